Background: an optimization exercise with open tools, aiming at small area and few clock cycles per item. Do not read the settings as production practice.
In this exercise RTL edits were held to simulation tests only and were not proved equivalent to the original.
Runs are listed by start time; runs that overlapped did not see each other's results, and the first one shown may already differ from the original design.
The series may have gaps, and a smaller design here may also do less where the tests do not look.

`design/flow/run.sh`:
```
#!/bin/bash
# synth_recipe.tcl (not shown) runs the flow's synth.tcl, then flattens the netlist and writes it again
# the make line also repeats each setting of config.mk as NAME=value (left out here)
make -C /OpenROAD-flow-scripts/flow DESIGN_CONFIG=/design/flow/config.mk WORK_HOME=/design/flow/orfs CLKGATE_MAP_FILE= SYNTH_SCRIPT=/design/flow/synth_recipe.tcl finish
```
`design/flow/config.mk`:
```
export PLATFORM = sky130hd
export DESIGN_NAME = angle_position_pid_loop
export DESIGN_NICKNAME = angle_position_pid_loop
export VERILOG_FILES = /design/flow/design.v
export SDC_FILE = /design/flow/constraint.sdc
export NUM_CORES = 4
export LEC_CHECK = 0
export CAP_MARGIN = 20
export CORE_MARGIN = 2
export CORE_UTILIZATION = 40
export SLEW_MARGIN = 20
```
`design/flow/constraint.sdc`:
```
create_clock -name core_clock -period 10.5 [get_ports {clk_i}]
set_input_delay 2.1000 -clock core_clock [delete_from_list [all_inputs] [get_ports {clk_i}]]
set_output_delay 2.1000 -clock core_clock [all_outputs]
set_load 0.01 [all_outputs]
```
`design/flow/design.v`:
```
`timescale 1ns / 1ps
`default_nettype none
package appl_pkg;
  localparam int ENCODER_BITS_DEF   = 14;
  localparam int GAIN_FRAC_BITS_DEF = 16;
  localparam int ENC_W      = 14;   
  localparam int GAIN_W     = 24;
  localparam int LIM_W      = 16;
  localparam int CUR_W      = 16;
  localparam int LIMIT_MAX  = 16384;
  localparam int CFG_IDX_W  = 3;
  localparam int CFG_DATA_W = 24;
  typedef enum logic [CFG_IDX_W-1:0] {
    CFG_PROP_GAIN    = 3'd0,
    CFG_INTEG_GAIN   = 3'd1,
    CFG_DERIV_GAIN   = 3'd2,
    CFG_OUTPUT_LOW   = 3'd3,
    CFG_OUTPUT_HIGH  = 3'd4,
    CFG_TARGET_ANGLE = 3'd5,
    CFG_ZERO_ANGLE   = 3'd6,
    CFG_REVERSE_DIR  = 3'd7
  } cfg_idx_e;
  typedef struct packed {
    logic [ENC_W-1:0] target_angle;
    logic [ENC_W-1:0] zero_angle;
    logic             reverse_dir;
  } angle_cfg_t;
endpackage
`default_nettype wire
`timescale 1ns / 1ps
`default_nettype none
module appl_angle_err #(
  parameter int ENCODER_BITS = appl_pkg::ENCODER_BITS_DEF
) (
  input  appl_pkg::angle_cfg_t             cfg_i,
  input  logic [appl_pkg::ENC_W-1:0]       count_i,
  output logic signed [ENCODER_BITS-2:0]   err_o
);
  localparam int E    = ENCODER_BITS;
  localparam int CW   = (E > appl_pkg::ENC_W) ? E : appl_pkg::ENC_W;
  localparam int TURN = 2 ** E;
  localparam logic signed [E+1:0] HALF_S  = (E+2)'(TURN / 2);
  localparam logic signed [E+1:0] TURN_S  = (E+2)'(TURN);
  localparam logic signed [E+1:0] LIMIT_S = (E+2)'((TURN + 3) / 6);
  logic [CW-1:0]          cnt_w, tgt_w, zero_w;
  logic [E-1:0]           cnt, cnt_dir, rel;
  logic signed [E+1:0]    raw, wrapped, clamped;
  assign cnt_w  = CW'(count_i);
  assign tgt_w  = CW'(cfg_i.target_angle);
  assign zero_w = CW'(cfg_i.zero_angle);
  assign cnt     = cnt_w[E-1:0];
  assign cnt_dir = cfg_i.reverse_dir ? (E'(0) - cnt) : cnt;
  assign rel     = cnt_dir - zero_w[E-1:0];
  assign raw     = $signed({2'b00, tgt_w[E-1:0]}) - $signed({2'b00, rel});
  always_comb begin
    if (raw > HALF_S) begin
      wrapped = raw - TURN_S;
    end else if (raw < -HALF_S) begin
      wrapped = raw + TURN_S;
    end else begin
      wrapped = raw;
    end
    if (wrapped > LIMIT_S) begin
      clamped = LIMIT_S;
    end else if (wrapped < -LIMIT_S) begin
      clamped = -LIMIT_S;
    end else begin
      clamped = wrapped;
    end
  end
  assign err_o = clamped[E-2:0];
endmodule
`default_nettype wire
`timescale 1ns / 1ps
`default_nettype none
module angle_position_pid_loop #(
  parameter int ENCODER_BITS   = appl_pkg::ENCODER_BITS_DEF,
  parameter int GAIN_FRAC_BITS = appl_pkg::GAIN_FRAC_BITS_DEF
) (
  input  logic                                clk_i,
  input  logic                                rst_ni,
  input  logic                                in_valid_i,
  output logic                                in_ready_o,
  input  logic [appl_pkg::ENC_W-1:0]          encoder_count_i,
  output logic                                out_valid_o,
  input  logic                                out_ready_i,
  output logic signed [appl_pkg::CUR_W-1:0]   current_ref_o,
  input  logic                                cfg_we_i,
  input  logic [appl_pkg::CFG_IDX_W-1:0]      cfg_idx_i,
  input  logic [appl_pkg::CFG_DATA_W-1:0]     cfg_data_i
);
  localparam int E   = ENCODER_BITS;
  localparam int F   = GAIN_FRAC_BITS;
  localparam int GW  = appl_pkg::GAIN_W;
  localparam int EW  = E - 1;             
  localparam int DW  = E;                 
  localparam int IW  = F + 16;            
  localparam int PA  = E + 23;
  localparam int PB  = F + 15;
  localparam int SW  = ((PA > PB) ? PA : PB) + 2;   
  localparam int LW  = appl_pkg::LIM_W + 1;          
  logic signed [GW-1:0]  prop_gain_q, integ_gain_q, deriv_gain_q;
  logic signed [appl_pkg::LIM_W-1:0] output_low_q, output_high_q;
  appl_pkg::angle_cfg_t  angle_cfg_q;
  always_ff @(posedge clk_i or negedge rst_ni) begin
    if (!rst_ni) begin
      prop_gain_q   <= '0;
      integ_gain_q  <= '0;
      deriv_gain_q  <= '0;
      output_low_q  <= (appl_pkg::LIM_W)'(-appl_pkg::LIMIT_MAX);
      output_high_q <= (appl_pkg::LIM_W)'(appl_pkg::LIMIT_MAX);
      angle_cfg_q   <= '0;
    end else if (cfg_we_i) begin
      case (cfg_idx_i)
        appl_pkg::CFG_PROP_GAIN:    prop_gain_q   <= cfg_data_i;
        appl_pkg::CFG_INTEG_GAIN:   integ_gain_q  <= cfg_data_i;
        appl_pkg::CFG_DERIV_GAIN:   deriv_gain_q  <= cfg_data_i;
        appl_pkg::CFG_OUTPUT_LOW:   output_low_q  <= cfg_data_i[appl_pkg::LIM_W-1:0];
        appl_pkg::CFG_OUTPUT_HIGH:  output_high_q <= cfg_data_i[appl_pkg::LIM_W-1:0];
        appl_pkg::CFG_TARGET_ANGLE: angle_cfg_q.target_angle <= cfg_data_i[appl_pkg::ENC_W-1:0];
        appl_pkg::CFG_ZERO_ANGLE:   angle_cfg_q.zero_angle   <= cfg_data_i[appl_pkg::ENC_W-1:0];
        appl_pkg::CFG_REVERSE_DIR:  angle_cfg_q.reverse_dir  <= cfg_data_i[0];
        default: ;
      endcase
    end
  end
  localparam logic signed [LW-1:0] LIM_MAX_S = LW'(appl_pkg::LIMIT_MAX);
  logic signed [LW-1:0] low_ext, high_ext, lim_lo, lim_hi;
  assign low_ext  = LW'(output_low_q);
  assign high_ext = LW'(output_high_q);
  always_comb begin
    lim_lo = low_ext;
    if (low_ext > LIM_MAX_S)  lim_lo = LIM_MAX_S;
    if (low_ext < -LIM_MAX_S) lim_lo = -LIM_MAX_S;
    lim_hi = high_ext;
    if (high_ext > LIM_MAX_S)  lim_hi = LIM_MAX_S;
    if (high_ext < -LIM_MAX_S) lim_hi = -LIM_MAX_S;
  end
  logic adv;
  logic v1_q, v2_q, v3_q, v4_q, out_valid_q;
  assign adv        = !out_valid_q || out_ready_i;
  assign in_ready_o = adv;
  always_ff @(posedge clk_i or negedge rst_ni) begin
    if (!rst_ni) begin
      v1_q        <= 1'b0;
      v2_q        <= 1'b0;
      v3_q        <= 1'b0;
      v4_q        <= 1'b0;
      out_valid_q <= 1'b0;
    end else if (adv) begin
      v1_q        <= in_valid_i;
      v2_q        <= v1_q;
      v3_q        <= v2_q;
      v4_q        <= v3_q;
      out_valid_q <= v4_q;
    end
  end
  logic [appl_pkg::ENC_W-1:0] enc_q;
  always_ff @(posedge clk_i) begin
    if (adv) enc_q <= encoder_count_i;
  end
  logic signed [EW-1:0] err_d, err_q;
  appl_angle_err #(
    .ENCODER_BITS(ENCODER_BITS)
  ) u_angle_err (
    .cfg_i   (angle_cfg_q),
    .count_i (enc_q),
    .err_o   (err_d)
  );
  always_ff @(posedge clk_i) begin
    if (adv) err_q <= err_d;
  end
  logic signed [EW-1:0]    prev_q;
  logic signed [DW-1:0]    derr;
  logic signed [GW+EW-1:0] pe_q, ie_q;
  logic signed [GW+DW-1:0] de_q;
  assign derr = DW'(err_q) - DW'(prev_q);
  always_ff @(posedge clk_i) begin
    if (adv) begin
      pe_q <= GW'(prop_gain_q) * (GW+EW)'(err_q);
      ie_q <= (GW+EW)'(integ_gain_q) * (GW+EW)'(err_q);
      de_q <= (GW+DW)'(deriv_gain_q) * (GW+DW)'(derr);
    end
  end
  always_ff @(posedge clk_i or negedge rst_ni) begin
    if (!rst_ni) begin
      prev_q <= '0;
    end else if (adv && v2_q) begin
      prev_q <= err_q;
    end
  end
  logic signed [IW-1:0] integ_q, integ_d;
  logic signed [SW-1:0] integ_sum, int_lo, int_hi, ppd_q;
  assign int_lo    = SW'(lim_lo) <<< F;
  assign int_hi    = SW'(lim_hi) <<< F;
  assign integ_sum = SW'(integ_q) + SW'(ie_q);
  always_comb begin
    if (integ_sum > int_hi) begin
      integ_d = int_hi[IW-1:0];
    end else if (integ_sum < int_lo) begin
      integ_d = int_lo[IW-1:0];
    end else begin
      integ_d = integ_sum[IW-1:0];
    end
  end
  always_ff @(posedge clk_i or negedge rst_ni) begin
    if (!rst_ni) begin
      integ_q <= '0;
    end else if (adv && v3_q) begin
      integ_q <= integ_d;
    end
  end
  always_ff @(posedge clk_i) begin
    if (adv) ppd_q <= SW'(pe_q) + SW'(de_q);
  end
  localparam logic signed [SW-1:0] HALF_LSB = SW'(1) <<< (F - 1);
  logic signed [SW-1:0] total, cur_raw, out_lo, out_hi;
  logic signed [appl_pkg::CUR_W-1:0] cur_d, current_ref_q;
  assign total   = ppd_q + SW'(integ_q) + HALF_LSB;
  assign cur_raw = total >>> F;
  assign out_lo  = SW'(lim_lo);
  assign out_hi  = SW'(lim_hi);
  always_comb begin
    if (cur_raw > out_hi) begin
      cur_d = out_hi[appl_pkg::CUR_W-1:0];
    end else if (cur_raw < out_lo) begin
      cur_d = out_lo[appl_pkg::CUR_W-1:0];
    end else begin
      cur_d = cur_raw[appl_pkg::CUR_W-1:0];
    end
  end
  always_ff @(posedge clk_i) begin
    if (adv) current_ref_q <= cur_d;
  end
  assign out_valid_o   = out_valid_q;
  assign current_ref_o = current_ref_q;
endmodule
`default_nettype wire
```
==> results of run 1 <==
-- final timing paths --
| path | from | endpoint | depth (start not counted) |
|---|---|---|---|
| min in group asynchronous | rst_ni | deriv_gain_q[14] | 1 |
| min | v4_q | out_valid_q | 2 |
| max reg2reg | err_q[1] | de_q[37] | 32 |
| max | err_q[1] | de_q[37] | 32 |
| min reg2reg | v4_q | out_valid_q | 2 |
| max in group asynchronous | rst_ni | angle_cfg_q[10] | 2 |
-- state kept, by name, indices dropped and copies added, names as in the netlist, 16 cells and up --
name	cells
angle_cfg_q	29
current_ref_q	16
de_q	38
deriv_gain_q	24
ie_q	37
integ_gain_q	24
integ_q	32
output_high_q	16
output_low_q	16
pe_q	37
ppd_q	39
prop_gain_q	24
-- tightest hold or removal path, cell delays in order (launching register included) --
cell     delay (ns)
dfrtp_1        0.32
inv_1          0.04
nand2_1        0.05
-- cells by family (layout without fill, tap and decap cells) --
| family | Yosys count | in the layout | synth area share [%] |
|---|---|---|---|
| AOI/OAI and AO/OA | 719 | 719 | 8.54 |
| xor gates and xnor gates | 240 | 240 | 3.77 |
| adders and majority gates | 1428 | 1428 | 43.9 |
| buffers and inverters | 1138 | 1137 | 7.70 |
| DFF | 377 | 377 | 18.6 |
| muxes | 199 | 199 | 3.90 |
| other | 0 | 8 | 0 |
| and+or+nand+nor | 1562 | 1562 | 13.5 |
-- synthesized netlist by cell type (51+ instances only) --
cell and number:
nand2_1 695, clkbuf_1 198, o21ai_0 121, nor2b_1 55, xor2_1 55, nor2_1 182, inv_1 933, fa_1 886
mux2i_1 51, nand2b_1 74, dfrtp_1 180, edfxtp_1 194, a21oi_1 202, a21o_1 122, xnor2_1 185, mux2_2 148
and2_1 329, ha_1 542
-- area by class of cell --
type | instances | area, um2 | area share (%)
clock buffer | 66 | 1370 | 2.28
clock inverter | 29 | 359 | 0.596
multi-input combinational | 4148 | 41200 | 68.5
tap | 1876 | 2350 | 3.90
antenna | 8 | 20.0 | 0.0332
timing repair buffer | 109 | 975 | 1.62
inverter | 933 | 3500 | 5.82
sequential | 377 | 10400 | 17.3
-- layer usage --
metal | vias to the layer above | share of wire (%) | wire, um | track usage [%]
met4 | 2 | 3.4 | 5160 | 7.18
met1 | 20100 | 44 | 66900 | 30.1
li1 | 18200 | - | - | -
met3 | 214 | 6.1 | 9370 | 2.75
met5 | - | 0.0072 | 11 | 0
met2 | 1144 | 47 | 72000 | 36.8
-- metrics by stage --
step	setup slack (ns)	cell area [um2]	hold slack (ns)
after detailed placement	1.06	58500	0.437
after CTS	1.01	60200	0.453
final	0.990	60200	0.443
after global placement	1.16	58500	0.437
after global routing	0.452	60200	0.483
after floorplan	0.362	55800	0.411
==> impl_metrics.env, run 1 <==
export IMPL_synth_top_area_share_pct=31.8
export IMPL_drc=0
export IMPL_synth_edff_count=194
export IMPL_hold_viol_final=0
export IMPL_final_layout_size_suffix_gt1_share_pct=6.00
export IMPL_grt_max_degree=76
export IMPL_end_kind="flop"
export IMPL_ys_flop_type="edfxtp_1"
export IMPL_coreArea_um2=139000
export IMPL_fp_dieW_um=378
export IMPL_period_minus_slack_ns=9.51
export IMPL_ys_seq_area_share_pct=18.6
export IMPL_port_buffers=63
export IMPL_track_usage_pct=22.2
export IMPL_drt_vias_per_instance=5.25
export IMPL_initial_utilization_pct=40.2
export IMPL_synth_area_leader_cell="fa_1"
export IMPL_synth_area_per_cell_um2=9.86
export IMPL_tightest_slew_ns=1.21
export IMPL_cts_tree="done"
export IMPL_synth_area_top_cells="fa_1 (32%), ha_1 (12%), edfxtp_1 (10%), dfrtp_1 (8.1%), inv_1 (6.3%)"
export IMPL_critPathRequiredTime_ns=10.86
export IMPL_numCtsBuffers=51
export IMPL_cts_repair_resized=0
export IMPL_area_growth_synth_to_final_pct=7.87
export IMPL_finalMaxSlewViolations=0
export IMPL_finClkSkew_ns=0.0379
export IMPL_hpwl_mm=121
export IMPL_grt_overflow=0
export IMPL_cp_max_fo=50
export IMPL_slowest_stage="a2111oi_0"
export IMPL_root_buffer="clkbuf_16"
export IMPL_dp_cells=7443
export IMPL_h_tree_depth=2
export IMPL_critPathKind="flop to flop"
export IMPL_die_y_um=378
export IMPL_max_freq_ghz=0.105
export IMPL_path_clk_slew_ns=0.06
export IMPL_via_count=39600
export IMPL_max_stage_delay_ns=0.60
export IMPL_max_cap_violations=0
export IMPL_gp_congestion=0.909
export IMPL_tns_ns=0
export IMPL_first_global_vias=42400
export IMPL_drt_iter0_drc=2555
export IMPL_antenna_found_initial=12
export IMPL_clock_path_buffers=3
export IMPL_start_kind="flop"
export IMPL_ys_ff_latch=377
export IMPL_cp_num_buf_inv=4
export IMPL_postCtsSetupBuffers=0
export IMPL_timing_slew_headroom_pct=19.2
export IMPL_die_area_um2=143000
export IMPL_ios=64
export IMPL_wl_per_cell_um=20.3
export IMPL_fillCellCount=13300
export IMPL_layout_cells_non_filler=7546
export IMPL_clock_sinks=377
export IMPL_antenna_left=0
export IMPL_rsz0062_at_grt="no"
export IMPL_setup_viol=0
export IMPL_status="finished clean"
export IMPL_syn_area_um2=55800
export IMPL_cts_hold_buffers=0
export IMPL_insertion_delay_ns=0.66
export IMPL_syn_inst=5663
export IMPL_final_common_cell="inv_1"
export IMPL_path_common_cell="fa_1"
export IMPL_reg2reg_slack_ns=0.99
export IMPL_final_cell_mix="inv_1 (933), fa_1 (886), nand2_1 (695)"
export IMPL_drt_wl_total_mm=153
export IMPL_cp_arrival_ns=9.87
export IMPL_yosys_warnings=2
export IMPL_hold_path_class="flop to flop"
export IMPL_fin_nets=7094
export IMPL_fin_util_pct=43.3
export IMPL_dr_pass1_iters=5
export IMPL_critPathTopFamily="compound AO/OA/AOI/OAI gates"
export IMPL_fin_crit_sh_pct=90.6
export IMPL_placementRows=137
export IMPL_async_flop_share_pct=48.5
export IMPL_grt_pass1_wl_mm=244
export IMPL_ys_types=90
Testbench counts, summed over its fixed seeds: cycles 14,640, items 14,400.
Power of run 1 is left out: the tool's default activity adds up to more than one toggle a clock period on the data nets, which glitch-free logic cannot reach.
==> run 2: too many edits to list; what changed since run 1 <==
design/flow/design.v: 238 -> 3114 lines; modules unchanged: 0
  appl_angle_err: edited, 41 -> 27 lines
  angle_position_pid_loop: edited, 162 -> 150 lines
  appl_pid_isum: new, 983 lines, not shown
  appl_pid_acc: new, 1919 lines, shown in part
==> module appl_angle_err as of run 2 <==
module appl_angle_err #(
  parameter int ENCODER_BITS = appl_pkg::ENCODER_BITS_DEF
) (
  input  appl_pkg::angle_cfg_t             cfg_i,
  input  logic [appl_pkg::ENC_W-1:0]       count_i,
  output logic signed [ENCODER_BITS-2:0]   err_o
);
  logic [13:0] tz, d;
  logic        pos, pos_big, neg_big, half;
  assign tz = cfg_i.target_angle + cfg_i.zero_angle;
  assign d  = cfg_i.reverse_dir ? (tz + count_i) : (tz - count_i);
  assign half  = (d == 14'd8192);
  assign pos   = !d[13];
  assign pos_big   = (d[12:0] > 13'd2731);     
  assign neg_big = (d[12:0] < 13'd5461);     
  always_comb begin
    if (half) begin
      err_o = cfg_i.target_angle[13] ? 13'sd2731 : -13'sd2731;
    end else if (pos && pos_big) begin
      err_o = 13'sd2731;
    end else if (!pos && neg_big) begin
      err_o = -13'sd2731;
    end else begin
      err_o = d[12:0];
    end
  end
endmodule
==> module angle_position_pid_loop as of run 2 <==
module angle_position_pid_loop #(
  parameter int ENCODER_BITS   = appl_pkg::ENCODER_BITS_DEF,
  parameter int GAIN_FRAC_BITS = appl_pkg::GAIN_FRAC_BITS_DEF
) (
  input  logic                                clk_i,
  input  logic                                rst_ni,
  input  logic                                in_valid_i,
  output logic                                in_ready_o,
  input  logic [appl_pkg::ENC_W-1:0]          encoder_count_i,
  output logic                                out_valid_o,
  input  logic                                out_ready_i,
  output logic signed [appl_pkg::CUR_W-1:0]   current_ref_o,
  input  logic                                cfg_we_i,
  input  logic [appl_pkg::CFG_IDX_W-1:0]      cfg_idx_i,
  input  logic [appl_pkg::CFG_DATA_W-1:0]     cfg_data_i
);
  localparam int GW = appl_pkg::GAIN_W;
  logic signed [GW-1:0]  prop_gain_q, integ_gain_q, deriv_gain_q;
  logic signed [15:0]    output_low_q, output_high_q;    
  appl_pkg::angle_cfg_t  angle_cfg_q;
  logic signed [15:0]    lim_wr, lim_sat;
  assign lim_wr = cfg_data_i[15:0];
  always_comb begin
    lim_sat = lim_wr;
    if (lim_wr > 16'sd16384)  lim_sat = 16'sd16384;
    if (lim_wr < -16'sd16384) lim_sat = -16'sd16384;
  end
  always_ff @(posedge clk_i or negedge rst_ni) begin
    if (!rst_ni) begin
      prop_gain_q   <= '0;
      integ_gain_q  <= '0;
      deriv_gain_q  <= '0;
      output_low_q  <= -16'sd16384;
      output_high_q <= 16'sd16384;
      angle_cfg_q   <= '0;
    end else if (cfg_we_i) begin
      case (cfg_idx_i)
        appl_pkg::CFG_PROP_GAIN:    prop_gain_q   <= cfg_data_i;
        appl_pkg::CFG_INTEG_GAIN:   integ_gain_q  <= cfg_data_i;
        appl_pkg::CFG_DERIV_GAIN:   deriv_gain_q  <= cfg_data_i;
        appl_pkg::CFG_OUTPUT_LOW:   output_low_q  <= lim_sat;
        appl_pkg::CFG_OUTPUT_HIGH:  output_high_q <= lim_sat;
        appl_pkg::CFG_TARGET_ANGLE: angle_cfg_q.target_angle <= cfg_data_i[appl_pkg::ENC_W-1:0];
        appl_pkg::CFG_ZERO_ANGLE:   angle_cfg_q.zero_angle   <= cfg_data_i[appl_pkg::ENC_W-1:0];
        appl_pkg::CFG_REVERSE_DIR:  angle_cfg_q.reverse_dir  <= cfg_data_i[0];
        default: ;
      endcase
    end
  end
  logic adv, valid_a_q, valid_b_q, out_valid_q, step_b;
  assign adv        = !out_valid_q || out_ready_i;
  assign in_ready_o = adv;
  assign step_b     = adv && valid_a_q;     
  always_ff @(posedge clk_i or negedge rst_ni) begin
    if (!rst_ni) begin
      valid_a_q   <= 1'b0;
      valid_b_q   <= 1'b0;
      out_valid_q <= 1'b0;
    end else if (adv) begin
      valid_a_q   <= in_valid_i;
      valid_b_q   <= valid_a_q;
      out_valid_q <= valid_b_q;
    end
  end
  logic signed [12:0] err_d, err_a_q;
  appl_angle_err #(
    .ENCODER_BITS(ENCODER_BITS)
  ) u_angle_err (
    .cfg_i   (angle_cfg_q),
    .count_i (encoder_count_i),
    .err_o   (err_d)
  );
  always_ff @(posedge clk_i) begin
    if (adv) err_a_q <= err_d;
  end
  logic signed [12:0] err_b_q;
  logic signed [13:0] derr_b_q;
  always_ff @(posedge clk_i or negedge rst_ni) begin
    if (!rst_ni) begin
      err_b_q <= '0;
    end else if (step_b) begin
      err_b_q <= err_a_q;
    end
  end
  always_ff @(posedge clk_i) begin
    if (step_b) derr_b_q <= 14'(err_a_q) - 14'(err_b_q);
  end
  logic        [35:0] isum_a, isum_b;
  logic signed [35:0] isum;
  logic signed [31:0] integ_q, integ_d;
  logic signed [19:0] isum_hi;
  logic               isum_frac, above, below;
  appl_pid_isum u_isum (
    .integ_i (integ_q),
    .ki_i    (integ_gain_q),
    .err_i   (err_a_q),
    .sa_o    (isum_a),
    .sb_o    (isum_b)
  );
  assign isum      = $signed(isum_a + isum_b);
  assign isum_hi   = $signed(isum[35:16]);
  assign isum_frac = |isum[15:0];
  assign above = (isum_hi > 20'(output_high_q)) || (isum_hi == 20'(output_high_q) && isum_frac);
  assign below = isum_hi < 20'(output_low_q);
  always_comb begin
    if (above) begin
      integ_d = {output_high_q, 16'd0};
    end else if (below) begin
      integ_d = {output_low_q, 16'd0};
    end else begin
      integ_d = isum[31:0];
    end
  end
  always_ff @(posedge clk_i or negedge rst_ni) begin
    if (!rst_ni) begin
      integ_q <= '0;
    end else if (step_b) begin
      integ_q <= integ_d;
    end
  end
  logic        [37:0] acc_a, acc_b;
  logic signed [37:0] acc;
  logic signed [21:0] cur_raw;
  appl_pid_acc u_acc (
    .integ_i (integ_q),
    .kp_i    (prop_gain_q),
    .kd_i    (deriv_gain_q),
    .err_i   (err_b_q),
    .derr_i  (derr_b_q),
    .sa_o    (acc_a),
    .sb_o    (acc_b)
  );
  assign acc     = acc_a + acc_b;
  assign cur_raw = $signed(acc[37:16]);
  logic signed [15:0] cur_d, current_ref_q;
  always_comb begin
    if (cur_raw > 22'(output_high_q)) begin
      cur_d = output_high_q;
    end else if (cur_raw < 22'(output_low_q)) begin
      cur_d = output_low_q;
    end else begin
      cur_d = cur_raw[15:0];
    end
  end
  always_ff @(posedge clk_i) begin
    if (adv) current_ref_q <= cur_d;
  end
  assign out_valid_o   = out_valid_q;
  assign current_ref_o = current_ref_q;
endmodule
==> module appl_pid_acc as of run 2, first 107 of 1919 lines <==
module appl_pid_acc (
  input  logic [31:0] integ_i,
  input  logic [23:0] kp_i,
  input  logic [23:0] kd_i,
  input  logic [12:0] err_i,
  input  logic [13:0] derr_i,
  output logic [37:0] sa_o,
  output logic [37:0] sb_o
);
  logic ac_n0;
  logic ac_n1;
  logic ac_n2;
  logic ac_n3;
  logic ac_n4;
  logic ac_n5;
  logic ac_n6;
  logic ac_n7;
  logic ac_n8;
  logic ac_n9;
  logic ac_n10;
  logic ac_n11;
  logic ac_n12;
  logic ac_n13;
  logic ac_n14;
  logic ac_n15;
  logic ac_n16;
  logic ac_n17;
  logic ac_n18;
  logic ac_n19;
  logic ac_n20;
  logic ac_n21;
  logic ac_n22;
  logic ac_n23;
  logic ac_n24;
  logic ac_n25;
  logic ac_n26;
  logic ac_n27;
  logic ac_n28;
  logic ac_n29;
  logic ac_n30;
  logic ac_n31;
  logic ac_n32;
  logic ac_n33;
  logic ac_n34;
  logic ac_n35;
  logic ac_n36;
  logic ac_n37;
  logic ac_n38;
  logic ac_n39;
  logic ac_n40;
  logic ac_n41;
  logic ac_n42;
  logic ac_n43;
  logic ac_n44;
  logic ac_n45;
  logic ac_n46;
  logic ac_n47;
  logic ac_n48;
  logic ac_n49;
  logic ac_n50;
  logic ac_n51;
  logic ac_n52;
  logic ac_n53;
  logic ac_n54;
  logic ac_n55;
  logic ac_n56;
  logic ac_n57;
  logic ac_n58;
  logic ac_n59;
  logic ac_n60;
  logic ac_n61;
  logic ac_n62;
  logic ac_n63;
  logic ac_n64;
  logic ac_n65;
  logic ac_n66;
  logic ac_n67;
  logic ac_n68;
  logic ac_n69;
  logic ac_n70;
  logic ac_n71;
  logic ac_n72;
  logic ac_n73;
  logic ac_n74;
  logic ac_n75;
  logic ac_n76;
  logic ac_n77;
  logic ac_n78;
  logic ac_n79;
  logic ac_n80;
  logic ac_n81;
  logic ac_n82;
  logic ac_n83;
  logic ac_n84;
  logic ac_n85;
  logic ac_n86;
  logic ac_n87;
  logic ac_n88;
  logic ac_n89;
  logic ac_n90;
  logic ac_n91;
  logic ac_n92;
  logic ac_n93;
  logic ac_n94;
  logic ac_n95;
  logic ac_n96;
  logic ac_n97;
==> impl_metrics.env, run 2 <==
export IMPL_status="finished clean"
export IMPL_synth_simple_area_share_pct=13.0
export IMPL_worstReg2RegEnd="current_ref_q[2]"
export IMPL_syn_area_um2=44500
export IMPL_setup_viol=0
export IMPL_fin_nets=6204
export IMPL_synth_area_leader_cell="fa_1"
export IMPL_area_growth_synth_to_final_pct=6.93
export IMPL_root_buffer="clkbuf_16"
export IMPL_reg2reg_from="err_b_q[4]"
export IMPL_async_flop_share_pct=80.8
export IMPL_ys_ff_latch=224
export IMPL_grt_max_degree=121
export IMPL_drc=0
export IMPL_period_minus_slack_ns=10.0
export IMPL_cts_hold_buffers=0
export IMPL_max_freq_ghz=0.100
export IMPL_critPathTopFamily="adder cells"
export IMPL_tightest_slew_ns=1.07
export IMPL_dp_slack_ns=0.432
export IMPL_via_count=42700
export IMPL_postCtsSetupBuffers=0
export IMPL_dr_pass1_iters=6
export IMPL_port_buffers=63
export IMPL_synth_top_area_share_pct=20.6
export IMPL_coreArea_um2=111000
export IMPL_drt_wl_total_mm=168
export IMPL_finalMaxSlewViolations=0
export IMPL_antenna_found_initial=14
export IMPL_max_stage_delay_ns=0.57
export IMPL_clock_sinks=224
export IMPL_synth_area_per_cell_um2=7.77
export IMPL_track_usage_pct=29.2
export IMPL_timing_slew_headroom_pct=28.4
export IMPL_cp_max_fo=23
export IMPL_fillCellCount=11200
export IMPL_drt_vias_per_instance=6.14
export IMPL_hold_viol_final=0
export IMPL_synth_fa_ha_area_share_pct=29.7
export IMPL_insertion_delay_ns=0.65
export IMPL_gp_congestion=1.02
export IMPL_startpoint="err_b_q[4]"
export IMPL_fin_crit_sh_pct=95.2
export IMPL_wl_per_cell_um=24.1
export IMPL_cp_endpoint="current_ref_q[2]"
export IMPL_synth_xor_xnor_area_share_pct=2.69
export IMPL_hold_path_class="flop to flop"
export IMPL_die_area_um2=114000
export IMPL_clock_path_buffers=3
export IMPL_antenna_left=0
export IMPL_critPathRequiredTime_ns=10.89
export IMPL_cp_arrival_ns=10.38
export IMPL_numCtsBuffers=31
export IMPL_reg2reg_slack_ns=0.50
export IMPL_registers_top_by_ff_count="integ_q"
export IMPL_final_common_cell="a21oi_1"
export IMPL_grt_overflow=0
export IMPL_r2r_cells=34
export IMPL_fp_dieW_um=338
export IMPL_hpwl_mm=129
export IMPL_synth_most_common_cell="a21oi_1"
export IMPL_path_clk_slew_ns=0.06
export IMPL_crit_cells=34
export IMPL_grt_pass1_wl_mm=255
export IMPL_final_layout_size_suffix_gt1_share_pct=8.55
export IMPL_critPathKind="flop to flop"
export IMPL_max_cap_violations=0
export IMPL_min_path_cells=2
export IMPL_synth_area_top_cells="fa_1 (21%), dfrtp_1 (10%), ha_1 (7.3%), a21oi_1 (6.0%), o21ai_0 (5.5%)"
export IMPL_start_kind="flop"
export IMPL_end_kind="flop"
export IMPL_synth_edff_count=43
export IMPL_largest_reg_flops=32
export IMPL_yosys_warnings=2
export IMPL_cts_repair_resized=0
export IMPL_path_common_cell="fa_1"
export IMPL_ys_seq_area_share_pct=13.1
export IMPL_synth_comb_area_leader="adder cells"
export IMPL_slowest_stage="fa_1"
export IMPL_cp_num_buf_inv=5
export IMPL_ios=64
export IMPL_syn_inst=5732
export IMPL_ys_types=101
export IMPL_final_setup_worst_slack_ns=0.501
export IMPL_cts_tree="done"
export IMPL_synth_compound_area_share_pct=27.9
export IMPL_tns_ns=0
export IMPL_die_y_um=338
export IMPL_initial_utilization_pct=40.3
export IMPL_h_tree_depth=1
export IMPL_synth_top_cells_by_count="a21oi_1 (538), clkbuf_1 (516), o21ai_0 (493)"
export IMPL_drt_iter0_drc=5008
export IMPL_reg_top3="integ_q: 32 flops, angle_cfg_q: 29 flops"
export IMPL_muxShareOfSynthArea_pct=4.30
export IMPL_rsz0062_at_grt="no"
export IMPL_finClkSkew_ns=0.0141
export IMPL_placementRows=122
export IMPL_first_global_vias=39700
export IMPL_final_cell_mix="a21oi_1 (537), o21ai_0 (492), nand2_1 (474)"
export IMPL_ys_flop_type="dfrtp_1"
-- run 2: cell count changes after synthesis, moves of 220 or more --
cell / previous run / this run
fa_1: 886 / 458
ha_1: 542 / 261
o22ai_1: 5 / 251
a22oi_1: 3 / 229
a21oi_1: 202 / 538
nand2_1: 695 / 475
inv_1: 933 / 467
nor2_1: 182 / 460
clkbuf_1: 198 / 516
o21ai_0: 121 / 493
and2_1: 329 / 29
-- run 2: how the worst min path moves through the flow --
stage / start / end / slack [ns]
detailed placement: valid_b_q / out_valid_q / 0.44
global placement: valid_b_q / out_valid_q / 0.43
finish: valid_b_q / out_valid_q / 0.44
floorplan: valid_b_q / out_valid_q / 0.41
global route: valid_b_q / out_valid_q / 0.49
CTS: valid_b_q / out_valid_q / 0.45
-- run 2: per-stage QoR --
stage                     utilization [%]  hold WS (ns)  std cells  area [um2]
after floorplan                         -         0.411       5732       44500
after global placement               42.1         0.426       6894       46500
after detailed placement             42.1         0.437       6894       46500
after CTS                            43.0         0.452       6952       47500
after global routing                 43.0         0.492       6952       47600
final                                43.1         0.443       6961       47600
-- run 2: final cells by class --
| type | instances | area (um2) | area share (%) |
|---|---|---|---|
| Clock inverter | 20 | 188 | 0.394 |
| Timing Repair Buffer | 299 | 2470 | 5.18 |
| Clock buffer | 38 | 832 | 1.75 |
| Tap cell | 1488 | 1860 | 3.91 |
| Antenna cell | 9 | 22.5 | 0.0473 |
| Multi-Input combinational cell | 4412 | 34600 | 72.7 |
| Inverter | 471 | 1770 | 3.71 |
| Sequential cell | 224 | 5840 | 12.3 |
-- run 2: worst min-delay path, cell delays in order, from the launching register on --
cell and delay (ns):
dfrtp_1 0.32, inv_1 0.04, nand2_1 0.05
-- run 2: routing by layer --
metal / vias up / routed length, um / track usage, %
met5: - / 99 / 0
met4: 16 / 8210 / 12.6
met3: 319 / 16200 / 5.85
met2: 2011 / 74100 / 45.2
met1: 20800 / 69000 / 39.7
li1: 19600 / - / -
-- run 2: logic make-up (layout without fill, tap and decap cells) --
kind of cell / count (synthesis) / in the layout
other: 0 / 9
adders and majority gates: 798 / 798
muxes: 178 / 178
DFF: 224 / 224
xor gates and xnor gates: 136 / 136
buffers and inverters: 1096 / 828
and+or+nand+nor: 1301 / 1301
AOI/OAI and AO/OA: 1999 / 1999
Testbench counts for the RTL of run 2, summed over its fixed seeds: cycles 14,544, items 14,400.
Power of run 2 is left out for the same reason.
==> run 3: too many edits to list; what changed since run 2 <==
design/flow/design.v: 3114 -> 3197 lines; modules unchanged: 2
  appl_fa: new, 10 lines
  appl_bsel: new, 10 lines
  appl_ha: new, 9 lines
  appl_pid_isum: edited, 983 -> 1001 lines, not shown
  appl_pid_acc: edited, 1919 -> 1955 lines, shown in part
==> module appl_fa as of run 3 <==
module appl_fa (
  input  logic a,
  input  logic b,
  input  logic c,
  output logic s,
  output logic co
);
  assign s  = a ^ b ^ c;
  assign co = (a & b) | (a & c) | (b & c);
endmodule
==> module appl_bsel as of run 3 <==
module appl_bsel (
  input  logic one,
  input  logic two,
  input  logic neg,
  input  logic k0,
  input  logic k1,
  output logic pp
);
  assign pp = ((one & k0) | (two & k1)) ^ neg;
endmodule
==> module appl_ha as of run 3 <==
module appl_ha (
  input  logic a,
  input  logic b,
  output logic s,
  output logic co
);
  assign s  = a ^ b;
  assign co = a & b;
endmodule
==> module appl_pid_acc, changes in run 3, first 97 of 1742 lines <==
@@ -385,36 +385,21 @@
   logic ac_n375;
   logic ac_n376;
   logic ac_n377;
-  logic ac_s378;
-  logic ac_c378;
-  logic ac_s379;
-  logic ac_c379;
-  logic ac_s380;
-  logic ac_c380;
-  logic ac_s381;
-  logic ac_c381;
-  logic ac_s382;
-  logic ac_c382;
-  logic ac_s383;
-  logic ac_c383;
-  logic ac_s384;
-  logic ac_c384;
-  logic ac_s385;
-  logic ac_c385;
-  logic ac_s386;
-  logic ac_c386;
-  logic ac_s387;
-  logic ac_c387;
-  logic ac_s388;
-  logic ac_c388;
-  logic ac_s389;
-  logic ac_c389;
-  logic ac_s390;
-  logic ac_c390;
-  logic ac_s391;
-  logic ac_c391;
-  logic ac_s392;
-  logic ac_c392;
+  logic ac_n378;
+  logic ac_n379;
+  logic ac_n380;
+  logic ac_n381;
+  logic ac_n382;
+  logic ac_n383;
+  logic ac_n384;
+  logic ac_n385;
+  logic ac_n386;
+  logic ac_n387;
+  logic ac_n388;
+  logic ac_n389;
+  logic ac_n390;
+  logic ac_n391;
+  logic ac_n392;
   logic ac_s393;
   logic ac_c393;
   logic ac_s394;
@@ -983,8 +968,7 @@
   logic ac_c675;
   logic ac_s676;
   logic ac_c676;
-  logic ac_s677;
-  logic ac_c677;
+  logic ac_n677;
   logic ac_s678;
   logic ac_c678;
   logic ac_s679;
@@ -1103,817 +1087,869 @@
   logic ac_c735;
   logic ac_s736;
   logic ac_c736;
+  logic ac_s737;
+  logic ac_c737;
+  logic ac_s738;
+  logic ac_c738;
+  logic ac_s739;
+  logic ac_c739;
+  logic ac_s740;
+  logic ac_c740;
+  logic ac_s741;
+  logic ac_c741;
+  logic ac_s742;
+  logic ac_c742;
+  logic ac_s743;
+  logic ac_c743;
+  logic ac_s744;
+  logic ac_c744;
+  logic ac_s745;
+  logic ac_c745;
+  logic ac_s746;
+  logic ac_c746;
+  logic ac_s747;
+  logic ac_c747;
+  logic ac_s748;
+  logic ac_c748;
+  logic ac_s749;
+  logic ac_c749;
+  logic ac_s750;
+  logic ac_c750;
+  logic ac_s751;
+  logic ac_c751;
   assign ac_n0 = err_i[0] ^ 1'b0;
--- a/design/flow/config.mk
+++ b/design/flow/config.mk
@@ -9,3 +9,4 @@
 export CORE_MARGIN = 2
 export CORE_UTILIZATION = 40
 export SLEW_MARGIN = 20
+export SYNTH_HIERARCHICAL = 1
==> impl_metrics.env, run 3 <==
export IMPL_cp_max_fo=16
export IMPL_via_count=28200
export IMPL_synth_top_cells_by_count="xnor2_1 (574), a22oi_2 (524), fa_1 (467)"
export IMPL_rsz0062_at_grt="no"
export IMPL_initial_utilization_pct=40.4
export IMPL_port_buffers=63
export IMPL_h_tree_depth=1
export IMPL_max_freq_ghz=0.101
export IMPL_hold_path_class="flop to flop"
export IMPL_timing_slew_headroom_pct=27.5
export IMPL_slowest_stage="dfrtp_2"
export IMPL_numCtsBuffers=29
export IMPL_registers_top_by_ff_count="integ_q"
export IMPL_fin_nets=4413
export IMPL_synth_area_leader_cell="fa_1"
export IMPL_synth_top_area_share_pct=23.9
export IMPL_tightest_slew_ns=1.08
export IMPL_synth_area_top_cells="fa_1 (24%), a22oi_2 (17%), xnor2_1 (13%), dfrtp_1 (11%), ha_1 (8.4%)"
export IMPL_layout_cells_non_filler=4941
export IMPL_ys_ff_latch=224
export IMPL_max_stage_delay_ns=0.66
export IMPL_hold_viol_final=0
export IMPL_cts_tree="done"
export IMPL_dp_cells=4874
export IMPL_grt_pass1_wl_mm=188
export IMPL_critPathKind="flop to flop"
export IMPL_ys_seq_area_share_pct=14.9
export IMPL_wl_per_cell_um=24.7
export IMPL_insertion_delay_ns=0.59
export IMPL_die_y_um=317
export IMPL_finClkSkew_ns=0.0249
export IMPL_status="finished clean"
export IMPL_syn_area_um2=39100
export IMPL_synth_edff_count=43
export IMPL_path_common_cell="fa_1"
export IMPL_clock_sinks=224
export IMPL_drt_vias_per_instance=5.72
export IMPL_fp_dieW_um=317
export IMPL_yosys_warnings=8
export IMPL_antenna_left=0
export IMPL_fillCellCount=9104
export IMPL_ys_flop_type="dfrtp_1"
export IMPL_clock_path_buffers=3
export IMPL_cp_arrival_ns=10.25
export IMPL_first_global_vias=28800
export IMPL_area_growth_synth_to_final_pct=10.3
export IMPL_period_minus_slack_ns=9.90
export IMPL_grt_overflow=0
export IMPL_ios=64
export IMPL_grt_max_degree=74
export IMPL_setup_viol=0
export IMPL_reg_top3="integ_q: 32 flops, angle_cfg_q: 29 flops"
export IMPL_finalMaxSlewViolations=0
export IMPL_gp_congestion=0.934
export IMPL_ys_types=85
export IMPL_critPathRequiredTime_ns=10.85
export IMPL_start_kind="flop"
export IMPL_path_clk_slew_ns=0.07
export IMPL_tns_ns=0
export IMPL_syn_inst=3484
export IMPL_end_kind="flop"
export IMPL_final_cell_mix="xnor2_1 (574), a22oi_2 (524), fa_1 (467)"
export IMPL_max_cap_violations=0
export IMPL_final_layout_size_suffix_gt1_share_pct=26.2
export IMPL_placementRows=114
export IMPL_coreArea_um2=96700
export IMPL_drt_wl_total_mm=122
export IMPL_antenna_found_initial=6
export IMPL_hpwl_mm=98.3
export IMPL_root_buffer="clkbuf_16"
export IMPL_drt_iter0_drc=2209
export IMPL_synth_most_common_cell="xnor2_1"
export IMPL_drc=0
export IMPL_async_flop_share_pct=80.8
export IMPL_fin_crit_sh_pct=94.3
export IMPL_die_area_um2=100000
export IMPL_final_common_cell="xnor2_1"
export IMPL_largest_reg_flops=32
export IMPL_dr_pass1_iters=8
export IMPL_track_usage_pct=24.8
export IMPL_synth_area_per_cell_um2=11.2
## run 3: changes by cell type after synthesis, sizes merged, moves of 45 or more
cell    previous run  this run
buf              108       154
a211oi            62        17
o21ai            506       139
nor2b             59        14
maj3              79         0
a21oi            540        84
o22ai            251         6
inv              468       166
a22oi            229       524
a221oi            70         6
nand2            476       144
nor2             462        99
xnor2             75       575
clkbuf           517        30
## run 3: worst max-delay path: cells and delay by family, from the launching register on
family	cells	cell delay, ns
flops	1	0.66
mux	1	0.27
compound gates	9	2.17
buf+inv	2	0.53
simple gates	9	2.07
xor+xnor	1	0.26
fa+ha+maj	8	3.67
## run 3: final cells by class
type	count	area (um2)	area share [%]
multi-input cells	2977	32100	74.4
flip-flops and latches	224	5830	13.5
repair buffers	240	2000	4.63
well taps	1276	1600	3.70
clock buffers	38	831	1.93
inverters	167	627	1.45
clock inverters	16	158	0.366
diodes	3	7.51	0.0174
## run 3: kinds of logic (layout without fill, tap and decap cells)
group / after synthesis / after routing / synth area share [%]
AOI/OAI and AO/OA: 947 / 947 / 23.7
xor gates and xnor gates: 625 / 625 / 14.0
adders and majority gates: 728 / 728 / 32.3
buffers and inverters: 351 / 461 / 4.87
DFF: 224 / 224 / 14.9
muxes: 161 / 161 / 4.55
other: 2 / 73 / 0.0192
and+or+nand+nor: 446 / 446 / 5.62
## run 3: path summary, 6_finish.rpt
| check | from | endpoint | slack, ns | cells after the start |
|---|---|---|---|---|
| max | err_b_q[5] | current_ref_q[10] | 0.60 | 30 |
| min | valid_b_q | out_valid_q | 0.44 | 2 |
| max reg2reg | err_b_q[5] | current_ref_q[10] | 0.60 | 30 |
| min reg2reg | valid_b_q | out_valid_q | 0.44 | 2 |
| max in group asynchronous | rst_ni | err_b_q[11] | 6.82 | 3 |
| min in group asynchronous | rst_ni | valid_a_q | 1.55 | 1 |
## run 3: routing by layer
metal	vias to the layer above	share of wire, %	track usage [%]
li1	12800	-	-
met1	14500	45	35.0
met2	830	45	39.1
met3	146	7.0	4.79
met4	10	2.7	6.16
met5	-	0.063	0
## run 3: modules after synthesis, one instance, submodules excluded, excerpt
module	times used	area [um2]	cells	flops+latches
appl_ha	57	12.5	1	0
appl_fa	463	20.0	1	0
appl_bsel	524	21.3	2	0
appl_pid_isum	1	841	124	0
appl_pid_acc	1	1150	175	0
angle_position_pid_loop	1	14000	1344	224
## run 3: repair_timing
item	in CTS	in global routing
setup buffers	0	10
endpoints found under the setup margin	0	9
hold buffers	0	0
resized for setup	0	2
## run 3: metrics by stage
stage                     cell area, um2  worst slack, ns  hold WS, ns  util [%]
after detailed placement           42100            0.426        0.439      43.5
after CTS                          43000            0.382        0.454      44.5
after global placement             42000            0.552        0.438      43.5
after floorplan                    39500          0.00182        0.411         -
final                              43100            0.601        0.444      44.6
after global routing               43100            0.122        0.496      44.6
Testbench counts for the RTL of run 3, summed over its fixed seeds: cycles 14,544, items 14,400.
Power of run 3 is left out for the same reason.
--- run 4: outline of the changes from run 3 ---
design/flow/design.v: 3197 -> 3247 lines; modules unchanged: 5
  appl_bsel1: new, 8 lines
  appl_pid_isum: edited, 1001 -> 1015 lines, not shown
  appl_pid_acc: edited, 1955 -> 1983 lines, shown in part
==> module appl_bsel1 as of run 4 <==
module appl_bsel1 (
  input  logic sel,
  input  logic neg,
  input  logic k,
  output logic pp
);
  assign pp = (sel & k) ^ neg;
endmodule
==> module appl_pid_acc, changes in run 4, first 99 of 1783 lines <==
@@ -400,34 +400,20 @@
   logic ac_n390;
   logic ac_n391;
   logic ac_n392;
-  logic ac_s393;
-  logic ac_c393;
-  logic ac_s394;
-  logic ac_c394;
-  logic ac_s395;
-  logic ac_c395;
-  logic ac_s396;
-  logic ac_c396;
-  logic ac_s397;
-  logic ac_c397;
-  logic ac_s398;
-  logic ac_c398;
-  logic ac_s399;
-  logic ac_c399;
-  logic ac_s400;
-  logic ac_c400;
-  logic ac_s401;
-  logic ac_c401;
-  logic ac_s402;
-  logic ac_c402;
-  logic ac_s403;
-  logic ac_c403;
-  logic ac_s404;
-  logic ac_c404;
-  logic ac_s405;
-  logic ac_c405;
-  logic ac_s406;
-  logic ac_c406;
+  logic ac_n393;
+  logic ac_n394;
+  logic ac_n395;
+  logic ac_n396;
+  logic ac_n397;
+  logic ac_n398;
+  logic ac_n399;
+  logic ac_n400;
+  logic ac_n401;
+  logic ac_n402;
+  logic ac_n403;
+  logic ac_n404;
+  logic ac_n405;
+  logic ac_n406;
   logic ac_s407;
   logic ac_c407;
   logic ac_s408;
@@ -968,7 +954,8 @@
   logic ac_c675;
   logic ac_s676;
   logic ac_c676;
-  logic ac_n677;
+  logic ac_s677;
+  logic ac_c677;
   logic ac_s678;
   logic ac_c678;
   logic ac_s679;
@@ -995,8 +982,7 @@
   logic ac_c689;
   logic ac_s690;
   logic ac_c690;
-  logic ac_s691;
-  logic ac_c691;
+  logic ac_n691;
   logic ac_s692;
   logic ac_c692;
   logic ac_s693;
@@ -1117,839 +1103,881 @@
   logic ac_c750;
   logic ac_s751;
   logic ac_c751;
+  logic ac_s752;
+  logic ac_c752;
+  logic ac_s753;
+  logic ac_c753;
+  logic ac_s754;
+  logic ac_c754;
+  logic ac_s755;
+  logic ac_c755;
+  logic ac_s756;
+  logic ac_c756;
+  logic ac_s757;
+  logic ac_c757;
+  logic ac_s758;
+  logic ac_c758;
+  logic ac_s759;
+  logic ac_c759;
+  logic ac_s760;
+  logic ac_c760;
+  logic ac_s761;
+  logic ac_c761;
+  logic ac_s762;
+  logic ac_c762;
+  logic ac_s763;
+  logic ac_c763;
+  logic ac_s764;
+  logic ac_c764;
==> impl_metrics.env, run 4 <==
export IMPL_status="finished clean"
export IMPL_cts_tree="done"
export IMPL_root_buffer="clkbuf_16"
export IMPL_clock_path_buffers=3
export IMPL_numCtsBuffers=27
export IMPL_dr_pass1_iters=5
export IMPL_yosys_warnings=8
export IMPL_final_common_cell="xnor2_1"
export IMPL_critPathRequiredTime_ns=10.88
export IMPL_syn_area_um2=38700
export IMPL_via_count=27900
export IMPL_grt_pass1_wl_mm=184
export IMPL_fin_nets=4361
export IMPL_tns_ns=0
export IMPL_max_freq_ghz=0.0997
export IMPL_r2r_cells=28
export IMPL_min_path_cells=2
export IMPL_synth_top_cells_by_count="xnor2_1 (574), fa_1 (467), a22oi_2 (437)"
export IMPL_drc=0
export IMPL_hold_start="valid_b_q"
export IMPL_cp_max_fo=19
export IMPL_hold_end="out_valid_q"
export IMPL_die_y_um=315
export IMPL_start_kind="flop"
export IMPL_die_area_um2=99300
export IMPL_async_flop_share_pct=80.8
export IMPL_coreArea_um2=96300
export IMPL_max_cap_violations=0
export IMPL_hpwl_mm=95.2
export IMPL_tightest_slew_ns=1.05
export IMPL_rsz0062_at_grt="no"
export IMPL_cts_hold_buffers=0
export IMPL_setup_viol=0
export IMPL_synth_top_area_share_pct=24.1
export IMPL_fin_crit_sh_pct=95.5
export IMPL_gp_congestion=0.922
export IMPL_period_minus_slack_ns=10.03
export IMPL_grt_max_degree=81
export IMPL_area_growth_synth_to_final_pct=8.19
export IMPL_track_usage_pct=24.5
export IMPL_end_kind="flop"
export IMPL_ys_seq_area_share_pct=15.0
export IMPL_port_buffers=63
export IMPL_drt_wl_total_mm=120
export IMPL_critPathKind="flop to flop"
export IMPL_path_common_cell="fa_1"
export IMPL_syn_inst=3546
export IMPL_synth_area_leader_cell="fa_1"
export IMPL_antenna_found_initial=7
export IMPL_h_tree_depth=1
export IMPL_worstReg2RegEnd="current_ref_q[6]"
export IMPL_synth_area_per_cell_um2=10.9
export IMPL_hold_path_class="flop to flop"
export IMPL_insertion_delay_ns=0.61
export IMPL_synth_most_common_cell="xnor2_1"
export IMPL_ios=64
export IMPL_grt_overflow=0
export IMPL_first_global_vias=29000
export IMPL_path_clk_slew_ns=0.06
export IMPL_wl_per_cell_um=24.5
export IMPL_cts_repair_resized=0
export IMPL_drt_iter0_drc=1661
export IMPL_drt_vias_per_instance=5.71
export IMPL_regArea_um2=5830
export IMPL_reg2reg_slack_ns=0.47
export IMPL_max_stage_delay_ns=0.67
export IMPL_finClkSkew_ns=0.0186
export IMPL_placementRows=114
export IMPL_postCtsSetupBuffers=0
export IMPL_hold_viol_final=0
export IMPL_initial_utilization_pct=40.2
export IMPL_ys_types=85
export IMPL_ys_flop_type="dfrtp_1"
export IMPL_reg2reg_from="err_b_q[3]"
export IMPL_timing_slew_headroom_pct=30.0
export IMPL_finalMaxSlewViolations=0
export IMPL_synth_area_top_cells="fa_1 (24%), a22oi_2 (14%), xnor2_1 (13%), dfrtp_1 (12%), ha_1 (8.4%)"
export IMPL_antenna_left=0
export IMPL_fillCellCount=9261
export IMPL_clock_sinks=224
export IMPL_synth_edff_count=43
export IMPL_final_cell_mix="xnor2_1 (574), fa_1 (467), a22oi_2 (437)"
export IMPL_ys_ff_latch=224
export IMPL_registers_top_by_ff_count="integ_q"
export IMPL_slowest_stage="o21ai_2"
export IMPL_reg_top3="integ_q: 32 flops, angle_cfg_q: 29 flops"
export IMPL_fp_dieW_um=315
export IMPL_multiInputGateArea_um2=31200
export IMPL_final_layout_size_suffix_gt1_share_pct=23.1
export IMPL_largest_reg_flops=32
export IMPL_cp_arrival_ns=10.41
## run 4: changes by cell type after synthesis, sizes merged
cell	before	now
nor3	25	41
conb	2	0
buf	154	167
or2	10	13
nor2	99	115
a22oi	524	437
nand2	144	230
o21ai	139	140
and3	7	23
o22ai	6	5
nand3b	17	18
## run 4: stage by stage
step	setup slack, ns	area (um2)	hold slack, ns	cells	utilization (%)
floorplan	0.0164	38800	0.411	3546	-
global placement	0.480	41000	0.439	4834	42.6
detailed placement	0.477	41000	0.442	4834	42.6
CTS	0.470	41900	0.454	4883	43.5
global route	0.0366	41900	0.491	4883	43.5
finish	0.473	41900	0.451	4886	43.5
## run 4: worst max-delay path by stage
stage	from	to	depth (start not counted)
6_report	err_b_q[3]	current_ref_q[6]	28
5_1_grt	err_b_q[3]	current_ref_q[10]	30
4_1_cts	err_b_q[1]	current_ref_q[6]	28
3_5_place_dp	err_b_q[1]	current_ref_q[6]	28
3_3_place_gp	err_b_q[1]	current_ref_q[6]	28
2_1_floorplan	derr_b_q[11]	current_ref_q[12]	28
## run 4: routing by layer
layer	share of wire [%]	up-vias	wire, um	track usage (%)
met4	3.0	0	3600	6.97
met1	43	14300	52100	32.8
met5	0	-	0	0
met2	46	871	55100	39.2
met3	7.6	174	9150	5.97
li1	-	12600	-	-
## run 4: Yosys stat by module (local to each module, per instance), excerpt
| module | cells inside | times used |
|---|---|---|
| appl_pid_acc | 218 | 1 |
| appl_bsel1 | 2 | 87 |
| appl_pid_isum | 143 | 1 |
| appl_fa | 1 | 463 |
| appl_bsel | 2 | 437 |
| angle_position_pid_loop | 1344 | 1 |
| appl_ha | 1 | 57 |
## run 4: kinds of logic after synthesis
kind of cell               after synthesis  synth area share [%]
AOI/OAI and AO/OA                      860                  21.2
adders and majority gates              728                  32.6
xor gates and xnor gates               625                  14.2
and+or+nand+nor                        584                  7.19
buffers and inverters                  364                  5.29
DFF                                    224                  15.0
muxes                                  161                  4.60
## run 4: critical path, delay by kind of cell (launching register included)
| family | cells | cell delay, ns |
|---|---|---|
| and+or+nand+nor | 7 | 1.89 |
| AOI/OAI and AO/OA | 8 | 2.24 |
| DFF | 1 | 0.61 |
| xor gates and xnor gates | 1 | 0.25 |
| buffers and inverters | 2 | 0.64 |
| adders and majority gates | 8 | 3.71 |
| muxes | 2 | 0.45 |
## run 4: final cells by class
class | instances | area share, %
Multi-Input combinational cell | 2958 | 74.4
Sequential cell | 224 | 13.9
Timing Repair Buffer | 209 | 4.19
Tap cell | 1276 | 3.81
Clock buffer | 39 | 1.87
Inverter | 167 | 1.50
Clock inverter | 10 | 0.284
Antenna cell | 3 | 0.0179
Testbench counts for the RTL of run 4, summed over its fixed seeds: cycles 14,544, items 14,400.
Power of run 4 is left out for the same reason.
## Run 5: large edit since run 4, in outline
design/flow/design.v: 3247 -> 3057 lines; modules unchanged: 5
  appl_angle_err: edited, 27 -> 36 lines
  appl_bsel2: new, 10 lines
  appl_pid_isum: edited, 1015 -> 949 lines, not shown
  appl_pid_acc: edited, 1983 -> 1840 lines, shown in part
==> module appl_angle_err as of run 5 <==
module appl_angle_err #(
  parameter int ENCODER_BITS = appl_pkg::ENCODER_BITS_DEF
) (
  input  appl_pkg::angle_cfg_t             cfg_i,
  input  logic [appl_pkg::ENC_W-1:0]       count_i,
  output logic signed [ENCODER_BITS-2:0]   err_o
);
  logic [13:0] x, cs_s, cs_c, d;
  logic        pos, pos_big, neg_big, half;
  assign x = count_i ^ {14{!cfg_i.reverse_dir}};
  for (genvar i = 0; i < 14; i++) begin : g_csa
    appl_fa u_fa (
      .a  (cfg_i.target_angle[i]),
      .b  (cfg_i.zero_angle[i]),
      .c  (x[i]),
      .s  (cs_s[i]),
      .co (cs_c[i])
    );
  end
  assign d = cs_s + {cs_c[12:0], !cfg_i.reverse_dir};
  assign half  = (d == 14'd8192);
  assign pos   = !d[13];
  assign pos_big = (d[12:0] > 13'd2731);     
  assign neg_big = (d[12:0] < 13'd5461);     
  always_comb begin
    if (half) begin
      err_o = cfg_i.target_angle[13] ? 13'sd2731 : -13'sd2731;
    end else if (pos && pos_big) begin
      err_o = 13'sd2731;
    end else if (!pos && neg_big) begin
      err_o = -13'sd2731;
    end else begin
      err_o = d[12:0];
    end
  end
endmodule
==> module appl_bsel2 as of run 5 <==
module appl_bsel2 (
  input  logic       one,
  input  logic       two,
  input  logic       neg,
  input  logic [2:0] k,
  output logic [1:0] pp
);
  assign pp[0] = ((one & k[1]) | (two & k[0])) ^ neg;
  assign pp[1] = ((one & k[2]) | (two & k[1])) ^ neg;
endmodule
==> module appl_pid_acc as of run 5, first 107 of 1840 lines <==
module appl_pid_acc (
  input  logic [31:0] integ_i,
  input  logic [23:0] kp_i,
  input  logic [23:0] kd_i,
  input  logic [12:0] err_i,
  input  logic [13:0] derr_i,
  output logic [37:0] sa_o,
  output logic [37:0] sb_o
);
  logic ac_n0;
  logic ac_n1;
  logic ac_n2;
  logic ac_n3;
  logic ac_n4;
  logic ac_n5;
  logic ac_n6;
  logic ac_n7;
  logic ac_n8;
  logic ac_n9;
  logic ac_n10;
  logic ac_n11;
  logic ac_n12;
  logic ac_n13;
  logic ac_n14;
  logic ac_n15;
  logic ac_n16;
  logic ac_n17;
  logic ac_n18;
  logic ac_n19;
  logic ac_n20;
  logic ac_n21;
  logic ac_n22;
  logic ac_n23;
  logic ac_n24;
  logic ac_n25;
  logic ac_n26;
  logic ac_n27;
  logic ac_n28;
  logic ac_n29;
  logic ac_n30;
  logic ac_n31;
  logic ac_n32;
  logic ac_n33;
  logic ac_n34;
  logic ac_n35;
  logic ac_n36;
  logic ac_n37;
  logic ac_n38;
  logic ac_n39;
  logic ac_n40;
  logic ac_n41;
  logic ac_n42;
  logic ac_n43;
  logic ac_n44;
  logic ac_n45;
  logic ac_n46;
  logic ac_n47;
  logic ac_n48;
  logic ac_n49;
  logic ac_n50;
  logic ac_n51;
  logic ac_n52;
  logic ac_n53;
  logic ac_n54;
  logic ac_n55;
  logic ac_n56;
  logic ac_n57;
  logic ac_n58;
  logic ac_n59;
  logic ac_n60;
  logic ac_n61;
  logic ac_n62;
  logic ac_n63;
  logic ac_n64;
  logic ac_n65;
  logic ac_n66;
  logic ac_n67;
  logic ac_n68;
  logic ac_n69;
  logic ac_n70;
  logic ac_n71;
  logic ac_n72;
  logic ac_n73;
  logic ac_n74;
  logic ac_n75;
  logic ac_n76;
  logic ac_n77;
  logic ac_n78;
  logic ac_n79;
  logic ac_n80;
  logic ac_n81;
  logic ac_n82;
  logic ac_n83;
  logic ac_n84;
  logic ac_n85;
  logic ac_n86;
  logic ac_n87;
  logic ac_n88;
  logic ac_n89;
  logic ac_n90;
  logic ac_n91;
  logic ac_n92;
  logic ac_n93;
  logic ac_n94;
  logic ac_n95;
  logic ac_n96;
  logic ac_n97;
==> impl_metrics.env, run 5 <==
export IMPL_fin_nets=4278
export IMPL_critPathRequiredTime_ns=10.84
export IMPL_final_layout_size_suffix_gt1_share_pct=10.9
export IMPL_status="finished clean"
export IMPL_synth_area_leader_cell="fa_1"
export IMPL_start_kind="flop"
export IMPL_final_common_cell="xnor2_1"
export IMPL_wl_per_cell_um=24.2
export IMPL_period_minus_slack_ns=9.94
export IMPL_hold_viol_final=0
export IMPL_async_flop_share_pct=80.8
export IMPL_synth_edff_count=43
export IMPL_hpwl_mm=90.6
export IMPL_cp_num_buf_inv=2
export IMPL_setup_viol=0
export IMPL_drt_iter0_drc=2314
export IMPL_r2r_cells=31
export IMPL_h_tree_depth=1
export IMPL_worstReg2RegEnd="current_ref_q[8]"
export IMPL_finClkSkew_ns=0.0722
export IMPL_max_cap_violations=0
export IMPL_dr_pass1_iters=5
export IMPL_tns_ns=0
export IMPL_ys_ff_latch=224
export IMPL_cp_arrival_ns=10.28
export IMPL_hold_path_class="flop to flop"
export IMPL_root_buffer="clkbuf_16"
export IMPL_ys_seq_area_share_pct=16.0
export IMPL_numCtsBuffers=30
export IMPL_finalMaxSlewViolations=0
export IMPL_hold_start="valid_b_q"
export IMPL_reg2reg_slack_ns=0.56
export IMPL_syn_area_um2=36400
export IMPL_cp_max_fo=15
export IMPL_clock_path_buffers=3
export IMPL_die_area_um2=93300
export IMPL_max_freq_ghz=0.101
export IMPL_grt_max_degree=68
export IMPL_path_common_cell="fa_1"
export IMPL_port_buffers=63
export IMPL_timing_slew_headroom_pct=31.1
export IMPL_postCtsSetupBuffers=0
export IMPL_rsz0062_at_grt="no"
export IMPL_reg2reg_from="err_b_q[5]"
export IMPL_syn_inst=3486
export IMPL_synth_top_area_share_pct=26.4
export IMPL_largest_reg_flops=32
export IMPL_die_y_um=305
export IMPL_critPathKind="flop to flop"
export IMPL_drt_wl_total_mm=114
export IMPL_synth_area_per_cell_um2=10.4
export IMPL_final_cell_mix="xnor2_1 (571), fa_1 (480), a22oi_1 (419)"
export IMPL_grt_pass1_wl_mm=176
export IMPL_synth_top_cells_by_count="xnor2_1 (571), fa_1 (480), a22oi_1 (419)"
export IMPL_ys_flop_type="dfrtp_1"
export IMPL_antenna_left=0
export IMPL_ys_types=83
export IMPL_placementRows=110
export IMPL_yosys_warnings=8
export IMPL_hold_end="out_valid_q"
export IMPL_track_usage_pct=24.4
export IMPL_drc=0
export IMPL_area_growth_synth_to_final_pct=7.97
export IMPL_ios=64
export IMPL_tightest_slew_ns=1.03
export IMPL_insertion_delay_ns=0.65
export IMPL_grt_overflow=0
export IMPL_via_count=27800
export IMPL_slowest_stage="o21ai_1"
export IMPL_gp_congestion=0.941
export IMPL_critPathTopFamily="adder cells"
export IMPL_reg_top3="integ_q: 32 flops, angle_cfg_q: 29 flops"
export IMPL_coreArea_um2=90000
export IMPL_registers_top_by_ff_count="integ_q"
export IMPL_end_kind="flop"
export IMPL_path_clk_slew_ns=0.06
export IMPL_drt_vias_per_instance=5.90
export IMPL_clock_sinks=224
export IMPL_first_global_vias=28200
export IMPL_cts_tree="done"
export IMPL_synth_area_top_cells="fa_1 (26%), xnor2_1 (14%), dfrtp_1 (12%), a22oi_1 (8.7%), ha_1 (8.5%)"
export IMPL_cts_repair_resized=0
export IMPL_fp_dieW_um=305
export IMPL_min_path_cells=2
export IMPL_initial_utilization_pct=40.4
export IMPL_max_stage_delay_ns=0.62
export IMPL_antenna_found_initial=4
export IMPL_fin_crit_sh_pct=94.7
export IMPL_cts_hold_buffers=0
export IMPL_synth_most_common_cell="xnor2_1"
-- run 5: worst max path at each step --
stage,from,to,slack (ns),cells past startpoint
after global routing,err_b_q[5],current_ref_q[8],0.05,30
after global placement,err_b_q[5],current_ref_q[8],0.70,29
after CTS,err_b_q[5],current_ref_q[8],0.64,31
after floorplan,err_b_q[5],current_ref_q[12],0.07,29
after detailed placement,err_b_q[5],current_ref_q[8],0.66,31
final,err_b_q[5],current_ref_q[8],0.56,31
-- run 5: per-layer routing --
metal  GRT usage [%]  share of wire (%)
met1            35.2                 45
met2            38.0                 45
met3            4.09                7.7
met4            6.36                2.8
met5               0                  0
-- run 5: modules after synthesis, one instance, submodules excluded, excerpt --
| module | flip-flops and latches | cells | area [um2] | times used |
|---|---|---|---|---|
| appl_bsel | 0 | 2 | 21.3 | 19 |
| appl_bsel2 | 0 | 4 | 32.5 | 209 |
| appl_pid_isum | 0 | 143 | 963 | 1 |
| appl_bsel1 | 0 | 2 | 12.5 | 87 |
| appl_pid_acc | 0 | 218 | 1430 | 1 |
| appl_fa | 0 | 1 | 20.0 | 477 |
| angle_position_pid_loop | 224 | 1344 | 14000 | 1 |
| appl_ha | 0 | 1 | 12.5 | 57 |
-- run 5: through the flow --
stage                     setup WS [ns]  util [%]  instances  hold WS (ns)  instance area, um2
after CTS                         0.641      43.6       4705         0.446               39300
after global routing             0.0529      43.6       4705         0.502               39300
after detailed placement          0.662      42.4       4649         0.428               38200
after floorplan                  0.0750         -       3486         0.411               36400
after global placement            0.696      42.4       4649         0.421               38200
final                             0.559      43.6       4707         0.441               39300
-- run 5: kinds of logic (layout without fill, tap and decap cells) --
logic type	Yosys count	in the layout	share of synthesized area (%)
buffers and inverters	370	413	5.75
AND/OR/NAND/NOR	558	558	7.23
adder cells (fa/ha/maj)	727	727	34.9
other	0	2	0
AO/OA/AOI/OAI	835	835	16.5
flip-flops	224	224	16.0
XOR/XNOR	613	613	14.8
multiplexers	159	159	4.83
-- run 5: final cells by class --
| class | instances | area, um2 |
|---|---|---|
| repair buffers | 192 | 1640 |
| fillers | 8675 | 50800 |
| clock buffers | 37 | 860 |
| multi-input cells | 2892 | 28600 |
| inverters | 165 | 619 |
| flip-flops and latches | 224 | 5830 |
| diodes | 2 | 5.00 |
| well taps | 1176 | 1470 |
| clock inverters | 19 | 221 |
-- run 5: worst register-to-register path, delay by kind of cell, from the launching register on --
| family | cells | cell delay [ns] |
|---|---|---|
| fa+ha+maj | 8 | 3.73 |
| simple gates | 10 | 2.14 |
| compound gates | 8 | 2.03 |
| buf+inv | 2 | 0.58 |
| flops | 1 | 0.57 |
| xor+xnor | 2 | 0.38 |
| mux | 1 | 0.27 |
Testbench counts for the RTL of run 5, summed over its fixed seeds: cycles 14,544, items 14,400.
Power of run 5 is left out for the same reason.
## Run 6: large edit since run 5, in outline
design/flow/design.v: 3057 -> 3019 lines; modules unchanged: 6
  angle_position_pid_loop: edited, 150 -> 142 lines
  appl_bsel1n: new, 8 lines
  appl_pid_isum: edited, 949 -> 937 lines, not shown
  appl_pid_acc: edited, 1840 -> 1814 lines, shown in part
==> module angle_position_pid_loop, changes in run 6 <==
@@ -85,7 +85,6 @@
   always_ff @(posedge clk_i) begin
     if (step_b) derr_b_q <= 14'(err_a_q) - 14'(err_b_q);
   end
-  logic        [35:0] isum_a, isum_b;
   logic signed [35:0] isum;
   logic signed [31:0] integ_q, integ_d;
   logic signed [19:0] isum_hi;
@@ -94,10 +93,8 @@
     .integ_i (integ_q),
     .ki_i    (integ_gain_q),
     .err_i   (err_a_q),
-    .sa_o    (isum_a),
-    .sb_o    (isum_b)
+    .sum_o   (isum)
   );
-  assign isum      = $signed(isum_a + isum_b);
   assign isum_hi   = $signed(isum[35:16]);
   assign isum_frac = |isum[15:0];
   assign above = (isum_hi > 20'(output_high_q)) || (isum_hi == 20'(output_high_q) && isum_frac);
@@ -118,8 +115,6 @@
       integ_q <= integ_d;
     end
   end
-  logic        [37:0] acc_a, acc_b;
-  logic signed [37:0] acc;
   logic signed [21:0] cur_raw;
   appl_pid_acc u_acc (
     .integ_i (integ_q),
@@ -127,11 +122,8 @@
     .kd_i    (deriv_gain_q),
     .err_i   (err_b_q),
     .derr_i  (derr_b_q),
-    .sa_o    (acc_a),
-    .sb_o    (acc_b)
+    .sum_o   (cur_raw)
   );
-  assign acc     = acc_a + acc_b;
-  assign cur_raw = $signed(acc[37:16]);
   logic signed [15:0] cur_d, current_ref_q;
   always_comb begin
     if (cur_raw > 22'(output_high_q)) begin
==> module appl_bsel1n as of run 6 <==
module appl_bsel1n (
  input  logic sel,
  input  logic neg,
  input  logic k,
  output logic ppn
);
  assign ppn = ~((sel & k) ^ neg);
endmodule
==> module appl_pid_acc, changes in run 6, first 96 of 1488 lines <==
@@ -4,8 +4,7 @@
   input  logic [23:0] kd_i,
   input  logic [12:0] err_i,
   input  logic [13:0] derr_i,
-  output logic [37:0] sa_o,
-  output logic [37:0] sb_o
+  output logic [37:16] sum_o
 );
   logic ac_n0;
   logic ac_n1;
@@ -400,20 +399,34 @@
   logic ac_n390;
   logic ac_n391;
   logic ac_n392;
-  logic ac_n393;
-  logic ac_n394;
-  logic ac_n395;
-  logic ac_n396;
-  logic ac_n397;
-  logic ac_n398;
-  logic ac_n399;
-  logic ac_n400;
-  logic ac_n401;
-  logic ac_n402;
-  logic ac_n403;
-  logic ac_n404;
-  logic ac_n405;
-  logic ac_n406;
+  logic ac_s393;
+  logic ac_c393;
+  logic ac_s394;
+  logic ac_c394;
+  logic ac_s395;
+  logic ac_c395;
+  logic ac_s396;
+  logic ac_c396;
+  logic ac_s397;
+  logic ac_c397;
+  logic ac_s398;
+  logic ac_c398;
+  logic ac_s399;
+  logic ac_c399;
+  logic ac_s400;
+  logic ac_c400;
+  logic ac_s401;
+  logic ac_c401;
+  logic ac_s402;
+  logic ac_c402;
+  logic ac_s403;
+  logic ac_c403;
+  logic ac_s404;
+  logic ac_c404;
+  logic ac_s405;
+  logic ac_c405;
+  logic ac_s406;
+  logic ac_c406;
   logic ac_s407;
   logic ac_c407;
   logic ac_s408;
@@ -954,8 +967,7 @@
   logic ac_c675;
   logic ac_s676;
   logic ac_c676;
-  logic ac_s677;
-  logic ac_c677;
+  logic ac_n677;
   logic ac_s678;
   logic ac_c678;
   logic ac_s679;
@@ -982,7 +994,8 @@
   logic ac_c689;
   logic ac_s690;
   logic ac_c690;
-  logic ac_n691;
+  logic ac_s691;
+  logic ac_c691;
   logic ac_s692;
   logic ac_c692;
   logic ac_s693;
@@ -1103,34 +1116,7 @@
   logic ac_c750;
   logic ac_s751;
   logic ac_c751;
-  logic ac_s752;
-  logic ac_c752;
-  logic ac_s753;
-  logic ac_c753;
-  logic ac_s754;
-  logic ac_c754;
-  logic ac_s755;
-  logic ac_c755;
-  logic ac_s756;
-  logic ac_c756;
-  logic ac_s757;
-  logic ac_c757;
-  logic ac_s758;
==> impl_metrics.env, run 6 <==
export IMPL_final_setup_worst_slack_ns=0.410
export IMPL_fin_nets=4305
export IMPL_hold_path_class="flop to flop"
export IMPL_cp_arrival_ns=10.47
export IMPL_start_kind="flop"
export IMPL_regArea_um2=5830
export IMPL_final_common_cell="xnor2_1"
export IMPL_die_y_um=303
export IMPL_synth_most_common_cell="xnor2_1"
export IMPL_tns_ns=0
export IMPL_stdcell_area_um2=39700
export IMPL_path_clk_slew_ns=0.07
export IMPL_layout_cells_non_filler=4721
export IMPL_first_global_vias=28700
export IMPL_postCtsSetupBuffers=0
export IMPL_synth_area_leader_cell="fa_1"
export IMPL_synth_area_top_cells="fa_1 (27%), xnor2_1 (14%), dfrtp_1 (12%), a22oi_1 (8.8%), ha_1 (8.6%)"
export IMPL_synth_area_per_cell_um2=10.6
export IMPL_dp_cells=4664
export IMPL_ys_ff_latch=224
export IMPL_track_usage_pct=27.0
export IMPL_insertion_delay_ns=0.65
export IMPL_grt_overflow=0
export IMPL_h_tree_depth=1
export IMPL_fin_crit_sh_pct=96.1
export IMPL_cts_hold_buffers=0
export IMPL_die_area_um2=92000
export IMPL_status="finished clean"
export IMPL_ys_seq_area_share_pct=16.3
export IMPL_yosys_warnings=8
export IMPL_drt_vias_per_instance=6.03
export IMPL_dr_pass1_iters=7
export IMPL_period_minus_slack_ns=10.09
export IMPL_placementRows=109
export IMPL_hpwl_mm=96.4
export IMPL_timing_slew_headroom_pct=18.6
export IMPL_coreArea_um2=88500
export IMPL_syn_area_um2=35800
export IMPL_hold_viol_final=0
export IMPL_synth_edff_count=43
export IMPL_area_growth_synth_to_final_pct=10.8
export IMPL_ios=64
export IMPL_place_area_um2=38600
export IMPL_antenna_found_initial=2
export IMPL_drc=0
export IMPL_cts_tree="done"
export IMPL_critPathRequiredTime_ns=10.88
export IMPL_max_cap_violations=0
export IMPL_grt_max_degree=74
export IMPL_clock_sinks=224
export IMPL_ys_flop_type="dfrtp_1"
export IMPL_tightest_slew_ns=1.22
export IMPL_synth_top_cells_by_count="xnor2_1 (568), fa_1 (480), a22oi_1 (419)"
export IMPL_clock_path_buffers=3
export IMPL_multiInputGateArea_um2=29400
export IMPL_ys_types=105
export IMPL_drt_wl_total_mm=123
export IMPL_via_count=28500
export IMPL_critPathKind="flop to flop"
export IMPL_synth_top_area_share_pct=26.8
export IMPL_rsz0062_at_grt="no"
export IMPL_finalMaxSlewViolations=0
export IMPL_antenna_left=0
export IMPL_max_freq_ghz=0.0991
export IMPL_gp_congestion=0.974
export IMPL_reg_top3="integ_q: 32 flops, angle_cfg_q: 29 flops"
export IMPL_wl_per_cell_um=26.0
export IMPL_drt_iter0_drc=2722
export IMPL_root_buffer="clkbuf_16"
export IMPL_port_buffers=63
export IMPL_cp_max_fo=15
export IMPL_final_layout_size_suffix_gt1_share_pct=11.1
export IMPL_reg2reg_slack_ns=0.41
export IMPL_end_kind="flop"
export IMPL_registers_top_by_ff_count="integ_q"
export IMPL_finClkSkew_ns=0.0589
export IMPL_cts_repair_resized=0
export IMPL_syn_inst=3384
export IMPL_fillCellCount=8384
export IMPL_fp_dieW_um=303
export IMPL_dp_slack_ns=0.538
export IMPL_final_cell_mix="xnor2_1 (568), fa_1 (480), a22oi_1 (419)"
export IMPL_initial_utilization_pct=40.5
export IMPL_setup_viol=0
export IMPL_grt_pass1_wl_mm=187
export IMPL_numCtsBuffers=30
export IMPL_largest_reg_flops=32
export IMPL_async_flop_share_pct=80.8
-- run 6: cells by family (layout without fill, tap and decap cells) --
kind of cell,count (synthesis),after routing,share of synthesized area (%)
AO/OA/AOI/OAI,908,908,18.4
AND/OR/NAND/NOR,540,540,7.47
flip-flops,224,224,16.3
buffers and inverters,201,372,2.31
adder cells (fa/ha/maj),727,727,35.4
multiplexers,154,154,4.68
other,0,1,0
XOR/XNOR,630,630,15.4
-- run 6: stage by stage --
stage	hold slack, ns	utilization [%]
final	0.445	44.8
after global routing	0.462	44.8
after CTS	0.453	44.8
after detailed placement	0.439	43.7
after global placement	0.431	43.7
after floorplan	0.411	-
-- run 6: path summary, 6_finish.rpt --
path / start / end / depth (start not counted)
worst max-delay path: err_b_q[7] / current_ref_q[7] / 26
worst min-delay path: valid_b_q / out_valid_q / 2
worst max register to register: err_b_q[7] / current_ref_q[7] / 26
worst min register to register: valid_b_q / out_valid_q / 2
max in group asynchronous: rst_ni / valid_b_q / 2
min in group asynchronous: rst_ni / integ_gain_q[7] / 1
-- run 6: Yosys stat by module (local to each module, per instance), a selection --
| module | flops+latches | cells | copies in the design | cell area [um2] |
|---|---|---|---|---|
| appl_bsel2 | 0 | 4 | 209 | 32.5 |
| appl_bsel1n | 0 | 2 | 20 | 12.5 |
| appl_pid_acc | 0 | 362 | 1 | 2450 |
| angle_position_pid_loop | 224 | 919 | 1 | 11200 |
| appl_bsel | 0 | 2 | 19 | 21.3 |
| appl_fa | 0 | 1 | 477 | 20.0 |
| appl_bsel1 | 0 | 2 | 67 | 12.5 |
| appl_ha | 0 | 1 | 57 | 12.5 |
| appl_pid_isum | 0 | 322 | 1 | 2220 |
-- run 6: metal layers --
metal,up-vias,GRT usage [%],share of wire [%]
li1,12600,-,-
met1,14400,38.0,43
met2,1312,42.0,44
met3,194,4.88,8.3
met4,0,8.67,3.8
met5,-,0,0
-- run 6: area by class of cell --
type                            instances  share of cell area, %
Timing Repair Buffer                  176                   3.79
Tap cell                             1165                   3.67
Multi-Input combinational cell       2959                   74.0
Sequential cell                       224                   14.7
Inverter                              141                   1.33
Clock inverter                         20                  0.530
Antenna cell                            1                0.00630
Clock buffer                           35                   2.01
-- run 6: critical path: stages, from the launching register on --
cell and delay [ns]:
dfrtp_2 0.51, xor2_2 0.72, buf_4 0.34, a22oi_1 0.12, xnor2_1 0.25, fa_1 0.49, fa_1 0.53, fa_1 0.52
fa_1 0.52, fa_1 0.53, fa_1 0.50, ha_1 0.55, nand2_1 0.18, nor2_1 0.18, and4_1 0.41, nand3b_1 0.27
o211ai_1 0.55, a21oi_1 0.17, xnor2_1 0.49, ha_1 0.35, a2111oi_0 0.46, o21ai_0 0.17, a21oi_1 0.17, o311a_1 0.22
buf_4 0.28, mux2i_1 0.24, mux2i_1 0.10
Testbench counts for the RTL of run 6, summed over its fixed seeds: cycles 14,544, items 14,400.
Power of run 6 is left out for the same reason.
==> run 7, diff against run 6 <==
--- a/design/flow/config.mk
+++ b/design/flow/config.mk
@@ -8,5 +8,6 @@
 export CAP_MARGIN = 20
 export CORE_MARGIN = 2
 export CORE_UTILIZATION = 40
+export CTS_BUF_LIST = sky130_fd_sc_hd__clkbuf_4 sky130_fd_sc_hd__clkbuf_8
 export SLEW_MARGIN = 20
 export SYNTH_HIERARCHICAL = 1
==> impl_metrics.env, run 7 <==
export IMPL_largest_reg_flops=32
export IMPL_postCtsSetupBuffers=0
export IMPL_dr_pass1_iters=6
export IMPL_layout_cells_non_filler=4749
export IMPL_area_growth_synth_to_final_pct=10.7
export IMPL_clock_path_buffers=3
export IMPL_end_kind="flop"
export IMPL_reg_top3="integ_q: 32 flops, angle_cfg_q: 29 flops"
export IMPL_cts_tree="done"
export IMPL_reg2reg_from="err_b_q[5]"
export IMPL_syn_inst=3384
export IMPL_track_usage_pct=27.1
export IMPL_path_clk_slew_ns=0.06
export IMPL_max_stage_delay_ns=0.62
export IMPL_grt_max_degree=74
export IMPL_die_y_um=303
export IMPL_antenna_left=0
export IMPL_grt_pass1_wl_mm=187
export IMPL_synth_area_top_cells="fa_1 (27%), xnor2_1 (14%), dfrtp_1 (12%), a22oi_1 (8.8%), ha_1 (8.6%)"
export IMPL_dp_cells=4664
export IMPL_grt_busiest_layer="met2"
export IMPL_reg2reg_slack_ns=0.39
export IMPL_setup_viol=0
export IMPL_max_cap_violations=0
export IMPL_clock_sinks=224
export IMPL_hold_end="out_valid_q"
export IMPL_final_layout_size_suffix_gt1_share_pct=11.8
export IMPL_ios=64
export IMPL_h_tree_depth=2
export IMPL_hold_start="valid_b_q"
export IMPL_hold_viol_final=0
export IMPL_use_met1_pct=38.0
export IMPL_final_cell_mix="xnor2_1 (568), fa_1 (480), a22oi_1 (419)"
export IMPL_fin_nets=4320
export IMPL_synth_most_common_cell="xnor2_1"
export IMPL_async_flop_share_pct=80.8
export IMPL_cp_arrival_ns=10.52
export IMPL_cp_max_fo=17
export IMPL_finClkSkew_ns=0.0919
export IMPL_period_minus_slack_ns=10.11
export IMPL_numCtsBuffers=45
export IMPL_first_global_vias=28800
export IMPL_ys_seq_area_share_pct=16.3
export IMPL_port_buffers=63
export IMPL_synth_top_cells_by_count="xnor2_1 (568), fa_1 (480), a22oi_1 (419)"
export IMPL_final_common_cell="xnor2_1"
export IMPL_via_count=28600
export IMPL_min_path_cells=2
export IMPL_initial_utilization_pct=40.5
export IMPL_insertion_delay_ns=0.69
export IMPL_yosys_warnings=8
export IMPL_ys_types=105
export IMPL_worstReg2RegEnd="current_ref_q[7]"
export IMPL_timing_slew_headroom_pct=20.9
export IMPL_drt_iter0_drc=2709
export IMPL_coreArea_um2=88500
export IMPL_registers_top_by_ff_count="integ_q"
export IMPL_multiInputGateArea_um2=29400
export IMPL_ys_ff_latch=224
export IMPL_slowest_stage="fa_1"
export IMPL_antenna_found_initial=4
export IMPL_finalMaxSlewViolations=0
export IMPL_synth_area_leader_cell="fa_1"
export IMPL_synth_edff_count=43
export IMPL_ys_flop_type="dfrtp_1"
export IMPL_rsz0062_at_grt="no"
export IMPL_syn_area_um2=35800
export IMPL_tightest_slew_ns=1.19
export IMPL_grt_overflow=0
export IMPL_met3_usage_pct=5.34
export IMPL_start_kind="flop"
export IMPL_r2r_cells=27
export IMPL_path_common_cell="fa_1"
export IMPL_fp_dieW_um=303
export IMPL_synth_area_per_cell_um2=10.6
export IMPL_regArea_um2=5830
export IMPL_use_met2_pct=42.1
export IMPL_drt_vias_per_instance=6.02
export IMPL_placementRows=109
export IMPL_cts_hold_buffers=0
export IMPL_max_freq_ghz=0.0989
export IMPL_cts_repair_resized=0
export IMPL_die_area_um2=92000
export IMPL_hpwl_mm=96.4
export IMPL_critPathRequiredTime_ns=10.91
export IMPL_drc=0
export IMPL_root_buffer="clkbuf_8"
export IMPL_synth_top_area_share_pct=26.8
export IMPL_drt_wl_total_mm=123
export IMPL_fillCellCount=8384
export IMPL_status="finished clean"
export IMPL_hold_path_class="flop to flop"
export IMPL_wl_per_cell_um=26.0
export IMPL_gp_congestion=0.974
export IMPL_fin_crit_sh_pct=96.3
export IMPL_tns_ns=0
export IMPL_critPathKind="flop to flop"
run 7: cell counts after synthesis:
No cell type changed its count.
run 7: critical path, delay by kind of cell, from the launching register on:
family                   cells  cell delay [ns]
adder cells (fa/ha/maj)      8             4.09
buffers and inverters        3             0.84
AO/OA/AOI/OAI                8             2.43
flip-flops                   1             0.44
AND/OR/NAND/NOR              4             1.01
multiplexers                 2             0.34
XOR/XNOR                     2             0.68
run 7: metrics by stage:
step           hold slack (ns)  cell area, um2  util [%]  worst slack (ns)
5_1_grt                  0.462           39700      44.8            0.0180
4_1_cts                  0.452           39600      44.8             0.549
6_report                 0.445           39700      44.8             0.390
2_1_floorplan            0.411           35800         -             0.422
3_5_place_dp             0.439           38600      43.7             0.538
3_3_place_gp             0.431           38600      43.7             0.608
run 7: worst max-delay path by stage:
stage,start,endpoint,slack [ns]
after global placement,err_b_q[7],current_ref_q[15],0.61
after floorplan,err_b_q[3],current_ref_q[0],0.42
after CTS,err_b_q[5],current_ref_q[7],0.55
after global routing,err_b_q[5],current_ref_q[6],0.02
after detailed placement,err_b_q[7],current_ref_q[7],0.54
final,err_b_q[5],current_ref_q[7],0.39
run 7: cells by family (layout without fill, tap and decap cells):
| logic type | Yosys count | after routing | share of synthesized area [%] |
|---|---|---|---|
| compound gates | 908 | 908 | 18.4 |
| fa+ha+maj | 727 | 727 | 35.4 |
| xor+xnor | 630 | 630 | 15.4 |
| simple gates | 540 | 540 | 7.47 |
| flops | 224 | 224 | 16.3 |
| buf+inv | 201 | 399 | 2.31 |
| mux | 154 | 154 | 4.68 |
| other cells | 0 | 2 | 0 |
run 7: area by class of cell:
cell class                 instances  area share (%)
tap                             1165            3.68
timing repair buffer             176            3.79
multi-input combinational       2959            74.0
clock buffer                      69            2.09
clock inverter                    13           0.372
inverter                         141            1.33
antenna                            2          0.0126
sequential                       224            14.7
run 7: per-module statistics from Yosys (local to each module, per instance), a selection:
module,area (um2),times used,cells inside,flops+latches
angle_position_pid_loop,11200,1,919,224
appl_bsel,21.3,19,2,0
appl_bsel1,12.5,67,2,0
appl_bsel1n,12.5,20,2,0
appl_bsel2,32.5,209,4,0
appl_fa,20.0,477,1,0
appl_ha,12.5,57,1,0
appl_pid_acc,2450,1,362,0
appl_pid_isum,2220,1,322,0
run 7: routing by layer:
layer / share of wire [%] / vias up
li1: - / 12600
met1: 43 / 14600
met2: 45 / 1269
met3: 8.8 / 184
met4: 3.5 / 0
met5: 0 / -
Power of run 7 is left out for the same reason.
==> run 8, diff against run 7 <==
==> design/flow/design.v: back to that of run 5 <==
--- a/design/flow/config.mk
+++ b/design/flow/config.mk
@@ -7,7 +7,7 @@
 export LEC_CHECK = 0
 export CAP_MARGIN = 20
 export CORE_MARGIN = 2
-export CORE_UTILIZATION = 40
-export CTS_BUF_LIST = sky130_fd_sc_hd__clkbuf_4 sky130_fd_sc_hd__clkbuf_8
+export CORE_UTILIZATION = 60
+export GPL_TIMING_DRIVEN = 0
 export SLEW_MARGIN = 20
 export SYNTH_HIERARCHICAL = 1
==> impl_metrics.env, run 8 <==
export IMPL_status="finished clean"
export IMPL_cts_tree="done"
export IMPL_coreArea_um2=60100
export IMPL_final_setup_worst_slack_ns=0.206
export IMPL_numCtsBuffers=28
export IMPL_final_layout_size_suffix_gt1_share_pct=16.2
export IMPL_place_area_um2=39900
export IMPL_grt_overflow=0
export IMPL_area_growth_synth_to_final_pct=15.0
export IMPL_yosys_warnings=8
export IMPL_synth_area_per_cell_um2=10.4
export IMPL_hold_viol_final=0
export IMPL_path_common_cell="fa_1"
export IMPL_max_stage_delay_ns=0.58
export IMPL_fin_nets=4494
export IMPL_dr_pass1_iters=7
export IMPL_max_freq_ghz=0.0971
export IMPL_period_minus_slack_ns=10.29
export IMPL_critPathKind="flop to flop"
export IMPL_clock_path_buffers=3
export IMPL_first_global_vias=31100
export IMPL_root_buffer="clkbuf_16"
export IMPL_path_clk_slew_ns=0.06
export IMPL_placementRows=90
export IMPL_insertion_delay_ns=0.62
export IMPL_end_kind="flop"
export IMPL_antenna_found_initial=5
export IMPL_setup_viol=0
export IMPL_fp_dieW_um=250
export IMPL_largest_reg_flops=32
export IMPL_gp_congestion=0.970
export IMPL_grt_max_degree=93
export IMPL_cp_max_fo=12
export IMPL_diodes=0
export IMPL_wl_per_cell_um=28.3
export IMPL_finClkSkew_ns=0.0544
export IMPL_finalMaxSlewViolations=0
export IMPL_hold_path_class="flop to flop"
export IMPL_grt_pass1_wl_mm=190
export IMPL_synth_area_top_cells="fa_1 (26%), xnor2_1 (14%), dfrtp_1 (12%), a22oi_1 (8.7%), ha_1 (8.5%)"
export IMPL_timing_slew_headroom_pct=31.5
export IMPL_final_cell_mix="xnor2_1 (567), fa_1 (480), a22oi_1 (419)"
export IMPL_ios=64
export IMPL_synth_area_leader_cell="fa_1"
export IMPL_track_usage_pct=40.0
export IMPL_h_tree_depth=1
export IMPL_hpwl_mm=96.1
export IMPL_clock_sinks=224
export IMPL_synth_most_common_cell="xnor2_1"
export IMPL_antenna_left=0
export IMPL_reg_top3="integ_q: 32 flops, angle_cfg_q: 29 flops"
export IMPL_critPathTopFamily="adder cells"
export IMPL_fillCellCount=4520
export IMPL_cts_hold_buffers=0
export IMPL_initial_utilization_pct=60.5
export IMPL_cp_arrival_ns=10.60
export IMPL_drc=0
export IMPL_die_area_um2=62600
export IMPL_hold_ws_ns=0.487
export IMPL_via_count=30600
export IMPL_drt_vias_per_instance=6.75
export IMPL_slowest_stage="fa_1"
export IMPL_ys_types=83
export IMPL_cp_num_buf_inv=3
export IMPL_drt_iter0_drc=3614
export IMPL_async_flop_share_pct=80.8
export IMPL_registers_top_by_ff_count="integ_q"
export IMPL_port_buffers=61
export IMPL_ys_flop_type="dfrtp_1"
export IMPL_fin_crit_sh_pct=98.0
export IMPL_max_cap_violations=0
export IMPL_final_common_cell="xnor2_1"
export IMPL_syn_inst=3486
export IMPL_critPathRequiredTime_ns=10.80
export IMPL_dp_slack_ns=-0.770
export IMPL_synth_edff_count=43
export IMPL_drt_wl_total_mm=128
export IMPL_start_kind="flop"
export IMPL_ys_ff_latch=224
export IMPL_tightest_slew_ns=1.01
export IMPL_ys_seq_area_share_pct=16.0
export IMPL_synth_top_area_share_pct=26.4
export IMPL_synth_top_cells_by_count="xnor2_1 (571), fa_1 (480), a22oi_1 (419)"
export IMPL_syn_area_um2=36400
export IMPL_die_y_um=250
export IMPL_stdcell_area_um2=41800
## run 8: per-layer routing
layer,track usage [%],vias to the layer above,part of all wire (%)
met1,50.7,15200,37
li1,-,12800,-
met5,0,-,0.021
met3,10.8,524,11
met2,63.2,2044,45
met4,20.4,4,6.5
## run 8: worst paths after layout
path	startpoint	to	slack, ns	cells after the start
hold reg to reg	output_high_q[13]	output_high_q[13]	0.49	2
max in group asynchronous	rst_ni	err_b_q[11]	7.95	2
min in group asynchronous	rst_ni	angle_cfg_q[10]	1.52	1
setup reg to reg	err_b_q[9]	current_ref_q[0]	0.21	32
setup / recovery	err_b_q[9]	current_ref_q[0]	0.21	32
hold / removal	output_high_q[13]	output_high_q[13]	0.49	2
## run 8: timing repair
item,in CTS,in global routing
endpoints found under the setup margin,46,46
pin swaps,5,5
setup buffers,7,58
resized for setup,11,34
gates cloned,8,3
## run 8: area by class of cell
class | count | area, um2 | share of cell area, %
plain buffers | 205 | 1480 | 3.54
multi-input cells | 2903 | 29300 | 70.1
clock inverters | 20 | 248 | 0.593
inverters | 165 | 619 | 1.48
well taps | 782 | 978 | 2.34
clock buffers | 32 | 747 | 1.79
repair buffers | 194 | 2600 | 6.22
flip-flops and latches | 224 | 5840 | 14.0
## run 8: worst register-to-register path, delay by kind of cell (launching register included)
family,cells,cell delay [ns]
fa+ha+maj,8,3.83
compound gates,11,2.24
simple gates,6,1.43
xor+xnor,3,1.00
buf+inv,3,0.59
flops,1,0.56
mux,1,0.34
## run 8: stage by stage
stage	util, %	TNS [ns]	std cells
2_1_floorplan	-	0	3486
3_3_place_gp	63.1	-162.31	4329
3_5_place_dp	66.4	-9.51	4397
4_1_cts	68.4	0	4464
5_1_grt	69.5	-0.191	4525
6_report	69.5	0	4525
## run 8: per-module statistics from Yosys, one instance, submodules excluded, a selection
module,cell area (um2),flops+latches,times used,cells inside
angle_position_pid_loop,14000,224,1,1344
appl_pid_isum,963,0,1,143
appl_pid_acc,1430,0,1,218
appl_ha,12.5,0,57,1
appl_bsel,21.3,0,19,2
appl_bsel2,32.5,0,209,4
appl_bsel1,12.5,0,87,2
appl_fa,20.0,0,477,1
## run 8: cells by family (layout without fill, tap and decap cells)
family,Yosys count,after routing,share of synthesized area (%)
fa+ha+maj,727,727,34.9
simple gates,558,560,7.23
compound gates,835,841,16.5
flops,224,224,16.0
mux,159,159,4.83
buf+inv,370,616,5.75
xor+xnor,613,616,14.8
Testbench counts for the RTL of run 8, summed over its fixed seeds: cycles 14,544, items 14,400.
Power of run 8 is left out for the same reason.
==> run 9, diff against run 8 <==
--- a/design/flow/config.mk
+++ b/design/flow/config.mk
@@ -5,9 +5,9 @@
 export SDC_FILE = /design/flow/constraint.sdc
 export NUM_CORES = 4
 export LEC_CHECK = 0
-export CAP_MARGIN = 20
+export CAP_MARGIN = 5
 export CORE_MARGIN = 2
-export CORE_UTILIZATION = 60
+export CORE_UTILIZATION = 40
 export GPL_TIMING_DRIVEN = 0
-export SLEW_MARGIN = 20
+export SLEW_MARGIN = 5
 export SYNTH_HIERARCHICAL = 1
==> impl_metrics.env, run 9 <==
export IMPL_root_buffer="clkbuf_16"
export IMPL_registers_top_by_ff_count="integ_q"
export IMPL_synth_area_top_cells="fa_1 (26%), xnor2_1 (14%), dfrtp_1 (12%), a22oi_1 (8.7%), ha_1 (8.5%)"
export IMPL_largest_reg_flops=32
export IMPL_period_minus_slack_ns=10.16
export IMPL_start_kind="flop"
export IMPL_h_tree_depth=1
export IMPL_synth_comb_area_leader="adder cells"
export IMPL_synth_most_common_cell="xnor2_1"
export IMPL_hold_start="valid_b_q"
export IMPL_hold_path_class="flop to flop"
export IMPL_status="finished clean"
export IMPL_numCtsBuffers=30
export IMPL_port_buffers=61
export IMPL_synth_top_area_share_pct=26.4
export IMPL_grt_overflow=0
export IMPL_wl_per_cell_um=24.7
export IMPL_cp_max_fo=16
export IMPL_die_area_um2=93300
export IMPL_tightest_slew_ns=1.19
export IMPL_dr_pass1_iters=6
export IMPL_syn_area_um2=36400
export IMPL_reg2reg_slack_ns=0.34
export IMPL_via_count=28700
export IMPL_drt_wl_total_mm=121
export IMPL_reg_top3="integ_q: 32 flops, angle_cfg_q: 29 flops"
export IMPL_async_flop_share_pct=80.8
export IMPL_placementRows=110
export IMPL_worstReg2RegEnd="current_ref_q[12]"
export IMPL_finalMaxSlewViolations=0
export IMPL_final_cell_mix="xnor2_1 (571), fa_1 (480), a22oi_1 (419)"
export IMPL_synth_xor_xnor_area_share_pct=14.8
export IMPL_final_layout_size_suffix_gt1_share_pct=15.6
export IMPL_antenna_left=0
export IMPL_cts_tree="done"
export IMPL_min_path_cells=2
export IMPL_critPathRequiredTime_ns=10.93
export IMPL_ys_seq_area_share_pct=16.0
export IMPL_dp_slack_ns=-1.19
export IMPL_setup_viol=0
export IMPL_fin_crit_sh_pct=96.7
export IMPL_fillCellCount=8406
export IMPL_synth_compound_area_share_pct=16.5
export IMPL_ys_ff_latch=224
export IMPL_synth_fa_ha_area_share_pct=34.9
export IMPL_cts_hold_buffers=0
export IMPL_hold_viol_final=0
export IMPL_ys_types=83
export IMPL_initial_utilization_pct=40.4
export IMPL_insertion_delay_ns=0.63
export IMPL_hold_end="out_valid_q"
export IMPL_synth_area_leader_cell="fa_1"
export IMPL_drc=0
export IMPL_fin_nets=4467
export IMPL_finClkSkew_ns=0.0493
export IMPL_die_y_um=305
export IMPL_clock_path_buffers=3
export IMPL_reg2reg_from="derr_b_q[3]"
export IMPL_final_setup_worst_slack_ns=0.345
export IMPL_dp_cells=4789
export IMPL_hpwl_mm=92.9
export IMPL_synth_edff_count=43
export IMPL_synth_simple_area_share_pct=7.23
export IMPL_muxShareOfSynthArea_pct=4.83
export IMPL_first_global_vias=29200
export IMPL_max_freq_ghz=0.0985
export IMPL_layout_cells_non_filler=4902
export IMPL_path_common_cell="fa_1"
export IMPL_grt_pass1_wl_mm=183
export IMPL_final_common_cell="xnor2_1"
export IMPL_ios=64
export IMPL_clock_sinks=224
export IMPL_yosys_warnings=8
export IMPL_slowest_stage="a221oi_2"
export IMPL_ys_flop_type="dfrtp_1"
export IMPL_syn_inst=3486
export IMPL_path_clk_slew_ns=0.06
export IMPL_drt_iter0_drc=2727
export IMPL_synth_top_cells_by_count="xnor2_1 (571), fa_1 (480), a22oi_1 (419)"
export IMPL_fp_dieW_um=305
export IMPL_timing_slew_headroom_pct=20.4
export IMPL_max_cap_violations=0
export IMPL_r2r_cells=32
export IMPL_critPathKind="flop to flop"
export IMPL_antenna_found_initial=5
export IMPL_track_usage_pct=25.5
export IMPL_tns_ns=0
export IMPL_coreArea_um2=90000
export IMPL_max_stage_delay_ns=0.62
export IMPL_cp_arrival_ns=10.58
export IMPL_area_growth_synth_to_final_pct=15.2
export IMPL_gp_congestion=0.946
export IMPL_end_kind="flop"
export IMPL_synth_area_per_cell_um2=10.4
export IMPL_drt_vias_per_instance=5.85
export IMPL_grt_max_degree=112
==> run 9: worst max-delay path, delay by kind of cell (launching register included) <==
kind / cells / cell delay [ns]
AOI/OAI and AO/OA: 11 / 2.70
muxes: 1 / 0.35
xor gates and xnor gates: 1 / 0.23
and+or+nand+nor: 6 / 1.26
DFF: 1 / 0.51
buffers and inverters: 5 / 1.21
adders and majority gates: 8 / 3.70
==> run 9: cell families after synthesis <==
logic type                 after synthesis
adders and majority gates              727
AOI/OAI and AO/OA                      835
DFF                                    224
muxes                                  159
and+or+nand+nor                        558
buffers and inverters                  370
xor gates and xnor gates               613
==> run 9: how the worst max path moves through the flow <==
stage                           start           endpoint  slack, ns
final                     derr_b_q[3]  current_ref_q[12]       0.34
after global routing       err_b_q[9]   current_ref_q[0]      -0.04
after CTS                  err_b_q[5]   current_ref_q[0]       0.01
after detailed placement  derr_b_q[1]  current_ref_q[13]      -1.19
after global placement     err_b_q[7]   current_ref_q[4]      -3.16
after floorplan            err_b_q[5]  current_ref_q[12]       0.07
==> run 9: through the flow <==
| stage | hold WS (ns) | util, % | area [um2] |
|---|---|---|---|
| 6_report | 0.448 | 46.5 | 41900 |
| 5_1_grt | 0.477 | 46.5 | 41900 |
| 4_1_cts | 0.457 | 45.9 | 41300 |
| 3_5_place_dp | 0.442 | 44.5 | 40100 |
| 3_3_place_gp | 0.438 | 42.7 | 38400 |
| 2_1_floorplan | 0.411 | - | 36400 |
==> run 9: what timing repair did <==
| action | in CTS | in global routing |
|---|---|---|
| cloned | 3 | 4 |
| resized for setup | 12 | 29 |
| pin swaps | 0 | 6 |
| endpoints found under the setup margin | 25 | 46 |
| setup buffers | 8 | 34 |
==> run 9: per-layer routing <==
layer	track usage [%]	share of wire (%)
met2	40.1	45
met3	5.17	9.2
met4	8.15	3.9
met1	35.2	42
met5	0	0.0099
==> run 9: modules after synthesis (local to each module, per instance), excerpt <==
module	flip-flops and latches	cell area (um2)
appl_bsel	0	21.3
appl_bsel2	0	32.5
appl_pid_acc	0	1430
appl_pid_isum	0	963
appl_fa	0	20.0
appl_bsel1	0	12.5
appl_ha	0	12.5
==> run 9: final cells by class <==
| type | instances | area [um2] | share of cell area (%) |
|---|---|---|---|
| timing repair buffer | 171 | 2380 | 5.68 |
| clock buffer | 40 | 902 | 2.15 |
| clock inverter | 16 | 163 | 0.388 |
| buffer | 205 | 1480 | 3.53 |
| sequential | 224 | 5840 | 13.9 |
| multi-input combinational | 2897 | 29000 | 69.3 |
| inverter | 165 | 619 | 1.48 |
| tap | 1176 | 1470 | 3.51 |
| antenna | 8 | 20.0 | 0.0478 |
Power of run 9 is left out for the same reason.
==> run 10: too many edits to list; what changed since run 9 <==
design/flow/design.v: 3057 -> 3030 lines; modules unchanged: 6
  angle_position_pid_loop: edited, 150 -> 153 lines
  appl_bsel1n: new, 8 lines
  appl_pid_isum: edited, 949 -> 937 lines, not shown
  appl_pid_acc: edited, 1840 -> 1814 lines, shown in part
==> module angle_position_pid_loop, changes in run 10 <==
@@ -85,23 +85,24 @@
   always_ff @(posedge clk_i) begin
     if (step_b) derr_b_q <= 14'(err_a_q) - 14'(err_b_q);
   end
-  logic        [35:0] isum_a, isum_b;
   logic signed [35:0] isum;
   logic signed [31:0] integ_q, integ_d;
-  logic signed [19:0] isum_hi;
-  logic               isum_frac, above, below;
+  logic signed [15:0] isum_hi;
+  logic               isum_frac, isum_pos_ovf, isum_neg_ovf, above, below;
   appl_pid_isum u_isum (
     .integ_i (integ_q),
     .ki_i    (integ_gain_q),
     .err_i   (err_a_q),
-    .sa_o    (isum_a),
-    .sb_o    (isum_b)
+    .sum_o   (isum)
   );
-  assign isum      = $signed(isum_a + isum_b);
-  assign isum_hi   = $signed(isum[35:16]);
-  assign isum_frac = |isum[15:0];
-  assign above = (isum_hi > 20'(output_high_q)) || (isum_hi == 20'(output_high_q) && isum_frac);
-  assign below = isum_hi < 20'(output_low_q);
+  assign isum_pos_ovf = !isum[35] && (|isum[34:31]);
+  assign isum_neg_ovf = isum[35] && !(&isum[34:31]);
+  assign isum_hi      = $signed(isum[31:16]);
+  assign isum_frac    = |isum[15:0];
+  assign above = isum_pos_ovf
+              || (!isum_neg_ovf && ((isum_hi > output_high_q)
+                                    || (isum_hi == output_high_q && isum_frac)));
+  assign below = isum_neg_ovf || (!isum_pos_ovf && isum_hi < output_low_q);
   always_comb begin
     if (above) begin
       integ_d = {output_high_q, 16'd0};
@@ -118,8 +119,6 @@
       integ_q <= integ_d;
     end
   end
-  logic        [37:0] acc_a, acc_b;
-  logic signed [37:0] acc;
   logic signed [21:0] cur_raw;
   appl_pid_acc u_acc (
     .integ_i (integ_q),
@@ -127,19 +126,23 @@
     .kd_i    (deriv_gain_q),
     .err_i   (err_b_q),
     .derr_i  (derr_b_q),
-    .sa_o    (acc_a),
-    .sb_o    (acc_b)
+    .sum_o   (cur_raw)
   );
-  assign acc     = acc_a + acc_b;
-  assign cur_raw = $signed(acc[37:16]);
   logic signed [15:0] cur_d, current_ref_q;
+  logic               cur_pos_ovf, cur_neg_ovf, cur_above, cur_below;
+  logic signed [15:0] cur16;
+  assign cur_pos_ovf = !cur_raw[21] && (|cur_raw[20:15]);
+  assign cur_neg_ovf = cur_raw[21] && !(&cur_raw[20:15]);
+  assign cur16       = cur_raw[15:0];
+  assign cur_above   = cur_pos_ovf || (!cur_neg_ovf && cur16 > output_high_q);
+  assign cur_below   = cur_neg_ovf || (!cur_pos_ovf && cur16 < output_low_q);
   always_comb begin
-    if (cur_raw > 22'(output_high_q)) begin
+    if (cur_above) begin
       cur_d = output_high_q;
-    end else if (cur_raw < 22'(output_low_q)) begin
+    end else if (cur_below) begin
       cur_d = output_low_q;
     end else begin
-      cur_d = cur_raw[15:0];
+      cur_d = cur16;
     end
   end
   always_ff @(posedge clk_i) begin
==> module appl_bsel1n as of run 10 <==
module appl_bsel1n (
  input  logic sel,
  input  logic neg,
  input  logic k,
  output logic ppn
);
  assign ppn = ~((sel & k) ^ neg);
endmodule
==> module appl_pid_acc, changes in run 10, first 96 of 1488 lines <==
@@ -4,8 +4,7 @@
   input  logic [23:0] kd_i,
   input  logic [12:0] err_i,
   input  logic [13:0] derr_i,
-  output logic [37:0] sa_o,
-  output logic [37:0] sb_o
+  output logic [37:16] sum_o
 );
   logic ac_n0;
   logic ac_n1;
@@ -400,20 +399,34 @@
   logic ac_n390;
   logic ac_n391;
   logic ac_n392;
-  logic ac_n393;
-  logic ac_n394;
-  logic ac_n395;
-  logic ac_n396;
-  logic ac_n397;
-  logic ac_n398;
-  logic ac_n399;
-  logic ac_n400;
-  logic ac_n401;
-  logic ac_n402;
-  logic ac_n403;
-  logic ac_n404;
-  logic ac_n405;
-  logic ac_n406;
+  logic ac_s393;
+  logic ac_c393;
+  logic ac_s394;
+  logic ac_c394;
+  logic ac_s395;
+  logic ac_c395;
+  logic ac_s396;
+  logic ac_c396;
+  logic ac_s397;
+  logic ac_c397;
+  logic ac_s398;
+  logic ac_c398;
+  logic ac_s399;
+  logic ac_c399;
+  logic ac_s400;
+  logic ac_c400;
+  logic ac_s401;
+  logic ac_c401;
+  logic ac_s402;
+  logic ac_c402;
+  logic ac_s403;
+  logic ac_c403;
+  logic ac_s404;
+  logic ac_c404;
+  logic ac_s405;
+  logic ac_c405;
+  logic ac_s406;
+  logic ac_c406;
   logic ac_s407;
   logic ac_c407;
   logic ac_s408;
@@ -954,8 +967,7 @@
   logic ac_c675;
   logic ac_s676;
   logic ac_c676;
-  logic ac_s677;
-  logic ac_c677;
+  logic ac_n677;
   logic ac_s678;
   logic ac_c678;
   logic ac_s679;
@@ -982,7 +994,8 @@
   logic ac_c689;
   logic ac_s690;
   logic ac_c690;
-  logic ac_n691;
+  logic ac_s691;
+  logic ac_c691;
   logic ac_s692;
   logic ac_c692;
   logic ac_s693;
@@ -1103,34 +1116,7 @@
   logic ac_c750;
   logic ac_s751;
   logic ac_c751;
-  logic ac_s752;
-  logic ac_c752;
-  logic ac_s753;
-  logic ac_c753;
-  logic ac_s754;
-  logic ac_c754;
-  logic ac_s755;
-  logic ac_c755;
-  logic ac_s756;
-  logic ac_c756;
-  logic ac_s757;
-  logic ac_c757;
-  logic ac_s758;
--- a/design/flow/config.mk
+++ b/design/flow/config.mk
@@ -5,9 +5,8 @@
 export SDC_FILE = /design/flow/constraint.sdc
 export NUM_CORES = 4
 export LEC_CHECK = 0
-export CAP_MARGIN = 5
+export CAP_MARGIN = 20
 export CORE_MARGIN = 2
 export CORE_UTILIZATION = 40
-export GPL_TIMING_DRIVEN = 0
-export SLEW_MARGIN = 5
+export SLEW_MARGIN = 20
 export SYNTH_HIERARCHICAL = 1
==> impl_metrics.env, run 10 <==
export IMPL_place_area_um2=38400
export IMPL_grt_busiest_layer="met2"
export IMPL_root_buffer="clkbuf_16"
export IMPL_fin_nets=4276
export IMPL_timing_slew_headroom_pct=22.3
export IMPL_met3_usage_pct=6.16
export IMPL_synth_most_common_cell="xnor2_1"
export IMPL_status="finished clean"
export IMPL_clock_path_buffers=3
export IMPL_h_tree_depth=1
export IMPL_fp_dieW_um=303
export IMPL_fin_crit_sh_pct=95.7
export IMPL_end_kind="flop"
export IMPL_critPathRequiredTime_ns=10.85
export IMPL_period_minus_slack_ns=10.05
export IMPL_insertion_delay_ns=0.66
export IMPL_cp_max_fo=32
export IMPL_path_clk_slew_ns=0.06
export IMPL_max_cap_violations=0
export IMPL_registers_top_by_ff_count="integ_q"
export IMPL_setup_viol=0
export IMPL_antenna_left=0
export IMPL_hold_ws_ns=0.461
export IMPL_cp_arrival_ns=10.40
export IMPL_syn_inst=3395
export IMPL_drt_iter0_drc=2727
export IMPL_synth_area_per_cell_um2=10.5
export IMPL_antenna_found_initial=3
export IMPL_critPathKind="flop to flop"
export IMPL_start_kind="flop"
export IMPL_gp_congestion=1.01
export IMPL_numCtsBuffers=30
export IMPL_synth_area_top_cells="fa_1 (27%), xnor2_1 (14%), dfrtp_1 (12%), a22oi_1 (8.8%), ha_1 (8.0%)"
export IMPL_clock_sinks=224
export IMPL_synth_top_cells_by_count="xnor2_1 (567), fa_1 (480), a22oi_1 (418)"
export IMPL_die_area_um2=91600
export IMPL_grt_pass1_wl_mm=188
export IMPL_ys_types=106
export IMPL_dp_cells=4655
export IMPL_tightest_slew_ns=1.17
export IMPL_ys_seq_area_share_pct=16.3
export IMPL_cts_tree="done"
export IMPL_fillCellCount=8457
export IMPL_initial_utilization_pct=40.3
export IMPL_finClkSkew_ns=0.0531
export IMPL_wl_per_cell_um=26.3
export IMPL_rsz0062_at_grt="no"
export IMPL_synth_top_area_share_pct=26.9
export IMPL_ios=64
export IMPL_placementRows=109
export IMPL_drt_wl_total_mm=124
export IMPL_grt_overflow=0
export IMPL_via_count=28900
export IMPL_drt_vias_per_instance=6.12
export IMPL_syn_area_um2=35700
export IMPL_grt_max_degree=73
export IMPL_area_growth_synth_to_final_pct=10.5
export IMPL_r2r_cells=25
export IMPL_ys_ff_latch=224
export IMPL_die_y_um=303
export IMPL_dr_pass1_iters=6
export IMPL_max_freq_ghz=0.0995
export IMPL_use_met1_pct=38.6
export IMPL_final_cell_mix="xnor2_1 (567), fa_1 (480), a22oi_1 (418)"
export IMPL_coreArea_um2=88400
export IMPL_min_path_cells=2
export IMPL_yosys_warnings=8
export IMPL_hold_path_class="flop to flop"
export IMPL_hold_viol_final=0
export IMPL_path_common_cell="fa_1"
export IMPL_max_stage_delay_ns=0.66
export IMPL_layout_cells_non_filler=4713
export IMPL_first_global_vias=28900
export IMPL_hpwl_mm=96.7
export IMPL_ys_flop_type="dfrtp_1"
export IMPL_reg_top3="integ_q: 32 flops, angle_cfg_q: 29 flops"
export IMPL_track_usage_pct=27.2
export IMPL_port_buffers=63
export IMPL_async_flop_share_pct=80.8
export IMPL_final_common_cell="xnor2_1"
export IMPL_postCtsSetupBuffers=0
export IMPL_use_met2_pct=41.0
export IMPL_final_layout_size_suffix_gt1_share_pct=10.7
export IMPL_slowest_stage="a31oi_4"
export IMPL_tns_ns=0
export IMPL_drc=0
export IMPL_synth_edff_count=43
export IMPL_stdcell_area_um2=39400
export IMPL_synth_area_leader_cell="fa_1"
export IMPL_finalMaxSlewViolations=0
export IMPL_largest_reg_flops=32
run 10: cell types whose count changed after synthesis, moves of 15 or more:
cell	change
buf_4	-150
a21oi_1	+63
inv_1	-33
ha_1	-20
mux2i_1	-20
xor2_1	+20
mux2_2	-16
a32oi_1	+15
run 10: final cells by class:
class	count	area (um2)	area share [%]
Clock inverter	22	250	0.635
Timing Repair Buffer	163	1390	3.52
Multi-Input combinational cell	2971	29200	74.1
Sequential cell	224	5830	14.8
Clock buffer	34	786	1.99
Antenna cell	1	2.50	0.00635
Tap cell	1165	1460	3.70
Inverter	133	499	1.27
run 10: cell families after synthesis:
family                   count (synthesis)  share of synthesized area [%]
AO/OA/AOI/OAI                          939                           19.1
XOR/XNOR                               631                           15.6
AND/OR/NAND/NOR                        572                           7.89
multiplexers                           122                           3.79
flip-flops                             224                           16.3
adder cells (fa/ha/maj)                707                           34.9
buffers and inverters                  200                           2.32
run 10: routing by layer:
| layer | wire length [um] | part of all wire (%) |
|---|---|---|
| met5 | 29 | 0.023 |
| met3 | 11700 | 9.4 |
| met4 | 4470 | 3.6 |
| met2 | 54400 | 44 |
| met1 | 53400 | 43 |
run 10: worst max-delay path, delay by kind of cell (launching register included):
family                     cells  cell delay (ns)
xor gates and xnor gates       3             1.32
adders and majority gates      8             3.84
AOI/OAI and AO/OA              7             2.22
DFF                            1             0.62
buffers and inverters          1             0.31
and+or+nand+nor                6             1.43
run 10: path summary, 6_finish.rpt:
kind                            start          endpoint  slack (ns)
min reg2reg                 valid_b_q       out_valid_q        0.46
min                         valid_b_q       out_valid_q        0.46
min in group asynchronous      rst_ni   integ_gain_q[9]        1.42
max reg2reg                err_b_q[3]  current_ref_q[0]        0.45
max                        err_b_q[3]  current_ref_q[0]        0.45
max in group asynchronous      rst_ni   output_low_q[9]        7.71
run 10: modules after synthesis (local to each module, per instance), excerpt:
module	flops+latches	cells inside	copies in the design	cell area [um2]
appl_bsel1	0	2	67	12.5
appl_bsel1n	0	2	20	12.5
appl_pid_isum	0	322	1	2220
appl_fa	0	1	477	20.0
appl_bsel	0	2	19	21.3
appl_bsel2	0	4	209	32.5
appl_ha	0	1	57	12.5
appl_pid_acc	0	362	1	2450
angle_position_pid_loop	224	936	1	11000
run 10: metrics by stage:
step / utilization [%] / setup WS [ns]
floorplan: - / 0.457
global placement: 43.4 / 0.618
detailed placement: 43.4 / 0.498
CTS: 44.6 / 0.497
global route: 44.6 / 0.0135
finish: 44.6 / 0.452
run 10: timing repair:
action | in CTS | in global routing
resized for setup | 0 | 1
endpoints found under the setup margin | 0 | 3
hold buffers | 0 | 0
Testbench counts for the RTL of run 10, summed over its fixed seeds: cycles 14,544, items 14,400.
Power of run 10 is left out for the same reason.
==> run 11, diff against run 10 <==
==> design/flow/design.v: back to that of run 5 <==
--- a/design/flow/config.mk
+++ b/design/flow/config.mk
@@ -7,6 +7,6 @@
 export LEC_CHECK = 0
 export CAP_MARGIN = 20
 export CORE_MARGIN = 2
-export CORE_UTILIZATION = 40
+export CORE_UTILIZATION = 30
 export SLEW_MARGIN = 20
 export SYNTH_HIERARCHICAL = 1
==> impl_metrics.env, run 11 <==
export IMPL_track_usage_pct=18.7
export IMPL_diodes=0
export IMPL_grt_max_degree=80
export IMPL_fillCellCount=12300
export IMPL_period_minus_slack_ns=9.91
export IMPL_status="finished clean"
export IMPL_cp_arrival_ns=10.27
export IMPL_critPathKind="flop to flop"
export IMPL_placementRows=127
export IMPL_drt_wl_total_mm=119
export IMPL_synth_top_cells_by_count="xnor2_1 (571), fa_1 (480), a22oi_1 (419)"
export IMPL_coreArea_um2=120000
export IMPL_slowest_stage="dfrtp_2"
export IMPL_root_buffer="clkbuf_16"
export IMPL_path_clk_slew_ns=0.06
export IMPL_first_global_vias=27900
export IMPL_clock_sinks=224
export IMPL_fp_dieW_um=352
export IMPL_critPathRequiredTime_ns=10.85
export IMPL_clock_path_buffers=3
export IMPL_met3_usage_pct=2.82
export IMPL_largest_reg_flops=32
export IMPL_final_cell_mix="xnor2_1 (571), fa_1 (480), a22oi_1 (419)"
export IMPL_ys_flop_type="dfrtp_1"
export IMPL_hold_viol_final=0
export IMPL_cts_repair_resized=0
export IMPL_setup_viol=0
export IMPL_tightest_slew_ns=1.10
export IMPL_ios=64
export IMPL_syn_inst=3486
export IMPL_die_y_um=352
export IMPL_regArea_um2=5830
export IMPL_h_tree_depth=1
export IMPL_max_freq_ghz=0.101
export IMPL_drt_vias_per_instance=5.46
export IMPL_path_common_cell="fa_1"
export IMPL_max_cap_violations=0
export IMPL_max_stage_delay_ns=0.69
export IMPL_wl_per_cell_um=23.1
export IMPL_multiInputGateArea_um2=28600
export IMPL_grt_pass1_wl_mm=180
export IMPL_via_count=28100
export IMPL_initial_utilization_pct=30.3
export IMPL_synth_area_top_cells="fa_1 (26%), xnor2_1 (14%), dfrtp_1 (12%), a22oi_1 (8.7%), ha_1 (8.5%)"
export IMPL_finClkSkew_ns=0.0350
export IMPL_synth_most_common_cell="xnor2_1"
export IMPL_tns_ns=0
export IMPL_numCtsBuffers=29
export IMPL_cp_max_fo=20
export IMPL_async_flop_share_pct=80.8
export IMPL_drc=0
export IMPL_synth_edff_count=43
export IMPL_postCtsSetupBuffers=0
export IMPL_drt_iter0_drc=2680
export IMPL_final_common_cell="xnor2_1"
export IMPL_synth_area_leader_cell="fa_1"
export IMPL_final_layout_size_suffix_gt1_share_pct=10.7
export IMPL_use_met2_pct=29.6
export IMPL_grt_busiest_layer="met2"
export IMPL_grt_overflow=0
export IMPL_cts_tree="done"
export IMPL_start_kind="flop"
export IMPL_dr_pass1_iters=6
export IMPL_die_area_um2=124000
export IMPL_use_met1_pct=26.4
export IMPL_ys_ff_latch=224
export IMPL_registers_top_by_ff_count="integ_q"
export IMPL_synth_top_area_share_pct=26.4
export IMPL_syn_area_um2=36400
export IMPL_ys_seq_area_share_pct=16.0
export IMPL_rsz0062_at_grt="no"
export IMPL_fin_crit_sh_pct=94.4
export IMPL_synth_area_per_cell_um2=10.4
export IMPL_insertion_delay_ns=0.62
export IMPL_ys_types=83
export IMPL_antenna_left=0
export IMPL_yosys_warnings=8
export IMPL_fin_nets=4280
export IMPL_gp_congestion=0.944
export IMPL_finalMaxSlewViolations=0
export IMPL_timing_slew_headroom_pct=26.3
export IMPL_area_growth_synth_to_final_pct=9.03
export IMPL_cts_hold_buffers=0
export IMPL_hold_path_class="flop to flop"
export IMPL_antenna_found_initial=7
export IMPL_end_kind="flop"
export IMPL_port_buffers=63
export IMPL_hpwl_mm=92.8
export IMPL_reg_top3="integ_q: 32 flops, angle_cfg_q: 29 flops"
-- run 11: per-layer routing --
layer	wire length, um	vias up
met5	13	-
met4	3480	2
met3	9040	178
met2	53800	1189
met1	52400	14400
li1	-	12300
-- run 11: logic make-up after synthesis --
family / share of synthesized area, %
multiplexers: 4.83
buffers and inverters: 5.75
AND/OR/NAND/NOR: 7.23
adder cells (fa/ha/maj): 34.9
XOR/XNOR: 14.8
flip-flops: 16.0
AO/OA/AOI/OAI: 16.5
-- run 11: path summary, 6_finish.rpt --
| check | end | depth (start not counted) | slack, ns | start |
|---|---|---|---|---|
| hold reg to reg | out_valid_q | 2 | 0.44 | valid_b_q |
| min in group asynchronous | integ_q[20] | 1 | 1.58 | rst_ni |
| setup reg to reg | current_ref_q[9] | 28 | 0.59 | err_b_q[1] |
| max in group asynchronous | err_b_q[7] | 2 | 7.54 | rst_ni |
| hold / removal | out_valid_q | 2 | 0.44 | valid_b_q |
| setup / recovery | current_ref_q[9] | 28 | 0.59 | err_b_q[1] |
-- run 11: critical path, delay by kind of cell (launching register included) --
kind            cells  cell delay, ns
xor+xnor            3            1.27
buf+inv             2            0.57
fa+ha+maj           8            3.81
flops               1            0.69
mux                 2            0.30
compound gates     12            2.93
simple gates        1            0.09
-- run 11: final cells by class --
class / count / share of cell area, %
Multi-Input combinational cell: 2892 / 72.2
Inverter: 165 / 1.56
Clock buffer: 40 / 2.09
Clock inverter: 14 / 0.259
Tap cell: 1612 / 5.09
Sequential cell: 224 / 14.7
Timing Repair Buffer: 195 / 4.13
-- run 11: per-stage QoR --
step	hold WS [ns]	utilization [%]	instances	cell area, um2	setup slack (ns)
6_report	0.442	33.0	5142	39600	0.588
3_3_place_gp	0.435	32.2	5087	38700	0.750
4_1_cts	0.448	33.0	5141	39600	0.638
2_1_floorplan	0.411	-	3486	36400	0.0750
3_5_place_dp	0.434	32.2	5087	38700	0.665
5_1_grt	0.471	33.0	5142	39600	0.0507
-- run 11: modules after synthesis (local to each module, per instance), a selection --
module	flops+latches	times used
appl_fa	0	477
appl_bsel1	0	87
angle_position_pid_loop	224	1
appl_pid_acc	0	1
appl_bsel2	0	209
appl_bsel	0	19
appl_pid_isum	0	1
appl_ha	0	57
Testbench counts for the RTL of run 11, summed over its fixed seeds: cycles 14,544, items 14,400.
Power of run 11 is left out for the same reason.
==> run 12, diff against run 11 <==
--- a/design/flow/config.mk
+++ b/design/flow/config.mk
@@ -7,6 +7,6 @@
 export LEC_CHECK = 0
 export CAP_MARGIN = 20
 export CORE_MARGIN = 2
-export CORE_UTILIZATION = 30
+export CORE_UTILIZATION = 55
 export SLEW_MARGIN = 20
 export SYNTH_HIERARCHICAL = 1
==> impl_metrics.env, run 12 <==
export IMPL_placementRows=94
export IMPL_hold_start="valid_b_q"
export IMPL_fin_nets=4257
export IMPL_root_buffer="clkbuf_16"
export IMPL_status="finished clean"
export IMPL_ys_types=83
export IMPL_syn_inst=3486
export IMPL_synth_top_area_share_pct=26.4
export IMPL_grt_max_degree=73
export IMPL_min_path_cells=2
export IMPL_synth_area_top_cells="fa_1 (26%), xnor2_1 (14%), dfrtp_1 (12%), a22oi_1 (8.7%), ha_1 (8.5%)"
export IMPL_async_flop_share_pct=80.8
export IMPL_grt_pass1_wl_mm=184
export IMPL_tightest_slew_ns=1.11
export IMPL_fp_dieW_um=261
export IMPL_drt_iter0_drc=2881
export IMPL_reg2reg_from="err_b_q[8]"
export IMPL_dp_cells=4319
export IMPL_cts_hold_buffers=0
export IMPL_synth_area_per_cell_um2=10.4
export IMPL_initial_utilization_pct=55.4
export IMPL_rsz0062_at_grt="no"
export IMPL_drc=0
export IMPL_syn_area_um2=36400
export IMPL_path_clk_slew_ns=0.07
export IMPL_cts_tree="done"
export IMPL_finalMaxSlewViolations=0
export IMPL_largest_reg_flops=32
export IMPL_synth_top_cells_by_count="xnor2_1 (571), fa_1 (480), a22oi_1 (419)"
export IMPL_cp_arrival_ns=10.36
export IMPL_reg_top3="integ_q: 32 flops, angle_cfg_q: 29 flops"
export IMPL_gp_congestion=0.976
export IMPL_track_usage_pct=36.0
export IMPL_wl_per_cell_um=27.9
export IMPL_fin_crit_sh_pct=95.6
export IMPL_postCtsSetupBuffers=0
export IMPL_cts_repair_resized=0
export IMPL_slowest_stage="xor2_2"
export IMPL_r2r_cells=30
export IMPL_end_kind="flop"
export IMPL_h_tree_depth=1
export IMPL_yosys_warnings=8
export IMPL_synth_area_leader_cell="fa_1"
export IMPL_period_minus_slack_ns=10.04
export IMPL_critPathKind="flop to flop"
export IMPL_cp_num_buf_inv=2
export IMPL_hold_viol_final=0
export IMPL_die_y_um=261
export IMPL_antenna_found_initial=4
export IMPL_ys_seq_area_share_pct=16.0
export IMPL_clock_sinks=224
export IMPL_grt_overflow=0
export IMPL_port_buffers=63
export IMPL_dr_pass1_iters=6
export IMPL_setup_viol=0
export IMPL_max_stage_delay_ns=0.66
export IMPL_antenna_left=0
export IMPL_area_growth_synth_to_final_pct=5.94
export IMPL_tns_ns=0
export IMPL_layout_cells_non_filler=4372
export IMPL_drt_wl_total_mm=122
export IMPL_first_global_vias=29000
export IMPL_timing_slew_headroom_pct=25.9
export IMPL_ios=64
export IMPL_die_area_um2=68200
export IMPL_synth_edff_count=43
export IMPL_ys_ff_latch=224
export IMPL_registers_top_by_ff_count="integ_q"
export IMPL_clock_path_buffers=3
export IMPL_drt_vias_per_instance=6.51
export IMPL_hpwl_mm=96.3
export IMPL_worstReg2RegEnd="current_ref_q[11]"
export IMPL_max_freq_ghz=0.0996
export IMPL_finClkSkew_ns=0.0221
export IMPL_final_layout_size_suffix_gt1_share_pct=10.1
export IMPL_cp_max_fo=13
export IMPL_max_cap_violations=0
export IMPL_start_kind="flop"
export IMPL_ys_flop_type="dfrtp_1"
export IMPL_critPathRequiredTime_ns=10.82
export IMPL_hold_path_class="flop to flop"
export IMPL_synth_most_common_cell="xnor2_1"
export IMPL_final_cell_mix="xnor2_1 (571), fa_1 (480), a22oi_1 (419)"
export IMPL_path_common_cell="fa_1"
export IMPL_numCtsBuffers=26
export IMPL_reg2reg_slack_ns=0.46
export IMPL_hold_ws_ns=0.446
export IMPL_coreArea_um2=65600
export IMPL_via_count=28500
export IMPL_insertion_delay_ns=0.57
export IMPL_critPathTopFamily="adder cells"
export IMPL_final_common_cell="xnor2_1"
export IMPL_hold_end="out_valid_q"
[run 12: cell counts after synthesis]
Identical to the previous run, type by type.
[run 12: layer usage]
metal / global-route usage, % / wire length, um / up-vias
met5: 1.04 / 117 / -
met4: 11.3 / 3800 / 6
met3: 5.86 / 9450 / 217
li1: - / - / 12300
met1: 49.9 / 51500 / 14700
met2: 58.1 / 57100 / 1293
[run 12: layout make-up]
type,instances,area (um2)
multi-input combinational,2892,28600
tap,864,1080
clock buffer,35,757
inverter,165,619
antenna,5,12.5
fill,5692,27100
timing repair buffer,175,1500
clock inverter,12,123
sequential,224,5830
[run 12: Yosys stat by module (local to each module, per instance), a selection]
module | area, um2 | copies in the design
appl_bsel | 21.3 | 19
appl_bsel1 | 12.5 | 87
appl_ha | 12.5 | 57
appl_pid_acc | 1430 | 1
appl_bsel2 | 32.5 | 209
angle_position_pid_loop | 14000 | 1
appl_fa | 20.0 | 477
appl_pid_isum | 963 | 1
[run 12: worst reg2reg max path, delay by kind of cell (launching register included)]
kind	cells	cell delay [ns]
mux	1	0.27
buf+inv	2	0.53
compound gates	10	2.33
xor+xnor	3	1.09
flops	1	0.50
simple gates	6	1.34
fa+ha+maj	8	3.76
[run 12: through the flow]
step           instance area [um2]  util [%]  setup WS, ns
2_1_floorplan                36400         -        0.0750
3_3_place_gp                 37600      57.3         0.623
3_5_place_dp                 37600      57.3         0.576
4_1_cts                      38500      58.7         0.528
5_1_grt                      38500      58.7      0.000912
6_report                     38500      58.7         0.464
[run 12: kinds of logic (layout without fill, tap and decap cells)]
family | Yosys count | in the layout | share of synthesized area (%)
mux | 159 | 159 | 4.83
xor+xnor | 613 | 613 | 14.8
simple gates | 558 | 558 | 7.23
other cells | 0 | 5 | 0
buf+inv | 370 | 387 | 5.75
fa+ha+maj | 727 | 727 | 34.9
compound gates | 835 | 835 | 16.5
flops | 224 | 224 | 16.0
[run 12: worst max path at each step]
stage | startpoint | endpoint | slack, ns | cells after the start
finish | err_b_q[8] | current_ref_q[11] | 0.46 | 30
global route | err_a_q[6] | integ_q[22] | 0.0009 | 33
CTS | err_b_q[8] | current_ref_q[8] | 0.53 | 29
detailed placement | err_b_q[7] | current_ref_q[0] | 0.58 | 30
global placement | err_b_q[7] | current_ref_q[0] | 0.62 | 30
floorplan | err_b_q[5] | current_ref_q[12] | 0.07 | 29
Power of run 12 is left out for the same reason.
==> run 13, diff against run 12 <==
==> design/flow/design.v: back to that of run 10 <==
==> impl_metrics.env, run 13 <==
export IMPL_die_y_um=259
export IMPL_hold_viol_final=0
export IMPL_cts_tree="done"
export IMPL_setup_viol=0
export IMPL_end_kind="flop"
export IMPL_finClkSkew_ns=0.0256
export IMPL_drc=0
export IMPL_synth_area_per_cell_um2=10.5
export IMPL_ys_flop_type="dfrtp_1"
export IMPL_h_tree_depth=1
export IMPL_multiInputGateArea_um2=29200
export IMPL_dr_pass1_iters=8
export IMPL_root_buffer="clkbuf_16"
export IMPL_grt_max_degree=79
export IMPL_final_layout_size_suffix_gt1_share_pct=10.5
export IMPL_syn_inst=3395
export IMPL_regArea_um2=5830
export IMPL_fin_crit_sh_pct=97.1
export IMPL_fin_util_pct=60.6
export IMPL_antenna_found_initial=3
export IMPL_tns_ns=0
export IMPL_async_flop_share_pct=80.8
export IMPL_hold_path_class="flop to flop"
export IMPL_synth_area_top_cells="fa_1 (27%), xnor2_1 (14%), dfrtp_1 (12%), a22oi_1 (8.8%), ha_1 (8.0%)"
export IMPL_drt_wl_total_mm=127
export IMPL_gp_congestion=1.01
export IMPL_port_buffers=63
export IMPL_yosys_warnings=8
export IMPL_numCtsBuffers=28
export IMPL_ios=64
export IMPL_dp_slack_ns=0.512
export IMPL_hpwl_mm=97.2
export IMPL_synth_edff_count=43
export IMPL_cp_max_fo=22
export IMPL_status="finished clean"
export IMPL_antenna_left=0
export IMPL_period_minus_slack_ns=10.19
export IMPL_wl_per_cell_um=28.9
export IMPL_largest_reg_flops=32
export IMPL_ys_ff_latch=224
export IMPL_timing_slew_headroom_pct=25.3
export IMPL_max_cap_violations=0
export IMPL_die_area_um2=66900
export IMPL_registers_top_by_ff_count="integ_q"
export IMPL_critPathRequiredTime_ns=10.82
export IMPL_final_setup_worst_slack_ns=0.308
export IMPL_synth_top_cells_by_count="xnor2_1 (567), fa_1 (480), a22oi_1 (418)"
export IMPL_insertion_delay_ns=0.59
export IMPL_first_global_vias=30300
export IMPL_clock_path_buffers=3
export IMPL_ys_seq_area_share_pct=16.3
export IMPL_drt_vias_per_instance=6.71
export IMPL_synth_most_common_cell="xnor2_1"
export IMPL_stdcell_area_um2=38900
export IMPL_drt_iter0_drc=3310
export IMPL_place_area_um2=37900
export IMPL_coreArea_um2=64200
export IMPL_placementRows=93
export IMPL_critPathKind="flop to flop"
export IMPL_grt_pass1_wl_mm=191
export IMPL_fillCellCount=5496
export IMPL_initial_utilization_pct=55.5
export IMPL_rsz0062_at_grt="no"
export IMPL_max_freq_ghz=0.0981
export IMPL_synth_top_area_share_pct=26.9
export IMPL_ys_types=106
export IMPL_via_count=29500
export IMPL_final_cell_mix="xnor2_1 (566), fa_1 (480), a22oi_1 (418)"
export IMPL_grt_overflow=0
export IMPL_fp_dieW_um=259
export IMPL_reg_top3="integ_q: 32 flops, angle_cfg_q: 29 flops"
export IMPL_cp_arrival_ns=10.51
export IMPL_tightest_slew_ns=1.12
export IMPL_finalMaxSlewViolations=0
export IMPL_clock_sinks=224
export IMPL_synth_area_leader_cell="fa_1"
export IMPL_area_growth_synth_to_final_pct=9.21
export IMPL_syn_area_um2=35700
export IMPL_start_kind="flop"
export IMPL_fin_nets=4275
export IMPL_track_usage_pct=38.0
export IMPL_path_clk_slew_ns=0.07
export IMPL_final_common_cell="xnor2_1"
==> run 13: changes by cell type in the layout (fill, tap and decap cells not counted), moves of 16 or more <==
cell     delta
mux2i_1    -20
inv_1      -33
xor2_1     +19
mux2_2     -16
a21oi_1    +63
ha_1       -20
==> run 13: cells by family (layout without fill, tap and decap cells) <==
logic type	Yosys count	in the layout	synth area share, %
flip-flops	224	224	16.3
buffers and inverters	200	349	2.32
multiplexers	122	122	3.79
AO/OA/AOI/OAI	939	939	19.1
XOR/XNOR	631	631	15.6
other	0	4	0
AND/OR/NAND/NOR	572	572	7.89
adder cells (fa/ha/maj)	707	707	34.9
==> run 13: area by class of cell <==
type,count,share of cell area [%]
clock buffer,35,1.95
tap,855,2.75
antenna,4,0.0257
clock inverter,17,0.533
inverter,133,1.28
timing repair buffer,164,3.60
sequential,224,15.0
multi-input combinational,2971,74.9
==> run 13: per-module statistics from Yosys, one instance, submodules excluded, a selection <==
module,area [um2],flops+latches,times used
appl_ha,12.5,0,57
appl_bsel1,12.5,0,67
angle_position_pid_loop,11000,224,1
appl_bsel,21.3,0,19
appl_fa,20.0,0,477
appl_bsel2,32.5,0,209
appl_pid_isum,2220,0,1
appl_bsel1n,12.5,0,20
appl_pid_acc,2450,0,1
==> run 13: through the flow <==
step           instances  hold WS [ns]
6_report            4403         0.470
5_1_grt             4400         0.499
4_1_cts             4397         0.467
3_5_place_dp        4345         0.448
3_3_place_gp        4345         0.441
2_1_floorplan       3395         0.411
==> run 13: worst max-delay path, stage by stage (launching register included) <==
cell	delay, ns
dfrtp_2	0.38
buf_4	0.32
xor2_2	0.58
buf_4	0.32
a22oi_1	0.13
xnor2_1	0.24
fa_1	0.50
fa_1	0.56
fa_1	0.55
fa_1	0.53
fa_1	0.54
fa_1	0.52
ha_1	0.52
nand2_1	0.24
nor2_1	0.47
nand3b_1	0.13
o211ai_1	0.52
a21oi_1	0.17
xnor2_1	0.58
ha_1	0.26
nand4_1	0.13
nor4_1	0.36
and2_1	0.19
buf_4	0.22
o31a_1	0.61
a21bo_2	0.24
a31oi_1	0.07
==> run 13: path summary, 6_finish.rpt <==
path | depth (start not counted) | slack [ns] | to | start
max reg2reg | 26 | 0.31 | current_ref_q[0] | err_b_q[3]
min | 2 | 0.47 | out_valid_q | valid_b_q
max in group asynchronous | 3 | 6.98 | err_b_q[5] | rst_ni
min reg2reg | 2 | 0.47 | out_valid_q | valid_b_q
max | 26 | 0.31 | current_ref_q[0] | err_b_q[3]
min in group asynchronous | 1 | 1.57 | angle_cfg_q[27] | rst_ni
==> run 13: timing repair <==
item,CTS,global route
gates resized for setup,0,2
setup endpoints to repair,0,16
setup buffers,0,0
hold buffers,0,0
==> run 13: layer usage <==
metal  vias up  global-route usage, %  share of wire [%]
met4         0                   15.5                4.5
met2      1729                   59.1                 45
met5         -                      0                  0
met3       276                   9.30                 11
met1     15000                   51.0                 40
li1      12600                      -                  -
Testbench counts for the RTL of run 13, summed over its fixed seeds: cycles 14,544, items 14,400.
Power of run 13 is left out for the same reason.
==> run 14, diff against run 13 <==
--- a/design/flow/design.v
+++ b/design/flow/design.v
@@ -48,7 +48,19 @@
       .co (cs_c[i])
     );
   end
-  assign d = cs_s + {cs_c[12:0], !cfg_i.reverse_dir};
+  logic [13:0] r_b;
+  logic [14:0] r_c;
+  assign r_b    = {cs_c[12:0], !cfg_i.reverse_dir};
+  assign r_c[0] = 1'b0;
+  for (genvar i = 0; i < 14; i++) begin : g_cpa
+    appl_fa u_fa (
+      .a  (cs_s[i]),
+      .b  (r_b[i]),
+      .c  (r_c[i]),
+      .s  (d[i]),
+      .co (r_c[i+1])
+    );
+  end
   assign half  = (d == 14'd8192);
   assign pos   = !d[13];
   assign pos_big = (d[12:0] > 13'd2731);     
@@ -152,8 +164,22 @@
       err_b_q <= err_a_q;
     end
   end
+  logic [13:0] d_a, d_bn, derr_d;
+  logic [14:0] d_c;
+  assign d_a    = {err_a_q[12], err_a_q};
+  assign d_bn   = ~{err_b_q[12], err_b_q};
+  assign d_c[0] = 1'b1;
+  for (genvar i = 0; i < 14; i++) begin : g_derr
+    appl_fa u_fa (
+      .a  (d_a[i]),
+      .b  (d_bn[i]),
+      .c  (d_c[i]),
+      .s  (derr_d[i]),
+      .co (d_c[i+1])
+    );
+  end
   always_ff @(posedge clk_i) begin
-    if (step_b) derr_b_q <= 14'(err_a_q) - 14'(err_b_q);
+    if (step_b) derr_b_q <= derr_d;
   end
   logic signed [35:0] isum;
   logic signed [31:0] integ_q, integ_d;
@@ -251,6 +277,17 @@
   assign pp[0] = ((one & k[1]) | (two & k[0])) ^ neg;
   assign pp[1] = ((one & k[2]) | (two & k[1])) ^ neg;
 endmodule
+module appl_bsel2t (
+  input  logic       one,
+  input  logic       two,
+  input  logic       neg,
+  input  logic [1:0] k,
+  output logic       pp,
+  output logic       ppn
+);
+  assign pp  = ((one & k[1]) | (two & k[0])) ^ neg;
+  assign ppn = ~(((one | two) & k[1]) ^ neg);
+endmodule
 module appl_bsel1n (
   input  logic sel,
   input  logic neg,
@@ -844,8 +881,7 @@
   appl_bsel2 u_is_n21 (.one(is_n1), .two(is_n2), .neg(err_i[1]), .k({ki_i[18], ki_i[17], ki_i[16]}), .pp({is_n22, is_n21}));
   appl_bsel2 u_is_n23 (.one(is_n1), .two(is_n2), .neg(err_i[1]), .k({ki_i[20], ki_i[19], ki_i[18]}), .pp({is_n24, is_n23}));
   appl_bsel2 u_is_n25 (.one(is_n1), .two(is_n2), .neg(err_i[1]), .k({ki_i[22], ki_i[21], ki_i[20]}), .pp({is_n26, is_n25}));
-  appl_bsel u_is_n27 (.one(is_n1), .two(is_n2), .neg(err_i[1]), .k0(ki_i[23]), .k1(ki_i[22]), .pp(is_n27));
-  appl_bsel1n u_is_n28 (.sel(is_n3), .neg(err_i[1]), .k(ki_i[23]), .ppn(is_n28));
+  appl_bsel2t u_is_n27 (.one(is_n1), .two(is_n2), .neg(err_i[1]), .k({ki_i[23], ki_i[22]}), .pp(is_n27), .ppn(is_n28));
   assign is_n29 = err_i[2] ^ err_i[1];
   assign is_n30 = (err_i[3] & ~err_i[2] & ~err_i[1]) | (~err_i[3] & err_i[2] & err_i[1]);
   assign is_n31 = is_n29 | is_n30;
@@ -861,8 +897,7 @@
   appl_bsel2 u_is_n49 (.one(is_n29), .two(is_n30), .neg(err_i[3]), .k({ki_i[18], ki_i[17], ki_i[16]}), .pp({is_n50, is_n49}));
   appl_bsel2 u_is_n51 (.one(is_n29), .two(is_n30), .neg(err_i[3]), .k({ki_i[20], ki_i[19], ki_i[18]}), .pp({is_n52, is_n51}));
   appl_bsel2 u_is_n53 (.one(is_n29), .two(is_n30), .neg(err_i[3]), .k({ki_i[22], ki_i[21], ki_i[20]}), .pp({is_n54, is_n53}));
-  appl_bsel u_is_n55 (.one(is_n29), .two(is_n30), .neg(err_i[3]), .k0(ki_i[23]), .k1(ki_i[22]), .pp(is_n55));
-  appl_bsel1n u_is_n56 (.sel(is_n31), .neg(err_i[3]), .k(ki_i[23]), .ppn(is_n56));
+  appl_bsel2t u_is_n55 (.one(is_n29), .two(is_n30), .neg(err_i[3]), .k({ki_i[23], ki_i[22]}), .pp(is_n55), .ppn(is_n56));
   assign is_n57 = err_i[4] ^ err_i[3];
   assign is_n58 = (err_i[5] & ~err_i[4] & ~err_i[3]) | (~err_i[5] & err_i[4] & err_i[3]);
   assign is_n59 = is_n57 | is_n58;
@@ -878,8 +913,7 @@
   appl_bsel2 u_is_n77 (.one(is_n57), .two(is_n58), .neg(err_i[5]), .k({ki_i[18], ki_i[17], ki_i[16]}), .pp({is_n78, is_n77}));
   appl_bsel2 u_is_n79 (.one(is_n57), .two(is_n58), .neg(err_i[5]), .k({ki_i[20], ki_i[19], ki_i[18]}), .pp({is_n80, is_n79}));
   appl_bsel2 u_is_n81 (.one(is_n57), .two(is_n58), .neg(err_i[5]), .k({ki_i[22], ki_i[21], ki_i[20]}), .pp({is_n82, is_n81}));
-  appl_bsel u_is_n83 (.one(is_n57), .two(is_n58), .neg(err_i[5]), .k0(ki_i[23]), .k1(ki_i[22]), .pp(is_n83));
-  appl_bsel1n u_is_n84 (.sel(is_n59), .neg(err_i[5]), .k(ki_i[23]), .ppn(is_n84));
+  appl_bsel2t u_is_n83 (.one(is_n57), .two(is_n58), .neg(err_i[5]), .k({ki_i[23], ki_i[22]}), .pp(is_n83), .ppn(is_n84));
   assign is_n85 = err_i[6] ^ err_i[5];
   assign is_n86 = (err_i[7] & ~err_i[6] & ~err_i[5]) | (~err_i[7] & err_i[6] & err_i[5]);
   assign is_n87 = is_n85 | is_n86;
@@ -895,8 +929,7 @@
   appl_bsel2 u_is_n105 (.one(is_n85), .two(is_n86), .neg(err_i[7]), .k({ki_i[18], ki_i[17], ki_i[16]}), .pp({is_n106, is_n105}));
   appl_bsel2 u_is_n107 (.one(is_n85), .two(is_n86), .neg(err_i[7]), .k({ki_i[20], ki_i[19], ki_i[18]}), .pp({is_n108, is_n107}));
   appl_bsel2 u_is_n109 (.one(is_n85), .two(is_n86), .neg(err_i[7]), .k({ki_i[22], ki_i[21], ki_i[20]}), .pp({is_n110, is_n109}));
-  appl_bsel u_is_n111 (.one(is_n85), .two(is_n86), .neg(err_i[7]), .k0(ki_i[23]), .k1(ki_i[22]), .pp(is_n111));
-  appl_bsel1n u_is_n112 (.sel(is_n87), .neg(err_i[7]), .k(ki_i[23]), .ppn(is_n112));
+  appl_bsel2t u_is_n111 (.one(is_n85), .two(is_n86), .neg(err_i[7]), .k({ki_i[23], ki_i[22]}), .pp(is_n111), .ppn(is_n112));
   assign is_n113 = err_i[8] ^ err_i[7];
   assign is_n114 = (err_i[9] & ~err_i[8] & ~err_i[7]) | (~err_i[9] & err_i[8] & err_i[7]);
   assign is_n115 = is_n113 | is_n114;
@@ -912,8 +945,7 @@
   appl_bsel2 u_is_n133 (.one(is_n113), .two(is_n114), .neg(err_i[9]), .k({ki_i[18], ki_i[17], ki_i[16]}), .pp({is_n134, is_n133}));
   appl_bsel2 u_is_n135 (.one(is_n113), .two(is_n114), .neg(err_i[9]), .k({ki_i[20], ki_i[19], ki_i[18]}), .pp({is_n136, is_n135}));
   appl_bsel2 u_is_n137 (.one(is_n113), .two(is_n114), .neg(err_i[9]), .k({ki_i[22], ki_i[21], ki_i[20]}), .pp({is_n138, is_n137}));
-  appl_bsel u_is_n139 (.one(is_n113), .two(is_n114), .neg(err_i[9]), .k0(ki_i[23]), .k1(ki_i[22]), .pp(is_n139));
-  appl_bsel1n u_is_n140 (.sel(is_n115), .neg(err_i[9]), .k(ki_i[23]), .ppn(is_n140));
+  appl_bsel2t u_is_n139 (.one(is_n113), .two(is_n114), .neg(err_i[9]), .k({ki_i[23], ki_i[22]}), .pp(is_n139), .ppn(is_n140));
   assign is_n141 = err_i[10] ^ err_i[9];
   assign is_n142 = (err_i[11] & ~err_i[10] & ~err_i[9]) | (~err_i[11] & err_i[10] & err_i[9]);
   assign is_n143 = is_n141 | is_n142;
@@ -929,8 +961,7 @@
   appl_bsel2 u_is_n161 (.one(is_n141), .two(is_n142), .neg(err_i[11]), .k({ki_i[18], ki_i[17], ki_i[16]}), .pp({is_n162, is_n161}));
   appl_bsel2 u_is_n163 (.one(is_n141), .two(is_n142), .neg(err_i[11]), .k({ki_i[20], ki_i[19], ki_i[18]}), .pp({is_n164, is_n163}));
   appl_bsel2 u_is_n165 (.one(is_n141), .two(is_n142), .neg(err_i[11]), .k({ki_i[22], ki_i[21], ki_i[20]}), .pp({is_n166, is_n165}));
-  appl_bsel u_is_n167 (.one(is_n141), .two(is_n142), .neg(err_i[11]), .k0(ki_i[23]), .k1(ki_i[22]), .pp(is_n167));
-  appl_bsel1n u_is_n168 (.sel(is_n143), .neg(err_i[11]), .k(ki_i[23]), .ppn(is_n168));
+  appl_bsel2t u_is_n167 (.one(is_n141), .two(is_n142), .neg(err_i[11]), .k({ki_i[23], ki_i[22]}), .pp(is_n167), .ppn(is_n168));
   assign is_n169 = err_i[12] ^ err_i[11];
   assign is_n170 = (err_i[12] & ~err_i[12] & ~err_i[11]) | (~err_i[12] & err_i[12] & err_i[11]);
   assign is_n171 = is_n169 | is_n170;
@@ -2347,8 +2378,7 @@
   appl_bsel2 u_ac_n20 (.one(ac_n0), .two(ac_n1), .neg(err_i[1]), .k({kp_i[18], kp_i[17], kp_i[16]}), .pp({ac_n21, ac_n20}));
   appl_bsel2 u_ac_n22 (.one(ac_n0), .two(ac_n1), .neg(err_i[1]), .k({kp_i[20], kp_i[19], kp_i[18]}), .pp({ac_n23, ac_n22}));
   appl_bsel2 u_ac_n24 (.one(ac_n0), .two(ac_n1), .neg(err_i[1]), .k({kp_i[22], kp_i[21], kp_i[20]}), .pp({ac_n25, ac_n24}));
-  appl_bsel u_ac_n26 (.one(ac_n0), .two(ac_n1), .neg(err_i[1]), .k0(kp_i[23]), .k1(kp_i[22]), .pp(ac_n26));
-  appl_bsel1n u_ac_n27 (.sel(ac_n2), .neg(err_i[1]), .k(kp_i[23]), .ppn(ac_n27));
+  appl_bsel2t u_ac_n26 (.one(ac_n0), .two(ac_n1), .neg(err_i[1]), .k({kp_i[23], kp_i[22]}), .pp(ac_n26), .ppn(ac_n27));
   assign ac_n28 = err_i[2] ^ err_i[1];
   assign ac_n29 = (err_i[3] & ~err_i[2] & ~err_i[1]) | (~err_i[3] & err_i[2] & err_i[1]);
   assign ac_n30 = ac_n28 | ac_n29;
@@ -2364,8 +2394,7 @@
   appl_bsel2 u_ac_n48 (.one(ac_n28), .two(ac_n29), .neg(err_i[3]), .k({kp_i[18], kp_i[17], kp_i[16]}), .pp({ac_n49, ac_n48}));
   appl_bsel2 u_ac_n50 (.one(ac_n28), .two(ac_n29), .neg(err_i[3]), .k({kp_i[20], kp_i[19], kp_i[18]}), .pp({ac_n51, ac_n50}));
   appl_bsel2 u_ac_n52 (.one(ac_n28), .two(ac_n29), .neg(err_i[3]), .k({kp_i[22], kp_i[21], kp_i[20]}), .pp({ac_n53, ac_n52}));
-  appl_bsel u_ac_n54 (.one(ac_n28), .two(ac_n29), .neg(err_i[3]), .k0(kp_i[23]), .k1(kp_i[22]), .pp(ac_n54));
-  appl_bsel1n u_ac_n55 (.sel(ac_n30), .neg(err_i[3]), .k(kp_i[23]), .ppn(ac_n55));
+  appl_bsel2t u_ac_n54 (.one(ac_n28), .two(ac_n29), .neg(err_i[3]), .k({kp_i[23], kp_i[22]}), .pp(ac_n54), .ppn(ac_n55));
   assign ac_n56 = err_i[4] ^ err_i[3];
   assign ac_n57 = (err_i[5] & ~err_i[4] & ~err_i[3]) | (~err_i[5] & err_i[4] & err_i[3]);
   assign ac_n58 = ac_n56 | ac_n57;
@@ -2381,8 +2410,7 @@
   appl_bsel2 u_ac_n76 (.one(ac_n56), .two(ac_n57), .neg(err_i[5]), .k({kp_i[18], kp_i[17], kp_i[16]}), .pp({ac_n77, ac_n76}));
   appl_bsel2 u_ac_n78 (.one(ac_n56), .two(ac_n57), .neg(err_i[5]), .k({kp_i[20], kp_i[19], kp_i[18]}), .pp({ac_n79, ac_n78}));
   appl_bsel2 u_ac_n80 (.one(ac_n56), .two(ac_n57), .neg(err_i[5]), .k({kp_i[22], kp_i[21], kp_i[20]}), .pp({ac_n81, ac_n80}));
-  appl_bsel u_ac_n82 (.one(ac_n56), .two(ac_n57), .neg(err_i[5]), .k0(kp_i[23]), .k1(kp_i[22]), .pp(ac_n82));
-  appl_bsel1n u_ac_n83 (.sel(ac_n58), .neg(err_i[5]), .k(kp_i[23]), .ppn(ac_n83));
+  appl_bsel2t u_ac_n82 (.one(ac_n56), .two(ac_n57), .neg(err_i[5]), .k({kp_i[23], kp_i[22]}), .pp(ac_n82), .ppn(ac_n83));
   assign ac_n84 = err_i[6] ^ err_i[5];
   assign ac_n85 = (err_i[7] & ~err_i[6] & ~err_i[5]) | (~err_i[7] & err_i[6] & err_i[5]);
   assign ac_n86 = ac_n84 | ac_n85;
@@ -2398,8 +2426,7 @@
   appl_bsel2 u_ac_n104 (.one(ac_n84), .two(ac_n85), .neg(err_i[7]), .k({kp_i[18], kp_i[17], kp_i[16]}), .pp({ac_n105, ac_n104}));
   appl_bsel2 u_ac_n106 (.one(ac_n84), .two(ac_n85), .neg(err_i[7]), .k({kp_i[20], kp_i[19], kp_i[18]}), .pp({ac_n107, ac_n106}));
   appl_bsel2 u_ac_n108 (.one(ac_n84), .two(ac_n85), .neg(err_i[7]), .k({kp_i[22], kp_i[21], kp_i[20]}), .pp({ac_n109, ac_n108}));
-  appl_bsel u_ac_n110 (.one(ac_n84), .two(ac_n85), .neg(err_i[7]), .k0(kp_i[23]), .k1(kp_i[22]), .pp(ac_n110));
-  appl_bsel1n u_ac_n111 (.sel(ac_n86), .neg(err_i[7]), .k(kp_i[23]), .ppn(ac_n111));
+  appl_bsel2t u_ac_n110 (.one(ac_n84), .two(ac_n85), .neg(err_i[7]), .k({kp_i[23], kp_i[22]}), .pp(ac_n110), .ppn(ac_n111));
   assign ac_n112 = err_i[8] ^ err_i[7];
   assign ac_n113 = (err_i[9] & ~err_i[8] & ~err_i[7]) | (~err_i[9] & err_i[8] & err_i[7]);
   assign ac_n114 = ac_n112 | ac_n113;
@@ -2415,8 +2442,7 @@
   appl_bsel2 u_ac_n132 (.one(ac_n112), .two(ac_n113), .neg(err_i[9]), .k({kp_i[18], kp_i[17], kp_i[16]}), .pp({ac_n133, ac_n132}));
   appl_bsel2 u_ac_n134 (.one(ac_n112), .two(ac_n113), .neg(err_i[9]), .k({kp_i[20], kp_i[19], kp_i[18]}), .pp({ac_n135, ac_n134}));
   appl_bsel2 u_ac_n136 (.one(ac_n112), .two(ac_n113), .neg(err_i[9]), .k({kp_i[22], kp_i[21], kp_i[20]}), .pp({ac_n137, ac_n136}));
-  appl_bsel u_ac_n138 (.one(ac_n112), .two(ac_n113), .neg(err_i[9]), .k0(kp_i[23]), .k1(kp_i[22]), .pp(ac_n138));
-  appl_bsel1n u_ac_n139 (.sel(ac_n114), .neg(err_i[9]), .k(kp_i[23]), .ppn(ac_n139));
+  appl_bsel2t u_ac_n138 (.one(ac_n112), .two(ac_n113), .neg(err_i[9]), .k({kp_i[23], kp_i[22]}), .pp(ac_n138), .ppn(ac_n139));
   assign ac_n140 = err_i[10] ^ err_i[9];
   assign ac_n141 = (err_i[11] & ~err_i[10] & ~err_i[9]) | (~err_i[11] & err_i[10] & err_i[9]);
   assign ac_n142 = ac_n140 | ac_n141;
@@ -2432,8 +2458,7 @@
   appl_bsel2 u_ac_n160 (.one(ac_n140), .two(ac_n141), .neg(err_i[11]), .k({kp_i[18], kp_i[17], kp_i[16]}), .pp({ac_n161, ac_n160}));
   appl_bsel2 u_ac_n162 (.one(ac_n140), .two(ac_n141), .neg(err_i[11]), .k({kp_i[20], kp_i[19], kp_i[18]}), .pp({ac_n163, ac_n162}));
   appl_bsel2 u_ac_n164 (.one(ac_n140), .two(ac_n141), .neg(err_i[11]), .k({kp_i[22], kp_i[21], kp_i[20]}), .pp({ac_n165, ac_n164}));
-  appl_bsel u_ac_n166 (.one(ac_n140), .two(ac_n141), .neg(err_i[11]), .k0(kp_i[23]), .k1(kp_i[22]), .pp(ac_n166));
-  appl_bsel1n u_ac_n167 (.sel(ac_n142), .neg(err_i[11]), .k(kp_i[23]), .ppn(ac_n167));
+  appl_bsel2t u_ac_n166 (.one(ac_n140), .two(ac_n141), .neg(err_i[11]), .k({kp_i[23], kp_i[22]}), .pp(ac_n166), .ppn(ac_n167));
   assign ac_n168 = err_i[12] ^ err_i[11];
   assign ac_n169 = (err_i[12] & ~err_i[12] & ~err_i[11]) | (~err_i[12] & err_i[12] & err_i[11]);
   assign ac_n170 = ac_n168 | ac_n169;
@@ -2477,8 +2502,7 @@
   appl_bsel2 u_ac_n216 (.one(ac_n196), .two(ac_n197), .neg(derr_i[1]), .k({kd_i[18], kd_i[17], kd_i[16]}), .pp({ac_n217, ac_n216}));
   appl_bsel2 u_ac_n218 (.one(ac_n196), .two(ac_n197), .neg(derr_i[1]), .k({kd_i[20], kd_i[19], kd_i[18]}), .pp({ac_n219, ac_n218}));
   appl_bsel2 u_ac_n220 (.one(ac_n196), .two(ac_n197), .neg(derr_i[1]), .k({kd_i[22], kd_i[21], kd_i[20]}), .pp({ac_n221, ac_n220}));
-  appl_bsel u_ac_n222 (.one(ac_n196), .two(ac_n197), .neg(derr_i[1]), .k0(kd_i[23]), .k1(kd_i[22]), .pp(ac_n222));
-  appl_bsel1n u_ac_n223 (.sel(ac_n198), .neg(derr_i[1]), .k(kd_i[23]), .ppn(ac_n223));
+  appl_bsel2t u_ac_n222 (.one(ac_n196), .two(ac_n197), .neg(derr_i[1]), .k({kd_i[23], kd_i[22]}), .pp(ac_n222), .ppn(ac_n223));
   assign ac_n224 = derr_i[2] ^ derr_i[1];
   assign ac_n225 = (derr_i[3] & ~derr_i[2] & ~derr_i[1]) | (~derr_i[3] & derr_i[2] & derr_i[1]);
   assign ac_n226 = ac_n224 | ac_n225;
@@ -2494,8 +2518,7 @@
   appl_bsel2 u_ac_n244 (.one(ac_n224), .two(ac_n225), .neg(derr_i[3]), .k({kd_i[18], kd_i[17], kd_i[16]}), .pp({ac_n245, ac_n244}));
   appl_bsel2 u_ac_n246 (.one(ac_n224), .two(ac_n225), .neg(derr_i[3]), .k({kd_i[20], kd_i[19], kd_i[18]}), .pp({ac_n247, ac_n246}));
   appl_bsel2 u_ac_n248 (.one(ac_n224), .two(ac_n225), .neg(derr_i[3]), .k({kd_i[22], kd_i[21], kd_i[20]}), .pp({ac_n249, ac_n248}));
-  appl_bsel u_ac_n250 (.one(ac_n224), .two(ac_n225), .neg(derr_i[3]), .k0(kd_i[23]), .k1(kd_i[22]), .pp(ac_n250));
-  appl_bsel1n u_ac_n251 (.sel(ac_n226), .neg(derr_i[3]), .k(kd_i[23]), .ppn(ac_n251));
+  appl_bsel2t u_ac_n250 (.one(ac_n224), .two(ac_n225), .neg(derr_i[3]), .k({kd_i[23], kd_i[22]}), .pp(ac_n250), .ppn(ac_n251));
   assign ac_n252 = derr_i[4] ^ derr_i[3];
   assign ac_n253 = (derr_i[5] & ~derr_i[4] & ~derr_i[3]) | (~derr_i[5] & derr_i[4] & derr_i[3]);
   assign ac_n254 = ac_n252 | ac_n253;
@@ -2511,8 +2534,7 @@
   appl_bsel2 u_ac_n272 (.one(ac_n252), .two(ac_n253), .neg(derr_i[5]), .k({kd_i[18], kd_i[17], kd_i[16]}), .pp({ac_n273, ac_n272}));
   appl_bsel2 u_ac_n274 (.one(ac_n252), .two(ac_n253), .neg(derr_i[5]), .k({kd_i[20], kd_i[19], kd_i[18]}), .pp({ac_n275, ac_n274}));
   appl_bsel2 u_ac_n276 (.one(ac_n252), .two(ac_n253), .neg(derr_i[5]), .k({kd_i[22], kd_i[21], kd_i[20]}), .pp({ac_n277, ac_n276}));
-  appl_bsel u_ac_n278 (.one(ac_n252), .two(ac_n253), .neg(derr_i[5]), .k0(kd_i[23]), .k1(kd_i[22]), .pp(ac_n278));
-  appl_bsel1n u_ac_n279 (.sel(ac_n254), .neg(derr_i[5]), .k(kd_i[23]), .ppn(ac_n279));
+  appl_bsel2t u_ac_n278 (.one(ac_n252), .two(ac_n253), .neg(derr_i[5]), .k({kd_i[23], kd_i[22]}), .pp(ac_n278), .ppn(ac_n279));
   assign ac_n280 = derr_i[6] ^ derr_i[5];
   assign ac_n281 = (derr_i[7] & ~derr_i[6] & ~derr_i[5]) | (~derr_i[7] & derr_i[6] & derr_i[5]);
   assign ac_n282 = ac_n280 | ac_n281;
@@ -2528,8 +2550,7 @@
   appl_bsel2 u_ac_n300 (.one(ac_n280), .two(ac_n281), .neg(derr_i[7]), .k({kd_i[18], kd_i[17], kd_i[16]}), .pp({ac_n301, ac_n300}));
   appl_bsel2 u_ac_n302 (.one(ac_n280), .two(ac_n281), .neg(derr_i[7]), .k({kd_i[20], kd_i[19], kd_i[18]}), .pp({ac_n303, ac_n302}));
   appl_bsel2 u_ac_n304 (.one(ac_n280), .two(ac_n281), .neg(derr_i[7]), .k({kd_i[22], kd_i[21], kd_i[20]}), .pp({ac_n305, ac_n304}));
-  appl_bsel u_ac_n306 (.one(ac_n280), .two(ac_n281), .neg(derr_i[7]), .k0(kd_i[23]), .k1(kd_i[22]), .pp(ac_n306));
-  appl_bsel1n u_ac_n307 (.sel(ac_n282), .neg(derr_i[7]), .k(kd_i[23]), .ppn(ac_n307));
+  appl_bsel2t u_ac_n306 (.one(ac_n280), .two(ac_n281), .neg(derr_i[7]), .k({kd_i[23], kd_i[22]}), .pp(ac_n306), .ppn(ac_n307));
   assign ac_n308 = derr_i[8] ^ derr_i[7];
   assign ac_n309 = (derr_i[9] & ~derr_i[8] & ~derr_i[7]) | (~derr_i[9] & derr_i[8] & derr_i[7]);
   assign ac_n310 = ac_n308 | ac_n309;
@@ -2545,8 +2566,7 @@
   appl_bsel2 u_ac_n328 (.one(ac_n308), .two(ac_n309), .neg(derr_i[9]), .k({kd_i[18], kd_i[17], kd_i[16]}), .pp({ac_n329, ac_n328}));
   appl_bsel2 u_ac_n330 (.one(ac_n308), .two(ac_n309), .neg(derr_i[9]), .k({kd_i[20], kd_i[19], kd_i[18]}), .pp({ac_n331, ac_n330}));
   appl_bsel2 u_ac_n332 (.one(ac_n308), .two(ac_n309), .neg(derr_i[9]), .k({kd_i[22], kd_i[21], kd_i[20]}), .pp({ac_n333, ac_n332}));
-  appl_bsel u_ac_n334 (.one(ac_n308), .two(ac_n309), .neg(derr_i[9]), .k0(kd_i[23]), .k1(kd_i[22]), .pp(ac_n334));
-  appl_bsel1n u_ac_n335 (.sel(ac_n310), .neg(derr_i[9]), .k(kd_i[23]), .ppn(ac_n335));
+  appl_bsel2t u_ac_n334 (.one(ac_n308), .two(ac_n309), .neg(derr_i[9]), .k({kd_i[23], kd_i[22]}), .pp(ac_n334), .ppn(ac_n335));
   assign ac_n336 = derr_i[10] ^ derr_i[9];
   assign ac_n337 = (derr_i[11] & ~derr_i[10] & ~derr_i[9]) | (~derr_i[11] & derr_i[10] & derr_i[9]);
   assign ac_n338 = ac_n336 | ac_n337;
@@ -2562,8 +2582,7 @@
   appl_bsel2 u_ac_n356 (.one(ac_n336), .two(ac_n337), .neg(derr_i[11]), .k({kd_i[18], kd_i[17], kd_i[16]}), .pp({ac_n357, ac_n356}));
   appl_bsel2 u_ac_n358 (.one(ac_n336), .two(ac_n337), .neg(derr_i[11]), .k({kd_i[20], kd_i[19], kd_i[18]}), .pp({ac_n359, ac_n358}));
   appl_bsel2 u_ac_n360 (.one(ac_n336), .two(ac_n337), .neg(derr_i[11]), .k({kd_i[22], kd_i[21], kd_i[20]}), .pp({ac_n361, ac_n360}));
-  appl_bsel u_ac_n362 (.one(ac_n336), .two(ac_n337), .neg(derr_i[11]), .k0(kd_i[23]), .k1(kd_i[22]), .pp(ac_n362));
-  appl_bsel1n u_ac_n363 (.sel(ac_n338), .neg(derr_i[11]), .k(kd_i[23]), .ppn(ac_n363));
+  appl_bsel2t u_ac_n362 (.one(ac_n336), .two(ac_n337), .neg(derr_i[11]), .k({kd_i[23], kd_i[22]}), .pp(ac_n362), .ppn(ac_n363));
   assign ac_n364 = derr_i[12] ^ derr_i[11];
   assign ac_n365 = (derr_i[13] & ~derr_i[12] & ~derr_i[11]) | (~derr_i[13] & derr_i[12] & derr_i[11]);
   assign ac_n366 = ac_n364 | ac_n365;
@@ -2579,8 +2598,7 @@
   appl_bsel2 u_ac_n384 (.one(ac_n364), .two(ac_n365), .neg(derr_i[13]), .k({kd_i[18], kd_i[17], kd_i[16]}), .pp({ac_n385, ac_n384}));
   appl_bsel2 u_ac_n386 (.one(ac_n364), .two(ac_n365), .neg(derr_i[13]), .k({kd_i[20], kd_i[19], kd_i[18]}), .pp({ac_n387, ac_n386}));
   appl_bsel2 u_ac_n388 (.one(ac_n364), .two(ac_n365), .neg(derr_i[13]), .k({kd_i[22], kd_i[21], kd_i[20]}), .pp({ac_n389, ac_n388}));
-  appl_bsel u_ac_n390 (.one(ac_n364), .two(ac_n365), .neg(derr_i[13]), .k0(kd_i[23]), .k1(kd_i[22]), .pp(ac_n390));
-  appl_bsel1n u_ac_n391 (.sel(ac_n366), .neg(derr_i[13]), .k(kd_i[23]), .ppn(ac_n391));
+  appl_bsel2t u_ac_n390 (.one(ac_n364), .two(ac_n365), .neg(derr_i[13]), .k({kd_i[23], kd_i[22]}), .pp(ac_n390), .ppn(ac_n391));
   assign ac_n392 = ~integ_i[31];
   appl_fa u_ac_393 (.a(ac_n13), .b(ac_n39), .c(ac_n65), .s(ac_s393), .co(ac_c393));
   appl_ha u_ac_394 (.a(ac_n14), .b(ac_n40), .s(ac_s394), .co(ac_c394));
==> impl_metrics.env, run 14 <==
export IMPL_yosys_warnings=8
export IMPL_ys_ff_latch=224
export IMPL_initial_utilization_pct=55.2
export IMPL_synth_area_top_cells="fa_1 (29%), xnor2_1 (14%), dfrtp_1 (13%), a22oi_1 (9.1%), ha_1 (7.3%)"
export IMPL_final_cell_mix="xnor2_1 (552), fa_1 (506), a22oi_1 (418)"
export IMPL_status="finished clean"
export IMPL_antenna_left=0
export IMPL_period_minus_slack_ns=9.76
export IMPL_hold_viol_final=0
export IMPL_drt_wl_total_mm=123
export IMPL_final_common_cell="xnor2_1"
export IMPL_drc=0
export IMPL_h_tree_depth=1
export IMPL_ios=64
export IMPL_drt_iter0_drc=3491
export IMPL_critPathRequiredTime_ns=10.96
export IMPL_fillCellCount=5279
export IMPL_largest_reg_flops=32
export IMPL_synth_most_common_cell="xnor2_1"
export IMPL_insertion_delay_ns=0.62
export IMPL_dp_cells=4164
export IMPL_synth_top_cells_by_count="xnor2_1 (552), fa_1 (506), a22oi_1 (418)"
export IMPL_layout_cells_non_filler=4218
export IMPL_ys_seq_area_share_pct=16.8
export IMPL_cts_repair_resized=0
export IMPL_track_usage_pct=38.2
export IMPL_port_buffers=63
export IMPL_die_y_um=255
export IMPL_syn_area_um2=34700
export IMPL_reg_top3="integ_q: 32 flops, angle_cfg_q: 29 flops"
export IMPL_finClkSkew_ns=0.0631
export IMPL_dr_pass1_iters=6
export IMPL_placementRows=92
export IMPL_drt_vias_per_instance=6.76
export IMPL_cp_max_fo=15
export IMPL_registers_top_by_ff_count="integ_q"
export IMPL_area_growth_synth_to_final_pct=10.1
export IMPL_start_kind="flop"
export IMPL_first_global_vias=28800
export IMPL_slowest_stage="dfrtp_1"
export IMPL_via_count=28500
export IMPL_tightest_slew_ns=1.12
export IMPL_critPathKind="flop to flop"
export IMPL_hpwl_mm=92.7
export IMPL_wl_per_cell_um=29.1
export IMPL_fin_nets=4102
export IMPL_fin_crit_sh_pct=92.9
export IMPL_cts_hold_buffers=0
export IMPL_max_cap_violations=0
export IMPL_final_layout_size_suffix_gt1_share_pct=11.3
export IMPL_gp_congestion=1.02
export IMPL_grt_pass1_wl_mm=184
export IMPL_timing_slew_headroom_pct=25.0
export IMPL_root_buffer="clkbuf_16"
export IMPL_rsz0062_at_grt="no"
export IMPL_cp_arrival_ns=10.22
export IMPL_numCtsBuffers=29
export IMPL_antenna_found_initial=4
export IMPL_ys_flop_type="dfrtp_1"
export IMPL_die_area_um2=65000
export IMPL_synth_area_leader_cell="fa_1"
export IMPL_synth_edff_count=43
export IMPL_finalMaxSlewViolations=0
export IMPL_tns_ns=0
export IMPL_end_kind="flop"
export IMPL_clock_sinks=224
export IMPL_clock_path_buffers=3
export IMPL_ys_types=92
export IMPL_coreArea_um2=62700
export IMPL_grt_max_degree=77
export IMPL_synth_top_area_share_pct=29.2
export IMPL_hold_path_class="flop to flop"
export IMPL_async_flop_share_pct=80.8
export IMPL_max_stage_delay_ns=0.59
export IMPL_path_clk_slew_ns=0.06
export IMPL_max_freq_ghz=0.102
export IMPL_setup_viol=0
export IMPL_cts_tree="done"
export IMPL_path_common_cell="fa_1"
export IMPL_grt_overflow=0
export IMPL_syn_inst=3191
export IMPL_fp_dieW_um=255
export IMPL_synth_area_per_cell_um2=10.9
export IMPL_postCtsSetupBuffers=0
==> run 14: cell types whose count changed in the layout (fill, tap and decap cells not counted), moves of 15 or more <==
cell,previous run,this run
a21oi_1,132,100
a32oi_1,15,0
and3_1,28,11
buf_4,99,114
fa_1,480,506
ha_1,227,201
mux2i_1,17,34
nand2_1,233,195
nor2_1,95,60
nor3_1,31,13
o221ai_1,20,35
==> run 14: worst paths after layout <==
path                       startpoint          endpoint  slack [ns]  depth (start not counted)
min in group asynchronous      rst_ni       integ_q[11]        1.53                          1
min reg2reg                 valid_b_q       out_valid_q        0.44                          2
max reg2reg                err_b_q[5]  current_ref_q[8]        0.74                         27
max in group asynchronous      rst_ni        err_b_q[2]        7.63                          2
max                        err_b_q[5]  current_ref_q[8]        0.74                         27
min                         valid_b_q       out_valid_q        0.44                          2
==> run 14: worst max-delay path, delay by kind of cell (launching register included) <==
family                   cells  cell delay [ns]
AO/OA/AOI/OAI                8             2.01
AND/OR/NAND/NOR              5             0.90
buffers and inverters        2             0.63
flip-flops                   1             0.59
adder cells (fa/ha/maj)      8             4.00
multiplexers                 1             0.19
XOR/XNOR                     3             1.30
==> run 14: area by class of cell <==
cell class	instances	area (um2)	share of cell area [%]
clock buffer	37	786	2.06
tap	846	1060	2.77
timing repair buffer	177	1490	3.90
multi-input combinational	2795	28400	74.4
sequential	224	5830	15.3
clock inverter	16	159	0.416
inverter	122	458	1.20
antenna	1	2.50	0.00656
==> run 14: metal layers <==
| metal | routed length (um) | global-route usage (%) | up-vias |
|---|---|---|---|
| met2 | 55700 | 59.5 | 1719 |
| met5 | 0 | 0 | - |
| met3 | 12700 | 9.32 | 342 |
| met1 | 49000 | 51.5 | 14600 |
| met4 | 5570 | 15.2 | 0 |
| li1 | - | - | 11900 |
==> run 14: Yosys stat by module, one instance, submodules excluded, excerpt <==
| module | copies in the design | flops+latches |
|---|---|---|
| angle_position_pid_loop | 1 | 224 |
| appl_pid_acc | 1 | 0 |
| appl_pid_isum | 1 | 0 |
| appl_bsel2t | 19 | 0 |
| appl_bsel2 | 209 | 0 |
| appl_fa | 505 | 0 |
| appl_bsel1 | 67 | 0 |
| appl_bsel1n | 1 | 0 |
| appl_ha | 57 | 0 |
==> run 14: logic make-up (layout without fill, tap and decap cells) <==
family          after synthesis  in the layout  share of synthesized area [%]
other cells                   2              3                         0.0217
compound gates              871            871                           18.1
xor+xnor                    611            611                           15.4
flops                       224            224                           16.8
fa+ha+maj                   707            707                           36.5
simple gates                465            465                           6.80
mux                         139            139                           4.39
buf+inv                     172            352                           1.97
==> run 14: through the flow <==
step                setup slack, ns  area, um2  utilization, %  hold slack (ns)
floorplan                     0.542      34700               -            0.411
global placement              0.458      37200            59.3            0.418
detailed placement            0.354      37200            59.3            0.427
CTS                           0.917      38200            60.8            0.440
global route                  0.352      38200            60.8            0.482
finish                        0.744      38200            60.8            0.437
Testbench counts for the RTL of run 14, summed over its fixed seeds: cycles 14,544, items 14,400.
Power of run 14 is left out for the same reason.
==> run 15, diff against run 14 <==
--- a/design/flow/config.mk
+++ b/design/flow/config.mk
@@ -8,5 +8,7 @@
 export CAP_MARGIN = 20
 export CORE_MARGIN = 2
 export CORE_UTILIZATION = 55
+export CTS_CLUSTER_DIAMETER = 100
+export CTS_CLUSTER_SIZE = 25
 export SLEW_MARGIN = 20
 export SYNTH_HIERARCHICAL = 1
==> impl_metrics.env, run 15 <==
export IMPL_drc=0
export IMPL_cp_num_buf_inv=2
export IMPL_clock_sinks=224
export IMPL_antenna_left=0
export IMPL_yosys_warnings=8
export IMPL_largest_reg_flops=32
export IMPL_die_y_um=255
export IMPL_synth_area_leader_cell="fa_1"
export IMPL_wl_per_cell_um=29.2
export IMPL_synth_fa_ha_area_share_pct=36.5
export IMPL_crit_cells=27
export IMPL_period_minus_slack_ns=9.74
export IMPL_die_area_um2=65000
export IMPL_slowest_stage="dfrtp_1"
export IMPL_clock_path_buffers=3
export IMPL_registers_top_by_ff_count="integ_q"
export IMPL_cp_max_fo=15
export IMPL_antenna_found_initial=4
export IMPL_synth_area_top_cells="fa_1 (29%), xnor2_1 (14%), dfrtp_1 (13%), a22oi_1 (9.1%), ha_1 (7.3%)"
export IMPL_setup_viol=0
export IMPL_synth_most_common_cell="xnor2_1"
export IMPL_ys_seq_area_share_pct=16.8
export IMPL_cts_tree="done"
export IMPL_cts_repair_resized=0
export IMPL_finalMaxSlewViolations=0
export IMPL_fin_crit_sh_pct=92.8
export IMPL_cp_arrival_ns=10.15
export IMPL_reg2reg_from="err_b_q[5]"
export IMPL_critPathRequiredTime_ns=10.91
export IMPL_async_flop_share_pct=80.8
export IMPL_drt_iter0_drc=3282
export IMPL_numCtsBuffers=17
export IMPL_syn_area_um2=34700
export IMPL_synth_simple_area_share_pct=6.80
export IMPL_final_common_cell="xnor2_1"
export IMPL_port_buffers=63
export IMPL_initial_utilization_pct=55.2
export IMPL_grt_overflow=0
export IMPL_layout_cells_non_filler=4194
export IMPL_hpwl_mm=92.7
export IMPL_reg2reg_slack_ns=0.76
export IMPL_max_cap_violations=0
export IMPL_path_common_cell="fa_1"
export IMPL_max_stage_delay_ns=0.59
export IMPL_first_global_vias=28700
export IMPL_dp_cells=4164
export IMPL_critPathTopFamily="adder cells"
export IMPL_dr_pass1_iters=7
export IMPL_final_cell_mix="xnor2_1 (552), fa_1 (506), a22oi_1 (418)"
export IMPL_root_buffer="clkbuf_16"
export IMPL_hold_path_class="flop to flop"
export IMPL_synth_compound_area_share_pct=18.1
export IMPL_synth_edff_count=43
export IMPL_synth_xor_xnor_area_share_pct=15.4
export IMPL_synth_top_area_share_pct=29.2
export IMPL_fillCellCount=5328
export IMPL_critPathKind="flop to flop"
export IMPL_tightest_slew_ns=1.08
export IMPL_status="finished clean"
export IMPL_cts_hold_buffers=0
export IMPL_diodes=0
export IMPL_insertion_delay_ns=0.57
export IMPL_ys_flop_type="dfrtp_1"
export IMPL_fin_nets=4090
export IMPL_coreArea_um2=62700
export IMPL_muxShareOfSynthArea_pct=4.39
export IMPL_timing_slew_headroom_pct=27.6
export IMPL_final_layout_size_suffix_gt1_share_pct=10.9
export IMPL_cp_endpoint="current_ref_q[8]"
export IMPL_gp_congestion=1.02
export IMPL_synth_top_cells_by_count="xnor2_1 (552), fa_1 (506), a22oi_1 (418)"
export IMPL_startpoint="err_b_q[5]"
export IMPL_rsz0062_at_grt="no"
export IMPL_worstReg2RegEnd="current_ref_q[8]"
export IMPL_start_kind="flop"
export IMPL_finClkSkew_ns=0.0556
export IMPL_ys_types=92
export IMPL_synth_comb_area_leader="adder cells"
export IMPL_grt_max_degree=77
export IMPL_placementRows=92
export IMPL_max_freq_ghz=0.103
export IMPL_via_count=28200
export IMPL_syn_inst=3191
export IMPL_ios=64
export IMPL_reg_top3="integ_q: 32 flops, angle_cfg_q: 29 flops"
export IMPL_fp_dieW_um=255
export IMPL_track_usage_pct=38.1
export IMPL_ys_ff_latch=224
export IMPL_synth_area_per_cell_um2=10.9
export IMPL_end_kind="flop"
export IMPL_h_tree_depth=1
export IMPL_hold_viol_final=0
export IMPL_drt_wl_total_mm=122
export IMPL_r2r_cells=27
export IMPL_tns_ns=0
export IMPL_grt_pass1_wl_mm=184
export IMPL_drt_vias_per_instance=6.73
export IMPL_postCtsSetupBuffers=0
export IMPL_area_growth_synth_to_final_pct=9.16
export IMPL_path_clk_slew_ns=0.09
## run 15: stage by stage
stage | utilization, % | area, um2 | setup slack [ns] | hold slack [ns]
final | 60.3 | 37800 | 0.758 | 0.429
after CTS | 60.3 | 37800 | 0.913 | 0.433
after detailed placement | 59.3 | 37200 | 0.354 | 0.427
after global placement | 59.3 | 37200 | 0.458 | 0.418
after floorplan | - | 34700 | 0.542 | 0.411
after global routing | 60.3 | 37800 | 0.336 | 0.466
## run 15: per-module statistics from Yosys (local to each module, per instance), excerpt
module                   cell area (um2)  cells inside
angle_position_pid_loop            10600           884
appl_pid_acc                        2240           318
appl_pid_isum                       2130           302
appl_bsel2t                         35.0             4
appl_bsel2                          32.5             4
appl_fa                             20.0             1
appl_bsel1n                         12.5             2
appl_bsel1                          12.5             2
## run 15: how the worst min path moves through the flow
stage / cells past startpoint / endpoint / from / slack, ns
final: 2 / out_valid_q / valid_b_q / 0.43
after detailed placement: 2 / out_valid_q / valid_b_q / 0.43
after floorplan: 2 / out_valid_q / valid_b_q / 0.41
after CTS: 2 / out_valid_q / valid_b_q / 0.43
after global placement: 2 / out_valid_q / valid_b_q / 0.42
after global routing: 2 / out_valid_q / valid_b_q / 0.47
## run 15: area by class of cell
type,instances,area (um2),share of cell area [%]
multi-input cells,2795,28400,75.0
flip-flops and latches,224,5830,15.4
repair buffers,177,1490,3.94
well taps,846,1060,2.80
inverters,122,458,1.21
clock buffers,19,443,1.17
clock inverters,11,165,0.437
## run 15: routing by layer
layer | up-vias | part of all wire (%) | track usage (%)
li1 | 11900 | - | -
met1 | 14400 | 40 | 51.7
met2 | 1593 | 46 | 59.7
met3 | 324 | 9.8 | 8.73
met4 | 0 | 4.4 | 14.8
met5 | - | 0 | 0
## run 15: cell families after synthesis
family                   count (synthesis)
AND/OR/NAND/NOR                        465
multiplexers                           139
flip-flops                             224
XOR/XNOR                               611
buffers and inverters                  172
adder cells (fa/ha/maj)                707
other                                    2
AO/OA/AOI/OAI                          871
## run 15: worst register-to-register path, stage by stage, from the launching register on
cell and delay [ns]:
dfrtp_1 0.59, xor2_2 0.55, buf_4 0.35, a22oi_1 0.14, xnor2_1 0.29, fa_1 0.47, fa_1 0.50, fa_1 0.52
fa_1 0.52, fa_1 0.52, fa_1 0.55, ha_1 0.44, nand2_1 0.15, nor2_1 0.23, and4_1 0.27, nand3b_1 0.10
o211ai_1 0.46, a21oi_1 0.16, xnor2_1 0.53, ha_1 0.38, nand4_1 0.13, a21oi_1 0.05, a2111oi_0 0.42, a21oi_1 0.17
o211ai_1 0.52, buf_4 0.29, o221ai_1 0.13, mux2i_1 0.20
Power of run 15 is left out for the same reason.
==> run 16, diff against run 15 <==
--- a/design/flow/config.mk
+++ b/design/flow/config.mk
@@ -7,8 +7,6 @@
 export LEC_CHECK = 0
 export CAP_MARGIN = 20
 export CORE_MARGIN = 2
-export CORE_UTILIZATION = 55
-export CTS_CLUSTER_DIAMETER = 100
-export CTS_CLUSTER_SIZE = 25
+export CORE_UTILIZATION = 70
 export SLEW_MARGIN = 20
 export SYNTH_HIERARCHICAL = 1
==> impl_metrics.env, run 16 <==
export IMPL_ys_types=92
export IMPL_synth_area_per_cell_um2=10.9
export IMPL_ys_ff_latch=224
export IMPL_area_growth_synth_to_final_pct=9.42
export IMPL_rsz0062_at_grt="no"
export IMPL_hpwl_mm=90.3
export IMPL_cts_hold_buffers=0
export IMPL_placementRows=81
export IMPL_path_common_cell="fa_1"
export IMPL_timing_slew_headroom_pct=24.0
export IMPL_antenna_found_initial=3
export IMPL_end_kind="flop"
export IMPL_via_count=29600
export IMPL_ys_seq_area_share_pct=16.8
export IMPL_cts_tree="done"
export IMPL_die_area_um2=51300
export IMPL_drc=0
export IMPL_h_tree_depth=1
export IMPL_clock_sinks=224
export IMPL_gp_congestion=1.05
export IMPL_period_minus_slack_ns=10.04
export IMPL_slowest_stage="o31a_1"
export IMPL_fin_nets=4094
export IMPL_grt_overflow=0
export IMPL_path_clk_slew_ns=0.06
export IMPL_fillCellCount=3230
export IMPL_registers_top_by_ff_count="integ_q"
export IMPL_drt_iter0_drc=4058
export IMPL_insertion_delay_ns=0.62
export IMPL_reg2reg_slack_ns=0.46
export IMPL_hold_path_class="flop to flop"
export IMPL_ios=64
export IMPL_dr_pass1_iters=7
export IMPL_cp_arrival_ns=10.49
export IMPL_synth_most_common_cell="xnor2_1"
export IMPL_coreArea_um2=49000
export IMPL_synth_edff_count=43
export IMPL_synth_area_leader_cell="fa_1"
export IMPL_yosys_warnings=8
export IMPL_synth_top_area_share_pct=29.2
export IMPL_critPathKind="flop to flop"
export IMPL_status="finished clean"
export IMPL_port_buffers=63
export IMPL_finalMaxSlewViolations=0
export IMPL_largest_reg_flops=32
export IMPL_syn_inst=3191
export IMPL_synth_area_top_cells="fa_1 (29%), xnor2_1 (14%), dfrtp_1 (13%), a22oi_1 (9.1%), ha_1 (7.3%)"
export IMPL_die_y_um=227
export IMPL_start_kind="flop"
export IMPL_final_cell_mix="xnor2_1 (552), fa_1 (506), a22oi_1 (418)"
export IMPL_finClkSkew_ns=0.0562
export IMPL_fin_crit_sh_pct=95.6
export IMPL_first_global_vias=30400
export IMPL_track_usage_pct=47.5
export IMPL_cts_repair_resized=0
export IMPL_tightest_slew_ns=1.13
export IMPL_grt_pass1_wl_mm=183
export IMPL_root_buffer="clkbuf_16"
export IMPL_critPathRequiredTime_ns=10.96
export IMPL_clock_path_buffers=3
export IMPL_antenna_left=0
export IMPL_ys_flop_type="dfrtp_1"
export IMPL_hold_viol_final=0
export IMPL_grt_max_degree=65
export IMPL_synth_top_cells_by_count="xnor2_1 (552), fa_1 (506), a22oi_1 (418)"
export IMPL_numCtsBuffers=28
export IMPL_drt_wl_total_mm=121
export IMPL_initial_utilization_pct=70.8
export IMPL_drt_vias_per_instance=7.36
export IMPL_postCtsSetupBuffers=0
export IMPL_fp_dieW_um=227
export IMPL_syn_area_um2=34700
export IMPL_wl_per_cell_um=30.0
export IMPL_final_common_cell="xnor2_1"
export IMPL_max_cap_violations=0
export IMPL_max_stage_delay_ns=0.67
export IMPL_max_freq_ghz=0.0996
export IMPL_tns_ns=0
export IMPL_final_layout_size_suffix_gt1_share_pct=10.9
export IMPL_setup_viol=0
export IMPL_cp_max_fo=16
export IMPL_reg_top3="integ_q: 32 flops, angle_cfg_q: 29 flops"
export IMPL_async_flop_share_pct=80.8
run 16: cell counts after synthesis:
No cell type changed its count.
run 16: per-layer routing:
layer / vias to the layer above / wire length [um] / GRT usage (%)
met4: 0 / 7850 / 24.6
met5: - / 0 / 0
met1: 14700 / 41500 / 58.9
li1: 11900 / - / -
met2: 2492 / 54000 / 73.9
met3: 627 / 17300 / 16.6
run 16: path summary, 6_finish.rpt:
check / startpoint / endpoint / cells after the start
worst max-delay path: err_b_q[3] / current_ref_q[8] / 26
worst min-delay path: valid_b_q / out_valid_q / 2
worst max register to register: err_b_q[3] / current_ref_q[8] / 26
worst min register to register: valid_b_q / out_valid_q / 2
max in group asynchronous: rst_ni / prop_gain_q[0] / 3
min in group asynchronous: rst_ni / angle_cfg_q[10] / 1
run 16: critical path: cells and delay by family (launching register included):
kind / cells / cell delay [ns]
muxes: 1 / 0.21
AOI/OAI and AO/OA: 7 / 2.33
xor gates and xnor gates: 3 / 1.05
buffers and inverters: 1 / 0.17
adders and majority gates: 8 / 3.83
DFF: 1 / 0.65
and+or+nand+nor: 6 / 1.66
run 16: metrics by stage:
stage | instance area, um2 | setup WS, ns | std cells | hold slack (ns) | utilization [%]
3_3_place_gp | 36900 | 0.382 | 3975 | 0.420 | 75.3
5_1_grt | 37900 | 0.178 | 4026 | 0.474 | 77.5
2_1_floorplan | 34700 | 0.542 | 3191 | 0.411 | -
3_5_place_dp | 36900 | 0.272 | 3975 | 0.435 | 75.3
6_report | 37900 | 0.464 | 4027 | 0.448 | 77.5
4_1_cts | 37900 | 0.808 | 4026 | 0.450 | 77.4
run 16: kinds of logic (layout without fill, tap and decap cells):
group | after synthesis | in the layout | synth area share (%)
AO/OA/AOI/OAI | 871 | 871 | 18.1
XOR/XNOR | 611 | 611 | 15.4
adder cells (fa/ha/maj) | 707 | 707 | 36.5
buffers and inverters | 172 | 343 | 1.97
flip-flops | 224 | 224 | 16.8
multiplexers | 139 | 139 | 4.39
other | 2 | 3 | 0.0217
AND/OR/NAND/NOR | 465 | 465 | 6.80
run 16: cell type report:
cell class | instances | area, um2 | area share [%]
multi-input combinational | 2795 | 28400 | 74.8
clock inverter | 14 | 225 | 0.594
inverter | 122 | 458 | 1.21
antenna | 1 | 2.50 | 0.00660
sequential | 224 | 5820 | 15.4
timing repair buffer | 170 | 1440 | 3.79
clock buffer | 37 | 786 | 2.07
tap | 664 | 831 | 2.19
run 16: modules after synthesis (local to each module, per instance), excerpt:
module	flops+latches	times used	cells	area [um2]
appl_bsel2t	0	19	4	35.0
angle_position_pid_loop	224	1	884	10600
appl_bsel2	0	209	4	32.5
appl_pid_acc	0	1	318	2240
appl_pid_isum	0	1	302	2130
appl_fa	0	505	1	20.0
appl_bsel1	0	67	2	12.5
appl_ha	0	57	1	12.5
appl_bsel1n	0	1	2	12.5
Power of run 16 is left out for the same reason.
==> run 17, diff against run 16 <==
--- a/design/flow/config.mk
+++ b/design/flow/config.mk
@@ -7,6 +7,9 @@
 export LEC_CHECK = 0
 export CAP_MARGIN = 20
 export CORE_MARGIN = 2
-export CORE_UTILIZATION = 70
+export CORE_UTILIZATION = 55
+export CTS_CLUSTER_DIAMETER = 100
+export CTS_CLUSTER_SIZE = 25
+export PLACE_DENSITY = 0.5
 export SLEW_MARGIN = 20
 export SYNTH_HIERARCHICAL = 1
==> impl_metrics.env, run 17 <==
export IMPL_synth_most_common_cell="xnor2_1"
export IMPL_hpwl_mm=93.9
export IMPL_via_count=28200
export IMPL_muxShareOfSynthArea_pct=4.39
export IMPL_final_layout_size_suffix_gt1_share_pct=11.0
export IMPL_max_freq_ghz=0.102
export IMPL_hold_start="valid_b_q"
export IMPL_gp_congestion=0.989
export IMPL_synth_simple_area_share_pct=6.80
export IMPL_path_common_cell="fa_1"
export IMPL_setup_viol=0
export IMPL_place_area_um2=37300
export IMPL_synth_area_top_cells="fa_1 (29%), xnor2_1 (14%), dfrtp_1 (13%), a22oi_1 (9.1%), ha_1 (7.3%)"
export IMPL_dr_pass1_iters=6
export IMPL_min_path_cells=2
export IMPL_synth_area_per_cell_um2=10.9
export IMPL_cp_max_fo=14
export IMPL_worstReg2RegEnd="current_ref_q[9]"
export IMPL_start_kind="flop"
export IMPL_hold_end="out_valid_q"
export IMPL_synth_xor_xnor_area_share_pct=15.4
export IMPL_reg_top3="integ_q: 32 flops, angle_cfg_q: 29 flops"
export IMPL_cp_arrival_ns=10.27
export IMPL_max_stage_delay_ns=0.67
export IMPL_r2r_cells=26
export IMPL_first_global_vias=29200
export IMPL_antenna_found_initial=4
export IMPL_clock_sinks=224
export IMPL_hold_path_class="flop to flop"
export IMPL_drc=0
export IMPL_wl_per_cell_um=29.3
export IMPL_hold_viol_final=0
export IMPL_antenna_left=0
export IMPL_fp_dieW_um=255
export IMPL_synth_fa_ha_area_share_pct=36.5
export IMPL_synth_top_area_share_pct=29.2
export IMPL_grt_max_degree=70
export IMPL_registers_top_by_ff_count="integ_q"
export IMPL_track_usage_pct=38.4
export IMPL_syn_area_um2=34700
export IMPL_stdcell_area_um2=37800
export IMPL_numCtsBuffers=16
export IMPL_tightest_slew_ns=1.16
export IMPL_postCtsSetupBuffers=0
export IMPL_grt_overflow=0
export IMPL_initial_utilization_pct=55.2
export IMPL_synth_area_leader_cell="fa_1"
export IMPL_cp_num_buf_inv=2
export IMPL_syn_inst=3191
export IMPL_slowest_stage="xor2_2"
export IMPL_reg2reg_slack_ns=0.65
export IMPL_tns_ns=0
export IMPL_synth_compound_area_share_pct=18.1
export IMPL_drt_vias_per_instance=6.73
export IMPL_synth_top_cells_by_count="xnor2_1 (552), fa_1 (506), a22oi_1 (418)"
export IMPL_critPathTopFamily="adder cells"
export IMPL_area_growth_synth_to_final_pct=9.09
export IMPL_h_tree_depth=1
export IMPL_critPathKind="flop to flop"
export IMPL_drt_wl_total_mm=123
export IMPL_hold_ws_ns=0.457
export IMPL_multiInputGateArea_um2=28400
export IMPL_timing_slew_headroom_pct=22.3
export IMPL_coreArea_um2=62700
export IMPL_fin_nets=4094
export IMPL_die_y_um=255
export IMPL_final_common_cell="xnor2_1"
export IMPL_dp_cells=4168
export IMPL_insertion_delay_ns=0.58
export IMPL_ios=64
export IMPL_layout_cells_non_filler=4198
export IMPL_cts_hold_buffers=0
export IMPL_clock_path_buffers=3
export IMPL_synth_edff_count=43
export IMPL_status="finished clean"
export IMPL_final_cell_mix="xnor2_1 (552), fa_1 (506), a22oi_1 (418)"
export IMPL_fin_crit_sh_pct=93.8
export IMPL_end_kind="flop"
export IMPL_path_clk_slew_ns=0.10
export IMPL_placementRows=92
export IMPL_cts_tree="done"
export IMPL_finalMaxSlewViolations=0
export IMPL_die_area_um2=65000
export IMPL_fillCellCount=5351
export IMPL_drt_iter0_drc=3095
export IMPL_critPathRequiredTime_ns=10.92
export IMPL_port_buffers=63
export IMPL_ys_flop_type="dfrtp_1"
export IMPL_reg2reg_from="err_b_q[5]"
export IMPL_largest_reg_flops=32
export IMPL_root_buffer="clkbuf_16"
export IMPL_period_minus_slack_ns=9.85
export IMPL_ys_seq_area_share_pct=16.8
export IMPL_rsz0062_at_grt="no"
export IMPL_grt_pass1_wl_mm=185
export IMPL_synth_comb_area_leader="adder cells"
export IMPL_max_cap_violations=0
export IMPL_ys_types=92
export IMPL_ys_ff_latch=224
export IMPL_finClkSkew_ns=0.0708
export IMPL_cts_repair_resized=0
export IMPL_regArea_um2=5830
export IMPL_yosys_warnings=8
export IMPL_async_flop_share_pct=80.8
## run 17: cell counts after synthesis
No cell type changed its count.
## run 17: cells by family after synthesis
kind of cell,after synthesis
AO/OA/AOI/OAI,871
XOR/XNOR,611
adder cells (fa/ha/maj),707
buffers and inverters,172
flip-flops,224
multiplexers,139
other,2
AND/OR/NAND/NOR,465
## run 17: through the flow
stage                     utilization, %  worst slack, ns
after global placement              59.3            0.446
after CTS                           60.2            0.897
after global routing                60.3            0.302
after floorplan                        -            0.542
after detailed placement            59.4            0.327
final                               60.3            0.653
## run 17: how the worst max path moves through the flow
stage,from,end,cells past startpoint,slack [ns]
3_3_place_gp,encoder_count_i[0],err_a_q[9],23,0.45
2_1_floorplan,err_b_q[3],current_ref_q[3],28,0.54
3_5_place_dp,encoder_count_i[0],err_a_q[5],23,0.33
6_report,err_b_q[5],current_ref_q[9],26,0.65
5_1_grt,err_b_q[5],current_ref_q[13],27,0.30
4_1_cts,err_b_q[5],current_ref_q[9],26,0.90
## run 17: cell type report
class | instances | area share (%)
antenna | 1 | 0.00662
timing repair buffer | 182 | 4.06
multi-input combinational | 2795 | 75.1
inverter | 122 | 1.21
clock buffer | 18 | 1.08
sequential | 224 | 15.4
clock inverter | 10 | 0.347
tap | 846 | 2.80
## run 17: metal layers
layer	wire length [um]	vias up	global-route usage (%)
li1	-	11900	-
met1	49500	14500	51.6
met2	56300	1550	60.2
met3	12100	349	9.12
met4	5260	0	15.1
met5	0	-	0
## run 17: tightest hold or removal path, cell delays in order, from the launching register on
cell and delay (ns):
dfrtp_1 0.33, inv_1 0.04, nand2_1 0.05
## run 17: modules after synthesis (local to each module, per instance), excerpt
module	cell area, um2	copies in the design
angle_position_pid_loop	10600	1
appl_pid_acc	2240	1
appl_pid_isum	2130	1
appl_bsel2t	35.0	19
appl_bsel2	32.5	209
appl_fa	20.0	505
appl_bsel1	12.5	67
appl_bsel1n	12.5	1
appl_ha	12.5	57
Power of run 17 is left out for the same reason.
==> run 18, diff against run 17 <==
--- a/design/flow/config.mk
+++ b/design/flow/config.mk
@@ -10,6 +10,6 @@
 export CORE_UTILIZATION = 55
 export CTS_CLUSTER_DIAMETER = 100
 export CTS_CLUSTER_SIZE = 25
-export PLACE_DENSITY = 0.5
+export PLACE_DENSITY = 0.75
 export SLEW_MARGIN = 20
 export SYNTH_HIERARCHICAL = 1
==> impl_metrics.env, run 18 <==
export IMPL_status="finished clean"
export IMPL_hpwl_mm=83.9
export IMPL_insertion_delay_ns=0.51
export IMPL_drt_wl_total_mm=110
export IMPL_gp_congestion=0.981
export IMPL_die_y_um=255
export IMPL_final_layout_size_suffix_gt1_share_pct=9.92
export IMPL_r2r_cells=29
export IMPL_ios=64
export IMPL_dr_pass1_iters=6
export IMPL_first_global_vias=28000
export IMPL_ys_types=92
export IMPL_period_minus_slack_ns=9.86
export IMPL_max_cap_violations=0
export IMPL_dp_slack_ns=0.437
export IMPL_diodes=0
export IMPL_registers_top_by_ff_count="integ_q"
export IMPL_synth_area_leader_cell="fa_1"
export IMPL_port_buffers=63
export IMPL_clock_path_buffers=3
export IMPL_critPathKind="flop to flop"
export IMPL_placementRows=92
export IMPL_yosys_warnings=8
export IMPL_critPathRequiredTime_ns=10.84
export IMPL_die_area_um2=65000
export IMPL_hold_start="valid_b_q"
export IMPL_min_path_cells=2
export IMPL_fin_crit_sh_pct=93.9
export IMPL_h_tree_depth=1
export IMPL_path_common_cell="fa_1"
export IMPL_track_usage_pct=34.6
export IMPL_numCtsBuffers=13
export IMPL_end_kind="flop"
export IMPL_drt_vias_per_instance=6.71
export IMPL_grt_overflow=0
export IMPL_ys_flop_type="dfrtp_1"
export IMPL_synth_area_top_cells="fa_1 (29%), xnor2_1 (14%), dfrtp_1 (13%), a22oi_1 (9.1%), ha_1 (7.3%)"
export IMPL_final_cell_mix="xnor2_1 (552), fa_1 (506), a22oi_1 (418)"
export IMPL_start_kind="flop"
export IMPL_hold_path_class="flop to flop"
export IMPL_synth_top_area_share_pct=29.2
export IMPL_cts_hold_buffers=0
export IMPL_setup_viol=0
export IMPL_cts_tree="done"
export IMPL_cp_arrival_ns=10.20
export IMPL_finalMaxSlewViolations=0
export IMPL_grt_max_degree=112
export IMPL_drc=0
export IMPL_cp_max_fo=21
export IMPL_reg_top3="integ_q: 32 flops, angle_cfg_q: 29 flops"
export IMPL_ys_seq_area_share_pct=16.8
export IMPL_clock_sinks=224
export IMPL_antenna_found_initial=1
export IMPL_ys_ff_latch=224
export IMPL_initial_utilization_pct=55.2
export IMPL_antenna_left=0
export IMPL_fp_dieW_um=255
export IMPL_hold_end="out_valid_q"
export IMPL_syn_inst=3191
export IMPL_path_clk_slew_ns=0.10
export IMPL_via_count=27900
export IMPL_synth_area_per_cell_um2=10.9
export IMPL_largest_reg_flops=32
export IMPL_cts_repair_resized=0
export IMPL_synth_most_common_cell="xnor2_1"
export IMPL_wl_per_cell_um=26.5
export IMPL_max_freq_ghz=0.101
export IMPL_fin_nets=4064
export IMPL_async_flop_share_pct=80.8
export IMPL_syn_area_um2=34700
export IMPL_finClkSkew_ns=0.0143
export IMPL_coreArea_um2=62700
export IMPL_drt_iter0_drc=2962
export IMPL_tns_ns=0
export IMPL_timing_slew_headroom_pct=21.0
export IMPL_synth_edff_count=43
export IMPL_tightest_slew_ns=1.18
export IMPL_reg2reg_slack_ns=0.64
export IMPL_slowest_stage="o31a_1"
export IMPL_area_growth_synth_to_final_pct=8.01
export IMPL_root_buffer="clkbuf_16"
export IMPL_max_stage_delay_ns=0.62
export IMPL_synth_top_cells_by_count="xnor2_1 (552), fa_1 (506), a22oi_1 (418)"
export IMPL_reg2reg_from="err_b_q[7]"
export IMPL_postCtsSetupBuffers=0
export IMPL_final_common_cell="xnor2_1"
export IMPL_rsz0062_at_grt="no"
export IMPL_hold_viol_final=0
export IMPL_grt_pass1_wl_mm=171
export IMPL_final_setup_worst_slack_ns=0.644
export IMPL_worstReg2RegEnd="current_ref_q[3]"
[run 18: cell counts after synthesis]
No cell type changed its count.
[run 18: stage by stage]
stage / hold WS (ns) / utilization [%] / cell area (um2) / instances
4_1_cts: 0.469 / 59.7 / 37400 / 4163
5_1_grt: 0.497 / 59.7 / 37400 / 4163
3_5_place_dp: 0.451 / 59.0 / 37000 / 4142
2_1_floorplan: 0.411 / - / 34700 / 3191
3_3_place_gp: 0.434 / 59.0 / 37000 / 4142
6_report: 0.464 / 59.7 / 37400 / 4163
[run 18: layer usage]
metal  vias to the layer above  GRT usage, %  routed length (um)
met5                         -             0                  13
met2                      1796          53.3               49600
met3                       316          9.31               13400
li1                      11800             -                   -
met1                     14000          46.9               42800
met4                         2          12.8                4650
[run 18: logic make-up after synthesis]
kind of cell,Yosys count,synth area share (%)
buf+inv,172,1.97
fa+ha+maj,707,36.5
other cells,2,0.0217
simple gates,465,6.80
xor+xnor,611,15.4
mux,139,4.39
flops,224,16.8
compound gates,871,18.1
[run 18: how the worst max path moves through the flow]
stage	from	cells after the start	endpoint
3_3_place_gp	encoder_count_i[0]	21	err_a_q[2]
5_1_grt	err_b_q[7]	27	current_ref_q[7]
6_report	err_b_q[7]	29	current_ref_q[3]
4_1_cts	err_b_q[7]	29	current_ref_q[14]
2_1_floorplan	err_b_q[3]	28	current_ref_q[3]
3_5_place_dp	encoder_count_i[0]	21	err_a_q[2]
[run 18: critical path, delay by kind of cell (launching register included)]
kind                     cells  cell delay, ns
flip-flops                   1            0.58
adder cells (fa/ha/maj)      8            3.74
AND/OR/NAND/NOR              7            1.65
buffers and inverters        3            0.94
AO/OA/AOI/OAI                8            2.10
XOR/XNOR                     2            0.41
multiplexers                 1            0.23
[run 18: modules after synthesis, one instance, submodules excluded, a selection]
module	cells	copies in the design	flops+latches	area (um2)
appl_bsel2t	4	19	0	35.0
appl_bsel1	2	67	0	12.5
appl_bsel2	4	209	0	32.5
appl_ha	1	57	0	12.5
appl_bsel1n	2	1	0	12.5
appl_fa	1	505	0	20.0
appl_pid_isum	302	1	0	2130
appl_pid_acc	318	1	0	2240
angle_position_pid_loop	884	1	224	10600
[run 18: layout make-up]
class                   instances  area (um2)
clock inverters                 2        27.5
fillers                      5281       25300
repair buffers                155        1340
multi-input cells            2795       28400
flip-flops and latches        224        5830
well taps                     846        1060
clock buffers                  19         369
inverters                     122         458
Power of run 18 is left out for the same reason.

[port drivers added, routing unchanged]
In the flow no input, the clock included, has a driving cell. The finished layouts below were timed again as built, in two steps. Step 1 assumes that a clkbuf_16 drives the clock port and a buf_2 every other input. Step 2 moves the port delays by t, midway between the first and last clock arrival at a register: inputs arrive t later, outputs are due t later. That takes back most of the time a late clock gives input paths. Three values: ideal ports, drivers, drivers and shift; two values: the first two.
run	t, ns	slack for setup (ns)	worst hold slack (ns)
run 1	0.714	0.990 / 0.990 / 0.990	0.443 / 0.443 / 0.443
run 2	0.712	0.501 / 0.501 / 0.501	0.443 / 0.443 / 0.443
run 3	0.651	0.601 / 0.601 / 0.601	0.444 / 0.444 / 0.444
run 4	0.649	0.473 / 0.473 / 0.473	0.451 / 0.451 / 0.451
run 5	0.684	0.559 / 0.559 / 0.559	0.441 / 0.441 / 0.441
run 6	0.682	0.410 / 0.410 / 0.410	0.445 / 0.445 / 0.445
run 7	0.709	0.390 / 0.390 / 0.390	0.445 / 0.445 / 0.445
run 8	0.657	0.206 / 0.206 / 0.206	0.487 / 0.487 / 0.487
run 9	0.670	0.345 / 0.345 / 0.345	0.448 / 0.448 / 0.448
run 10	0.693	0.452 / 0.452 / 0.452	0.461 / 0.461 / 0.461
run 11	0.667	0.588 / 0.588 / 0.588	0.442 / 0.442 / 0.442
run 12	0.624	0.464 / 0.464 / 0.464	0.446 / 0.446 / 0.446
run 13	0.651	0.308 / 0.308 / 0.308	0.470 / 0.470 / 0.470
run 14	0.655	0.744 / 0.744 / 0.203	0.437 / 0.437 / 0.437
run 15	0.615	0.758 / 0.758 / 0.264	0.429 / 0.429 / 0.429
run 16	0.656	0.464 / 0.464 / 0.084	0.448 / 0.448 / 0.448
run 17	0.613	0.653 / 0.653 / 0.323	0.457 / 0.457 / 0.457
run 18	0.560	0.644 / 0.644 / 0.344	0.464 / 0.464 / 0.464
After both steps setup and hold are still met in every run listed. The setup slack of run 14, which loses most, moves by 0.000 ns with the drivers and by -0.541 ns with both steps.
